Context: an optimization exercise on an open-source flow, tuned for small area, a short achievable clock period and few clock cycles. The choices shown serve that exercise and are no tape-out recipe. RTL that was checked went through simulation tests only; none was proved equivalent to the original. Runs are listed by start time; runs that overlapped did not see each other's results, and the first one shown may already differ from the original design. Not every run is shown, and edits may drop behaviour that the tests do not exercise. The RTL of runs 4, 6 to 9 and 11 to 13 was laid out without a check of its function.

===== flow/design.v =====
package pn_pkg;
    localparam logic PN_POSTFIX = 1'b0;
    localparam logic PN_PREFIX  = 1'b1;
    localparam logic [1:0] OP_ADD = 2'b00;
    localparam logic [1:0] OP_SUB = 2'b01;
    localparam logic [1:0] OP_MUL = 2'b10;
    localparam logic [1:0] OP_ABS = 2'b11;
    typedef enum logic [1:0] {
        IDLE = 2'd0,
        READ = 2'd1,
        EVAL = 2'd2,
        OUT  = 2'd3
    } state_t;
endpackage
module pn_alu
#(
    parameter int unsigned DATA_W = 32
) (
    input  logic [DATA_W-1:0] a,
    input  logic [DATA_W-1:0] b,
    input  logic [1:0]        op,
    output logic [DATA_W-1:0] result
);
    logic [DATA_W-1:0] diff;
    assign diff = a - b;
    always_comb begin
        result = a + b;
        case (op)
            pn_pkg::OP_ADD:  result = a + b;
            pn_pkg::OP_SUB:  result = diff;
            pn_pkg::OP_MUL:  result = a * b;
            pn_pkg::OP_ABS:  result = diff[DATA_W-1] ? -diff : diff;
            default: result = a + b;
        endcase
    end
endmodule
module pn_eval_core
#(
    parameter int unsigned OPND_W    = 3,
    parameter int unsigned DATA_W    = 32,
    parameter int unsigned TOK_DEPTH = 16,
    parameter int unsigned STK_DEPTH = 8
) (
    input  logic                     clk,
    input  logic                     rst,
    input  logic                     in_valid,
    input  logic                     mode,
    input  logic                     operator,
    input  logic [OPND_W-1:0]        in,
    output logic                     busy,
    output logic                     out_valid,
    output logic signed [DATA_W-1:0] out,
    output logic                     err
);
    localparam int unsigned TOK_W  = OPND_W + 1;
    localparam int unsigned TCNT_W = $clog2(TOK_DEPTH + 1);
    localparam int unsigned TIDX_W = (TOK_DEPTH > 1) ? $clog2(TOK_DEPTH) : 1;
    localparam int unsigned SCNT_W = $clog2(STK_DEPTH + 1);
    localparam int unsigned SIDX_W = (STK_DEPTH > 1) ? $clog2(STK_DEPTH) : 1;
    pn_pkg::state_t state, state_d;
    logic [TOK_W-1:0]  tok_mem [TOK_DEPTH];
    logic [DATA_W-1:0] stk     [STK_DEPTH];
    logic [TCNT_W-1:0] tok_cnt, tok_cnt_d;
    logic [TCNT_W-1:0] ev_cnt, ev_cnt_d;
    logic [SCNT_W-1:0] sp, sp_d;
    logic [SCNT_W-1:0] out_cnt, out_cnt_d;
    logic              mode_q, mode_d;
    logic              tok_ovf, tok_ovf_d;
    logic              eval_err, eval_err_d;
    logic              busy_d, out_valid_d, err_d;
    logic [DATA_W-1:0] out_d;
    logic              tok_we;
    logic [TIDX_W-1:0] tok_wa;
    logic              stk_we;
    logic [SIDX_W-1:0] stk_wa;
    logic [DATA_W-1:0] stk_wd;
    logic [TCNT_W-1:0] tok_pos;
    logic [TOK_W-1:0]  cur_tok;
    logic [DATA_W-1:0] stk_top, stk_sec, alu_a, alu_b, alu_res;
    logic [SCNT_W-1:0] out_pos;
    assign tok_pos = (mode_q == pn_pkg::PN_PREFIX) ? (tok_cnt - ev_cnt - TCNT_W'(1)) : ev_cnt;
    assign cur_tok = tok_mem[TIDX_W'(tok_pos)];
    assign stk_top = stk[SIDX_W'(sp - SCNT_W'(1))];
    assign stk_sec = stk[SIDX_W'(sp - SCNT_W'(2))];
    assign alu_a   = (mode_q == pn_pkg::PN_PREFIX) ? stk_top : stk_sec;
    assign alu_b   = (mode_q == pn_pkg::PN_PREFIX) ? stk_sec : stk_top;
    assign out_pos = (mode_q == pn_pkg::PN_PREFIX) ? (sp - out_cnt - SCNT_W'(1)) : out_cnt;
    pn_alu #(.DATA_W(DATA_W)) u_alu (
        .a      (alu_a),
        .b      (alu_b),
        .op     (cur_tok[1:0]),
        .result (alu_res)
    );
    always_comb begin
        state_d     = state;
        busy_d      = busy;
        out_valid_d = 1'b0;
        out_d       = '0;
        err_d       = 1'b0;
        tok_cnt_d   = tok_cnt;
        ev_cnt_d    = ev_cnt;
        sp_d        = sp;
        out_cnt_d   = out_cnt;
        mode_d      = mode_q;
        tok_ovf_d   = tok_ovf;
        eval_err_d  = eval_err;
        tok_we      = 1'b0;
        tok_wa      = '0;
        stk_we      = 1'b0;
        stk_wa      = '0;
        stk_wd      = '0;
        case (state)
            pn_pkg::IDLE: begin
                busy_d = 1'b0;
                if (in_valid && !busy) begin
                    tok_we    = 1'b1;
                    tok_wa    = '0;
                    tok_cnt_d = TCNT_W'(1);
                    mode_d    = mode;
                    tok_ovf_d = 1'b0;
                    busy_d    = 1'b1;
                    state_d   = pn_pkg::READ;
                end
            end
            pn_pkg::READ: begin
                if (in_valid) begin
                    if (tok_cnt == TCNT_W'(TOK_DEPTH)) begin
                        tok_ovf_d = 1'b1;
                    end else begin
                        tok_we    = 1'b1;
                        tok_wa    = TIDX_W'(tok_cnt);
                        tok_cnt_d = tok_cnt + TCNT_W'(1);
                    end
                end else begin
                    ev_cnt_d   = '0;
                    sp_d       = '0;
                    out_cnt_d  = '0;
                    eval_err_d = tok_ovf;
                    state_d    = pn_pkg::EVAL;
                end
            end
            pn_pkg::EVAL: begin
                ev_cnt_d = ev_cnt + TCNT_W'(1);
                if (ev_cnt == tok_cnt - TCNT_W'(1)) begin
                    state_d = pn_pkg::OUT;
                end
                if (!eval_err) begin
                    if (cur_tok[TOK_W-1]) begin
                        if (sp < SCNT_W'(2)) begin
                            eval_err_d = 1'b1;
                        end else begin
                            stk_we = 1'b1;
                            stk_wa = SIDX_W'(sp - SCNT_W'(2));
                            stk_wd = alu_res;
                            sp_d   = sp - SCNT_W'(1);
                        end
                    end else begin
                        if (sp == SCNT_W'(STK_DEPTH)) begin
                            eval_err_d = 1'b1;
                        end else begin
                            stk_we = 1'b1;
                            stk_wa = SIDX_W'(sp);
                            stk_wd = DATA_W'(cur_tok[OPND_W-1:0]);
                            sp_d   = sp + SCNT_W'(1);
                        end
                    end
                end
            end
            pn_pkg::OUT: begin
                out_valid_d = 1'b1;
                if (eval_err || sp == '0) begin
                    err_d   = 1'b1;
                    state_d = pn_pkg::IDLE;
                end else begin
                    out_d     = stk[SIDX_W'(out_pos)];
                    out_cnt_d = out_cnt + SCNT_W'(1);
                    if (out_cnt == sp - SCNT_W'(1)) begin
                        state_d = pn_pkg::IDLE;
                    end
                end
            end
            default: state_d = pn_pkg::IDLE;
        endcase
    end
    always_ff @(posedge clk) begin
        if (rst) begin
            state     <= pn_pkg::IDLE;
            busy      <= 1'b0;
            out_valid <= 1'b0;
            out       <= '0;
            err       <= 1'b0;
            tok_cnt   <= '0;
            ev_cnt    <= '0;
            sp        <= '0;
            out_cnt   <= '0;
            mode_q    <= pn_pkg::PN_POSTFIX;
            tok_ovf   <= 1'b0;
            eval_err  <= 1'b0;
            for (int i = 0; i < int'(TOK_DEPTH); i++) tok_mem[i] <= '0;
            for (int i = 0; i < int'(STK_DEPTH); i++) stk[i] <= '0;
        end else begin
            state     <= state_d;
            busy      <= busy_d;
            out_valid <= out_valid_d;
            out       <= out_d;
            err       <= err_d;
            tok_cnt   <= tok_cnt_d;
            ev_cnt    <= ev_cnt_d;
            sp        <= sp_d;
            out_cnt   <= out_cnt_d;
            mode_q    <= mode_d;
            tok_ovf   <= tok_ovf_d;
            eval_err  <= eval_err_d;
            if (tok_we) tok_mem[tok_wa] <= {operator, in};
            if (stk_we) stk[stk_wa] <= stk_wd;
        end
    end
endmodule

===== flow/run.sh =====
#!/bin/bash
# synth_recipe.tcl (not shown) runs the flow's synth.tcl, then flattens the netlist and writes it again
# the make line also repeats each setting of config.mk as NAME=value (left out here)
make -C /OpenROAD-flow-scripts/flow DESIGN_CONFIG=/design/flow/config.mk WORK_HOME=/design/flow/orfs CLKGATE_MAP_FILE= SYNTH_SCRIPT=/design/flow/synth_recipe.tcl finish

===== flow/config.mk =====
export PLATFORM = sky130hd
export DESIGN_NAME = pn_eval_core
export DESIGN_NICKNAME = pn_eval_core
export VERILOG_FILES = /design/flow/design.v
export SDC_FILE = /design/flow/constraint.sdc
export NUM_CORES = 4
export LEC_CHECK = 0
export CAP_MARGIN = 20
export CORE_MARGIN = 2
export CORE_UTILIZATION = 40
export SLEW_MARGIN = 20

===== flow/constraint.sdc =====
create_clock -name core_clock -period 11.0 [get_ports {clk}]
set_input_delay 2.2000 -clock core_clock [delete_from_list [all_inputs] [get_ports {clk}]]
set_output_delay 2.2000 -clock core_clock [all_outputs]
set_load 0.01 [all_outputs]

==> flow_summary.ini, run 1 <==
[run_status]
status = no timing/DRC/antenna violations

[finish]
fin_cells = 5653
multi_input_area_um2 = 28100
drive_gt1_share_pct = 12.6
antennaDiodeCount = 0
area_delta_synth_final_pct = 9.31
nets = 4870
n_fill_cell = 9830
seqCellArea_um2 = 10800

[logic_synthesis]
synth_most_common_cell = nor2_1
synth.distinct_cells = 105
synth.area.top_cells = edfxtp_1 23%, fa_1 20%, mux4_2 11%
synth_common_cells = 628 x nor2_1, 519 x inv_1, 482 x nand2_1
synth-edff-count = 320
yosysTopAreaCellShare_pct = 23.0
syn_area_um2 = 41700
avgSynthCellArea_um2 = 9.91
synth_top_flop_cell = edfxtp_1
ys_seq_area_share_pct = 25.8
synthesis.nets = 4835
yosys.area.top_type = edfxtp_1
async_flop_share_pct = 0
yosys_warnings = 2
syn_inst = 4210
synth_seq_cells = 378

[run]
maxCapViolCount = 0

[timing]
worstMarginPinSlew_ns = 1.11
max-slew-margin-rel_pct = 26.0
fin_worst_skew_ns = 0.0218
tns_ns = 0
grt_setup_unrepaired = false
max_clock_freq_mhz = 94.1
hold_viol = 0
setup_violations = 0
period_minus_slack_ns = 10.62
fin_hold_ws_ns = 0.528
finalCritPeriodShare_pct = 96.6
drv_slew = 0

[drt]
wire_per_inst_um = 25.7
remaining_drc_errors = 0
drtAntennaViolNets = 0
drtIter0Drc = 3516
drt-vias-per-instance = 5.83
vias = 33000
firstDrtPassIters = 6
routed_wl_um = 146000

[grt]
grt-ovfl-total = 0
grt_max_degree = 113
antenna_found_initial = 0
grtUsageTotal_pct = 27.2
grt_pass1_wl_um = 217000
grt_pass1_vias = 33300

[clock_network]
clock_sinks = 378
clk_pin_slew_ns = 0.07
cts_hold_buffers = 0
root_buffer = clkbuf_16
ctsLongestPathBuffers = 3
cts_tree = done
cts_buffers = 36
clock_latency_ns = 0.56
h-tree-depth = 2

[worst_setup_path]
slowest_stage = ha_2
critPathArrivalTime_ns = 10.88
slowest_delay_ns = 0.66
worstSetupEndpointType = register
cp_max_fo = 19
reg2reg_setup_slack_ns = 0.38
cp-start-kind = register
crit_type = register to register
reg2reg_to = stk[3][28]
reg2reg_from = sp[2]
crit_top_cell = fa_1
crit_path_start = sp[2]
worstPathRequired_ns = 11.26
rr_worst_depth = 32
crit_end = stk[3][28]

[placed_design]
dp_hpwl_um = 110000
io_buffers = 42
gp_congestion = 1.02
dp_cells = 5587

[worst_hold_path]
worstHoldPathType = register to register

[floorplan]
core_area_um2 = 103000
io_pins = 43
die_x_um = 327
rows = 118
die-area_um2 = 107000
die_h_um = 327
start_util_pct = 40.3
## worst max-delay path, delay by kind of cell (launching register included)
kind                       cells  cell delay [ns]
AOI/OAI and AO/OA              8             1.82
DFF                            1             0.33
adders and majority gates     10             4.95
and+or+nand+nor                6             1.77
buffers and inverters          6             0.78
muxes                          2             0.61
## layout make-up
cell class	count	area share [%]
tap	1380	3.78
sequential	378	23.6
clock buffer	48	2.30
clock inverter	18	0.554
timing repair buffer	206	3.70
inverter	537	4.43
multi-input combinational	3086	61.6
## stage by stage
step / setup WS [ns] / instance area (um^2) / util (%)
after floorplan: 1.17 / 41700 / -
after global placement: 0.679 / 44300 / 42.8
after detailed placement: 0.520 / 44300 / 42.8
after CTS: 0.477 / 45600 / 44.1
after global routing: 0.0362 / 45600 / 44.1
final: 0.377 / 45600 / 44.1
## worst min path at each step
stage | from | cells after the start | end
after global placement | state[0] | 2 | state[0]
after CTS | state[0] | 2 | state[0]
final | state[0] | 2 | state[0]
after global routing | tok_ovf | 1 | tok_ovf
after detailed placement | state[0] | 2 | state[0]
after floorplan | state[0] | 2 | state[0]
## state kept, by name, summed over array words and instances, names as in the netlist, 2 cells and up
name     cells
tok_cnt      5
state        2
out_cnt      4
tok_mem     64
ev_cnt       5
out         32
stk        256
sp           4
## layer usage
metal / vias to the layer above / track usage, % / wire (um)
li1: 14300 / - / -
met1: 16600 / 35.5 / 56800
met2: 1687 / 44.1 / 67300
met3: 365 / 4.17 / 12700
met4: 0 / 13.8 / 8660
met5: - / 0 / 0
## cell families (layout without fill, tap and decap cells)
group                      after synthesis  count (layout)  synth area share [%]
adders and majority gates              617             617                  25.9
muxes                                  316             316                  13.9
and+or+nand+nor                       1498            1498                  15.7
xor gates and xnor gates               160             160                  3.48
AOI/OAI and AO/OA                      495             495                  7.99
buffers and inverters                  746             809                  7.21
DFF                                    378             378                  25.8
## placed cells by master, fill, tap and decap left out, types with 67 or more instances in the layout
master,synthesis,final
nor3_1,68,67
fa_1,412,412
a21oi_1,141,141
o21ai_0,82,82
buf_4,27,161
inv_1,519,518
mux4_2,208,208
nand2_1,482,474
ha_1,205,203
xnor2_1,106,105
and2_1,100,100
nor2_1,628,628
mux2i_1,96,91
edfxtp_1,320,320
## timing repair
| item | in CTS | in global routing |
|---|---|---|
| setup buffers | 0 | 0 |
| resized for setup | 0 | 1 |
| setup endpoints to repair | 0 | 28 |
Testbench counts, summed over its fixed seeds: cycles 13,320.
Power of run 1 is left out: the tool's default activity adds up to more than one toggle a clock period on the data nets, which glitch-free logic cannot reach.
==> inputs of run 2 (changes only) <==
==> flow/design.v (replaced) <==
package pn_pkg;
    localparam logic PN_POSTFIX = 1'b0;
    localparam logic PN_PREFIX  = 1'b1;
    localparam logic [1:0] OP_ADD = 2'b00;
    localparam logic [1:0] OP_SUB = 2'b01;
    localparam logic [1:0] OP_MUL = 2'b10;
    localparam logic [1:0] OP_ABS = 2'b11;
    typedef enum logic [2:0] {
        IDLE = 3'd0,
        RUN  = 3'd1,
        WAIT = 3'd2,
        REV  = 3'd3,
        OUT  = 3'd4
    } state_t;
endpackage
module pn_alu
#(
    parameter int unsigned DATA_W = 32
) (
    input  logic [DATA_W-1:0] a,
    input  logic [DATA_W-1:0] b,
    input  logic [1:0]        op,
    input  logic              swap,
    output logic [DATA_W-1:0] result
);
    logic [DATA_W-1:0] sum, d_ab, d_ba, dif, ndif;
    assign sum  = a + b;
    assign d_ab = a - b;
    assign d_ba = b - a;
    assign dif  = swap ? d_ba : d_ab;
    assign ndif = swap ? d_ab : d_ba;
    always_comb begin
        case (op)
            pn_pkg::OP_SUB: result = dif;
            pn_pkg::OP_ABS: result = dif[DATA_W-1] ? ndif : dif;
            default:        result = sum;
        endcase
    end
endmodule
module pn_eval_core
#(
    parameter int unsigned OPND_W    = 3,
    parameter int unsigned DATA_W    = 32,
    parameter int unsigned TOK_DEPTH = 16,
    parameter int unsigned STK_DEPTH = 8
) (
    input  logic                     clk,
    input  logic                     rst,
    input  logic                     in_valid,
    input  logic                     mode,
    input  logic                     operator,
    input  logic [OPND_W-1:0]        in,
    output logic                     busy,
    output logic                     out_valid,
    output logic signed [DATA_W-1:0] out,
    output logic                     err
);
    localparam int unsigned TOK_W  = OPND_W + 1;
    localparam int unsigned TCNT_W = $clog2(TOK_DEPTH + 1);
    localparam int unsigned TIDX_W = $clog2(TOK_DEPTH);
    localparam int unsigned SCNT_W = $clog2(STK_DEPTH + 1);
    localparam int unsigned SIDX_W = $clog2(STK_DEPTH);
    localparam int unsigned OS_D   = STK_DEPTH;
    localparam int unsigned DCNT_W = TCNT_W + 1;    
    localparam logic signed [DCNT_W-1:0] D_ONE  = 1;
    localparam logic signed [DCNT_W-1:0] D_MONE = -1;
    localparam logic signed [DCNT_W-1:0] D_MAX  = STK_DEPTH;
    typedef enum logic [2:0] {
        K_NONE, K_PUSH, K_OSPUSH, K_STKOP, K_IMMOP, K_CASC
    } kind_t;
    pn_pkg::state_t state, state_d;
    logic [TOK_W-1:0]  tok_mem [TOK_DEPTH];
    logic [TCNT_W-1:0] wp, rp;
    logic              mode_q, ovf;
    logic              tq_v, tq_op;
    logic signed [DCNT_W-1:0] dp, dmax, dmin;
    logic              perr;
    logic [DATA_W-1:0] vs [STK_DEPTH];
    logic [SCNT_W-1:0] sp;
    logic              os_v  [OS_D];
    logic              os_l  [OS_D];
    logic [1:0]        os_op [OS_D];
    logic              casc, revf;
    logic [DATA_W-1:0] ms, mc;
    logic              cpa, acc;
    logic [SIDX_W-1:0] oidx;
    logic [SCNT_W-1:0] ocnt;
    logic              oasc;
    logic              rev, pre, avail;
    logic [TOK_W-1:0]  tok_h;
    logic              h_op;
    logic [DATA_W-1:0] h_val;
    kind_t             kind;
    logic [1:0]        eop;
    logic              is_alu, mul_first, complete, consume;
    assign rev   = (state == pn_pkg::REV);
    assign pre   = mode_q & ~rev;
    assign avail = rev | (rp != wp);
    assign tok_h = tok_mem[TIDX_W'(rp)];
    assign h_op  = tok_h[TOK_W-1];
    assign h_val = DATA_W'(tok_h[OPND_W-1:0]);
    always_comb begin
        if (pre && casc)           kind = K_CASC;
        else if (!avail)           kind = K_NONE;
        else if (!h_op)            kind = (pre && os_v[0] && os_l[0]) ? K_IMMOP : K_PUSH;
        else                       kind = pre ? K_OSPUSH : K_STKOP;
    end
    assign eop       = (kind == K_STKOP) ? tok_h[1:0] : os_op[0];
    assign is_alu    = (kind == K_STKOP) || (kind == K_IMMOP) || (kind == K_CASC);
    assign mul_first = is_alu && (eop == pn_pkg::OP_MUL) && !cpa;
    assign complete  = (kind != K_NONE) && !mul_first;
    assign consume   = complete && (kind != K_CASC);
    logic [DATA_W-1:0] alu_a, alu_b, alu_r;
    logic              imm_mode;
    assign imm_mode = (kind == K_IMMOP);
    assign alu_a = cpa ? ms : (imm_mode ? vs[0] : vs[1]);
    assign alu_b = cpa ? mc : (imm_mode ? h_val : vs[0]);
    pn_alu #(.DATA_W(DATA_W)) u_alu (
        .a      (alu_a),
        .b      (alu_b),
        .op     (cpa ? pn_pkg::OP_ADD : eop),
        .swap   (rev & ~cpa),
        .result (alu_r)
    );
    logic              small0, small1, x_is0, m_last;
    logic [DATA_W-1:0] mx, r0, r1, r2, s1, c1, s2, c2, ms_d, mc_d, sa, ca;
    logic [2:0]        mm;
    assign small0 = (vs[0][DATA_W-1:3] == '0);
    assign small1 = (vs[1][DATA_W-1:3] == '0);
    assign x_is0  = imm_mode || (!small0 && small1 && !acc);
    assign m_last = imm_mode || small0 || (small1 && !acc);
    assign mx     = x_is0 ? vs[0] : vs[1];
    assign mm     = imm_mode ? tok_h[2:0] : (x_is0 ? vs[1][2:0] : vs[0][2:0]);
    assign r0     = mx & {DATA_W{mm[0]}};
    assign r1     = (mx << 1) & {DATA_W{mm[1]}};
    assign r2     = (mx << 2) & {DATA_W{mm[2]}};
    assign sa     = acc ? ms : '0;
    assign ca     = acc ? mc : '0;
    assign s1   = r0 ^ r1 ^ r2;
    assign c1   = ((r0 & r1) | (r0 & r2) | (r1 & r2)) << 1;
    assign s2   = sa ^ ca ^ s1;
    assign c2   = ((sa & ca) | (sa & s1) | (ca & s1)) << 1;
    assign ms_d = c1 ^ s2 ^ c2;
    assign mc_d = ((c1 & s2) | (c1 & c2) | (s2 & c2)) << 1;
    logic [DATA_W-1:0] vs_d [STK_DEPTH];
    logic [SCNT_W-1:0] sp_d;
    logic              os_v_d [OS_D];
    logic              os_l_d [OS_D];
    logic [1:0]        os_op_d [OS_D];
    logic              casc_d, revf_d, cpa_d, acc_d;
    logic [TCNT_W-1:0] rp_d;
    logic              eng_on;
    assign eng_on = (state == pn_pkg::RUN) || (state == pn_pkg::WAIT) || rev;
    always_comb begin
        for (int i = 0; i < int'(STK_DEPTH); i++) vs_d[i] = vs[i];
        for (int i = 0; i < int'(OS_D); i++) begin
            os_v_d[i]  = os_v[i];
            os_l_d[i]  = os_l[i];
            os_op_d[i] = os_op[i];
        end
        sp_d   = sp;
        casc_d = casc;
        revf_d = revf;
        cpa_d  = cpa;
        acc_d  = acc;
        rp_d   = rp;
        if (eng_on) begin
            if (mul_first) begin
                cpa_d = m_last;
                acc_d = !m_last;
                if (!m_last) begin
                    vs_d[0] = vs[0] >> 3;
                    vs_d[1] = vs[1] << 3;
                end
            end else if (complete) begin
                cpa_d = 1'b0;
                acc_d = 1'b0;
                if (consume) rp_d = rev ? rp - TCNT_W'(1) : rp + TCNT_W'(1);
                case (kind)
                    K_PUSH: begin
                        for (int i = 1; i < int'(STK_DEPTH); i++) vs_d[i] = vs[i-1];
                        vs_d[0] = h_val;
                        sp_d    = sp + SCNT_W'(1);
                        if (pre) begin
                            if (sp == SCNT_W'(STK_DEPTH)) revf_d = 1'b1;
                            if (os_v[0]) os_l_d[0] = 1'b1;
                        end
                    end
                    K_OSPUSH: begin
                        for (int i = 1; i < int'(OS_D); i++) begin
                            os_v_d[i]  = os_v[i-1];
                            os_l_d[i]  = os_l[i-1];
                            os_op_d[i] = os_op[i-1];
                        end
                        os_v_d[0]  = 1'b1;
                        os_l_d[0]  = 1'b0;
                        os_op_d[0] = tok_h[1:0];
                    end
                    default: begin   
                        vs_d[0] = alu_r;
                        if (kind != K_IMMOP) begin
                            for (int i = 1; i < int'(STK_DEPTH) - 1; i++) vs_d[i] = vs[i+1];
                            sp_d = sp - SCNT_W'(1);
                        end
                        if (kind != K_STKOP) begin
                            for (int i = 0; i < int'(OS_D) - 1; i++) begin
                                os_v_d[i]  = os_v[i+1];
                                os_l_d[i]  = os_l[i+1];
                                os_op_d[i] = os_op[i+1];
                            end
                            os_v_d[OS_D-1] = 1'b0;
                            casc_d = os_v[1] && os_l[1];
                            if (os_v[1]) os_l_d[0] = 1'b1;
                        end
                    end
                endcase
            end
        end
    end
    logic ms_we;
    assign ms_we = eng_on && mul_first;
    logic signed [DCNT_W-1:0] dd, dp_n, dt, dmax_f, dmin_f;
    logic                     post_ok, pre_ok, bad;
    assign dd     = tq_op ? D_MONE : D_ONE;
    assign dp_n   = dp + dd;
    assign dt     = tq_v ? dp_n : dp;
    assign dmax_f = (tq_v && dp > dmax) ? dp : dmax;
    assign dmin_f = (tq_v && dp < dmin) ? dp : dmin;
    assign post_ok = !perr && (dt >= D_ONE) && (dt <= D_MAX);
    assign pre_ok  = (dt > dmax_f) && (dt <= dmin_f + D_MAX);
    assign bad     = ovf || (mode_q ? !pre_ok : !post_ok);
    logic              busy_d, out_valid_d, err_d;
    logic [DATA_W-1:0] out_d, out_sel, bot_old;
    logic [SIDX_W-1:0] oidx_d, rd_idx;
    logic [SCNT_W-1:0] ocnt_d;
    logic              oasc_d, done_next, eng_reset, ended;
    assign done_next = (rp_d == wp) && !casc_d && !cpa_d && !acc_d;
    assign rd_idx    = (state == pn_pkg::OUT) ? oidx : SIDX_W'(sp - SCNT_W'(1));
    assign out_sel   = vs[rd_idx];
    always_comb begin
        state_d     = state;
        busy_d      = busy;
        out_valid_d = 1'b0;
        out_d       = '0;
        err_d       = 1'b0;
        oidx_d      = oidx;
        ocnt_d      = ocnt;
        oasc_d      = oasc;
        eng_reset   = 1'b0;
        ended       = 1'b0;
        case (state)
            pn_pkg::IDLE: begin
                busy_d = 1'b0;
                if (in_valid) begin
                    eng_reset = 1'b1;
                    busy_d    = 1'b1;
                    state_d   = pn_pkg::RUN;
                end
            end
            pn_pkg::RUN: begin
                ended = !in_valid;
            end
            pn_pkg::WAIT: begin
                ended = 1'b1;
            end
            pn_pkg::REV: begin
                if (consume && rp == '0) begin
                    state_d = pn_pkg::OUT;
                    oidx_d  = '0;
                    ocnt_d  = sp_d;
                    oasc_d  = 1'b1;
                end
            end
            pn_pkg::OUT: begin
                out_valid_d = 1'b1;
                out_d       = out_sel;
                oidx_d      = oasc ? oidx + SIDX_W'(1) : oidx - SIDX_W'(1);
                ocnt_d      = ocnt - SCNT_W'(1);
                if (ocnt == SCNT_W'(1)) begin
                    busy_d  = 1'b0;
                    state_d = pn_pkg::IDLE;
                end
            end
            default: state_d = pn_pkg::IDLE;
        endcase
        if (ended) begin
            if (state == pn_pkg::RUN && bad) begin
                out_valid_d = 1'b1;
                err_d       = 1'b1;
                busy_d      = 1'b0;
                state_d     = pn_pkg::IDLE;
            end else if (done_next && !revf_d) begin
                out_valid_d = 1'b1;
                out_d       = (sp_d == SCNT_W'(1)) ? vs_d[0] : out_sel;
                oidx_d      = SIDX_W'(sp_d - SCNT_W'(2));
                ocnt_d      = sp_d - SCNT_W'(1);
                oasc_d      = 1'b0;
                if (sp_d == SCNT_W'(1)) begin
                    busy_d  = 1'b0;
                    state_d = pn_pkg::IDLE;
                end else begin
                    state_d = pn_pkg::OUT;
                end
            end else if (done_next) begin
                state_d = pn_pkg::REV;
            end else begin
                state_d = pn_pkg::WAIT;
            end
        end
    end
    always_ff @(posedge clk) begin
        if (rst) begin
            state     <= pn_pkg::IDLE;
            busy      <= 1'b0;
            out_valid <= 1'b0;
            out       <= '0;
            err       <= 1'b0;
        end else begin
            state     <= state_d;
            busy      <= busy_d;
            out_valid <= out_valid_d;
            out       <= out_d;
            err       <= err_d;
        end
    end
    always_ff @(posedge clk) begin
        if (eng_reset) begin
            tok_mem[0] <= {operator, in};
            wp     <= TCNT_W'(1);
            mode_q <= mode;
            ovf    <= 1'b0;
            tq_v   <= 1'b1;
            tq_op  <= operator;
            dp     <= '0;
            dmax   <= '0;
            dmin   <= '0;
            perr   <= 1'b0;
        end else begin
            tq_v  <= 1'b0;
            tq_op <= operator;
            if (state == pn_pkg::RUN && in_valid) begin
                if (wp == TCNT_W'(TOK_DEPTH)) begin
                    ovf <= 1'b1;
                end else begin
                    tok_mem[TIDX_W'(wp)] <= {operator, in};
                    wp   <= wp + TCNT_W'(1);
                    tq_v <= 1'b1;
                end
            end
            if (tq_v) begin
                dp   <= dp_n;
                dmax <= dmax_f;
                dmin <= dmin_f;
                if (dp_n < D_ONE || dp_n > D_MAX) perr <= 1'b1;
            end
        end
    end
    always_ff @(posedge clk) begin
        if (eng_reset) begin
            rp   <= '0;
            sp   <= '0;
            casc <= 1'b0;
            revf <= 1'b0;
            cpa  <= 1'b0;
            acc  <= 1'b0;
            for (int i = 0; i < int'(OS_D); i++) os_v[i] <= 1'b0;
        end else begin
            if (state_d == pn_pkg::REV && state != pn_pkg::REV) begin
                rp <= wp - TCNT_W'(1);
                sp <= '0;
            end else begin
                rp <= rp_d;
                sp <= sp_d;
            end
            casc <= casc_d;
            revf <= revf_d;
            cpa  <= cpa_d;
            acc  <= acc_d;
            for (int i = 0; i < int'(OS_D); i++) os_v[i] <= os_v_d[i];
        end
        for (int i = 0; i < int'(OS_D); i++) begin
            os_l[i]  <= os_l_d[i];
            os_op[i] <= os_op_d[i];
        end
        for (int i = 0; i < int'(STK_DEPTH); i++) vs[i] <= vs_d[i];
        if (ms_we) begin
            ms <= ms_d;
            mc <= mc_d;
        end
        oidx <= oidx_d;
        ocnt <= ocnt_d;
        oasc <= oasc_d;
    end
endmodule
==> run 2 against run 1 <==
- routed wire length decreased by 22%
- die area is 18% lower
- design area fell by 18%
- global-route usage down 1.6 points
- register-to-register slack improved by 2.2 ns
- worst setup slack better by 2.2 ns
- via count is 12% lower
- core utilization barely moved
- clock skew up 0.026 ns
- synthesized cell count down 8.1%
- largest cell class unchanged
- critical path depth decreased by 10
==> flow_summary.ini, run 2 <==
[run_status]
status = no timing/DRC/antenna violations

[drt]
drtIter0Drc = 3644
drtAntennaViolNets = 0
remaining_drc_errors = 0
firstDrtPassIters = 6
vias = 29000
routed_wl_um = 113000
wire_per_inst_um = 22.7
drt-vias-per-instance = 5.85

[worst_setup_path]
worstPathRequired_ns = 11.49
rr_worst_depth = 22
crit_chain = nand2b_1, and4_1, a21oi_1, nand3_4, mux2i_1, o21ai_0, inv_1, ha_1, o21bai_1, a2111oi_2, a2bb2oi_1, a41oi_1, o221ai_1, a21oi_1, o21ai_1, xor2_4, buf_4, mux2i_1, xnor2_1, nor2_1, a2111oi_2, o22ai_2
critPathTopFamily = compound AO/OA/AOI/OAI gates
slowest_delay_ns = 0.99
critPathArrivalTime_ns = 8.87
reg2reg_to = out[11]
cp_num_buf_inv = 2
reg2reg_setup_slack_ns = 2.62
slowest_stage = dfxtp_1
reg2reg_from = rp[1]
crit_type = register to register
worstSetupEndpointType = register
cp-start-kind = register
cp_max_fo = 41

[clock_network]
cts_resized = 0
h-tree-depth = 2
cts_tree = done
cts_setup_buffers = 0
root_buffer = clkbuf_16
clock_latency_ns = 0.65
clk_pin_slew_ns = 0.06
ctsLongestPathBuffers = 3
cts_buffers = 56
clock_sinks = 501
cts_hold_buffers = 0

[logic_synthesis]
ys_seq_area_share_pct = 40.5
avgSynthCellArea_um2 = 8.80
yosysTopAreaCellShare_pct = 33.1
yosys_warnings = 10
synth-edff-count = 375
synth_most_common_cell = nand2_1
synth-xor-area-share_pct = 2.34
synth_fa_ha_area_share_pct = 10.6
yosys.area.top_type = edfxtp_1
synth_simple_gate_area_share_pct = 18.8
syn_inst = 3869
synth_common_cells = 974 x nand2_1, 375 x edfxtp_1, 340 x nor2_1
async_flop_share_pct = 0
synth.distinct_cells = 90
synth_top_flop_cell = edfxtp_1
synth.area.mux_share_pct = 5.81
syn_area_um2 = 34100
synth.area.top_cells = edfxtp_1 33%, nand2_1 11%, dfxtp_1 7.4%
synth_seq_cells = 501
synth_compound_area_share_pct = 16.2
synth_comb_area_leader = simple AND/OR/NAND/NOR gates
synthesis.nets = 4111

[grt]
grt_pass1_vias = 27200
grtUsageTotal_pct = 25.6
antenna_found_initial = 2
grt_pass1_wl_um = 172000
grt_max_degree = 92
grt-ovfl-total = 0

[timing]
fin_hold_ws_ns = 0.451
max_clock_freq_mhz = 119
fin_worst_skew_ns = 0.0478
max-slew-margin-rel_pct = 25.3
worstMarginPinSlew_ns = 1.11
grt_setup_unrepaired = false
tns_ns = 0
period_minus_slack_ns = 8.38
drv_slew = 0
finalCritPeriodShare_pct = 76.2
setup_violations = 0
hold_viol = 0

[floorplan]
die_x_um = 296
rows = 107
core_area_um2 = 84700
die-area_um2 = 87500
start_util_pct = 40.2
die_h_um = 296
io_pins = 43

[finish]
mostFrequentLayoutCells = 974 x nand2_1, 375 x edfxtp_1, 335 x nor2_1
largest-register = vs
layout_commonest_cell = nand2_1
nets = 4013
top_regs = vs: 256 flops, tok_mem: 64 flops
n_fill_cell = 8213
area_delta_synth_final_pct = 9.77
drive_gt1_share_pct = 7.18
largest_register_ffs = 256

[worst_hold_path]
whs_endpoint = vs[7][18]
hold_path_depth = 0
worstHoldPathType = register to register
min_from = vs[6][18]

[placed_design]
dp_hpwl_um = 78300
io_buffers = 42
gp_congestion = 1.01

[run]
maxCapViolCount = 0
==> run 2: worst max path at each step <==
stage           from       to  slack (ns)  depth (start not counted)
3_5_place_dp   rp[1]  out[19]        2.73                         22
5_1_grt        rp[1]  out[11]        1.98                         22
3_3_place_gp   rp[1]  out[11]        2.87                         22
2_1_floorplan  rp[1]   out[1]        3.77                         17
6_report       rp[1]  out[11]        2.62                         22
4_1_cts        rp[1]  out[19]        2.71                         22
==> run 2: kinds of logic after synthesis <==
group / after synthesis
buffers and inverters: 496
AND/OR/NAND/NOR: 1559
flip-flops: 501
AO/OA/AOI/OAI: 841
adder cells (fa/ha/maj): 234
multiplexers: 147
XOR/XNOR: 91
==> run 2: layout make-up <==
| type | instances | area [um^2] | share of cell area [%] |
|---|---|---|---|
| clock inverters | 21 | 255 | 0.683 |
| diodes | 2 | 5.00 | 0.0134 |
| multi-input cells | 2872 | 18500 | 49.4 |
| inverters | 238 | 898 | 2.40 |
| clock buffers | 84 | 1670 | 4.46 |
| repair buffers | 102 | 871 | 2.33 |
| flip-flops and latches | 501 | 13800 | 36.9 |
| well taps | 1144 | 1430 | 3.83 |
==> run 2: per-stage QoR <==
stage	util, %	setup WS, ns	std cells	instance area, um^2
floorplan	-	3.77	3869	34100
global placement	41.8	2.87	4857	35500
detailed placement	41.8	2.73	4857	35500
CTS	44.1	2.71	4962	37400
global route	44.1	1.98	4962	37400
finish	44.1	2.62	4964	37400
==> run 2: worst register-to-register path: stages (launching register included) <==
cell,delay [ns]
dfxtp_1,0.99
nand2b_1,0.24
and4_1,0.27
a21oi_1,0.64
nand3_4,0.63
mux2i_1,0.28
o21ai_0,0.48
inv_1,0.23
ha_1,0.24
o21bai_1,0.24
a2111oi_2,0.51
a2bb2oi_1,0.22
a41oi_1,0.54
o221ai_1,0.28
a21oi_1,0.25
o21ai_1,0.15
xor2_4,0.45
buf_4,0.45
mux2i_1,0.32
xnor2_1,0.17
nor2_1,0.07
a2111oi_2,0.46
o22ai_2,0.14
==> run 2: metal layers <==
layer | vias to the layer above | GRT usage [%] | share of wire [%]
met1 | 14300 | 38.3 | 45
met4 | 2 | 7.49 | 3.0
met5 | - | 0 | 0.012
li1 | 13300 | - | -
met3 | 196 | 4.72 | 9.3
met2 | 1311 | 37.5 | 43
Testbench counts for the RTL of run 2, summed over its fixed seeds: cycles 7,458.
Power of run 2 is not shown: the default activity estimate is doubtful for this run.
==> inputs of run 3 (changes only) <==
--- a/flow/config.mk
+++ b/flow/config.mk
@@ -7,2 +7,3 @@
 export LEC_CHECK = 0
+export ABC_CLOCK_PERIOD_IN_PS = 3000
 export CAP_MARGIN = 20
@@ -10,2 +11,3 @@
 export CORE_UTILIZATION = 40
+export SETUP_SLACK_MARGIN = 5
 export SLEW_MARGIN = 20
==> run 3 against run 2 <==
- still clean
- first-iteration DRC count fell by 6.6%
- register-to-register slack better by 2.5 ns
- area after synthesis unchanged
- clock skew shrank 0.024 ns
- critical path type unchanged
- highest routed layer unchanged
==> flow_summary.ini, run 3 <==
[logic_synthesis]
syn_inst = 3869
synth.area.top_cells = edfxtp_1 33%, nand2_1 11%, dfxtp_1 7.4%
synthesis.nets = 4111
synth-edff-count = 375
yosysTopAreaCellShare_pct = 33.1
yosys.area.top_type = edfxtp_1
async_flop_share_pct = 0
synth.distinct_cells = 90
synth_most_common_cell = nand2_1
synth_top_flop_cell = edfxtp_1
ys_seq_area_share_pct = 40.5
avgSynthCellArea_um2 = 8.80
syn_area_um2 = 34100
synth_common_cells = 974 x nand2_1, 375 x edfxtp_1, 340 x nor2_1
synth_seq_cells = 501
yosys_warnings = 10

[floorplan]
die_x_um = 296
rows = 107
start_util_pct = 40.2
die-area_um2 = 87500
die_h_um = 296
core_area_um2 = 84700
io_pins = 43

[clock_network]
clock_latency_ns = 0.64
clk_pin_slew_ns = 0.06
clock_sinks = 501
cts_buffers = 57
ctsLongestPathBuffers = 3
h-tree-depth = 2
cts_hold_buffers = 0
root_buffer = clkbuf_16
cts_tree = done

[drt]
remaining_drc_errors = 0
wire_per_inst_um = 22.6
firstDrtPassIters = 6
vias = 29200
drtIter0Drc = 3405
routed_wl_um = 113000
drtAntennaViolNets = 0
drt-vias-per-instance = 5.82

[worst_setup_path]
worstPathRequired_ns = 11.49
cp-start-kind = register
slowest_stage = a21boi_0
slowest_delay_ns = 0.53
worstSetupEndpointType = register
crit_chain = mux4_2, o22ai_2, or2_4, nand3_4, buf_12, buf_12, mux2i_1, o21ai_1, ha_4, a21o_1, a21oi_1, o21ai_0, a2bb2oi_1, nand2_1, a21boi_0, xnor2_1, o221ai_1, a21oi_1, a2111oi_2, a221o_1, o2bb2ai_2
critPathTopFamily = compound AO/OA/AOI/OAI gates
cp_num_buf_inv = 2
critPathArrivalTime_ns = 6.35
crit_type = register to register
cp_max_fo = 35

[finish]
n_fill_cell = 8128
mostFrequentLayoutCells = 974 x nand2_1, 375 x edfxtp_1, 330 x nor2_1
top_regs = vs: 256 flops, tok_mem: 64 flops
largest-register = vs
area_delta_synth_final_pct = 12.8
largest_register_ffs = 256
nets = 4062
drive_gt1_share_pct = 10.7
layout_commonest_cell = nand2_1
fin_cells = 5012

[run_status]
status = no timing/DRC/antenna violations

[run]
maxCapViolCount = 0

[timing]
setup_violations = 0
finalCritPeriodShare_pct = 53.2
drv_slew = 0
max-slew-margin-rel_pct = 19.9
tns_ns = 0
grt_setup_unrepaired = false
period_minus_slack_ns = 5.86
fin_ws_ns = 5.14
worstMarginPinSlew_ns = 1.20
max_clock_freq_mhz = 171
hold_viol = 0
fin_worst_skew_ns = 0.0241

[grt]
grtUsageTotal_pct = 25.5
grt_max_degree = 75
grt_pass1_wl_um = 171000
grt_busiest_layer = met2
use_met2_pct = 37.7
grt-ovfl-total = 0
grt_pass1_vias = 27500
gr-usage-met1_pct = 37.3
grtUsageMet3_pct = 4.96
antenna_found_initial = 1

[worst_hold_path]
worstHoldPathType = register to register

[placed_design]
pre_cts_slack_ns = 2.53
gp_congestion = 0.969
io_buffers = 42
dp_hpwl_um = 76900
dp_cells = 4852
## run 3: cell count changes in the layout (fill, tap and decap cells not counted), moves of 6 or more
cell	change
ha_1	-21
o21ai_2	+13
clkinvlp_4	+8
dfxtp_2	+6
clkinv_4	+6
ha_4	+13
ha_2	+8
o21ai_1	+26
clkbuf_8	-8
buf_4	+40
a21oi_1	-6
dfxtp_1	-9
o21ai_0	-40
## run 3: tightest hold or removal path: cells and delay by family (launching register included)
family | cells | cell delay [ns]
flops | 1 | 0.31
compound gates | 2 | 0.13
## run 3: cell families after synthesis
| logic type | synth area share (%) |
|---|---|
| adder cells (fa/ha/maj) | 10.6 |
| AO/OA/AOI/OAI | 16.2 |
| multiplexers | 5.81 |
| XOR/XNOR | 2.34 |
| flip-flops | 40.5 |
| buffers and inverters | 5.73 |
| AND/OR/NAND/NOR | 18.8 |
## run 3: final timing paths
path                            endpoint  slack, ns  cells after the start    start
worst max-delay path             out[23]       5.14                     21    rp[0]
worst min-delay path             os_v[7]       0.48                      2  os_v[7]
worst min register to register   os_v[7]       0.48                      2  os_v[7]
worst max register to register   out[23]       5.14                     21    rp[0]
## run 3: layout make-up
type                            count  area (um^2)  area share (%)
Multi-Input combinational cell   2874        19200            49.8
Sequential cell                   501        13800            35.9
Clock buffer                       76         1550            4.03
Tap cell                         1144         1430            3.72
Timing Repair Buffer              148         1270            3.31
Inverter                          238          918            2.39
Clock inverter                     30          295           0.768
Antenna cell                        1         2.50         0.00651
## run 3: stage by stage
step	hold WS (ns)	util (%)	area, um^2
final	0.479	45.3	38400
after floorplan	0.426	-	34200
after global routing	0.493	45.3	38400
after global placement	0.455	41.9	35500
after CTS	0.477	44.7	37800
after detailed placement	0.463	41.9	35500
## run 3: layer usage
metal  up-vias  part of all wire (%)
met3       197                   9.5
met4         2                   3.3
met5         -                 0.011
li1      13400                     -
met2      1322                    43
met1     14300                    44
## run 3: repair_timing
item,4_1_cts,5_1_grt
setup endpoints to repair,151,132
cloned,2,0
setup buffers,22,29
gates resized for setup,93,86
pin swaps,9,23
Power of run 3 is not shown: the default activity estimate is doubtful for this run.
==> inputs of run 4 (changes only) <==
--- a/flow/design.v
+++ b/flow/design.v
@@ -12,3 +12,4 @@
         REV  = 3'd3,
-        OUT  = 3'd4
+        OUT  = 3'd4,
+        REV0 = 3'd5
     } state_t;
@@ -25,13 +26,31 @@
 );
-    logic [DATA_W-1:0] sum, d_ab, d_ba, dif, ndif;
-    assign sum  = a + b;
-    assign d_ab = a - b;
-    assign d_ba = b - a;
-    assign dif  = swap ? d_ba : d_ab;
-    assign ndif = swap ? d_ab : d_ba;
+    localparam int unsigned LV = $clog2(DATA_W);
+    logic [DATA_W-1:0] bb, p;
+    logic [DATA_W-1:0] gl [LV+1];
+    logic [DATA_W-1:0] pl [LV+1];
+    logic [DATA_W-1:0] c0, c1, s0, s1;
+    assign bb = (op == pn_pkg::OP_ADD) ? b : ~b;
+    assign p  = a ^ bb;
+    assign gl[0] = a & bb;
+    assign pl[0] = p;
+    for (genvar l = 0; l < int'(LV); l++) begin : g_lvl
+        for (genvar i = 0; i < int'(DATA_W); i++) begin : g_bit
+            if (((i >> l) & 1) == 1) begin : g_node
+                assign gl[l+1][i] = gl[l][i] | (pl[l][i] & gl[l][((i >> l) << l) - 1]);
+                assign pl[l+1][i] = pl[l][i] & pl[l][((i >> l) << l) - 1];
+            end else begin : g_pass
+                assign gl[l+1][i] = gl[l][i];
+                assign pl[l+1][i] = pl[l][i];
+            end
+        end
+    end
+    assign c0 = {gl[LV][DATA_W-2:0], 1'b0};
+    assign c1 = {gl[LV][DATA_W-2:0] | pl[LV][DATA_W-2:0], 1'b1};
+    assign s0 = p ^ c0;     
+    assign s1 = p ^ c1;     
     always_comb begin
         case (op)
-            pn_pkg::OP_SUB: result = dif;
-            pn_pkg::OP_ABS: result = dif[DATA_W-1] ? ndif : dif;
-            default:        result = sum;
+            pn_pkg::OP_SUB: result = swap ? ~s0 : s1;
+            pn_pkg::OP_ABS: result = s1[DATA_W-1] ? ~s0 : s1;
+            default:        result = s0;
         endcase
@@ -73,2 +92,4 @@
     logic [TCNT_W-1:0] wp, rp;
+    logic              hd_v;
+    logic [TOK_W-1:0]  hd;
     logic              mode_q, ovf;
@@ -97,4 +118,4 @@
     assign pre   = mode_q & ~rev;
-    assign avail = rev | (rp != wp);
-    assign tok_h = tok_mem[TIDX_W'(rp)];
+    assign avail = rev | hd_v;
+    assign tok_h = hd;
     assign h_op  = tok_h[TOK_W-1];
@@ -221,2 +242,32 @@
     assign ms_we = eng_on && mul_first;
+    logic              tok_we;
+    logic [TIDX_W-1:0] rd_addr;
+    logic [TOK_W-1:0]  mem_nx, hd_d;
+    logic              hd_v_d;
+    assign tok_we  = (state == pn_pkg::RUN) && in_valid && (wp != TCNT_W'(TOK_DEPTH));
+    assign rd_addr = (state == pn_pkg::REV0) ? TIDX_W'(wp - TCNT_W'(1)) :
+                     rev ? TIDX_W'(rp - TCNT_W'(1)) : TIDX_W'(rp + TCNT_W'(1));
+    assign mem_nx  = tok_mem[rd_addr];
+    always_comb begin
+        hd_d   = hd;
+        hd_v_d = hd_v;
+        if (state == pn_pkg::IDLE) begin
+            hd_d   = {operator, in};
+            hd_v_d = 1'b1;
+        end else if (state == pn_pkg::REV0) begin
+            hd_d   = mem_nx;
+            hd_v_d = 1'b1;
+        end else if (eng_on && consume) begin
+            if (rev || (rp + TCNT_W'(1) != wp)) begin
+                hd_d   = mem_nx;
+                hd_v_d = 1'b1;
+            end else begin
+                hd_d   = {operator, in};
+                hd_v_d = tok_we;
+            end
+        end else if (!hd_v) begin
+            hd_d   = {operator, in};
+            hd_v_d = tok_we;
+        end
+    end
     logic signed [DCNT_W-1:0] dd, dp_n, dt, dmax_f, dmin_f;
@@ -236,3 +287,3 @@
     logic              oasc_d, done_next, eng_reset, ended;
-    assign done_next = (rp_d == wp) && !casc_d && !cpa_d && !acc_d;
+    assign done_next = !hd_v_d && !casc_d && !cpa_d && !acc_d;
     assign rd_idx    = (state == pn_pkg::OUT) ? oidx : SIDX_W'(sp - SCNT_W'(1));
@@ -265,2 +316,5 @@
             end
+            pn_pkg::REV0: begin
+                state_d = pn_pkg::REV;
+            end
             pn_pkg::REV: begin
@@ -304,3 +358,3 @@
             end else if (done_next) begin
-                state_d = pn_pkg::REV;
+                state_d = pn_pkg::REV0;
             end else begin
@@ -340,10 +394,7 @@
             tq_op <= operator;
-            if (state == pn_pkg::RUN && in_valid) begin
-                if (wp == TCNT_W'(TOK_DEPTH)) begin
-                    ovf <= 1'b1;
-                end else begin
-                    tok_mem[TIDX_W'(wp)] <= {operator, in};
-                    wp   <= wp + TCNT_W'(1);
-                    tq_v <= 1'b1;
-                end
+            if (state == pn_pkg::RUN && in_valid && !tok_we) ovf <= 1'b1;
+            if (tok_we) begin
+                tok_mem[TIDX_W'(wp)] <= {operator, in};
+                wp   <= wp + TCNT_W'(1);
+                tq_v <= 1'b1;
             end
@@ -367,3 +418,3 @@
         end else begin
-            if (state_d == pn_pkg::REV && state != pn_pkg::REV) begin
+            if (state == pn_pkg::REV0) begin
                 rp <= wp - TCNT_W'(1);
@@ -389,2 +440,4 @@
         end
+        hd   <= hd_d;
+        hd_v <= hd_v_d;
         oidx <= oidx_d;
--- a/flow/config.mk
+++ b/flow/config.mk
@@ -7,3 +7,2 @@
 export LEC_CHECK = 0
-export ABC_CLOCK_PERIOD_IN_PS = 3000
 export CAP_MARGIN = 20
@@ -11,3 +10,2 @@
 export CORE_UTILIZATION = 40
-export SETUP_SLACK_MARGIN = 5
 export SLEW_MARGIN = 20
==> run 4 against run 3 <==
- still clean on timing, DRC and antenna
- area after synthesis is 6.7% lower
- via count is 11% lower
- critical path depth is 2 lower
- routed wire length is 15% lower
==> flow_summary.ini, run 4 <==
[finish]
largest_register_ffs = 256
multi_input_area_um2 = 16500
largest-register = vs
n_fill_cell = 7625
drive_gt1_share_pct = 6.91
antennaDiodeCount = 0
top_regs = vs: 256 flops, tok_mem: 64 flops
layout_commonest_cell = nand2_1
area_delta_synth_final_pct = 10.3
nets = 3565
seqCellArea_um2 = 13900
final_core_util_pct = 44.4
mostFrequentLayoutCells = 910 x nand2_1, 379 x edfxtp_1, 294 x nor2_1

[logic_synthesis]
synth_seq_cells = 506
synth_simple_gate_area_share_pct = 19.5
synth_comb_area_leader = simple AND/OR/NAND/NOR gates
synth.distinct_cells = 99
syn_area_um2 = 31800
yosys_warnings = 12
synth_most_common_cell = nand2_1
synthesis.nets = 3651
synth.area.mux_share_pct = 5.41
synth_common_cells = 910 x nand2_1, 379 x edfxtp_1, 297 x nor2_1
synth-xor-area-share_pct = 3.07
syn_inst = 3469
synth-edff-count = 379
synth_fa_ha_area_share_pct = 9.10
yosys.area.top_type = edfxtp_1
synth_compound_area_share_pct = 14.5
avgSynthCellArea_um2 = 9.16
async_flop_share_pct = 0
ys_seq_area_share_pct = 43.8
synth_top_flop_cell = edfxtp_1
synth.area.top_cells = edfxtp_1 36%, nand2_1 11%, dfxtp_1 8.0%
yosysTopAreaCellShare_pct = 35.8

[clock_network]
h-tree-depth = 2
clk_pin_slew_ns = 0.06
clock_latency_ns = 0.65
cts_tree = done
cts_setup_buffers = 0
root_buffer = clkbuf_16
cts_hold_buffers = 0
cts_resized = 0
clock_sinks = 506
ctsLongestPathBuffers = 3
cts_buffers = 56

[placed_design]
pre_cts_slack_ns = 4.35
dp_hpwl_um = 66900
io_buffers = 42
gp_congestion = 0.968

[worst_setup_path]
crit_chain = nand3b_1, and3_2, nand2_1, a21oi_1, a21oi_1, xnor2_1, ha_1, nand4_1, nor4_1, a41oi_1, o22ai_1, nor3_2, xnor2_2, buf_4, a21oi_1, o21ai_0, a211o_1, a21o_1, a32o_1
worstPathRequired_ns = 11.51
slowest_delay_ns = 0.87
reg2reg_from = state[2]
crit_top_cell = a21oi_1
crit_end = out[25]
crit_path_start = state[2]
reg2reg_to = out[25]
worstSetupEndpointType = register
critPathArrivalTime_ns = 7.21
cp_max_fo = 37
reg2reg_setup_slack_ns = 4.31
cp-start-kind = register
crit_type = register to register
rr_worst_depth = 19
slowest_stage = and3_2

[grt]
antenna_found_initial = 0
grt_pass1_vias = 24400
grtUsageTotal_pct = 23.2
grt_pass1_wl_um = 148000
grt-ovfl-total = 0
grt_max_degree = 197

[drt]
drtAntennaViolNets = 0
vias = 25800
drtIter0Drc = 2774
routed_wl_um = 96500
wire_per_inst_um = 21.5
firstDrtPassIters = 6
remaining_drc_errors = 0
drt-vias-per-instance = 5.76

[worst_hold_path]
worstHoldPathType = register to register

[timing]
max-slew-margin-rel_pct = 20.9
setup_violations = 0
period_minus_slack_ns = 6.69
drv_slew = 0
hold_viol = 0
grt_setup_unrepaired = false
fin_worst_skew_ns = 0.0368
tns_ns = 0
fin_ws_ns = 4.31
finalCritPeriodShare_pct = 60.9
max_clock_freq_mhz = 149
fin_hold_ws_ns = 0.463
worstMarginPinSlew_ns = 1.19

[floorplan]
io_pins = 43
die-area_um2 = 81700
start_util_pct = 40.3
rows = 103
die_h_um = 286
die_x_um = 286
core_area_um2 = 78900

[run_status]
status = no timing/DRC/antenna violations

[run]
maxCapViolCount = 0
## run 4: changes by cell type after synthesis, sizes merged, moves of 36 or more
| cell | change |
|---|---|
| o21ai | -36 |
| a21oi | -55 |
| ha | -61 |
| inv | -92 |
| nand2 | -65 |
| nor2 | -45 |
## run 4: per-stage QoR
step           area, um^2  instances
2_1_floorplan       31800       3469
3_3_place_gp        33100       4374
3_5_place_dp        33100       4374
4_1_cts             35000       4479
5_1_grt             35000       4480
6_report            35000       4480
## run 4: cell families after synthesis
kind of cell / Yosys count
adders and majority gates: 175
muxes: 127
DFF: 506
AOI/OAI and AO/OA: 695
and+or+nand+nor: 1479
buffers and inverters: 382
xor gates and xnor gates: 105
## run 4: how the worst min path moves through the flow
stage                 from           to  slack [ns]  depth (start not counted)
4_1_cts        os_op[6][0]  os_op[7][0]        0.46                          0
2_1_floorplan      os_l[6]      os_l[7]        0.43                          0
3_5_place_dp       os_l[6]      os_l[7]        0.44                          0
3_3_place_gp           ovf          ovf        0.45                          2
5_1_grt            os_l[6]      os_l[7]        0.48                          0
6_report       os_op[6][1]  os_op[7][1]        0.46                          0
## run 4: final cells by class
cell class | count | area share (%)
Sequential cell | 506 | 39.7
Multi-Input combinational cell | 2581 | 47.1
Clock inverter | 42 | 1.36
Timing Repair Buffer | 93 | 2.32
Tap cell | 1050 | 3.75
Inverter | 145 | 1.55
Clock buffer | 63 | 4.20
## run 4: per-layer routing
layer  routed length, um  up-vias  part of all wire (%)  track usage [%]
met5                   0        -                     0                0
li1                    -    12000                     -                -
met1               43900    12600                    46             35.1
met4                2930        0                   3.0             7.58
met2               40500     1095                    42             33.6
met3                9080      153                   9.4             3.86
## run 4: worst max-delay path, delay by kind of cell (launching register included)
family,cells,cell delay [ns]
AO/OA/AOI/OAI,9,2.39
XOR/XNOR,2,0.32
adder cells (fa/ha/maj),1,0.46
buffers and inverters,1,0.23
flip-flops,1,0.78
AND/OR/NAND/NOR,6,2.38
Power of run 4 is left out: the tool's default activity adds up to more than one toggle a clock period on the data nets, which glitch-free logic cannot reach.
==> inputs of run 5 (changes only) <==
--- a/flow/design.v
+++ b/flow/design.v
@@ -98,3 +98,5 @@
     logic              perr;
-    logic [DATA_W-1:0] vs [STK_DEPTH];
+    localparam int unsigned RF_D = STK_DEPTH - 2;
+    logic [DATA_W-1:0] t0, t1;
+    logic [DATA_W-1:0] rf [RF_D];
     logic [SCNT_W-1:0] sp;
@@ -136,4 +138,4 @@
     assign imm_mode = (kind == K_IMMOP);
-    assign alu_a = cpa ? ms : (imm_mode ? vs[0] : vs[1]);
-    assign alu_b = cpa ? mc : (imm_mode ? h_val : vs[0]);
+    assign alu_a = cpa ? ms : (imm_mode ? t0 : t1);
+    assign alu_b = cpa ? mc : (imm_mode ? h_val : t0);
     pn_alu #(.DATA_W(DATA_W)) u_alu (
@@ -148,8 +150,8 @@
     logic [2:0]        mm;
-    assign small0 = (vs[0][DATA_W-1:3] == '0);
-    assign small1 = (vs[1][DATA_W-1:3] == '0);
+    assign small0 = (t0[DATA_W-1:3] == '0);
+    assign small1 = (t1[DATA_W-1:3] == '0);
     assign x_is0  = imm_mode || (!small0 && small1 && !acc);
     assign m_last = imm_mode || small0 || (small1 && !acc);
-    assign mx     = x_is0 ? vs[0] : vs[1];
-    assign mm     = imm_mode ? tok_h[2:0] : (x_is0 ? vs[1][2:0] : vs[0][2:0]);
+    assign mx     = x_is0 ? t0 : t1;
+    assign mm     = imm_mode ? tok_h[2:0] : (x_is0 ? t1[2:0] : t0[2:0]);
     assign r0     = mx & {DATA_W{mm[0]}};
@@ -165,3 +167,5 @@
     assign mc_d = ((c1 & s2) | (c1 & c2) | (s2 & c2)) << 1;
-    logic [DATA_W-1:0] vs_d [STK_DEPTH];
+    logic [DATA_W-1:0] t0_d, t1_d, rf_rd;
+    logic [SIDX_W-1:0] rf_ra;
+    logic              rf_we;
     logic [SCNT_W-1:0] sp_d;
@@ -175,3 +179,5 @@
     always_comb begin
-        for (int i = 0; i < int'(STK_DEPTH); i++) vs_d[i] = vs[i];
+        t0_d   = t0;
+        t1_d   = t1;
+        rf_we  = 1'b0;
         for (int i = 0; i < int'(OS_D); i++) begin
@@ -192,4 +198,4 @@
                 if (!m_last) begin
-                    vs_d[0] = vs[0] >> 3;
-                    vs_d[1] = vs[1] << 3;
+                    t0_d = t0 >> 3;
+                    t1_d = t1 << 3;
                 end
@@ -201,4 +207,5 @@
                     K_PUSH: begin
-                        for (int i = 1; i < int'(STK_DEPTH); i++) vs_d[i] = vs[i-1];
-                        vs_d[0] = h_val;
+                        rf_we   = 1'b1;
+                        t1_d    = t0;
+                        t0_d    = h_val;
                         sp_d    = sp + SCNT_W'(1);
@@ -220,5 +227,5 @@
                     default: begin   
-                        vs_d[0] = alu_r;
+                        t0_d = alu_r;
                         if (kind != K_IMMOP) begin
-                            for (int i = 1; i < int'(STK_DEPTH) - 1; i++) vs_d[i] = vs[i+1];
+                            t1_d = rf_rd;
                             sp_d = sp - SCNT_W'(1);
@@ -283,4 +290,4 @@
     logic              busy_d, out_valid_d, err_d;
-    logic [DATA_W-1:0] out_d, out_sel, bot_old;
-    logic [SIDX_W-1:0] oidx_d, rd_idx;
+    logic [DATA_W-1:0] out_d, out_sel, rf0_d;
+    logic [SIDX_W-1:0] oidx_d;
     logic [SCNT_W-1:0] ocnt_d;
@@ -288,4 +295,7 @@
     assign done_next = !hd_v_d && !casc_d && !cpa_d && !acc_d;
-    assign rd_idx    = (state == pn_pkg::OUT) ? oidx : SIDX_W'(sp - SCNT_W'(1));
-    assign out_sel   = vs[rd_idx];
+    assign rf_ra     = (state == pn_pkg::OUT) ? oidx : SIDX_W'(sp - SCNT_W'(3));
+    assign rf_rd     = rf[rf_ra];
+    assign out_sel   = (oidx == SIDX_W'(sp - SCNT_W'(1))) ? t0 :
+                       (oidx == SIDX_W'(sp - SCNT_W'(2))) ? t1 : rf_rd;
+    assign rf0_d     = (rf_we && sp == SCNT_W'(2)) ? t1 : rf[0];
     always_comb begin
@@ -322,5 +332,5 @@
                     state_d = pn_pkg::OUT;
-                    oidx_d  = '0;
+                    oidx_d  = SIDX_W'(sp_d - SCNT_W'(1));
                     ocnt_d  = sp_d;
-                    oasc_d  = 1'b1;
+                    oasc_d  = 1'b0;
                 end
@@ -347,6 +357,7 @@
                 out_valid_d = 1'b1;
-                out_d       = (sp_d == SCNT_W'(1)) ? vs_d[0] : out_sel;
-                oidx_d      = SIDX_W'(sp_d - SCNT_W'(2));
+                out_d       = (sp_d == SCNT_W'(1)) ? t0_d :
+                              (sp_d == SCNT_W'(2)) ? t1_d : rf0_d;
+                oidx_d      = SIDX_W'(1);
                 ocnt_d      = sp_d - SCNT_W'(1);
-                oasc_d      = 1'b0;
+                oasc_d      = 1'b1;
                 if (sp_d == SCNT_W'(1)) begin
@@ -435,3 +446,8 @@
         end
-        for (int i = 0; i < int'(STK_DEPTH); i++) vs[i] <= vs_d[i];
+        t0 <= t0_d;
+        t1 <= t1_d;
+        if (eng_on && rf_we) begin
+            for (int j = 0; j < int'(RF_D); j++)
+                if (sp == SCNT_W'(j + 2)) rf[j] <= t1;
+        end
         if (ms_we) begin
--- a/flow/config.mk
+++ b/flow/config.mk
@@ -10,2 +10,3 @@
 export CORE_UTILIZATION = 40
+export SETUP_SLACK_MARGIN = 5
 export SLEW_MARGIN = 20
==> run 5 against run 4 <==
- synthesized cell count decreased by 7.8%
- sequential share of layout area shrank 0.16 points
- global-route usage is 1.3 points higher
- critical path depth shrank 1
- clock-buffer cell count up 5
- non-clock buffer count up 12
- highest routed layer is now met5
- sequential cell count unchanged
- register-to-register slack improved by 0.99 ns
- die area is 2.2% lower
- critical endpoint is now out[13]
- core utilization increased by 0.13 points
- via count decreased by 3.3%
- final cell count is 6.1% lower
==> flow_summary.ini, run 5 <==
[run_status]
status = no timing/DRC/antenna violations

[logic_synthesis]
synth_common_cells = 417 x nand2_1, 347 x edfxtp_1, 292 x nor2_1
avgSynthCellArea_um2 = 9.71
ys_seq_area_share_pct = 43.8
yosysTopAreaCellShare_pct = 33.5
synth_top_flop_cell = edfxtp_1
yosys.area.top_type = edfxtp_1
synth_most_common_cell = nand2_1
yosys_warnings = 11
synthesis.nets = 3385
syn_area_um2 = 31100
synth.distinct_cells = 96
async_flop_share_pct = 0
synth_seq_cells = 506
synth-edff-count = 347
synth.area.top_cells = edfxtp_1 34%, dfxtp_1 10%, fa_1 6.1%
syn_inst = 3199

[timing]
fin_worst_skew_ns = 0.0607
drv_slew = 0
tns_ns = 0
grt_setup_unrepaired = false
max-slew-margin-rel_pct = 24.2
finalCritPeriodShare_pct = 51.8
fin_hold_ws_ns = 0.463
max_clock_freq_mhz = 175
worstMarginPinSlew_ns = 1.13
period_minus_slack_ns = 5.70
hold_viol = 0
setup_violations = 0

[worst_setup_path]
slowest_delay_ns = 0.51
path_depth = 18
worstSetupEndpointType = register
crit_chain = and3b_1, buf_4, o21ai_1, o311ai_4, buf_12, xnor2_1, ha_1, fa_1, a211oi_2, o211ai_1, and3_1, o31a_1, o211ai_4, nand3_2, a22o_1, o21ai_0, o21ai_0, a211o_1
crit_top_cell = o21ai_0
worstPathRequired_ns = 11.54
rr_worst_depth = 18
cp_max_fo = 33
crit_type = register to register
critPathTopFamily = compound AO/OA/AOI/OAI gates
slowest_stage = fa_1
critPathArrivalTime_ns = 6.24
cp_num_buf_inv = 2
cp-start-kind = register

[drt]
remaining_drc_errors = 0
firstDrtPassIters = 7
routed_wl_um = 98100
drt-vias-per-instance = 5.93
vias = 25000
drtIter0Drc = 3011
drtAntennaViolNets = 0
wire_per_inst_um = 23.3

[clock_network]
ctsLongestPathBuffers = 3
cts_buffers = 54
clk_pin_slew_ns = 0.06
h-tree-depth = 2
root_buffer = clkbuf_16
cts_tree = done
cts_hold_buffers = 0
clock_sinks = 506
clock_latency_ns = 0.66

[worst_hold_path]
hold_path_depth = 0
worstHoldPathType = register to register

[grt]
grt-ovfl-total = 0
grt_max_degree = 109
grt_pass1_wl_um = 150000
antenna_found_initial = 2
grtUsageTotal_pct = 24.5
grt_pass1_vias = 23700

[run]
maxCapViolCount = 0

[floorplan]
die_x_um = 283
die-area_um2 = 79900
rows = 102
die_h_um = 283
io_pins = 43
core_area_um2 = 77200
start_util_pct = 40.2

[finish]
n_fill_cell = 7359
mostFrequentLayoutCells = 417 x nand2_1, 347 x edfxtp_1, 286 x nor2_1
layout_commonest_cell = nand2_1
largest_register_ffs = 192
area_delta_synth_final_pct = 10.7
antennaDiodeCount = 0
final_core_util_pct = 44.6
fin_cells = 4207
nets = 3308
largest-register = rf
drive_gt1_share_pct = 8.59
top_regs = rf: 192 flops, tok_mem: 64 flops

[placed_design]
io_buffers = 42
gp_congestion = 0.958
dp_cells = 4102
dp_hpwl_um = 69000
[run 5: changes by cell type in the layout (fill, tap and decap cells not counted), moves of 26 or more]
cell	before	now
o22ai_1	11	40
o21ai_0	130	157
nand2_1	910	417
edfxtp_1	379	347
xnor2_1	72	46
dfxtp_1	125	153
[run 5: metal layers]
| layer | global-route usage (%) | part of all wire [%] | vias to the layer above |
|---|---|---|---|
| li1 | - | - | 11600 |
| met1 | 36.8 | 47 | 12200 |
| met2 | 35.6 | 42 | 1049 |
| met3 | 4.51 | 8.2 | 152 |
| met4 | 7.31 | 2.9 | 2 |
| met5 | 0 | 0.013 | - |
[run 5: logic make-up after synthesis]
logic type	synth area share, %
buffers and inverters	4.85
flip-flops	43.8
XOR/XNOR	2.67
adder cells (fa/ha/maj)	9.44
multiplexers	5.25
AO/OA/AOI/OAI	18.7
AND/OR/NAND/NOR	15.3
[run 5: area by class of cell]
type / instances / area, um^2 / share of cell area [%]
Multi-Input combinational cell: 2306 / 16100 / 46.9
Timing Repair Buffer: 105 / 913 / 2.65
Sequential cell: 506 / 13600 / 39.6
Tap cell: 1040 / 1300 / 3.78
Inverter: 149 / 559 / 1.63
Clock inverter: 33 / 402 / 1.17
Clock buffer: 68 / 1490 / 4.32
[run 5: what timing repair did]
action                     CTS  global route
setup buffers                1             3
resized for setup           10            22
setup endpoints to repair   56            53
[run 5: through the flow]
step,setup slack (ns),cell area [um^2]
2_1_floorplan,5.18,31100
3_3_place_gp,4.51,32400
6_report,5.30,34400
5_1_grt,4.99,34400
3_5_place_dp,4.48,32400
4_1_cts,5.01,34300
[run 5: worst paths after layout]
| check | start | to | slack, ns |
|---|---|---|---|
| worst min register to register | os_op[6][1] | os_op[7][1] | 0.46 |
| worst max register to register | state[1] | out[13] | 5.30 |
| worst min-delay path | os_op[6][1] | os_op[7][1] | 0.46 |
| worst max-delay path | state[1] | out[13] | 5.30 |
Testbench counts for the RTL of run 5, summed over its fixed seeds: cycles 7,458.
Power of run 5 is not shown: the default activity estimate is doubtful for this run.
==> inputs of run 6 (changes only) <==
--- a/flow/design.v
+++ b/flow/design.v
@@ -81,4 +81,5 @@
     localparam int unsigned SIDX_W = $clog2(STK_DEPTH);
-    localparam int unsigned OS_D   = STK_DEPTH;
-    localparam int unsigned DCNT_W = TCNT_W + 1;    
+    localparam int unsigned RF_D   = STK_DEPTH - 2;
+    localparam int unsigned OS_D   = 5;                 
+    localparam int unsigned DCNT_W = TCNT_W + 1;        
     localparam logic signed [DCNT_W-1:0] D_ONE  = 1;
@@ -98,3 +99,2 @@
     logic              perr;
-    localparam int unsigned RF_D = STK_DEPTH - 2;
     logic [DATA_W-1:0] t0, t1;
@@ -106,4 +106,6 @@
     logic              casc, revf;
-    logic [DATA_W-1:0] ms, mc;
+    logic [DATA_W-1:0] ms;
     logic              cpa, acc;
+    logic              imm_q;
+    logic [1:0]        aop_q;
     logic [SIDX_W-1:0] oidx;
@@ -111,5 +113,3 @@
     logic              oasc;
-    logic              rev, pre, avail;
-    logic [TOK_W-1:0]  tok_h;
-    logic              h_op;
+    logic              rev, pre, eng_on;
     logic [DATA_W-1:0] h_val;
@@ -118,15 +118,13 @@
     logic              is_alu, mul_first, complete, consume;
-    assign rev   = (state == pn_pkg::REV);
-    assign pre   = mode_q & ~rev;
-    assign avail = rev | hd_v;
-    assign tok_h = hd;
-    assign h_op  = tok_h[TOK_W-1];
-    assign h_val = DATA_W'(tok_h[OPND_W-1:0]);
+    assign rev    = (state == pn_pkg::REV);
+    assign pre    = mode_q & ~rev;
+    assign eng_on = (state == pn_pkg::RUN) || (state == pn_pkg::WAIT) || rev;
+    assign h_val  = DATA_W'(hd[OPND_W-1:0]);
     always_comb begin
         if (pre && casc)           kind = K_CASC;
-        else if (!avail)           kind = K_NONE;
-        else if (!h_op)            kind = (pre && os_v[0] && os_l[0]) ? K_IMMOP : K_PUSH;
+        else if (!hd_v)            kind = K_NONE;
+        else if (!hd[TOK_W-1])     kind = (pre && os_v[0] && os_l[0]) ? K_IMMOP : K_PUSH;
         else                       kind = pre ? K_OSPUSH : K_STKOP;
     end
-    assign eop       = (kind == K_STKOP) ? tok_h[1:0] : os_op[0];
+    assign eop       = (kind == K_STKOP) ? hd[1:0] : os_op[0];
     assign is_alu    = (kind == K_STKOP) || (kind == K_IMMOP) || (kind == K_CASC);
@@ -136,6 +134,7 @@
     logic [DATA_W-1:0] alu_a, alu_b, alu_r;
-    logic              imm_mode;
-    assign imm_mode = (kind == K_IMMOP);
-    assign alu_a = cpa ? ms : (imm_mode ? t0 : t1);
-    assign alu_b = cpa ? mc : (imm_mode ? h_val : t0);
+    logic              small0, small1, x_is0, csa_now;
+    logic [DATA_W-1:0] mx, r0, r1, r2, cs_s, cs_c;
+    logic [2:0]        mm;
+    assign alu_a = (cpa || acc) ? ms : (imm_q ? t0 : t1);
+    assign alu_b = cpa ? t0 : (acc ? (t1 & {DATA_W{t0[0]}}) : (imm_q ? h_val : t0));
     pn_alu #(.DATA_W(DATA_W)) u_alu (
@@ -143,29 +142,20 @@
         .b      (alu_b),
-        .op     (cpa ? pn_pkg::OP_ADD : eop),
-        .swap   (rev & ~cpa),
+        .op     (aop_q),
+        .swap   (rev),
         .result (alu_r)
     );
-    logic              small0, small1, x_is0, m_last;
-    logic [DATA_W-1:0] mx, r0, r1, r2, s1, c1, s2, c2, ms_d, mc_d, sa, ca;
-    logic [2:0]        mm;
-    assign small0 = (t0[DATA_W-1:3] == '0);
-    assign small1 = (t1[DATA_W-1:3] == '0);
-    assign x_is0  = imm_mode || (!small0 && small1 && !acc);
-    assign m_last = imm_mode || small0 || (small1 && !acc);
-    assign mx     = x_is0 ? t0 : t1;
-    assign mm     = imm_mode ? tok_h[2:0] : (x_is0 ? t1[2:0] : t0[2:0]);
-    assign r0     = mx & {DATA_W{mm[0]}};
-    assign r1     = (mx << 1) & {DATA_W{mm[1]}};
-    assign r2     = (mx << 2) & {DATA_W{mm[2]}};
-    assign sa     = acc ? ms : '0;
-    assign ca     = acc ? mc : '0;
-    assign s1   = r0 ^ r1 ^ r2;
-    assign c1   = ((r0 & r1) | (r0 & r2) | (r1 & r2)) << 1;
-    assign s2   = sa ^ ca ^ s1;
-    assign c2   = ((sa & ca) | (sa & s1) | (ca & s1)) << 1;
-    assign ms_d = c1 ^ s2 ^ c2;
-    assign mc_d = ((c1 & s2) | (c1 & c2) | (s2 & c2)) << 1;
-    logic [DATA_W-1:0] t0_d, t1_d, rf_rd;
+    assign small0  = (t0[DATA_W-1:OPND_W] == '0);
+    assign small1  = (t1[DATA_W-1:OPND_W] == '0);
+    assign x_is0   = imm_q || (!small0 && small1);
+    assign csa_now = !acc && (imm_q || small0 || small1);
+    assign mx      = x_is0 ? t0 : t1;
+    assign mm      = imm_q ? hd[2:0] : (x_is0 ? t1[2:0] : t0[2:0]);
+    assign r0      = mx & {DATA_W{mm[0]}};
+    assign r1      = (mx << 1) & {DATA_W{mm[1]}};
+    assign r2      = (mx << 2) & {DATA_W{mm[2]}};
+    assign cs_s    = r0 ^ r1 ^ r2;
+    assign cs_c    = ((r0 & r1) | (r0 & r2) | (r1 & r2)) << 1;
+    logic [DATA_W-1:0] t0_d, t1_d, ms_d, rf_rd;
     logic [SIDX_W-1:0] rf_ra;
-    logic              rf_we;
+    logic              rf_we, ms_we;
     logic [SCNT_W-1:0] sp_d;
@@ -176,4 +166,4 @@
     logic [TCNT_W-1:0] rp_d;
-    logic              eng_on;
-    assign eng_on = (state == pn_pkg::RUN) || (state == pn_pkg::WAIT) || rev;
+    assign rf_ra = (state == pn_pkg::OUT) ? oidx : SIDX_W'(sp - SCNT_W'(3));
+    assign rf_rd = rf[rf_ra];
     always_comb begin
@@ -181,3 +171,5 @@
         t1_d   = t1;
+        ms_d   = ms;
         rf_we  = 1'b0;
+        ms_we  = 1'b0;
         for (int i = 0; i < int'(OS_D); i++) begin
@@ -195,7 +187,18 @@
             if (mul_first) begin
-                cpa_d = m_last;
-                acc_d = !m_last;
-                if (!m_last) begin
-                    t0_d = t0 >> 3;
-                    t1_d = t1 << 3;
+                ms_we = 1'b1;
+                if (csa_now) begin
+                    t0_d  = cs_s;
+                    ms_d  = cs_c;
+                    cpa_d = 1'b1;
+                end else begin
+                    ms_d  = acc ? alu_r : '0;
+                    acc_d = 1'b1;
+                    if (acc) begin
+                        t0_d = t0 >> 1;
+                        t1_d = t1 << 1;
+                        if (t0[DATA_W-1:1] == '0) begin
+                            acc_d = 1'b0;
+                            cpa_d = 1'b1;
+                        end
+                    end
                 end
@@ -203,3 +206,2 @@
                 cpa_d = 1'b0;
-                acc_d = 1'b0;
                 if (consume) rp_d = rev ? rp - TCNT_W'(1) : rp + TCNT_W'(1);
@@ -207,6 +209,6 @@
                     K_PUSH: begin
-                        rf_we   = 1'b1;
-                        t1_d    = t0;
-                        t0_d    = h_val;
-                        sp_d    = sp + SCNT_W'(1);
+                        rf_we = 1'b1;
+                        t1_d  = t0;
+                        t0_d  = h_val;
+                        sp_d  = sp + SCNT_W'(1);
                         if (pre) begin
@@ -224,3 +226,4 @@
                         os_l_d[0]  = 1'b0;
-                        os_op_d[0] = tok_h[1:0];
+                        os_op_d[0] = hd[1:0];
+                        if (os_v[OS_D-1]) revf_d = 1'b1;
                     end
@@ -247,4 +250,2 @@
     end
-    logic ms_we;
-    assign ms_we = eng_on && mul_first;
     logic              tok_we;
@@ -281,7 +282,7 @@
     logic                     post_ok, pre_ok, bad;
-    assign dd     = tq_op ? D_MONE : D_ONE;
-    assign dp_n   = dp + dd;
-    assign dt     = tq_v ? dp_n : dp;
-    assign dmax_f = (tq_v && dp > dmax) ? dp : dmax;
-    assign dmin_f = (tq_v && dp < dmin) ? dp : dmin;
+    assign dd      = tq_op ? D_MONE : D_ONE;
+    assign dp_n    = dp + dd;
+    assign dt      = tq_v ? dp_n : dp;
+    assign dmax_f  = (tq_v && dp > dmax) ? dp : dmax;
+    assign dmin_f  = (tq_v && dp < dmin) ? dp : dmin;
     assign post_ok = !perr && (dt >= D_ONE) && (dt <= D_MAX);
@@ -295,4 +296,2 @@
     assign done_next = !hd_v_d && !casc_d && !cpa_d && !acc_d;
-    assign rf_ra     = (state == pn_pkg::OUT) ? oidx : SIDX_W'(sp - SCNT_W'(3));
-    assign rf_rd     = rf[rf_ra];
     assign out_sel   = (oidx == SIDX_W'(sp - SCNT_W'(1))) ? t0 :
@@ -375,2 +374,10 @@
     end
+    logic              mode_n, casc_n, os_v0_n, os_l0_n, pre_n, cpa_n, acc_n;
+    assign mode_n  = eng_reset ? mode : mode_q;
+    assign casc_n  = !eng_reset && casc_d;
+    assign os_v0_n = !eng_reset && os_v_d[0];
+    assign os_l0_n = os_l_d[0];
+    assign pre_n   = mode_n && (state_d != pn_pkg::REV);
+    assign cpa_n   = !eng_reset && cpa_d;
+    assign acc_n   = !eng_reset && acc_d;
     always_ff @(posedge clk) begin
@@ -394,3 +401,2 @@
             wp     <= TCNT_W'(1);
-            mode_q <= mode;
             ovf    <= 1'b0;
@@ -418,2 +424,3 @@
         end
+        mode_q <= mode_n;
     end
@@ -423,3 +430,2 @@
             sp   <= '0;
-            casc <= 1'b0;
             revf <= 1'b0;
@@ -427,3 +433,2 @@
             acc  <= 1'b0;
-            for (int i = 0; i < int'(OS_D); i++) os_v[i] <= 1'b0;
         end else begin
@@ -436,3 +441,2 @@
             end
-            casc <= casc_d;
             revf <= revf_d;
@@ -440,5 +444,6 @@
             acc  <= acc_d;
-            for (int i = 0; i < int'(OS_D); i++) os_v[i] <= os_v_d[i];
         end
+        casc <= casc_n;
         for (int i = 0; i < int'(OS_D); i++) begin
+            os_v[i]  <= (i == 0) ? os_v0_n : (!eng_reset && os_v_d[i]);
             os_l[i]  <= os_l_d[i];
@@ -446,4 +451,12 @@
         end
+        imm_q <= !casc_n && pre_n && hd_v_d && !hd_d[TOK_W-1] && os_v0_n && os_l0_n;
+        if (cpa_n || acc_n)
+            aop_q <= pn_pkg::OP_ADD;
+        else if (!pre_n && hd_d[TOK_W-1])
+            aop_q <= hd_d[1:0];
+        else
+            aop_q <= os_op_d[0];
         t0 <= t0_d;
         t1 <= t1_d;
+        if (ms_we) ms <= ms_d;
         if (eng_on && rf_we) begin
@@ -452,6 +465,2 @@
         end
-        if (ms_we) begin
-            ms <= ms_d;
-            mc <= mc_d;
-        end
         hd   <= hd_d;
==> flow/flow/run.sh (new file) <==
#!/bin/bash
set -euo pipefail
bash standard.sh SETUP_SLACK_MARGIN=6.5 finish > standard.log 2>&1
==> flow/standard.sh (new file) <==
#!/bin/bash
# synth_recipe.tcl (not shown) runs the flow's synth.tcl, then flattens the netlist and writes it again
# the make line also repeats each setting of config.mk as NAME=value (left out here)
make -C /OpenROAD-flow-scripts/flow DESIGN_CONFIG=/design/flow/config.mk WORK_HOME=/design/flow/orfs CLKGATE_MAP_FILE= SYNTH_SCRIPT=/design/flow/synth_recipe.tcl "${@:-finish}"
--- a/flow/config.mk
+++ b/flow/config.mk
@@ -9,4 +9,3 @@
 export CORE_MARGIN = 2
-export CORE_UTILIZATION = 40
-export SETUP_SLACK_MARGIN = 5
+export CORE_UTILIZATION = 60
 export SLEW_MARGIN = 20
removed: flow/run.sh
==> run 6 against run 5 <==
- still clean
- register-to-register slack better by 0.86 ns
- final cell count fell by 10%
- area after synthesis down 8.2%
- sequential share of layout area shrank 3.2 points
- design area decreased by 1.0%
- largest cell class unchanged
==> flow_summary.ini, run 6 <==
[run_status]
status = no timing/DRC/antenna violations

[clock_network]
root_buffer = clkbuf_16
cts_buffers = 50
clock_latency_ns = 0.61
clk_pin_slew_ns = 0.06
cts_hold_buffers = 0
h-tree-depth = 2
cts_tree = done
ctsLongestPathBuffers = 3
clock_sinks = 467

[grt]
grt_max_degree = 64
grt_pass1_vias = 25300
grtUsageTotal_pct = 39.0
antenna_found_initial = 1
grt-ovfl-total = 0
grt_pass1_wl_um = 149000

[logic_synthesis]
yosys_warnings = 11
ys_seq_area_share_pct = 43.3
synth_comb_area_leader = compound AO/OA/AOI/OAI gates
yosysTopAreaCellShare_pct = 31.7
synth.distinct_cells = 112
synthesis.nets = 3177
synth-edff-count = 301
syn_inst = 3052
synth_seq_cells = 467
synth_simple_gate_area_share_pct = 17.4
synth_most_common_cell = nand2_1
synth_top_flop_cell = edfxtp_1
synth.area.top_cells = edfxtp_1 32%, dfxtp_1 12%, nand2_1 5.4%
syn_area_um2 = 28500
synth-xor-area-share_pct = 3.34
avgSynthCellArea_um2 = 9.35
synth.area.mux_share_pct = 4.13
synth_common_cells = 407 x nand2_1, 301 x edfxtp_1, 280 x nor2_1
synth_compound_area_share_pct = 21.2
yosys.area.top_type = edfxtp_1
async_flop_share_pct = 0
synth_fa_ha_area_share_pct = 6.08

[finish]
mostFrequentLayoutCells = 399 x nand2_1, 301 x edfxtp_1, 272 x nor2_1
antennaDiodeCount = 0
nets = 3251
seqCellArea_um2 = 12400
multi_input_area_um2 = 16300
layout_commonest_cell = nand2_1
drive_gt1_share_pct = 18.6
largest-register = rf
largest_register_ffs = 192
top_regs = rf: 192 flops, tok_mem: 64 flops
n_fill_cell = 3390
area_delta_synth_final_pct = 19.4

[floorplan]
rows = 79
die_x_um = 222
start_util_pct = 61.0
core_area_um2 = 46800
die-area_um2 = 49300
io_pins = 43
die_h_um = 222

[drt]
wire_per_inst_um = 26.8
firstDrtPassIters = 9
remaining_drc_errors = 0
drtAntennaViolNets = 0
vias = 26700
routed_wl_um = 101000
drtIter0Drc = 3754
drt-vias-per-instance = 7.07

[timing]
max-slew-margin-rel_pct = 30.6
drv_slew = 0
fin_worst_skew_ns = 0.0293
grt_setup_unrepaired = true
max_clock_freq_mhz = 207
worstMarginPinSlew_ns = 1.04
setup_violations = 0
tns_ns = 0
finalCritPeriodShare_pct = 44.0
hold_viol = 0
period_minus_slack_ns = 4.84

[worst_setup_path]
reg2reg_from = acc
reg2reg_to = out[8]
reg2reg_setup_slack_ns = 6.16
worstPathRequired_ns = 11.47
worstSetupEndpointType = register
critPathArrivalTime_ns = 5.31
rr_worst_depth = 19
cp-start-kind = register
crit_type = register to register
cp_max_fo = 8

[worst_hold_path]
worstHoldPathType = register to register
hold_path_depth = 0
min_from = os_op[3][1]
whs_endpoint = os_op[4][1]

[placed_design]
gp_congestion = 0.936
io_buffers = 42
dp_hpwl_um = 62700

[run]
maxCapViolCount = 0
run 6: cell count changes in the layout (fill, tap and decap cells not counted), moves of 18 or more:
cell | previous run | this run
a21oi_1 | 173 | 197
and3_1 | 44 | 23
buf_4 | 61 | 160
buf_6 | 0 | 25
edfxtp_1 | 347 | 301
fa_1 | 94 | 33
ha_1 | 83 | 54
ha_2 | 1 | 19
inv_1 | 148 | 67
mux2i_1 | 99 | 59
nand2_1 | 417 | 399
nand3_1 | 56 | 93
nor2b_1 | 13 | 41
o21ai_1 | 12 | 34
run 6: through the flow:
step	util (%)	cells	worst slack [ns]	hold WS, ns	area [um^2]
2_1_floorplan	-	3052	6.42	0.426	28500
3_3_place_gp	62.5	3518	4.53	0.439	29200
3_5_place_dp	62.5	3518	4.47	0.447	29200
4_1_cts	69.5	3693	6.40	0.462	32500
5_1_grt	72.8	3772	6.13	0.489	34100
6_report	72.8	3772	6.16	0.456	34100
run 6: layer usage:
| layer | share of wire, % | GRT usage (%) | vias to the layer above | wire [um] |
|---|---|---|---|---|
| met4 | 6.8 | 21.2 | 0 | 6910 |
| met2 | 46 | 62.7 | 1937 | 46300 |
| met5 | 0 | 0 | - | 0 |
| met1 | 36 | 49.4 | 12800 | 36800 |
| li1 | - | - | 11500 | - |
| met3 | 11 | 8.31 | 483 | 11100 |
run 6: worst max path at each step:
stage / from / end / slack [ns]
floorplan: acc / out[17] / 6.42
global placement: acc / out[23] / 4.53
detailed placement: acc / out[23] / 4.47
CTS: acc / out[17] / 6.40
global route: acc / out[8] / 6.13
finish: acc / out[8] / 6.16
run 6: repair_timing:
item | in CTS | in global routing
setup buffers | 72 | 76
pin swaps | 45 | 79
gates cloned | 12 | 3
endpoints found under the setup margin | 108 | 98
gates resized for setup | 173 | 197
run 6: cells by family after synthesis:
logic type	count (synthesis)
AND/OR/NAND/NOR	1072
AO/OA/AOI/OAI	880
flip-flops	467
buffers and inverters	314
adder cells (fa/ha/maj)	117
XOR/XNOR	107
multiplexers	95
run 6: cell type report:
class	instances	share of cell area, %
Multi-Input combinational cell	2273	47.9
Sequential cell	467	36.4
Timing Repair Buffer	257	7.67
Clock buffer	68	4.02
Tap cell	607	2.23
Inverter	76	0.937
Clock inverter	23	0.812
Timing Repair inverter	1	0.0257
run 6: critical path, cell delays in order (launching register included):
cell	delay [ns]
dfxtp_4	0.36
buf_12	0.14
clkinv_16	0.05
nor3_4	0.18
buf_6	0.14
buf_6	0.12
buf_16	0.15
buf_12	0.14
a22oi_2	0.09
xor2_1	0.21
ha_1	0.37
and3_4	0.23
nand3_4	0.14
nor3_2	0.44
a2111oi_4	0.20
buf_4	0.21
or3_2	0.57
o21ai_0	0.43
o21ai_0	0.25
a211o_1	0.30
Power of run 6 is not shown: the default activity estimate is doubtful for this run.
==> inputs of run 7 (changes only) <==
--- a/flow/design.v
+++ b/flow/design.v
@@ -296,2 +296,4 @@
     assign done_next = !hd_v_d && !casc_d && !cpa_d && !acc_d;
+    logic alu_wr;
+    assign alu_wr    = eng_on && is_alu;
     assign out_sel   = (oidx == SIDX_W'(sp - SCNT_W'(1))) ? t0 :
@@ -354,5 +356,10 @@
                 state_d     = pn_pkg::IDLE;
+            end else if (done_next && !revf_d && sp_d == SCNT_W'(1) && alu_wr) begin
+                state_d = pn_pkg::OUT;
+                oidx_d  = '0;
+                ocnt_d  = SCNT_W'(1);
+                oasc_d  = 1'b1;
             end else if (done_next && !revf_d) begin
                 out_valid_d = 1'b1;
-                out_d       = (sp_d == SCNT_W'(1)) ? t0_d :
+                out_d       = (sp_d == SCNT_W'(1)) ? h_val :
                               (sp_d == SCNT_W'(2)) ? t1_d : rf0_d;
--- a/flow/config.mk
+++ b/flow/config.mk
@@ -9,3 +9,3 @@
 export CORE_MARGIN = 2
-export CORE_UTILIZATION = 60
+export CORE_UTILIZATION = 45
 export SLEW_MARGIN = 20
==> run 7 against run 6 <==
- first-iteration DRC count shrank 15%
- area after synthesis rose by 1.7%
- design area shrank 1.3%
- synthesized cell count fell by 0.59%
- register-to-register slack better by 0.36 ns
- final cell count up 3.7%
- via count fell by 3.2%
- critical path type unchanged
- largest cell class unchanged
==> flow_summary.ini, run 7 <==
[run_status]
status = no timing/DRC/antenna violations

[logic_synthesis]
yosys_warnings = 11
yosys.area.top_type = edfxtp_1
synth_most_common_cell = edfxtp_1
synth-edff-count = 333
synth_seq_cells = 467
async_flop_share_pct = 0
synthesis.nets = 3159
yosysTopAreaCellShare_pct = 34.5
syn_inst = 3034
ys_seq_area_share_pct = 43.7
syn_area_um2 = 29000
synth_common_cells = 333 x edfxtp_1, 319 x nand2_1, 263 x nor2_1
avgSynthCellArea_um2 = 9.56
synth_top_flop_cell = edfxtp_1
synth.distinct_cells = 106
synth.area.top_cells = edfxtp_1 34%, dfxtp_1 9.3%, mux2i_1 5.2%

[grt]
grtUsageTotal_pct = 29.2
grt_max_degree = 65
grt_pass1_wl_um = 151000
grt_pass1_vias = 24500
grt-ovfl-total = 0
antenna_found_initial = 0

[placed_design]
pre_cts_slack_ns = 4.82
dp_cells = 3751
dp_hpwl_um = 63900
io_buffers = 42
gp_congestion = 0.912

[floorplan]
rows = 93
core_area_um2 = 64100
io_pins = 43
start_util_pct = 45.2
die-area_um2 = 66500
die_h_um = 258
die_x_um = 258

[timing]
max_clock_freq_mhz = 223
fin_ws_ns = 6.52
grt_setup_unrepaired = true
max-slew-margin-rel_pct = 26.9
period_minus_slack_ns = 4.48
worstMarginPinSlew_ns = 1.09
drv_slew = 0
setup_violations = 0
hold_viol = 0
tns_ns = 0
fin_worst_skew_ns = 0.0298
finalCritPeriodShare_pct = 40.7

[worst_setup_path]
worstSetupEndpointType = register
worstPathRequired_ns = 11.46
crit_type = register to register
crit_end = out[2]
reg2reg_from = dp[1]
critPathArrivalTime_ns = 4.94
reg2reg_setup_slack_ns = 6.52
cp_max_fo = 7
cp-start-kind = register
crit_path_start = dp[1]
reg2reg_to = out[2]
rr_worst_depth = 21

[drt]
remaining_drc_errors = 0
firstDrtPassIters = 6
vias = 25800
drt-vias-per-instance = 6.61
drtAntennaViolNets = 0
routed_wl_um = 102000
drtIter0Drc = 3190
wire_per_inst_um = 26.2

[clock_network]
cts_buffers = 51
ctsLongestPathBuffers = 3
clock_sinks = 467
clk_pin_slew_ns = 0.06
clock_latency_ns = 0.63
h-tree-depth = 2
cts_hold_buffers = 0
cts_tree = done
root_buffer = clkbuf_16

[finish]
top_regs = rf: 192 flops, tok_mem: 64 flops
drive_gt1_share_pct = 13.8
largest-register = rf
n_fill_cell = 5680
fin_cells = 3910
area_delta_synth_final_pct = 15.9
layout_commonest_cell = edfxtp_1
antennaDiodeCount = 0
largest_register_ffs = 192
final_core_util_pct = 52.4
mostFrequentLayoutCells = 333 x edfxtp_1, 317 x nand2_1, 255 x nor2_1
nets = 3137

[run]
maxCapViolCount = 0

[worst_hold_path]
worstHoldPathType = register to register
-- run 7: cell types whose count changed after synthesis, sizes merged, moves of 31 or more --
cell / before / now
nand3: 104 / 72
dfxtp: 166 / 134
nand2: 407 / 319
o22ai: 27 / 85
mux2i: 67 / 151
edfxtp: 301 / 333
a2bb2oi: 9 / 40
-- run 7: layout make-up --
| cell class | count | area (um^2) | share of cell area, % |
|---|---|---|---|
| multi-input combinational | 2265 | 16100 | 48.0 |
| clock buffer | 70 | 1470 | 4.37 |
| sequential | 467 | 12700 | 37.9 |
| clock inverter | 26 | 309 | 0.920 |
| inverter | 68 | 255 | 0.760 |
| timing repair buffer | 159 | 1640 | 4.88 |
| tap | 855 | 1070 | 3.18 |
-- run 7: critical path: stages, from the launching register on --
cell and delay (ns):
dfxtp_4 0.37, ha_4 0.24, nor2b_4 0.11, o21a_1 0.15, o21a_1 0.16, o21a_1 0.17, o311a_1 0.37, o21ai_4 0.18
buf_12 0.15, mux2i_4 0.26, ha_4 0.23, buf_6 0.12, a2111oi_4 0.29, a221oi_2 0.12, a21oi_2 0.25, o31ai_4 0.10
a41oi_2 0.26, nor4_4 0.08, buf_4 0.15, buf_6 0.13, a32oi_2 0.27, o22ai_2 0.16
-- run 7: per-layer routing --
layer | part of all wire [%] | GRT usage (%) | routed length (um) | vias up
met5 | 0 | 0 | 0 | -
met1 | 41 | 40.9 | 42100 | 12700
met4 | 3.9 | 10.7 | 4000 | 0
li1 | - | - | - | 11300
met3 | 11 | 5.83 | 10800 | 301
met2 | 44 | 44.8 | 45400 | 1486
-- run 7: stage by stage --
step                      hold WS, ns  instance area [um^2]
after floorplan                 0.426                 29000
after global placement          0.437                 30100
after detailed placement        0.445                 30100
after CTS                       0.455                 32600
after global routing            0.470                 33600
final                           0.452                 33600
-- run 7: logic make-up after synthesis --
kind of cell / synth area share [%]
flip-flops: 43.7
multiplexers: 5.93
AO/OA/AOI/OAI: 21.7
AND/OR/NAND/NOR: 16.0
adder cells (fa/ha/maj): 5.98
XOR/XNOR: 2.61
buffers and inverters: 4.10
-- run 7: worst min path at each step --
stage,start,end,slack (ns),cells past startpoint
2_1_floorplan,os_l[3],os_l[4],0.43,0
3_3_place_gp,os_op[3][1],os_op[4][1],0.44,0
3_5_place_dp,os_op[3][1],os_op[4][1],0.44,0
4_1_cts,os_op[3][1],os_op[4][1],0.46,0
5_1_grt,os_op[3][0],os_op[4][0],0.47,0
6_report,os_op[3][1],os_op[4][1],0.45,0
-- run 7: what timing repair did --
| action | in CTS | in global routing |
|---|---|---|
| pin swaps | 13 | 37 |
| gates resized for setup | 68 | 152 |
| setup buffers | 32 | 21 |
| endpoints found under the setup margin | 108 | 105 |
| endpoints found under the hold margin | 0 | 0 |
| gates cloned | 4 | 6 |
Power of run 7 is left out: the tool's default activity adds up to more than one toggle a clock period on the data nets, which glitch-free logic cannot reach.
==> inputs of run 8 (changes only) <==
--- a/flow/design.v
+++ b/flow/design.v
@@ -110,2 +110,3 @@
     logic [1:0]        aop_q;
+    logic              sa_ms, sa_t0, sa_t1, sb_t0, sb_bit, sb_imm;
     logic [SIDX_W-1:0] oidx;
@@ -137,4 +138,5 @@
     logic [2:0]        mm;
-    assign alu_a = (cpa || acc) ? ms : (imm_q ? t0 : t1);
-    assign alu_b = cpa ? t0 : (acc ? (t1 & {DATA_W{t0[0]}}) : (imm_q ? h_val : t0));
+    assign alu_a = ({DATA_W{sa_ms}} & ms) | ({DATA_W{sa_t0}} & t0) | ({DATA_W{sa_t1}} & t1);
+    assign alu_b = ({DATA_W{sb_t0}} & t0) | ({DATA_W{sb_bit && t0[0]}} & t1) |
+                   ({DATA_W{sb_imm}} & h_val);
     pn_alu #(.DATA_W(DATA_W)) u_alu (
@@ -389,2 +391,4 @@
     assign acc_n   = !eng_reset && acc_d;
+    logic imm_n;
+    assign imm_n   = !casc_n && pre_n && hd_v_d && !hd_d[TOK_W-1] && os_v0_n && os_l0_n;
     always_ff @(posedge clk) begin
@@ -458,3 +462,9 @@
         end
-        imm_q <= !casc_n && pre_n && hd_v_d && !hd_d[TOK_W-1] && os_v0_n && os_l0_n;
+        imm_q <= imm_n;
+        sa_ms  <= cpa_n || acc_n;
+        sa_t0  <= !cpa_n && !acc_n && imm_n;
+        sa_t1  <= !cpa_n && !acc_n && !imm_n;
+        sb_t0  <= cpa_n || (!acc_n && !imm_n);
+        sb_bit <= !cpa_n && acc_n;
+        sb_imm <= !cpa_n && !acc_n && imm_n;
         if (cpa_n || acc_n)
==> flow/flow/run.sh (replaced) <==
#!/bin/bash
set -euo pipefail
bash standard.sh SETUP_SLACK_MARGIN=7 finish > standard.log 2>&1
--- a/flow/config.mk
+++ b/flow/config.mk
@@ -9,3 +9,3 @@
 export CORE_MARGIN = 2
-export CORE_UTILIZATION = 45
+export CORE_UTILIZATION = 50
 export SLEW_MARGIN = 20
==> run 8 against run 7 <==
- final cell count down 3.5%
- via count fell by 2.3%
- global-route usage is 3.7 points higher
- critical endpoint is now ms[27]
==> flow_summary.ini, run 8 <==
[logic_synthesis]
synth.distinct_cells = 113
synth_top_flop_cell = edfxtp_1
syn_area_um2 = 29100
avgSynthCellArea_um2 = 10.1
ys_seq_area_share_pct = 44.0
async_flop_share_pct = 0
syn_inst = 2873
synth.area.top_cells = edfxtp_1 34%, dfxtp_1 9.6%, mux2i_1 5.4%
yosys_warnings = 11
synth_most_common_cell = edfxtp_1
yosys.area.top_type = edfxtp_1
synthesis.nets = 2998
synth_seq_cells = 472
yosysTopAreaCellShare_pct = 34.4
synth_common_cells = 333 x edfxtp_1, 270 x nor2_1, 219 x nand2_1
synth-edff-count = 333

[finish]
antennaDiodeCount = 0
top_regs = rf: 192 flops, tok_mem: 64 flops
nets = 3091
drive_gt1_share_pct = 25.8
layout_commonest_cell = edfxtp_1
mostFrequentLayoutCells = 333 x edfxtp_1, 252 x nor2_1, 215 x nand2_1
area_delta_synth_final_pct = 23.9
n_fill_cell = 4560
largest-register = rf
multi_input_area_um2 = 17300
seqCellArea_um2 = 12800
fin_cells = 3774
largest_register_ffs = 192

[drt]
drtIter0Drc = 2877
firstDrtPassIters = 6
remaining_drc_errors = 0
drtAntennaViolNets = 0
vias = 25200
wire_per_inst_um = 26.8
routed_wl_um = 101000
drt-vias-per-instance = 6.69

[floorplan]
die_x_um = 245
core_area_um2 = 57600
start_util_pct = 50.5
die_h_um = 245
rows = 88
die-area_um2 = 60100
io_pins = 43

[worst_setup_path]
cp_max_fo = 8
crit_type = register to register
reg2reg_from = t0[0]
reg2reg_setup_slack_ns = 6.57
critPathArrivalTime_ns = 4.78
rr_worst_depth = 14
crit_path_start = t0[0]
cp-start-kind = register
reg2reg_to = ms[27]
worstSetupEndpointType = register
worstPathRequired_ns = 11.35

[worst_hold_path]
min_from = os_op[3][0]
hold_path_depth = 0
whs_endpoint = os_op[4][0]
worstHoldPathType = register to register

[clock_network]
clock_latency_ns = 0.60
clk_pin_slew_ns = 0.06
cts_hold_buffers = 0
cts_buffers = 51
clock_sinks = 472
ctsLongestPathBuffers = 3
root_buffer = clkbuf_16
cts_tree = done
h-tree-depth = 2

[timing]
max_clock_freq_mhz = 226
max-slew-margin-rel_pct = 28.4
setup_violations = 0
finalCritPeriodShare_pct = 40.3
period_minus_slack_ns = 4.43
worstMarginPinSlew_ns = 1.06
fin_worst_skew_ns = 0.00994
hold_viol = 0
tns_ns = 0
drv_slew = 0
grt_setup_unrepaired = true

[placed_design]
dp_hpwl_um = 64400
dp_cells = 3493
gp_congestion = 0.943
io_buffers = 42

[grt]
grt_max_degree = 62
grt_pass1_wl_um = 151000
grt-ovfl-total = 0
antenna_found_initial = 3
grtUsageTotal_pct = 32.9
grt_pass1_vias = 24500

[run_status]
status = no timing/DRC/antenna violations

[run]
maxCapViolCount = 0
==> run 8: cell count changes in the layout (fill, tap and decap cells not counted), sizes merged, moves of 28 or more <==
cell	before	now
a21oi	193	144
a222oi	4	38
a2bb2oi	40	1
buf	109	231
mux2	17	47
nand2	319	221
nor2b	42	14
o21ai	191	132
==> run 8: routing by layer <==
layer | global-route usage, % | wire length, um | up-vias
met5 | 0 | 10 | -
met4 | 14.3 | 4530 | 2
met3 | 5.47 | 8870 | 261
met2 | 50.8 | 45700 | 1315
met1 | 45.7 | 42100 | 12500
li1 | - | - | 11100
==> run 8: critical path: stages, from the launching register on <==
cell	delay, ns
edfxtp_1	0.41
and2_4	0.18
buf_12	0.15
a222oi_1	0.33
xor2_1	0.16
ha_1	0.33
and4_4	0.26
nand4_1	0.24
o31a_1	0.44
a31o_4	0.28
a211oi_4	0.30
or3_4	0.37
mux2i_4	0.36
xnor2_4	0.14
a22o_1	0.20
==> run 8: worst max-delay path by stage <==
stage	endpoint	cells past startpoint	slack, ns
6_report	ms[27]	14	6.57
4_1_cts	state[0]	20	6.60
2_1_floorplan	ms[20]	16	6.98
3_3_place_gp	out[8]	11	5.44
3_5_place_dp	t0[25]	14	5.54
5_1_grt	state[0]	20	6.45
==> run 8: layout make-up <==
type,instances,area share [%]
inverters,94,1.00
well taps,765,2.66
flip-flops and latches,472,35.6
clock buffers,73,4.12
multi-input cells,2071,48.1
clock inverters,23,0.566
repair buffers,276,7.97
==> run 8: what timing repair did <==
item                                    in CTS  in global routing
resized for setup                          360                160
endpoints found under the setup margin     311                170
setup buffers                              135                 39
gates cloned                                10                  0
pin swaps                                  135                 87
==> run 8: metrics by stage <==
step	hold slack [ns]	setup slack, ns	instance area [um^2]	util (%)
2_1_floorplan	0.420	6.98	29200	-
3_3_place_gp	0.423	5.44	30000	52.0
3_5_place_dp	0.438	5.54	30000	52.1
4_1_cts	0.458	6.60	34800	60.5
5_1_grt	0.457	6.45	36000	62.5
6_report	0.456	6.57	36000	62.5
==> run 8: cells by family (layout without fill, tap and decap cells) <==
logic type,count (synthesis),in the layout,share of synthesized area [%]
adder cells (fa/ha/maj),117,117,5.97
XOR/XNOR,93,93,2.88
AND/OR/NAND/NOR,818,820,13.4
multiplexers,223,223,8.67
flip-flops,472,472,44.0
AO/OA/AOI/OAI,818,818,20.4
buffers and inverters,332,466,4.64
Power of run 8 is left out for the same reason.
==> inputs of run 9 (changes only) <==
--- a/flow/design.v
+++ b/flow/design.v
@@ -112,4 +112,5 @@
     logic [SIDX_W-1:0] oidx;
-    logic [SCNT_W-1:0] ocnt;
     logic              oasc;
+    logic              mode_n, casc_n, os_v0_n, os_l0_n, pre_n, cpa_n, acc_n;
+    logic              imm_n;
     logic              rev, pre, eng_on;
@@ -282,12 +283,27 @@
     end
-    logic signed [DCNT_W-1:0] dd, dp_n, dt, dmax_f, dmin_f;
-    logic                     post_ok, pre_ok, bad;
+    logic signed [DCNT_W-1:0] dd, dp_n, dmax_f, dmin_f;
+    logic signed [DCNT_W-1:0] c_dp, c_mx, c_mn, t_op, t_num;
+    logic                     c_perr, bad, bad_op, bad_num, bad_op_d, bad_num_d;
     assign dd      = tq_op ? D_MONE : D_ONE;
     assign dp_n    = dp + dd;
-    assign dt      = tq_v ? dp_n : dp;
     assign dmax_f  = (tq_v && dp > dmax) ? dp : dmax;
     assign dmin_f  = (tq_v && dp < dmin) ? dp : dmin;
-    assign post_ok = !perr && (dt >= D_ONE) && (dt <= D_MAX);
-    assign pre_ok  = (dt > dmax_f) && (dt <= dmin_f + D_MAX);
-    assign bad     = ovf || (mode_q ? !pre_ok : !post_ok);
+    assign c_dp    = eng_reset ? '0 : (tq_v ? dp_n : dp);
+    assign c_mx    = eng_reset ? '0 : dmax_f;
+    assign c_mn    = eng_reset ? '0 : dmin_f;
+    assign c_perr  = !eng_reset && (perr || (tq_v && (dp_n < D_ONE || dp_n > D_MAX)));
+    assign t_op    = c_dp + D_MONE;
+    assign t_num   = c_dp + D_ONE;
+    always_comb begin
+        if (mode_n) begin
+            bad_op_d  = !((t_op > c_mx) && (t_op > c_dp) &&
+                          (t_op <= c_mn + D_MAX) && (t_op <= c_dp + D_MAX));
+            bad_num_d = !((t_num > c_mx) && (t_num > c_dp) &&
+                          (t_num <= c_mn + D_MAX) && (t_num <= c_dp + D_MAX));
+        end else begin
+            bad_op_d  = c_perr || (t_op < D_ONE) || (t_op > D_MAX);
+            bad_num_d = c_perr || (t_num < D_ONE) || (t_num > D_MAX);
+        end
+    end
+    assign bad     = ovf || !tq_v || (tq_op ? bad_op : bad_num);
     logic              busy_d, out_valid_d, err_d;
@@ -295,3 +311,2 @@
     logic [SIDX_W-1:0] oidx_d;
-    logic [SCNT_W-1:0] ocnt_d;
     logic              oasc_d, done_next, eng_reset, ended;
@@ -310,3 +325,2 @@
         oidx_d      = oidx;
-        ocnt_d      = ocnt;
         oasc_d      = oasc;
@@ -336,3 +350,2 @@
                     oidx_d  = SIDX_W'(sp_d - SCNT_W'(1));
-                    ocnt_d  = sp_d;
                     oasc_d  = 1'b0;
@@ -344,4 +357,3 @@
                 oidx_d      = oasc ? oidx + SIDX_W'(1) : oidx - SIDX_W'(1);
-                ocnt_d      = ocnt - SCNT_W'(1);
-                if (ocnt == SCNT_W'(1)) begin
+                if (oasc ? (oidx == SIDX_W'(sp - SCNT_W'(1))) : (oidx == '0)) begin
                     busy_d  = 1'b0;
@@ -361,3 +373,2 @@
                 oidx_d  = '0;
-                ocnt_d  = SCNT_W'(1);
                 oasc_d  = 1'b1;
@@ -368,3 +379,2 @@
                 oidx_d      = SIDX_W'(1);
-                ocnt_d      = sp_d - SCNT_W'(1);
                 oasc_d      = 1'b1;
@@ -383,3 +393,2 @@
     end
-    logic              mode_n, casc_n, os_v0_n, os_l0_n, pre_n, cpa_n, acc_n;
     assign mode_n  = eng_reset ? mode : mode_q;
@@ -391,3 +400,2 @@
     assign acc_n   = !eng_reset && acc_d;
-    logic imm_n;
     assign imm_n   = !casc_n && pre_n && hd_v_d && !hd_d[TOK_W-1] && os_v0_n && os_l0_n;
@@ -435,3 +443,5 @@
         end
-        mode_q <= mode_n;
+        mode_q  <= mode_n;
+        bad_op  <= bad_op_d;
+        bad_num <= bad_num_d;
     end
@@ -485,3 +495,2 @@
         oidx <= oidx_d;
-        ocnt <= ocnt_d;
         oasc <= oasc_d;
==> run 9 against run 8 <==
- register-to-register slack better by 0.14 ns
- final cell count is 2.2% higher
- clock skew is 0.012 ns higher
- worst setup slack better by 0.14 ns
- via count is 2.3% higher
- design area is 1.6% lower
- worst hold slack better by 0.0055 ns
- largest cell class unchanged
- highest routed layer is now met4
==> flow_summary.ini, run 9 <==
[logic_synthesis]
synth-edff-count = 333
yosys_warnings = 11
synth_top_flop_cell = edfxtp_1
syn_area_um2 = 29000
ys_seq_area_share_pct = 43.9
synth.area.top_cells = edfxtp_1 34%, dfxtp_1 9.4%, mux2i_1 4.7%
async_flop_share_pct = 0
avgSynthCellArea_um2 = 9.92
yosysTopAreaCellShare_pct = 34.5
synth.distinct_cells = 109
synthesis.nets = 3076
synth_most_common_cell = edfxtp_1
syn_inst = 2927
synth_seq_cells = 470
yosys.area.top_type = edfxtp_1
synth_common_cells = 333 x edfxtp_1, 289 x nand2_1, 287 x nor2_1

[floorplan]
rows = 88
start_util_pct = 50.4
io_pins = 43
core_area_um2 = 57600
die-area_um2 = 60000
die_x_um = 245
die_h_um = 245

[clock_network]
cts_buffers = 51
root_buffer = clkbuf_16
ctsLongestPathBuffers = 3
clk_pin_slew_ns = 0.06
cts_hold_buffers = 0
h-tree-depth = 2
cts_tree = done
clock_sinks = 470
clock_latency_ns = 0.62

[worst_setup_path]
critPathArrivalTime_ns = 4.66
worstPathRequired_ns = 11.37
rr_worst_depth = 19
worstSetupEndpointType = register
crit_type = register to register
cp_max_fo = 6
cp-start-kind = register

[grt]
grt_pass1_wl_um = 158000
grtUsageTotal_pct = 34.7
grt-ovfl-total = 0
grt_pass1_vias = 25000
antenna_found_initial = 0
grt_max_degree = 64

[drt]
wire_per_inst_um = 28.0
remaining_drc_errors = 0
drtAntennaViolNets = 0
routed_wl_um = 108000
drt-vias-per-instance = 6.70
vias = 25800
drtIter0Drc = 3391
firstDrtPassIters = 8

[finish]
drive_gt1_share_pct = 21.5
top_regs = rf: 192 flops, tok_mem: 64 flops
nets = 3198
final_core_util_pct = 61.5
mostFrequentLayoutCells = 333 x edfxtp_1, 275 x nand2_1, 274 x nor2_1
antennaDiodeCount = 0
area_delta_synth_final_pct = 22.1
largest-register = rf
largest_register_ffs = 192
layout_commonest_cell = edfxtp_1
n_fill_cell = 4715

[timing]
period_minus_slack_ns = 4.29
grt_setup_unrepaired = true
max-slew-margin-rel_pct = 25.0
setup_violations = 0
fin_worst_skew_ns = 0.0215
fin_ws_ns = 6.71
drv_slew = 0
worstMarginPinSlew_ns = 1.13
finalCritPeriodShare_pct = 39.0
max_clock_freq_mhz = 233
tns_ns = 0
hold_viol = 0

[placed_design]
dp_hpwl_um = 68500
pre_cts_slack_ns = 5.23
io_buffers = 42
gp_congestion = 0.927

[run_status]
status = no timing/DRC/antenna violations

[worst_hold_path]
hold_path_depth = 2
worstHoldPathType = register to register

[run]
maxCapViolCount = 0
-- run 9: worst max-delay path, stage by stage, from the launching register on --
cell	delay [ns]
edfxtp_1	0.41
buf_6	0.15
buf_6	0.11
and2_4	0.21
a22oi_1	0.20
xor2_1	0.14
ha_1	0.22
a21o_1	0.20
or3_4	0.36
o211ai_4	0.32
a211oi_4	0.11
buf_6	0.14
buf_4	0.13
buf_6	0.11
o31ai_4	0.30
o211ai_4	0.23
buf_6	0.18
mux2i_4	0.18
xnor2_2	0.15
a22o_1	0.18
-- run 9: routing by layer --
layer / vias to the layer above / share of wire (%) / track usage, %
met2: 1528 / 47 / 57.0
met5: - / 0 / 0
li1: 11300 / - / -
met4: 0 / 5.6 / 16.7
met1: 12600 / 38 / 44.0
met3: 373 / 9.7 / 6.86
-- run 9: timing repair --
| item | in CTS | in global routing |
|---|---|---|
| pin swaps | 121 | 129 |
| cloned | 11 | 2 |
| gates resized for setup | 241 | 150 |
| setup buffers | 106 | 69 |
| endpoints found under the setup margin | 339 | 201 |
-- run 9: cell families (layout without fill, tap and decap cells) --
family,Yosys count,count (layout),share of synthesized area [%]
flip-flops,470,470,43.9
AO/OA/AOI/OAI,816,816,20.4
adder cells (fa/ha/maj),141,141,7.01
multiplexers,169,170,6.67
buffers and inverters,333,493,4.62
XOR/XNOR,94,94,2.91
AND/OR/NAND/NOR,904,907,14.5
-- run 9: metrics by stage --
stage	instances	area, um^2	hold WS [ns]
floorplan	2927	29300	0.426
global placement	3573	30300	0.438
detailed placement	3573	30300	0.436
CTS	3785	34100	0.459
global route	3856	35400	0.471
finish	3856	35400	0.461
-- run 9: worst paths after layout --
path / startpoint / slack [ns] / end
worst max register to register: t0[0] / 6.71 / ms[27]
worst min-delay path: ovf / 0.46 / ovf
worst min register to register: ovf / 0.46 / ovf
worst max-delay path: t0[0] / 6.71 / ms[27]
-- run 9: final cells by class --
cell class	count	area, um^2	area share (%)
clock buffer	72	1470	4.16
clock inverter	23	188	0.530
inverter	115	454	1.28
multi-input combinational	2128	16700	47.2
sequential	470	12800	36.1
tap	765	957	2.70
timing repair buffer	283	2840	8.02
Power of run 9 is not shown: the default activity estimate is doubtful for this run.
==> inputs of run 10 (changes only) <==
--- a/flow/design.v
+++ b/flow/design.v
@@ -309,3 +309,5 @@
     logic              busy_d, out_valid_d, err_d;
-    logic [DATA_W-1:0] out_d, out_sel, rf0_d;
+    logic [DATA_W-1:0] out_d, out_sel, rf0_d, out_q;
+    logic              out_t0, out_t0_d;
+    assign out = out_q | ({DATA_W{out_t0}} & t0);
     logic [SIDX_W-1:0] oidx_d;
@@ -323,2 +325,3 @@
         out_d       = '0;
+        out_t0_d    = 1'b0;
         err_d       = 1'b0;
@@ -371,5 +374,6 @@
             end else if (done_next && !revf_d && sp_d == SCNT_W'(1) && alu_wr) begin
-                state_d = pn_pkg::OUT;
-                oidx_d  = '0;
-                oasc_d  = 1'b1;
+                out_valid_d = 1'b1;
+                out_t0_d    = 1'b1;
+                busy_d      = 1'b0;
+                state_d     = pn_pkg::IDLE;
             end else if (done_next && !revf_d) begin
@@ -406,3 +410,4 @@
             out_valid <= 1'b0;
-            out       <= '0;
+            out_q     <= '0;
+            out_t0    <= 1'b0;
             err       <= 1'b0;
@@ -412,3 +417,4 @@
             out_valid <= out_valid_d;
-            out       <= out_d;
+            out_q     <= out_d;
+            out_t0    <= out_t0_d;
             err       <= err_d;
==> flow/flow/run.sh (replaced) <==
#!/bin/bash
set -euo pipefail
bash standard.sh SETUP_SLACK_MARGIN=6.5 finish > standard.log 2>&1
==> run 10 against run 9 <==
- design area fell by 11%
- worst hold slack worse by 0.0054 ns
- final cell count down 6.7%
- register-to-register slack lost 0.09 ns
- largest cell class unchanged
==> flow_summary.ini, run 10 <==
[drt]
wire_per_inst_um = 24.8
drtAntennaViolNets = 0
vias = 23400
drtIter0Drc = 2729
drt-vias-per-instance = 6.51
remaining_drc_errors = 0
firstDrtPassIters = 7
routed_wl_um = 89200

[logic_synthesis]
synth_most_common_cell = edfxtp_1
yosys.area.top_type = edfxtp_1
synth_top_flop_cell = edfxtp_1
yosys_warnings = 11
synth-edff-count = 333
syn_area_um2 = 28300
avgSynthCellArea_um2 = 9.96
ys_seq_area_share_pct = 45.2
synth.distinct_cells = 103
synthesis.nets = 2988
syn_inst = 2839
synth_seq_cells = 471
yosysTopAreaCellShare_pct = 35.4
async_flop_share_pct = 0
synth_common_cells = 333 x edfxtp_1, 316 x nor2_1, 249 x nand2_1
synth.area.top_cells = edfxtp_1 35%, dfxtp_1 9.8%, mux2i_1 5.0%

[grt]
grt_max_degree = 65
antenna_found_initial = 0
use_met2_pct = 48.6
grt_pass1_wl_um = 136000
grt-ovfl-total = 0
gr-usage-met1_pct = 39.5
grtUsageMet3_pct = 4.17
grt_busiest_layer = met2
grt_pass1_vias = 23000
grtUsageTotal_pct = 29.5

[finish]
seqCellArea_um2 = 12800
nets = 2947
largest_register_ffs = 192
drive_gt1_share_pct = 11.8
layout_commonest_cell = edfxtp_1
mostFrequentLayoutCells = 333 x edfxtp_1, 308 x nor2_1, 248 x nand2_1
largest-register = rf
antennaDiodeCount = 0
area_delta_synth_final_pct = 11.9
n_fill_cell = 4872
top_regs = rf: 192 flops, tok_mem: 64 flops
multi_input_area_um2 = 14600

[clock_network]
h-tree-depth = 2
root_buffer = clkbuf_16
clk_pin_slew_ns = 0.06
cts_buffers = 53
ctsLongestPathBuffers = 3
clock_latency_ns = 0.64
cts_tree = done
clock_sinks = 471

[timing]
setup_violations = 0
worstMarginPinSlew_ns = 1.08
fin_worst_skew_ns = 0.0385
max-slew-margin-rel_pct = 28.3
tns_ns = 0
period_minus_slack_ns = 4.43
max_clock_freq_mhz = 226
finalCritPeriodShare_pct = 40.3
hold_viol = 0
grt_setup_unrepaired = false
drv_slew = 0

[floorplan]
die-area_um2 = 58500
io_pins = 43
die_h_um = 242
core_area_um2 = 56200
start_util_pct = 50.3
rows = 87
die_x_um = 242

[worst_setup_path]
worstSetupEndpointType = primary output
reg2reg_to = out_q[1]
worstPathRequired_ns = 8.80
reg2reg_from = state[0]
cp_max_fo = 32
reg2reg_setup_slack_ns = 6.62
cp-start-kind = register
crit_type = register to primary output
critPathArrivalTime_ns = 2.23
rr_worst_depth = 10

[placed_design]
gp_congestion = 0.886
dp_hpwl_um = 56600
io_buffers = 42

[worst_hold_path]
worstHoldPathType = register to register
hold_path_depth = 2
whs_endpoint = ovf
min_from = ovf

[run]
maxCapViolCount = 0

[run_status]
status = no timing/DRC/antenna violations
==> run 10: timing repair <==
item | CTS | global route
cloned | 4 | 4
pin swaps | 11 | 26
setup buffers | 16 | 27
endpoints found under the setup margin | 95 | 100
hold buffers | 0 | 0
gates resized for setup | 31 | 54
==> run 10: worst max path at each step <==
stage	startpoint	end	slack, ns
after detailed placement	in_valid	bad_num	5.54
after global routing	t0[0]	t0[13]	6.48
after global placement	in_valid	bad_num	5.60
after floorplan	in_valid	bad_num	6.48
final	out_t0	out[4]	6.57
after CTS	state[1]	out_q[30]	6.51
==> run 10: layout make-up <==
class / count / area share (%)
multi-input cells: 2030 / 46.1
flip-flops and latches: 471 / 40.4
clock buffers: 72 / 4.58
repair buffers: 129 / 3.76
well taps: 756 / 2.99
inverters: 113 / 1.36
clock inverters: 27 / 0.862
==> run 10: through the flow <==
| step | hold WS [ns] | util, % | cells | worst slack (ns) | instance area (um^2) |
|---|---|---|---|---|---|
| global route | 0.479 | 56.3 | 3598 | 6.48 | 31600 |
| CTS | 0.456 | 55.5 | 3567 | 6.51 | 31200 |
| floorplan | 0.426 | - | 2839 | 6.48 | 28400 |
| global placement | 0.438 | 51.9 | 3447 | 5.60 | 29100 |
| finish | 0.456 | 56.3 | 3598 | 6.57 | 31600 |
| detailed placement | 0.447 | 51.9 | 3448 | 5.54 | 29200 |
==> run 10: metal layers <==
metal  vias up  wire (um)
met5         -          0
met4         0       3360
met3       221       7350
met2      1217      41900
met1     11500      36600
li1      10500          -
==> run 10: critical path: stages, from the launching register on <==
cell and delay (ns):
dfxtp_1 0.32, buf_4 0.37, a21o_1 0.31, clkdlybuf4s50_1 0.60
==> run 10: cell families (layout without fill, tap and decap cells) <==
family / Yosys count / after routing / share of synthesized area, %
AO/OA/AOI/OAI: 810 / 814 / 19.6
flip-flops: 471 / 471 / 45.2
multiplexers: 171 / 171 / 6.97
AND/OR/NAND/NOR: 796 / 799 / 12.7
XOR/XNOR: 105 / 105 / 3.28
buffers and inverters: 345 / 341 / 5.11
adder cells (fa/ha/maj): 141 / 141 / 7.20
Testbench counts for the RTL of run 10, summed over its fixed seeds: cycles 7,494.
Power of run 10 is not shown: the default activity estimate is doubtful for this run.
==> inputs of run 11 (changes only) <==
--- a/flow/design.v
+++ b/flow/design.v
@@ -140,3 +140,3 @@
     assign alu_a = ({DATA_W{sa_ms}} & ms) | ({DATA_W{sa_t0}} & t0) | ({DATA_W{sa_t1}} & t1);
-    assign alu_b = ({DATA_W{sb_t0}} & t0) | ({DATA_W{sb_bit && t0[0]}} & t1) |
+    assign alu_b = ({DATA_W{sb_t0}} & t0) | ({DATA_W{sb_bit && ms[0]}} & t1) |
                    ({DATA_W{sb_imm}} & h_val);
@@ -195,12 +195,13 @@
                     cpa_d = 1'b1;
-                end else begin
-                    ms_d  = acc ? alu_r : '0;
+                end else if (!acc) begin
+                    ms_d  = t0;
+                    t0_d  = '0;
                     acc_d = 1'b1;
-                    if (acc) begin
-                        t0_d = t0 >> 1;
-                        t1_d = t1 << 1;
-                        if (t0[DATA_W-1:1] == '0) begin
-                            acc_d = 1'b0;
-                            cpa_d = 1'b1;
-                        end
+                end else begin
+                    t0_d = alu_r;
+                    t1_d = t1 << 1;
+                    ms_d = ms >> 1;
+                    if (ms[DATA_W-1:1] == '0) begin
+                        acc_d = 1'b0;
+                        cpa_d = 1'b1;
                     end
@@ -479,4 +480,4 @@
         imm_q <= imm_n;
-        sa_ms  <= cpa_n || acc_n;
-        sa_t0  <= !cpa_n && !acc_n && imm_n;
+        sa_ms  <= cpa_n;
+        sa_t0  <= !cpa_n && (acc_n || imm_n);
         sa_t1  <= !cpa_n && !acc_n && !imm_n;
==> run 11 against run 10 <==
- still clean on timing, DRC and antenna
- core utilization rose by 0.57 points
- sequential cell count increased by 1
- global-route usage is 1.3 points higher
- via count up 5.7%
- fmax increased by 0.97%
- area after synthesis up 3.6%
==> flow_summary.ini, run 11 <==
[timing]
max_clock_freq_mhz = 228
fin_worst_skew_ns = 0.0272
hold_viol = 0
grt_setup_unrepaired = true
max-slew-margin-rel_pct = 24.7
worstMarginPinSlew_ns = 1.12
drv_slew = 0
tns_ns = 0
finalCritPeriodShare_pct = 39.9
setup_violations = 0
period_minus_slack_ns = 4.39

[logic_synthesis]
ys_seq_area_share_pct = 43.7
syn_area_um2 = 29300
async_flop_share_pct = 0
syn_inst = 3084
yosysTopAreaCellShare_pct = 34.2
synth.distinct_cells = 94
synth.area.top_cells = edfxtp_1 34%, dfxtp_1 9.5%, mux2i_1 6.1%
synth_common_cells = 333 x edfxtp_1, 326 x nand2_1, 276 x nor2_1
synth_most_common_cell = edfxtp_1
synth_seq_cells = 472
synthesis.nets = 3233
synth_top_flop_cell = edfxtp_1
yosys_warnings = 11
avgSynthCellArea_um2 = 9.49
yosys.area.top_type = edfxtp_1
synth-edff-count = 333

[finish]
top_regs = rf: 192 flops, tok_mem: 64 flops
largest-register = rf
mostFrequentLayoutCells = 333 x edfxtp_1, 324 x nand2_1, 265 x nor2_1
drive_gt1_share_pct = 10.9
fin_cells = 3818
largest_register_ffs = 192
layout_commonest_cell = edfxtp_1
nets = 3158
final_core_util_pct = 56.9
antennaDiodeCount = 0
area_delta_synth_final_pct = 12.3

[worst_setup_path]
reg2reg_to = t0[23]
worstPathRequired_ns = 8.80
cp_num_buf_inv = 2
crit_chain = buf_6, a21o_1, clkdlybuf4s50_1
worstSetupEndpointType = primary output
critPathTopFamily = buffers and inverters
reg2reg_from = t0[16]
reg2reg_setup_slack_ns = 6.61
crit_type = register to primary output
cp_max_fo = 32
slowest_delay_ns = 0.59
slowest_stage = clkdlybuf4s50_1
cp-start-kind = register
critPathArrivalTime_ns = 2.19
rr_worst_depth = 14

[drt]
firstDrtPassIters = 8
drtIter0Drc = 2606
wire_per_inst_um = 24.7
drt-vias-per-instance = 6.49
vias = 24800
drtAntennaViolNets = 0
routed_wl_um = 94400
remaining_drc_errors = 0

[placed_design]
dp_hpwl_um = 62600
io_buffers = 42
dp_cells = 3685
gp_congestion = 0.928

[grt]
grt_pass1_wl_um = 145000
grt_max_degree = 77
grt-ovfl-total = 0
grt_pass1_vias = 24200
antenna_found_initial = 0
grtUsageTotal_pct = 30.8

[clock_network]
root_buffer = clkbuf_16
clock_latency_ns = 0.63
ctsLongestPathBuffers = 3
cts_tree = done
h-tree-depth = 2
cts_hold_buffers = 0
clock_sinks = 472
cts_buffers = 52
clk_pin_slew_ns = 0.06

[floorplan]
io_pins = 43
die-area_um2 = 60500
start_util_pct = 50.7
core_area_um2 = 57800
die_x_um = 246
rows = 88
die_h_um = 246

[run_status]
status = no timing/DRC/antenna violations

[worst_hold_path]
whs_endpoint = os_op[4][1]
worstHoldPathType = register to register
hold_path_depth = 0
min_from = os_op[3][1]

[run]
maxCapViolCount = 0
==> run 11: changes by cell type after synthesis, moves of 13 or more <==
cell	delta
o21ai_0	+62
a22oi_1	+13
a21oi_1	+41
mux2i_1	+38
a221oi_1	+17
buf_2	-28
nor2_1	-40
nand2_1	+77
nor2b_1	+14
clkbuf_1	+52
inv_1	+19
o22ai_1	-50
nand3_1	+28
==> run 11: layout make-up <==
| type | count | area, um^2 |
|---|---|---|
| clock buffers | 68 | 1380 |
| clock inverters | 30 | 294 |
| fillers | 5108 | 24900 |
| inverters | 131 | 500 |
| multi-input cells | 2224 | 15800 |
| flip-flops and latches | 472 | 12800 |
| well taps | 765 | 957 |
| repair buffers | 128 | 1170 |
==> run 11: metrics by stage <==
stage / hold slack, ns / setup WS [ns] / area, um^2
floorplan: 0.426 / 5.22 / 29400
global placement: 0.437 / 5.34 / 30400
detailed placement: 0.441 / 5.32 / 30400
CTS: 0.461 / 6.47 / 32400
global route: 0.479 / 6.38 / 32900
finish: 0.458 / 6.61 / 32900
==> run 11: worst max-delay path by stage <==
stage	from	end	slack (ns)	cells past startpoint
3_3_place_gp	in_valid	bad_num	5.34	17
2_1_floorplan	state[0]	rf[1][0]	5.22	10
4_1_cts	ms[0]	t0[23]	6.47	16
3_5_place_dp	in_valid	bad_op	5.32	16
5_1_grt	state[2]	out_q[0]	6.38	16
6_report	out_t0	out[4]	6.61	3
==> run 11: cells by family after synthesis <==
family	synth area share, %
AOI/OAI and AO/OA	20.5
buffers and inverters	5.23
and+or+nand+nor	13.8
DFF	43.7
xor gates and xnor gates	3.56
muxes	6.35
adders and majority gates	6.95
==> run 11: what timing repair did <==
item,CTS,global route
setup buffers,11,21
cloned,1,0
endpoints found under the setup margin,116,67
hold endpoints to repair,0,0
pin swaps,8,23
gates resized for setup,58,73
==> run 11: routing by layer <==
metal,routed length (um),GRT usage (%)
met2,44900,50.7
met1,38600,40.8
met5,0,0
met4,4060,12.7
met3,6830,4.43
Power of run 11 is not shown: the default activity estimate is doubtful for this run.
==> inputs of run 12 (changes only) <==
--- a/flow/design.v
+++ b/flow/design.v
@@ -291,6 +291,6 @@
     assign dmin_f  = (tq_v && dp < dmin) ? dp : dmin;
-    assign c_dp    = eng_reset ? '0 : (tq_v ? dp_n : dp);
-    assign c_mx    = eng_reset ? '0 : dmax_f;
-    assign c_mn    = eng_reset ? '0 : dmin_f;
-    assign c_perr  = !eng_reset && (perr || (tq_v && (dp_n < D_ONE || dp_n > D_MAX)));
+    assign c_dp    = tq_v ? dp_n : dp;
+    assign c_mx    = dmax_f;
+    assign c_mn    = dmin_f;
+    assign c_perr  = perr || (tq_v && (dp_n < D_ONE || dp_n > D_MAX));
     assign t_op    = c_dp + D_MONE;
@@ -298,3 +298,3 @@
     always_comb begin
-        if (mode_n) begin
+        if (mode_q) begin
             bad_op_d  = !((t_op > c_mx) && (t_op > c_dp) &&
@@ -311,4 +311,7 @@
     logic [DATA_W-1:0] out_d, out_sel, rf0_d, out_q;
-    logic              out_t0, out_t0_d;
-    assign out = out_q | ({DATA_W{out_t0}} & t0);
+    logic              out_t0, out_t0_d, odv;
+    assign out = ({DATA_W{odv}} & out_q) | ({DATA_W{out_t0}} & t0);
+    assign out_d = (state == pn_pkg::OUT) ? out_sel :
+                   (sp_d == SCNT_W'(1)) ? h_val :
+                   (sp_d == SCNT_W'(2)) ? t1_d : rf0_d;
     logic [SIDX_W-1:0] oidx_d;
@@ -325,3 +328,2 @@
         out_valid_d = 1'b0;
-        out_d       = '0;
         out_t0_d    = 1'b0;
@@ -359,3 +361,2 @@
                 out_valid_d = 1'b1;
-                out_d       = out_sel;
                 oidx_d      = oasc ? oidx + SIDX_W'(1) : oidx - SIDX_W'(1);
@@ -381,4 +382,2 @@
                 out_valid_d = 1'b1;
-                out_d       = (sp_d == SCNT_W'(1)) ? h_val :
-                              (sp_d == SCNT_W'(2)) ? t1_d : rf0_d;
                 oidx_d      = SIDX_W'(1);
@@ -406,2 +405,3 @@
     assign imm_n   = !casc_n && pre_n && hd_v_d && !hd_d[TOK_W-1] && os_v0_n && os_l0_n;
+    always_ff @(posedge clk) out_q <= out_d;
     always_ff @(posedge clk) begin
@@ -411,4 +411,4 @@
             out_valid <= 1'b0;
-            out_q     <= '0;
             out_t0    <= 1'b0;
+            odv       <= 1'b0;
             err       <= 1'b0;
@@ -418,4 +418,4 @@
             out_valid <= out_valid_d;
-            out_q     <= out_d;
             out_t0    <= out_t0_d;
+            odv       <= out_valid_d && !err_d && !out_t0_d;
             err       <= err_d;
@@ -451,4 +451,4 @@
         mode_q  <= mode_n;
-        bad_op  <= bad_op_d;
-        bad_num <= bad_num_d;
+        bad_op  <= eng_reset || bad_op_d;
+        bad_num <= !eng_reset && bad_num_d;
     end
==> flow/flow/run.sh (replaced) <==
#!/bin/bash
set -euo pipefail
export BUFFER_PORTS_ARGS="-buffer_cell sky130_fd_sc_hd__buf_4"
bash standard.sh SETUP_SLACK_MARGIN=6.5 finish > standard.log 2>&1
==> run 12 against run 11 <==
- sequential cell count grew 1
- non-clock buffer count grew 13
- sequential share of layout area grew 0.51 points
- clock-buffer cell count shrank 3
- first-iteration DRC count grew 3.5%
- design area shrank 1.1%
- area after synthesis shrank 0.91%
- register-to-register slack lost 0.05 ns
- critical path depth grew 14
- final cell count shrank 0.81%
- routed wire length shrank 0.84%
- critical endpoint is now t0[26]
- largest cell class unchanged
- highest routed layer unchanged
==> flow_summary.ini, run 12 <==
[run_status]
status = no timing/DRC/antenna violations

[logic_synthesis]
synth_most_common_cell = nand2_1
ys_seq_area_share_pct = 44.1
synthesis.nets = 3184
avgSynthCellArea_um2 = 9.56
yosys.area.top_type = edfxtp_1
synth.distinct_cells = 95
yosysTopAreaCellShare_pct = 34.5
synth_top_flop_cell = edfxtp_1
syn_inst = 3035
synth_common_cells = 334 x nand2_1, 333 x edfxtp_1, 289 x nor2_1
synth_seq_cells = 473
async_flop_share_pct = 0
synth.area.top_cells = edfxtp_1 34%, dfxtp_1 9.7%, mux2i_1 5.0%
synth-edff-count = 333
yosys_warnings = 11
syn_area_um2 = 29000

[timing]
setup_violations = 0
fin_hold_ws_ns = 0.448
hold_viol = 0
fin_worst_skew_ns = 0.0520
max-slew-margin-rel_pct = 45.4
grt_setup_unrepaired = false
finalCritPeriodShare_pct = 40.4
max_clock_freq_mhz = 225
tns_ns = 0
drv_slew = 0
period_minus_slack_ns = 4.44
worstMarginPinSlew_ns = 0.818

[clock_network]
cts_tree = done
root_buffer = clkbuf_16
ctsLongestPathBuffers = 3
clk_pin_slew_ns = 0.06
clock_sinks = 473
h-tree-depth = 2
clock_latency_ns = 0.65
cts_buffers = 55

[placed_design]
gp_congestion = 0.904
io_buffers = 42
placement.cell_area_um2 = 29800
dp_hpwl_um = 63400

[finish]
area_delta_synth_final_pct = 12.1
largest_register_ffs = 192
nets = 3124
top_regs = rf: 192 flops, tok_mem: 64 flops
design_area_um2 = 32500
drive_gt1_share_pct = 12.8
mostFrequentLayoutCells = 333 x edfxtp_1, 328 x nand2_1, 285 x nor2_1
antennaDiodeCount = 0
layout_commonest_cell = edfxtp_1
n_fill_cell = 5099
largest-register = rf

[floorplan]
io_pins = 43
die_x_um = 245
start_util_pct = 50.4
die-area_um2 = 60000
rows = 88
die_h_um = 245
core_area_um2 = 57600

[grt]
grt_busiest_layer = met2
use_met2_pct = 51.2
antenna_found_initial = 0
grt_pass1_wl_um = 143000
grtUsageMet3_pct = 4.69
grtUsageTotal_pct = 30.7
grt_pass1_vias = 24000
grt-ovfl-total = 0
grt_max_degree = 71
gr-usage-met1_pct = 40.2

[drt]
drt-vias-per-instance = 6.47
drtIter0Drc = 2698
routed_wl_um = 93700
wire_per_inst_um = 24.7
vias = 24500
firstDrtPassIters = 10
drtAntennaViolNets = 0
remaining_drc_errors = 0

[worst_setup_path]
worstPathRequired_ns = 11.36
cp_max_fo = 12
crit_type = register to register
critPathArrivalTime_ns = 4.80
cp-start-kind = register
worstSetupEndpointType = register

[worst_hold_path]
worstHoldPathType = register to register

[run]
maxCapViolCount = 0
run 12: cell type report:
cell class                      count  area [um^2]  share of cell area (%)
Tap cell                          765          957                    2.94
Inverter                          106          398                    1.22
Clock inverter                     39          490                    1.51
Multi-Input combinational cell   2198        15200                    46.8
Timing Repair Buffer              141         1200                    3.68
Sequential cell                   473        12800                    39.4
Clock buffer                       65         1440                    4.44
run 12: worst max-delay path: stages (launching register included):
cell      delay [ns]
dfxtp_4         0.41
buf_12          0.17
nor2_4          0.06
buf_12          0.16
buf_6           0.16
buf_4           0.14
xor2_1          0.15
ha_1            0.38
and3_4          0.20
and4_4          0.21
and3_4          0.22
and4_4          0.22
a211o_4         0.33
o211ai_4        0.28
and2_4          0.26
nor2_1          0.07
or4_1           0.48
a32o_1          0.25
run 12: cells by family (layout without fill, tap and decap cells):
group                      after synthesis  count (layout)  synth area share, %
AOI/OAI and AO/OA                      849             849                 19.8
xor gates and xnor gates               113             113                 3.41
adders and majority gates              141             141                 7.01
buffers and inverters                  364             351                 4.91
DFF                                    473             473                 44.1
muxes                                  173             173                 6.18
and+or+nand+nor                        922             922                 14.5
run 12: through the flow:
| step | setup slack [ns] | std cells | util (%) |
|---|---|---|---|
| after floorplan | 6.52 | 3035 | - |
| after global placement | 5.67 | 3638 | 51.7 |
| after detailed placement | 5.54 | 3638 | 51.7 |
| after CTS | 6.49 | 3761 | 55.6 |
| after global routing | 6.48 | 3787 | 56.5 |
| final | 6.56 | 3787 | 56.5 |
run 12: repair_timing:
item / in CTS / in global routing
resized for setup: 38 / 58
cloned: 1 / 3
endpoints found under the setup margin: 97 / 96
hold buffers: 0 / 0
setup buffers: 18 / 23
pin swaps: 11 / 26
run 12: worst paths after layout:
path / start / depth (start not counted) / slack [ns] / end
setup / recovery: aop_q[0] / 17 / 6.56 / t0[26]
hold / removal: os_op[3][1] / 0 / 0.45 / os_op[4][1]
setup reg to reg: aop_q[0] / 17 / 6.56 / t0[26]
hold reg to reg: os_op[3][1] / 0 / 0.45 / os_op[4][1]
run 12: per-layer routing:
metal,share of wire (%),up-vias
met5,0,-
met4,3.9,0
met3,7.8,217
met2,48,1118
met1,41,12000
li1,-,11100
Power of run 12 is not shown: the default activity estimate is doubtful for this run.
==> inputs of run 13 (changes only) <==
--- a/flow/design.v
+++ b/flow/design.v
@@ -21,3 +21,3 @@
     input  logic [DATA_W-1:0] a,
-    input  logic [DATA_W-1:0] b,
+    input  logic [DATA_W-1:0] bb,
     input  logic [1:0]        op,
@@ -27,3 +27,3 @@
     localparam int unsigned LV = $clog2(DATA_W);
-    logic [DATA_W-1:0] bb, p;
+    logic [DATA_W-1:0] p;
     logic [DATA_W-1:0] gl [LV+1];
@@ -31,3 +31,2 @@
     logic [DATA_W-1:0] c0, c1, s0, s1;
-    assign bb = (op == pn_pkg::OP_ADD) ? b : ~b;
     assign p  = a ^ bb;
@@ -110,3 +109,3 @@
     logic [1:0]        aop_q;
-    logic              sa_ms, sa_t0, sa_t1, sb_t0, sb_bit, sb_imm;
+    logic              sa_ms, sa_t0, sa_t1, sb_t0p, sb_t0n, sb_bit, sb_immp, sb_immn;
     logic [SIDX_W-1:0] oidx;
@@ -114,3 +113,4 @@
     logic              mode_n, casc_n, os_v0_n, os_l0_n, pre_n, cpa_n, acc_n;
-    logic              imm_n;
+    logic              imm_n, inv_n;
+    logic [1:0]        aop_n;
     logic              rev, pre, eng_on;
@@ -140,7 +140,8 @@
     assign alu_a = ({DATA_W{sa_ms}} & ms) | ({DATA_W{sa_t0}} & t0) | ({DATA_W{sa_t1}} & t1);
-    assign alu_b = ({DATA_W{sb_t0}} & t0) | ({DATA_W{sb_bit && ms[0]}} & t1) |
-                   ({DATA_W{sb_imm}} & h_val);
+    assign alu_b = ({DATA_W{sb_t0p}} & t0) | ({DATA_W{sb_t0n}} & ~t0) |
+                   ({DATA_W{sb_bit && ms[0]}} & t1) |
+                   ({DATA_W{sb_immp}} & h_val) | ({DATA_W{sb_immn}} & ~h_val);
     pn_alu #(.DATA_W(DATA_W)) u_alu (
         .a      (alu_a),
-        .b      (alu_b),
+        .bb     (alu_b),
         .op     (aop_q),
@@ -404,2 +405,5 @@
     assign acc_n   = !eng_reset && acc_d;
+    assign aop_n   = (cpa_n || acc_n) ? pn_pkg::OP_ADD :
+                     (!pre_n && hd_d[TOK_W-1]) ? hd_d[1:0] : os_op_d[0];
+    assign inv_n   = (aop_n != pn_pkg::OP_ADD);
     assign imm_n   = !casc_n && pre_n && hd_v_d && !hd_d[TOK_W-1] && os_v0_n && os_l0_n;
@@ -483,11 +487,8 @@
         sa_t1  <= !cpa_n && !acc_n && !imm_n;
-        sb_t0  <= cpa_n || (!acc_n && !imm_n);
-        sb_bit <= !cpa_n && acc_n;
-        sb_imm <= !cpa_n && !acc_n && imm_n;
-        if (cpa_n || acc_n)
-            aop_q <= pn_pkg::OP_ADD;
-        else if (!pre_n && hd_d[TOK_W-1])
-            aop_q <= hd_d[1:0];
-        else
-            aop_q <= os_op_d[0];
+        sb_t0p  <= cpa_n || (!acc_n && !imm_n && !inv_n);
+        sb_t0n  <= !cpa_n && !acc_n && !imm_n && inv_n;
+        sb_bit  <= !cpa_n && acc_n;
+        sb_immp <= !cpa_n && !acc_n && imm_n && !inv_n;
+        sb_immn <= !cpa_n && !acc_n && imm_n && inv_n;
+        aop_q   <= aop_n;
         t0 <= t0_d;
==> flow/flow/run.sh (replaced) <==
#!/bin/bash
set -euo pipefail
export BUFFER_PORTS_ARGS="-buffer_cell sky130_fd_sc_hd__buf_4"
bash standard.sh SETUP_SLACK_MARGIN=6.75 finish > standard.log 2>&1
==> run 13 against run 12 <==
- worst hold slack gained 0.0060 ns
- critical path depth is 4 lower
- die area increased by 0.36%
- core utilization is 0.77 points higher
- area after synthesis increased by 0.36%
- synthesized cell count fell by 1.6%
- via count is 0.15% higher
- sequential share of layout area decreased by 0.34 points
==> flow_summary.ini, run 13 <==
[logic_synthesis]
avgSynthCellArea_um2 = 9.75
synth_top_flop_cell = edfxtp_1
syn_inst = 2986
async_flop_share_pct = 0
syn_area_um2 = 29100
yosys_warnings = 11
synth_seq_cells = 475
yosysTopAreaCellShare_pct = 34.3
synth.area.top_cells = edfxtp_1 34%, dfxtp_1 9.8%, mux2i_1 5.8%
synth_common_cells = 333 x edfxtp_1, 269 x nand2_1, 260 x nor2_1
synth-edff-count = 333
ys_seq_area_share_pct = 44.1
synth_most_common_cell = edfxtp_1
synthesis.nets = 3135
yosys.area.top_type = edfxtp_1
synth.distinct_cells = 91

[worst_setup_path]
crit_type = register to register
slowest_stage = a222oi_1
reg2reg_from = t1[4]
cp-start-kind = register
rr_worst_depth = 13
reg2reg_to = t0[31]
worstPathRequired_ns = 11.38
worstSetupEndpointType = register
critPathArrivalTime_ns = 4.60
reg2reg_setup_slack_ns = 6.78
cp_max_fo = 15
crit_chain = a222oi_1, inv_1, ha_1, a21oi_1, a21boi_2, o21ai_2, nand2_4, a311o_2, or4_1, nand3_1, xnor2_1, o221ai_2, a22o_1
slowest_delay_ns = 0.61

[drt]
drtAntennaViolNets = 0
vias = 24500
wire_per_inst_um = 24.8
remaining_drc_errors = 0
drtIter0Drc = 2779
routed_wl_um = 93200
drt-vias-per-instance = 6.52
firstDrtPassIters = 9

[finish]
drive_gt1_share_pct = 15.7
area_delta_synth_final_pct = 13.2
top_regs = rf: 192 flops, tok_mem: 64 flops
multi_input_area_um2 = 15400
seqCellArea_um2 = 12900
largest-register = rf
mostFrequentLayoutCells = 333 x edfxtp_1, 266 x nand2_1, 253 x nor2_1
nets = 3104
n_fill_cell = 4970
layout_commonest_cell = edfxtp_1
largest_register_ffs = 192
antennaDiodeCount = 0

[floorplan]
core_area_um2 = 57600
die-area_um2 = 60200
rows = 88
die_x_um = 245
io_pins = 43
start_util_pct = 50.6
die_h_um = 245

[timing]
setup_violations = 0
finalCritPeriodShare_pct = 38.4
grt_setup_unrepaired = true
drv_slew = 0
hold_viol = 0
fin_worst_skew_ns = 0.0485
max_clock_freq_mhz = 237
period_minus_slack_ns = 4.22
tns_ns = 0
max-slew-margin-rel_pct = 35.9
worstMarginPinSlew_ns = 0.951

[run]
maxCapViolCount = 0

[worst_hold_path]
whs_endpoint = os_op[4][0]
hold_path_depth = 0
min_from = os_op[3][0]
worstHoldPathType = register to register

[clock_network]
clock_latency_ns = 0.65
cts_hold_buffers = 0
clk_pin_slew_ns = 0.06
h-tree-depth = 2
root_buffer = clkbuf_16
ctsLongestPathBuffers = 3
clock_sinks = 475
cts_buffers = 53
cts_tree = done

[grt]
grt_pass1_vias = 24000
grt-ovfl-total = 0
grt_pass1_wl_um = 143000
grtUsageTotal_pct = 30.6
antenna_found_initial = 0
grt_max_degree = 69

[placed_design]
dp_hpwl_um = 61200
gp_congestion = 0.894
io_buffers = 42

[run_status]
status = no timing/DRC/antenna violations
-- run 13: cell types whose count changed in the layout (fill, tap and decap cells not counted), sizes merged, moves of 25 or more --
cell,delta
nor2,-29
a211o,+25
mux2i,+25
o22ai,+31
o21ai,+28
buf,+41
nand2,-63
xor2,-35
-- run 13: routing by layer --
layer	part of all wire, %	global-route usage, %
met1	41	40.3
met3	7.7	4.66
met2	47	50.6
met4	4.0	12.2
met5	0	0
-- run 13: how the worst max path moves through the flow --
stage | from | end | slack, ns | cells past startpoint
after floorplan | state[1] | out_q[26] | 6.75 | 14
after global placement | sb_immn | t0[2] | 5.58 | 16
after detailed placement | sa_t0 | t0[13] | 5.63 | 17
after CTS | sb_t0n | t0[14] | 6.71 | 19
after global routing | ms[0] | t0[31] | 6.60 | 17
final | t1[4] | t0[31] | 6.78 | 13
-- run 13: cell type report --
cell class              instances  share of cell area (%)
multi-input cells            2132                    46.6
flip-flops and latches        475                    39.1
clock buffers                  70                    4.60
repair buffers                179                    4.51
well taps                     765                    2.90
inverters                     114                    1.30
clock inverters                29                   0.991
-- run 13: kinds of logic (layout without fill, tap and decap cells) --
| family | Yosys count | count (layout) | synth area share, % |
|---|---|---|---|
| AND/OR/NAND/NOR | 796 | 796 | 12.5 |
| flip-flops | 475 | 475 | 44.1 |
| adder cells (fa/ha/maj) | 141 | 141 | 6.99 |
| multiplexers | 229 | 229 | 8.70 |
| XOR/XNOR | 85 | 85 | 2.56 |
| AO/OA/AOI/OAI | 880 | 881 | 20.0 |
| buffers and inverters | 380 | 392 | 5.22 |
-- run 13: timing repair --
action	4_1_cts	5_1_grt
pin swaps	16	27
resized for setup	72	71
setup buffers	60	21
setup endpoints to repair	113	239
cloned	1	1
-- run 13: worst max-delay path, delay by kind of cell, from the launching register on --
kind,cells,cell delay (ns)
AO/OA/AOI/OAI,7,2.17
AND/OR/NAND/NOR,3,0.64
flip-flops,1,0.53
adder cells (fa/ha/maj),1,0.36
XOR/XNOR,1,0.15
buffers and inverters,1,0.10
-- run 13: through the flow --
stage	setup slack (ns)	std cells	util [%]	hold slack, ns	area (um^2)
after floorplan	6.75	2986	-	0.426	29100
after global placement	5.58	3578	51.8	0.432	29800
after detailed placement	5.63	3581	51.8	0.436	29800
after CTS	6.71	3741	56.4	0.454	32500
after global routing	6.60	3764	57.2	0.472	33000
final	6.78	3764	57.2	0.454	33000
Power of run 13 is not shown: the default activity estimate is doubtful for this run.
==> inputs of run 14 (changes only) <==
--- a/flow/design.v
+++ b/flow/design.v
@@ -100,2 +100,4 @@
     logic [DATA_W-1:0] rf [RF_D];
+    logic              tag0, tag1;
+    logic              rf_tag [RF_D];
     logic [SCNT_W-1:0] sp;
@@ -106,6 +108,8 @@
     logic [DATA_W-1:0] ms;
-    logic              cpa, acc;
+    logic              cpa, acc, fast_q;
     logic              imm_q;
     logic [1:0]        aop_q;
-    logic              sa_ms, sa_t0, sa_t1, sb_t0p, sb_t0n, sb_bit, sb_immp, sb_immn;
+    logic              sa_ms, sa_t0, sa_t1, sa_t0s2, sa_t0s3, sa_t1s2, sa_t1s3;
+    logic              sb_t0p, sb_t0n, sb_t0s1p, sb_t0s1n, sb_t1p, sb_t1n, sb_t1s1p, sb_t1s1n;
+    logic              sb_bit, sb_immp, sb_immn, swap_q;
     logic [SIDX_W-1:0] oidx;
@@ -113,4 +117,6 @@
     logic              mode_n, casc_n, os_v0_n, os_l0_n, pre_n, cpa_n, acc_n;
-    logic              imm_n, inv_n;
+    logic              imm_n, inv_n, stk_n, fast_n, xt0_n, tag0_n, tag1_n, neg_n;
+    logic              ma2_n, ma3_n, mb1_n, mb2_n;
     logic [1:0]        aop_n;
+    logic [2:0]        m_n, t0_m3, t1_m3;
     logic              rev, pre, eng_on;
@@ -132,3 +138,3 @@
     assign is_alu    = (kind == K_STKOP) || (kind == K_IMMOP) || (kind == K_CASC);
-    assign mul_first = is_alu && (eop == pn_pkg::OP_MUL) && !cpa;
+    assign mul_first = is_alu && (eop == pn_pkg::OP_MUL) && !cpa && !fast_q;
     assign complete  = (kind != K_NONE) && !mul_first;
@@ -136,7 +142,10 @@
     logic [DATA_W-1:0] alu_a, alu_b, alu_r;
-    logic              small0, small1, x_is0, csa_now;
-    logic [DATA_W-1:0] mx, r0, r1, r2, cs_s, cs_c;
-    logic [2:0]        mm;
-    assign alu_a = ({DATA_W{sa_ms}} & ms) | ({DATA_W{sa_t0}} & t0) | ({DATA_W{sa_t1}} & t1);
+    logic              small0, small1;
+    assign alu_a = ({DATA_W{sa_ms}} & ms) | ({DATA_W{sa_t0}} & t0) | ({DATA_W{sa_t1}} & t1) |
+                   ({DATA_W{sa_t0s2}} & (t0 << 2)) | ({DATA_W{sa_t0s3}} & (t0 << 3)) |
+                   ({DATA_W{sa_t1s2}} & (t1 << 2)) | ({DATA_W{sa_t1s3}} & (t1 << 3));
     assign alu_b = ({DATA_W{sb_t0p}} & t0) | ({DATA_W{sb_t0n}} & ~t0) |
+                   ({DATA_W{sb_t0s1p}} & (t0 << 1)) | ({DATA_W{sb_t0s1n}} & ~(t0 << 1)) |
+                   ({DATA_W{sb_t1p}} & t1) | ({DATA_W{sb_t1n}} & ~t1) |
+                   ({DATA_W{sb_t1s1p}} & (t1 << 1)) | ({DATA_W{sb_t1s1n}} & ~(t1 << 1)) |
                    ({DATA_W{sb_bit && ms[0]}} & t1) |
@@ -147,3 +156,3 @@
         .op     (aop_q),
-        .swap   (rev),
+        .swap   (swap_q),
         .result (alu_r)
@@ -152,12 +161,4 @@
     assign small1  = (t1[DATA_W-1:OPND_W] == '0);
-    assign x_is0   = imm_q || (!small0 && small1);
-    assign csa_now = !acc && (imm_q || small0 || small1);
-    assign mx      = x_is0 ? t0 : t1;
-    assign mm      = imm_q ? hd[2:0] : (x_is0 ? t1[2:0] : t0[2:0]);
-    assign r0      = mx & {DATA_W{mm[0]}};
-    assign r1      = (mx << 1) & {DATA_W{mm[1]}};
-    assign r2      = (mx << 2) & {DATA_W{mm[2]}};
-    assign cs_s    = r0 ^ r1 ^ r2;
-    assign cs_c    = ((r0 & r1) | (r0 & r2) | (r1 & r2)) << 1;
     logic [DATA_W-1:0] t0_d, t1_d, ms_d, rf_rd;
+    logic              tag0_d, tag1_d, rf_tag_rd;
     logic [SIDX_W-1:0] rf_ra;
@@ -172,2 +173,3 @@
     assign rf_rd = rf[rf_ra];
+    assign rf_tag_rd = rf_tag[rf_ra];
     always_comb begin
@@ -175,2 +177,4 @@
         t1_d   = t1;
+        tag0_d = tag0;
+        tag1_d = tag1;
         ms_d   = ms;
@@ -192,10 +196,12 @@
                 ms_we = 1'b1;
-                if (csa_now) begin
-                    t0_d  = cs_s;
-                    ms_d  = cs_c;
-                    cpa_d = 1'b1;
+                if (!acc && small0) begin
+                    tag0_d = 1'b1;
+                end else if (!acc && small1) begin
+                    tag1_d = 1'b1;
                 end else if (!acc) begin
-                    ms_d  = t0;
-                    t0_d  = '0;
-                    acc_d = 1'b1;
+                    ms_d   = t0;
+                    t0_d   = '0;
+                    tag0_d = 1'b0;
+                    tag1_d = 1'b0;
+                    acc_d  = 1'b1;
                 end else begin
@@ -214,4 +220,6 @@
                     K_PUSH: begin
-                        rf_we = 1'b1;
-                        t1_d  = t0;
+                        rf_we  = 1'b1;
+                        t1_d   = t0;
+                        tag1_d = tag0;
+                        tag0_d = 1'b1;
                         t0_d  = h_val;
@@ -235,5 +243,7 @@
                     default: begin   
-                        t0_d = alu_r;
+                        t0_d   = alu_r;
+                        tag0_d = 1'b0;
                         if (kind != K_IMMOP) begin
-                            t1_d = rf_rd;
+                            t1_d   = rf_rd;
+                            tag1_d = rf_tag_rd;
                             sp_d = sp - SCNT_W'(1);
@@ -407,3 +417,19 @@
                      (!pre_n && hd_d[TOK_W-1]) ? hd_d[1:0] : os_op_d[0];
-    assign inv_n   = (aop_n != pn_pkg::OP_ADD);
+    assign stk_n   = pre_n ? casc_n : (hd_v_d && hd_d[TOK_W-1]);
+    assign tag0_n  = tag0_d;
+    assign tag1_n  = tag1_d;
+    assign t0_m3   = (eng_on && complete && kind == K_PUSH) ? hd[2:0] : t0[2:0];
+    assign t1_m3   = (eng_on && complete && kind == K_PUSH) ? t0[2:0] :
+                     (eng_on && complete && (kind == K_STKOP || kind == K_CASC)) ? rf_rd[2:0] :
+                     t1[2:0];
+    assign fast_n  = !cpa_n && !acc_n && (aop_n == pn_pkg::OP_MUL) &&
+                     (imm_n || (stk_n && (tag0_n || tag1_n)));
+    assign xt0_n   = imm_n || !tag0_n;
+    assign m_n     = imm_n ? hd_d[2:0] : (tag0_n ? t0_m3 : t1_m3);
+    assign ma2_n   = (m_n == 3'd3) || (m_n == 3'd4) || (m_n == 3'd5);
+    assign ma3_n   = (m_n == 3'd6) || (m_n == 3'd7);
+    assign mb1_n   = m_n[0];
+    assign mb2_n   = (m_n == 3'd2) || (m_n == 3'd6);
+    assign neg_n   = (m_n == 3'd3) || (m_n == 3'd6) || (m_n == 3'd7);
+    assign inv_n   = fast_n ? neg_n : (aop_n != pn_pkg::OP_ADD);
     assign imm_n   = !casc_n && pre_n && hd_v_d && !hd_d[TOK_W-1] && os_v0_n && os_l0_n;
@@ -484,11 +510,25 @@
         imm_q <= imm_n;
-        sa_ms  <= cpa_n;
-        sa_t0  <= !cpa_n && (acc_n || imm_n);
-        sa_t1  <= !cpa_n && !acc_n && !imm_n;
-        sb_t0p  <= cpa_n || (!acc_n && !imm_n && !inv_n);
-        sb_t0n  <= !cpa_n && !acc_n && !imm_n && inv_n;
+        fast_q  <= fast_n;
+        sa_ms   <= cpa_n;
+        sa_t0   <= !fast_n && !cpa_n && (acc_n || imm_n);
+        sa_t1   <= !fast_n && !cpa_n && !acc_n && !imm_n;
+        sa_t0s2 <= fast_n && xt0_n && ma2_n;
+        sa_t0s3 <= fast_n && xt0_n && ma3_n;
+        sa_t1s2 <= fast_n && !xt0_n && ma2_n;
+        sa_t1s3 <= fast_n && !xt0_n && ma3_n;
+        sb_t0p  <= fast_n ? (xt0_n && mb1_n && !neg_n) : (cpa_n || (!acc_n && !imm_n && !inv_n));
+        sb_t0n  <= fast_n ? (xt0_n && mb1_n && neg_n) : (!cpa_n && !acc_n && !imm_n && inv_n);
+        sb_t0s1p <= fast_n && xt0_n && mb2_n && !neg_n;
+        sb_t0s1n <= fast_n && xt0_n && mb2_n && neg_n;
+        sb_t1p  <= fast_n && !xt0_n && mb1_n && !neg_n;
+        sb_t1n  <= fast_n && !xt0_n && mb1_n && neg_n;
+        sb_t1s1p <= fast_n && !xt0_n && mb2_n && !neg_n;
+        sb_t1s1n <= fast_n && !xt0_n && mb2_n && neg_n;
         sb_bit  <= !cpa_n && acc_n;
-        sb_immp <= !cpa_n && !acc_n && imm_n && !inv_n;
-        sb_immn <= !cpa_n && !acc_n && imm_n && inv_n;
-        aop_q   <= aop_n;
+        sb_immp <= !fast_n && !cpa_n && !acc_n && imm_n && !inv_n;
+        sb_immn <= !fast_n && !cpa_n && !acc_n && imm_n && inv_n;
+        aop_q   <= fast_n ? (neg_n ? pn_pkg::OP_SUB : pn_pkg::OP_ADD) : aop_n;
+        swap_q  <= !fast_n && (state_d == pn_pkg::REV);
+        tag0    <= tag0_d;
+        tag1    <= tag1_d;
         t0 <= t0_d;
@@ -498,3 +538,6 @@
             for (int j = 0; j < int'(RF_D); j++)
-                if (sp == SCNT_W'(j + 2)) rf[j] <= t1;
+                if (sp == SCNT_W'(j + 2)) begin
+                    rf[j]     <= t1;
+                    rf_tag[j] <= tag1;
+                end
         end
==> flow/flow/run.sh (replaced) <==
#!/bin/bash
set -euo pipefail
export BUFFER_PORTS_ARGS="-buffer_cell sky130_fd_sc_hd__buf_4"
bash standard.sh SETUP_SLACK_MARGIN=6.5 finish > standard.log 2>&1
==> run 14 against run 13 <==
- first-iteration DRC count up 6.2%
- die area increased by 3.6%
- worst hold slack improved by 0.0051 ns
- via count rose by 8.9%
- largest cell class unchanged
- final cell count is 5.3% higher
- register-to-register slack got worse by 0.18 ns
- clock-buffer cell count rose by 5
- worst setup slack worse by 0.18 ns
- highest routed layer unchanged
- still clean
==> flow_summary.ini, run 14 <==
[logic_synthesis]
synthesis.nets = 3295
syn_inst = 3176
avgSynthCellArea_um2 = 9.50
synth.distinct_cells = 100
synth_fa_ha_area_share_pct = 4.78
synth-edff-count = 338
async_flop_share_pct = 0
synth.area.mux_share_pct = 8.02
ys_seq_area_share_pct = 44.0
synth_compound_area_share_pct = 22.0
synth_common_cells = 338 x edfxtp_1, 292 x nor2_1, 245 x nand2_1
yosysTopAreaCellShare_pct = 33.6
yosys.area.top_type = edfxtp_1
synth_comb_area_leader = compound AO/OA/AOI/OAI gates
syn_area_um2 = 30200
synth.area.top_cells = edfxtp_1 34%, dfxtp_1 10%, mux2i_1 5.7%
synth_top_flop_cell = edfxtp_1
synth-xor-area-share_pct = 2.41
synth_most_common_cell = edfxtp_1
yosys_warnings = 12
synth_seq_cells = 494
synth_simple_gate_area_share_pct = 14.2

[finish]
layout_commonest_cell = edfxtp_1
largest-register = rf
antennaDiodeCount = 0
nets = 3254
area_delta_synth_final_pct = 12.5
largest_register_ffs = 192
mostFrequentLayoutCells = 338 x edfxtp_1, 282 x nor2_1, 240 x nand2_1
n_fill_cell = 5252
top_regs = rf: 192 flops, tok_mem: 64 flops
drive_gt1_share_pct = 15.2

[floorplan]
start_util_pct = 50.3
die_x_um = 250
io_pins = 43
core_area_um2 = 60000
die_h_um = 250
rows = 90
die-area_um2 = 62300

[grt]
grtUsageTotal_pct = 31.3
antenna_found_initial = 0
grt_max_degree = 65
grt-ovfl-total = 0
grt_pass1_wl_um = 153000
grt_pass1_vias = 25400

[placed_design]
dp_hpwl_um = 67100
gp_congestion = 0.966
io_buffers = 42

[worst_hold_path]
worstHoldPathType = register to register

[clock_network]
clock_latency_ns = 0.64
cts_tree = done
root_buffer = clkbuf_16
clock_sinks = 494
ctsLongestPathBuffers = 3
h-tree-depth = 2
cts_buffers = 54
cts_hold_buffers = 0
clk_pin_slew_ns = 0.06

[worst_setup_path]
critPathArrivalTime_ns = 4.89
cp_max_fo = 33
worstPathRequired_ns = 11.49
crit_chain = buf_4, a222oi_1, nand3_1, ha_4, a21o_1, a21o_1, a21o_1, a221o_2, a21o_4, a311oi_4, a31o_4, nor2_1, or4_4, a21oi_2
slowest_delay_ns = 0.48
cp-start-kind = register
worstSetupEndpointType = register
slowest_stage = a222oi_1
crit_type = register to register
crit_top_cell = a21o_1

[drt]
drtAntennaViolNets = 0
drt-vias-per-instance = 6.74
routed_wl_um = 101000
wire_per_inst_um = 25.5
firstDrtPassIters = 9
vias = 26700
drtIter0Drc = 2952
remaining_drc_errors = 0

[timing]
worstMarginPinSlew_ns = 1.04
drv_slew = 0
setup_violations = 0
fin_worst_skew_ns = 0.0435
period_minus_slack_ns = 4.40
tns_ns = 0
max_clock_freq_mhz = 227
hold_viol = 0
finalCritPeriodShare_pct = 40.0
grt_setup_unrepaired = true
max-slew-margin-rel_pct = 31.0

[run_status]
status = no timing/DRC/antenna violations

[run]
maxCapViolCount = 0
-- run 14: changes by cell type after synthesis, sizes merged, moves of 25 or more --
cell / before / now
a211oi: 22 / 77
nand2: 271 / 246
nand3: 54 / 80
a22oi: 25 / 103
nor2: 260 / 293
fa: 36 / 7
o22ai: 98 / 50
nor3: 40 / 67
clkbuf: 199 / 229
-- run 14: path summary, 6_finish.rpt --
kind                from           to  slack, ns  cells past startpoint
min reg2reg  os_op[3][1]  os_op[4][1]       0.46                      0
max                sa_t1       t0[30]       6.60                     14
max reg2reg        sa_t1       t0[30]       6.60                     14
min          os_op[3][1]  os_op[4][1]       0.46                      0
-- run 14: area by class of cell --
cell class | instances | area (um^2) | area share (%)
Timing Repair Buffer | 175 | 1420 | 4.19
Inverter | 90 | 338 | 0.995
Sequential cell | 494 | 13300 | 39.2
Multi-Input combinational cell | 2320 | 16200 | 47.7
Clock buffer | 75 | 1440 | 4.24
Clock inverter | 26 | 279 | 0.822
Tap cell | 782 | 978 | 2.88
-- run 14: kinds of logic (layout without fill, tap and decap cells) --
logic type	Yosys count	in the layout
muxes	234	234
adders and majority gates	111	111
DFF	494	494
buffers and inverters	362	366
AOI/OAI and AO/OA	981	981
and+or+nand+nor	911	911
xor gates and xnor gates	83	83
-- run 14: critical path, delay by kind of cell (launching register included) --
kind | cells | cell delay, ns
fa+ha+maj | 1 | 0.31
flops | 1 | 0.29
simple gates | 3 | 0.74
compound gates | 9 | 2.68
buf+inv | 1 | 0.24
-- run 14: what timing repair did --
item,CTS,global route
pin swaps,10,28
setup endpoints to repair,213,113
cloned,0,1
gates resized for setup,65,99
setup buffers,25,45
-- run 14: metrics by stage --
stage / utilization [%] / area [um^2] / setup WS (ns) / std cells / hold slack [ns]
after detailed placement: 51.6 / 31000 / 5.43 / 3790 / 0.451
after CTS: 55.3 / 33200 / 6.48 / 3916 / 0.458
final: 56.6 / 33900 / 6.60 / 3962 / 0.460
after global routing: 56.6 / 33900 / 6.41 / 3962 / 0.470
after global placement: 51.6 / 31000 / 5.67 / 3790 / 0.428
after floorplan: - / 30200 / 6.51 / 3176 / 0.420
-- run 14: layer usage --
layer	GRT usage, %	wire length [um]
met1	41.7	41300
met2	51.5	47700
met3	4.46	8420
met4	12.3	3710
met5	0	0
Testbench counts for the RTL of run 14, summed over its fixed seeds: cycles 6,989.
Power of run 14 is not shown: the default activity estimate is doubtful for this run.
==> inputs of run 15 (changes only) <==
--- a/flow/design.v
+++ b/flow/design.v
@@ -112,4 +112,3 @@
     logic              sa_ms, sa_t0, sa_t1, sa_t0s2, sa_t0s3, sa_t1s2, sa_t1s3;
-    logic              sb_t0p, sb_t0n, sb_t0s1p, sb_t0s1n, sb_t1p, sb_t1n, sb_t1s1p, sb_t1s1n;
-    logic              sb_bit, sb_immp, sb_immn, swap_q;
+    logic              sb_t0, sb_t0s1, sb_t1, sb_t1s1, sb_bit, sb_imm, inv_q, swap_q;
     logic [SIDX_W-1:0] oidx;
@@ -146,8 +145,5 @@
                    ({DATA_W{sa_t1s2}} & (t1 << 2)) | ({DATA_W{sa_t1s3}} & (t1 << 3));
-    assign alu_b = ({DATA_W{sb_t0p}} & t0) | ({DATA_W{sb_t0n}} & ~t0) |
-                   ({DATA_W{sb_t0s1p}} & (t0 << 1)) | ({DATA_W{sb_t0s1n}} & ~(t0 << 1)) |
-                   ({DATA_W{sb_t1p}} & t1) | ({DATA_W{sb_t1n}} & ~t1) |
-                   ({DATA_W{sb_t1s1p}} & (t1 << 1)) | ({DATA_W{sb_t1s1n}} & ~(t1 << 1)) |
-                   ({DATA_W{sb_bit && ms[0]}} & t1) |
-                   ({DATA_W{sb_immp}} & h_val) | ({DATA_W{sb_immn}} & ~h_val);
+    assign alu_b = (({DATA_W{sb_t0}} & t0) | ({DATA_W{sb_t0s1}} & (t0 << 1)) |
+                    ({DATA_W{sb_t1 || (sb_bit && ms[0])}} & t1) | ({DATA_W{sb_t1s1}} & (t1 << 1)) |
+                    ({DATA_W{sb_imm}} & h_val)) ^ {DATA_W{inv_q}};
     pn_alu #(.DATA_W(DATA_W)) u_alu (
@@ -518,13 +514,9 @@
         sa_t1s3 <= fast_n && !xt0_n && ma3_n;
-        sb_t0p  <= fast_n ? (xt0_n && mb1_n && !neg_n) : (cpa_n || (!acc_n && !imm_n && !inv_n));
-        sb_t0n  <= fast_n ? (xt0_n && mb1_n && neg_n) : (!cpa_n && !acc_n && !imm_n && inv_n);
-        sb_t0s1p <= fast_n && xt0_n && mb2_n && !neg_n;
-        sb_t0s1n <= fast_n && xt0_n && mb2_n && neg_n;
-        sb_t1p  <= fast_n && !xt0_n && mb1_n && !neg_n;
-        sb_t1n  <= fast_n && !xt0_n && mb1_n && neg_n;
-        sb_t1s1p <= fast_n && !xt0_n && mb2_n && !neg_n;
-        sb_t1s1n <= fast_n && !xt0_n && mb2_n && neg_n;
+        sb_t0   <= fast_n ? (xt0_n && mb1_n) : (cpa_n || (!acc_n && !imm_n));
+        sb_t0s1 <= fast_n && xt0_n && mb2_n;
+        sb_t1   <= fast_n && !xt0_n && mb1_n;
+        sb_t1s1 <= fast_n && !xt0_n && mb2_n;
         sb_bit  <= !cpa_n && acc_n;
-        sb_immp <= !fast_n && !cpa_n && !acc_n && imm_n && !inv_n;
-        sb_immn <= !fast_n && !cpa_n && !acc_n && imm_n && inv_n;
+        sb_imm  <= !fast_n && !cpa_n && !acc_n && imm_n;
+        inv_q   <= inv_n;
         aop_q   <= fast_n ? (neg_n ? pn_pkg::OP_SUB : pn_pkg::OP_ADD) : aop_n;
==> run 15 against run 14 <==
- sequential share of layout area up 1.6 points
- final cell count fell by 5.9%
- clock-buffer cell count fell by 2
- routed wire length fell by 6.8%
- design area shrank 4.6%
- clock skew is 0.022 ns lower
- first-iteration DRC count increased by 2.1%
- largest cell class unchanged
- highest routed layer unchanged
==> flow_summary.ini, run 15 <==
[placed_design]
io_buffers = 42
placement.cell_area_um2 = 29600
dp_hpwl_um = 60700
gp_congestion = 0.928
pre_cts_slack_ns = 5.08

[grt]
grt_pass1_wl_um = 143000
grt-ovfl-total = 0
grt_pass1_vias = 24100
grt_max_degree = 66
antenna_found_initial = 0
grtUsageTotal_pct = 30.6

[logic_synthesis]
synth_top_flop_cell = edfxtp_1
synth_common_cells = 338 x edfxtp_1, 273 x nand2_1, 264 x nor2_1
synthesis.nets = 3084
synth.distinct_cells = 87
yosys_warnings = 12
syn_inst = 2965
yosysTopAreaCellShare_pct = 35.2
ys_seq_area_share_pct = 45.7
synth-edff-count = 338
synth_seq_cells = 490
syn_area_um2 = 28800
synth.area.top_cells = edfxtp_1 35%, dfxtp_1 11%, ha_1 4.5%
synth_most_common_cell = edfxtp_1
avgSynthCellArea_um2 = 9.73
async_flop_share_pct = 0
yosys.area.top_type = edfxtp_1

[clock_network]
clk_pin_slew_ns = 0.06
h-tree-depth = 2
clock_sinks = 490
ctsLongestPathBuffers = 3
root_buffer = clkbuf_16
clock_latency_ns = 0.63
cts_buffers = 54
cts_tree = done
cts_hold_buffers = 0

[drt]
firstDrtPassIters = 10
drtIter0Drc = 3014
wire_per_inst_um = 25.2
vias = 24900
drtAntennaViolNets = 0
routed_wl_um = 94100
remaining_drc_errors = 0
drt-vias-per-instance = 6.67

[run_status]
status = no timing/DRC/antenna violations

[worst_setup_path]
cp_num_buf_inv = 1
reg2reg_from = ms[0]
slowest_delay_ns = 0.43
crit_chain = a21o_4, a222oi_1, xnor2_1, ha_2, inv_2, fa_2, nor2b_1, o21ai_1, a21o_1, a211oi_4, o2111ai_2, a31o_4, and4_4, or2_4, mux2i_1, a211o_1, a211oi_4
worstSetupEndpointType = register
crit_top_cell = a211oi_4
critPathTopFamily = compound AO/OA/AOI/OAI gates
cp-start-kind = register
reg2reg_to = t0[17]
worstPathRequired_ns = 11.43
crit_type = register to register
reg2reg_setup_slack_ns = 6.51
critPathArrivalTime_ns = 4.91
slowest_stage = edfxtp_1
rr_worst_depth = 17
cp_max_fo = 6

[worst_hold_path]
min_from = os_l[3]
whs_endpoint = os_l[4]
worstHoldPathType = register to register
hold_path_depth = 0

[floorplan]
rows = 88
core_area_um2 = 57400
die_x_um = 244
start_util_pct = 50.3
die-area_um2 = 59600
io_pins = 43
die_h_um = 244

[timing]
max_clock_freq_mhz = 223
worstMarginPinSlew_ns = 1.07
tns_ns = 0
period_minus_slack_ns = 4.49
grt_setup_unrepaired = true
drv_slew = 0
setup_violations = 0
max-slew-margin-rel_pct = 28.7
fin_worst_skew_ns = 0.0215
fin_ws_ns = 6.51
hold_viol = 0
finalCritPeriodShare_pct = 40.8

[finish]
top_regs = rf: 192 flops, tok_mem: 64 flops
layout_commonest_cell = edfxtp_1
largest-register = rf
antennaDiodeCount = 0
area_delta_synth_final_pct = 12.3
mostFrequentLayoutCells = 338 x edfxtp_1, 269 x nand2_1, 255 x nor2_1
drive_gt1_share_pct = 14.3
n_fill_cell = 5092
nets = 3038
largest_register_ffs = 192
design_area_um2 = 32400

[run]
maxCapViolCount = 0
run 15: repair_timing:
action                     in CTS  in global routing
setup buffers                  23                 37
gates cloned                    3                  3
pin swaps                      16                 28
setup endpoints to repair      88                 66
gates resized for setup        56                 77
run 15: how the worst max path moves through the flow:
| stage | from | endpoint | cells after the start |
|---|---|---|---|
| global route | ms[0] | t0[16] | 19 |
| detailed placement | ms[0] | t0[15] | 17 |
| global placement | ms[0] | t0[15] | 17 |
| floorplan | sb_t0 | t0[26] | 18 |
| finish | ms[0] | t0[17] | 17 |
| CTS | rp[1] | sb_t0s1 | 14 |
run 15: layout make-up:
cell class	instances	area (um^2)	area share [%]
multi-input cells	2133	14800	45.8
inverters	92	345	1.07
repair buffers	148	1180	3.65
clock buffers	73	1480	4.58
flip-flops and latches	490	13200	40.8
well taps	765	957	2.95
clock inverters	28	370	1.14
run 15: cells by family (layout without fill, tap and decap cells):
family	Yosys count	count (layout)	synth area share, %
buffers and inverters	347	341	4.67
AND/OR/NAND/NOR	853	855	13.6
flip-flops	490	490	45.7
AO/OA/AOI/OAI	892	895	21.8
adder cells (fa/ha/maj)	111	111	5.00
XOR/XNOR	122	122	3.71
multiplexers	150	150	5.49
run 15: worst reg2reg max path, delay by kind of cell, from the launching register on:
kind            cells  cell delay (ns)
flops               1             0.43
mux                 1             0.16
compound gates      9             2.29
xor+xnor            1             0.20
buf+inv             1             0.04
simple gates        3             0.61
fa+ha+maj           2             0.57
run 15: stage by stage:
stage,cells,hold WS (ns),utilization (%)
after floorplan,2965,0.420,-
after global placement,3562,0.428,51.5
after detailed placement,3562,0.445,51.5
after CTS,3689,0.447,55.5
after global routing,3729,0.452,56.5
final,3729,0.443,56.5
run 15: routing by layer:
layer	share of wire, %	global-route usage (%)	vias up
met2	47	50.4	1294
met4	3.7	11.6	0
li1	-	-	11200
met1	41	41.3	12200
met5	0	0	-
met3	8.0	3.72	221
Testbench counts for the RTL of run 15, summed over its fixed seeds: cycles 6,989.
Power of run 15 is not shown: the default activity estimate is doubtful for this run.
==> inputs of run 16 (changes only) <==
==> flow/flow/run.sh (replaced) <==
#!/bin/bash
set -euo pipefail
export BUFFER_PORTS_ARGS="-buffer_cell sky130_fd_sc_hd__buf_4"
bash standard.sh SETUP_SLACK_MARGIN=6.75 finish > standard.log 2>&1
==> run 16 against run 15 <==
- largest cell class unchanged
- non-clock buffer count up 10
- design area up 1.5%
- fmax up 0.43%
- critical path depth unchanged
- clock-buffer cell count down 7
- global-route usage down 0.19 points
- worst setup slack better by 0.019 ns
- first-iteration DRC count up 5.5%
- critical path type unchanged
- still clean on timing, DRC and antenna
==> flow_summary.ini, run 16 <==
[run_status]
status = no timing/DRC/antenna violations

[finish]
drive_gt1_share_pct = 16.5
area_delta_synth_final_pct = 14.0
nets = 3046
seqCellArea_um2 = 13300
largest-register = rf
mostFrequentLayoutCells = 338 x edfxtp_1, 268 x nand2_1, 252 x nor2_1
final_core_util_pct = 57.3
antennaDiodeCount = 0
top_regs = rf: 192 flops, tok_mem: 64 flops
design_area_um2 = 32900
layout_commonest_cell = edfxtp_1
largest_register_ffs = 192
multi_input_area_um2 = 15100
n_fill_cell = 4954
fin_cells = 3739

[timing]
tns_ns = 0
setup_violations = 0
worstMarginPinSlew_ns = 1.11
max-slew-margin-rel_pct = 25.7
drv_slew = 0
max_clock_freq_mhz = 224
finalCritPeriodShare_pct = 40.6
hold_viol = 0
fin_worst_skew_ns = 0.0640
period_minus_slack_ns = 4.47
grt_setup_unrepaired = true

[logic_synthesis]
synth.distinct_cells = 87
avgSynthCellArea_um2 = 9.73
yosys.area.top_type = edfxtp_1
synth_common_cells = 338 x edfxtp_1, 273 x nand2_1, 264 x nor2_1
synth_seq_cells = 490
async_flop_share_pct = 0
synth.area.top_cells = edfxtp_1 35%, dfxtp_1 11%, ha_1 4.5%
yosysTopAreaCellShare_pct = 35.2
synth_most_common_cell = edfxtp_1
yosys_warnings = 12
ys_seq_area_share_pct = 45.7
synth-edff-count = 338
synth_top_flop_cell = edfxtp_1
syn_area_um2 = 28800
syn_inst = 2965
synthesis.nets = 3084

[drt]
routed_wl_um = 93300
drtIter0Drc = 3181
remaining_drc_errors = 0
drt-vias-per-instance = 6.65
firstDrtPassIters = 10
vias = 24800
wire_per_inst_um = 25.0
drtAntennaViolNets = 0

[grt]
grtUsageMet3_pct = 4.19
antenna_found_initial = 1
grt_max_degree = 66
use_met2_pct = 49.7
grt_busiest_layer = met2
grt_pass1_vias = 24100
gr-usage-met1_pct = 41.0
grtUsageTotal_pct = 30.4
grt_pass1_wl_um = 142000
grt-ovfl-total = 0

[clock_network]
h-tree-depth = 2
cts_buffers = 55
clock_sinks = 490
clk_pin_slew_ns = 0.06
ctsLongestPathBuffers = 3
root_buffer = clkbuf_16
cts_hold_buffers = 0
clock_latency_ns = 0.65
cts_tree = done

[run]
maxCapViolCount = 0

[worst_setup_path]
reg2reg_to = t0[24]
slowest_delay_ns = 0.57
path_depth = 17
reg2reg_setup_slack_ns = 6.53
rr_worst_depth = 17
cp_max_fo = 7
cp-start-kind = register
slowest_stage = edfxtp_1
reg2reg_from = t0[13]
critPathArrivalTime_ns = 4.90
worstPathRequired_ns = 11.43
worstSetupEndpointType = register
crit_type = register to register
crit_chain = a222oi_1, nand2_1, xor2_1, ha_1, nand4_1, or2_2, nand2b_2, nor2_2, and3_1, nand2_1, and4_4, or2_4, buf_6, buf_8, a21oi_4, xnor2_2, a211oi_2
cp_num_buf_inv = 2
crit_top_cell = nand2_1
critPathTopFamily = simple AND/OR/NAND/NOR gates

[worst_hold_path]
hold_path_depth = 0
whs_endpoint = os_l[4]
worstHoldPathType = register to register
min_from = os_l[3]

[floorplan]
die_x_um = 244
io_pins = 43
rows = 88
die_h_um = 244
start_util_pct = 50.3
core_area_um2 = 57400
die-area_um2 = 59600

[placed_design]
placement.cell_area_um2 = 29600
io_buffers = 42
gp_congestion = 0.912
dp_cells = 3562
dp_hpwl_um = 60500
==> run 16: changes by cell type in the layout (fill, tap and decap cells not counted), sizes merged, moves of 2 or more <==
| cell | change |
|---|---|
| clkinv | +7 |
| buf | +11 |
| bufinv | +2 |
| clkbuf | -8 |
==> run 16: how the worst max path moves through the flow <==
stage          startpoint  endpoint  slack [ns]
2_1_floorplan    in_valid     sb_t0        6.75
3_3_place_gp        ms[0]    t0[15]        5.40
3_5_place_dp        ms[0]    t0[15]        5.19
4_1_cts             ms[0]    t0[15]        6.48
5_1_grt             ms[0]    t0[24]        6.37
6_report           t0[13]    t0[24]        6.53
==> run 16: timing repair <==
item                                    CTS  global route
setup buffers                            39            32
cloned                                    1             1
endpoints found under the setup margin  138           117
resized for setup                        98           114
pin swaps                                44            40
endpoints found under the hold margin     0             0
==> run 16: cell families (layout without fill, tap and decap cells) <==
group           after synthesis  count (layout)  synth area share, %
buf+inv                     347             354                 4.67
flops                       490             490                 45.7
mux                         150             150                 5.49
simple gates                853             854                 13.6
compound gates              892             893                 21.8
fa+ha+maj                   111             111                 5.00
xor+xnor                    122             122                 3.71
==> run 16: per-stage QoR <==
stage	hold WS, ns	setup WS (ns)
after floorplan	0.420	6.75
after global placement	0.428	5.40
after detailed placement	0.444	5.19
after CTS	0.447	6.48
after global routing	0.460	6.37
final	0.444	6.53
==> run 16: layout make-up <==
| type | count | area share [%] |
|---|---|---|
| Clock inverter | 38 | 1.47 |
| Inverter | 92 | 1.06 |
| Multi-Input combinational cell | 2130 | 45.9 |
| Tap cell | 765 | 2.91 |
| Sequential cell | 490 | 40.3 |
| Clock buffer | 66 | 4.47 |
| Timing Repair Buffer | 158 | 3.91 |
==> run 16: per-layer routing <==
| layer | wire length [um] | vias to the layer above |
|---|---|---|
| met5 | 7 | - |
| met4 | 3160 | 2 |
| met3 | 7460 | 197 |
| met2 | 44100 | 1311 |
| met1 | 38600 | 12200 |
| li1 | - | 11200 |
Power of run 16 is not shown: the default activity estimate is doubtful for this run.

## what the ideal ports hide
In the flow no input, the clock included, has a driving cell. The finished layouts below were timed again as built, in two steps. Step 1 sets driving cells, clkbuf_16 on the clock port and buf_2 on the other inputs (assumed; they add their load-dependent delay and slew). Step 2 times the ports against the registers' clock, not the clock port: input delays grow and output delays shrink by t, the midpoint of the rising clock arrivals with the driver on. Three values: no drivers, after step 1, after step 2; two values: the first two.
| run | t (ns) | setup slack, ns | worst data-port slew with drivers (ns) |
|---|---|---|---|
| run 1 | 0.614 | 0.377 / 0.377 / 0.377 | 0.04 |
| run 2 | 0.698 | 2.620 / 2.620 / 2.620 | 0.04 |
| run 3 | 0.690 | 5.144 / 5.144 / 5.144 | 0.04 |
| run 4 | 0.700 | 4.305 / 4.305 / 4.305 | 0.04 |
| run 5 | 0.698 | 5.298 / 5.298 / 5.288 | 0.05 |
| run 6 | 0.651 | 6.160 / 6.160 / 6.160 | 0.04 |
| run 7 | 0.684 | 6.518 / 6.518 / 6.426 | 0.09 |
| run 8 | 0.658 | 6.570 / 6.570 / 6.328 | 0.03 |
| run 9 | 0.667 | 6.710 / 6.710 / 6.089 | 0.05 |
| run 10 | 0.679 | 6.570 / 6.508 / 6.029 | 0.03 |
| run 11 | 0.676 | 6.613 / 6.552 / 6.000 | 0.04 |
| run 12 | 0.686 | 6.560 / 6.560 / 6.321 | 0.03 |
| run 13 | 0.682 | 6.780 / 6.780 / 6.354 | 0.03 |
| run 14 | 0.679 | 6.596 / 6.596 / 6.015 | 0.04 |
| run 15 | 0.678 | 6.515 / 6.515 / 6.158 | 0.03 |
| run 16 | 0.679 | 6.534 / 6.534 / 6.448 | 0.03 |
After both steps every run listed still meets setup and hold. For run 9, which loses most, drivers alone change the setup slack by 0.000 ns; drivers and shift together by -0.621 ns.
